What follows belongs to an exercise in optimizing a design on an open flow for small area and a short achievable clock period; a production flow would make more cautious choices.
RTL that was checked went through simulation tests only; none was proved equivalent to the original.
Order is by start time. A run may have started before the one above it ended, and the first run may already hold edits.
Some runs may be left out. An edit can pass the tests and still lose a function that they never use.
Function not checked in runs 2 and 3: the RTL went through the layout flow alone.
The clock cells of runs 15 to 26 come from the design's own scripts or RTL, not from TritonCTS.
The flow treats the clock pin as an ideal source. Dropping or thinning the clock tree relies on that and would not hold on a real chip.
Power figures rest on the tool's default switching activity, not on a simulated workload.

<file path="design.v">
package led_scan_pkg;
  localparam int unsigned NUM_ROWS = 16;
  localparam int unsigned ROW_BITS = 4;
  localparam int unsigned ROW_MSB  = 35;
  localparam int unsigned ROW_LSB  = 32;
  localparam int unsigned GRN_MSB  = 31;
  localparam int unsigned RED_MSB  = 15;
  typedef logic [15:0][15:0] pixel_frame_t;
  typedef enum logic {
    SEEK,
    CAPTURE
  } capture_state_t;
  function automatic logic [15:0] reverse16(input logic [15:0] v);
    logic [15:0] r;
    r = '0;
    for (int unsigned i = 0; i < 16; i++) begin
      r[i] = v[15-i];
    end
    reverse16 = r;
  endfunction
endpackage
module led_row_stabiliser
#(
  parameter int unsigned STABLE_CYCLES = 4
) (
  input  logic       clk_i,
  input  logic       rst_i,
  input  logic [3:0] row_i,
  output logic [3:0] row_o,
  output logic       row_q_o,
  output logic [3:0] row_d_o,
  output logic       row_q_d_o
);
  localparam int unsigned CW = (STABLE_CYCLES > 2) ? $clog2(STABLE_CYCLES) : 1;
  logic [3:0]    row_q;
  logic [3:0]    last_q;
  logic          last_vld_q;
  logic [CW-1:0] cnt_q;
  logic          qual_q;
  logic [3:0]    row_d;
  logic [3:0]    last_d;
  logic          last_vld_d;
  logic [CW-1:0] cnt_d;
  logic          qual_d;
  always_comb begin
    if (rst_i) begin
      row_d      = '0;
      last_d     = '0;
      last_vld_d = 1'b0;
      cnt_d      = '0;
    end else begin
      row_d      = row_i;
      last_d     = qual_q ? row_q : last_q;
      last_vld_d = last_vld_q || qual_q;
      if (row_i != row_q) begin
        cnt_d = '0;
      end else if (cnt_q < CW'(STABLE_CYCLES - 1)) begin
        cnt_d = cnt_q + CW'(1);
      end else begin
        cnt_d = cnt_q;
      end
    end
    qual_d = (cnt_d == CW'(STABLE_CYCLES - 1)) && (!last_vld_d || (row_d != last_d));
  end
  always_ff @(posedge clk_i) begin
    row_q      <= row_d;
    last_q     <= last_d;
    last_vld_q <= last_vld_d;
    cnt_q      <= cnt_d;
    qual_q     <= qual_d;
  end
  assign row_o     = row_q;
  assign row_q_o   = qual_q;
  assign row_d_o   = row_d;
  assign row_q_d_o = qual_d;
endmodule
module led_scan_capture
#(
  parameter int unsigned STABLE_CYCLES  = 4,
  parameter int unsigned TIMEOUT_CYCLES = 1048576
) (
  input  logic         Clock,
  input  logic         RST,
  input  logic [35:0]  GPIO_1,
  output logic [15:0][15:0] RedPixels,
  output logic [15:0][15:0] GrnPixels,
  output logic         frame_valid,
  output logic         frame_error,
  output logic         stalled,
  output logic [15:0]  frame_count
);
  localparam int unsigned IW = (TIMEOUT_CYCLES > 2) ? $clog2(TIMEOUT_CYCLES) : 1;
  logic [31:0] col_q;
  always_ff @(posedge Clock) col_q <= GPIO_1[31:0];
  logic [3:0] row;       
  logic       row_q;     
  logic [3:0] row_d;
  logic       row_q_d;
  led_row_stabiliser #(
    .STABLE_CYCLES(STABLE_CYCLES)
  ) u_stab (
    .clk_i    (Clock),
    .rst_i    (RST),
    .row_i    (GPIO_1[35:32]),
    .row_o    (row),
    .row_q_o  (row_q),
    .row_d_o  (row_d),
    .row_q_d_o(row_q_d)
  );
  logic [15:0] red_rev;
  logic [15:0] grn_rev;
  always_comb begin
    for (int i = 0; i < 16; i++) begin
      red_rev[i] = col_q[15 - i];
      grn_rev[i] = col_q[31 - i];
    end
  end
  logic       state_q;       
  logic [3:0] exp_row_q;
  logic       state_d;
  logic [3:0] exp_row_d;
  logic       error_d;
  logic       row0;
  assign row0 = (row == 4'd0);
  always_comb begin
    state_d   = state_q;
    exp_row_d = exp_row_q;
    error_d   = 1'b0;
    if (RST) begin
      state_d   = 1'b0;
      exp_row_d = '0;
    end else if (row_q) begin
      if (!state_q) begin
        if (row0) begin
          state_d   = 1'b1;
          exp_row_d = 4'd1;
        end
      end else if (row0) begin
        error_d   = (exp_row_q != 4'd0);
        exp_row_d = 4'd1;
      end else if (row == exp_row_q) begin
        exp_row_d = exp_row_q + 4'd1;
      end else begin
        error_d = 1'b1;
        state_d = 1'b0;
      end
    end
  end
  logic commit_d;
  logic commit_q;
  logic keep_q;
  assign commit_d = row_q_d && (row_d == 4'd0) && state_d && (exp_row_d == 4'd0);
  always_ff @(posedge Clock) begin
    state_q   <= state_d;
    exp_row_q <= exp_row_d;
    commit_q  <= commit_d;
    keep_q    <= !commit_d;
  end
  always_ff @(posedge Clock) begin
    if (RST) begin
      frame_valid <= 1'b0;
      frame_error <= 1'b0;
      frame_count <= '0;
    end else begin
      frame_valid <= commit_q;
      frame_error <= error_d;
      if (commit_q) frame_count <= frame_count + 16'd1;
    end
  end
  logic [15:0][15:0] red_sh_q;
  logic [15:0][15:0] grn_sh_q;
  always_ff @(posedge Clock) begin
    for (int r = 0; r < 16; r++) begin
      if (row_q && (row == 4'(r))) begin
        red_sh_q[r] <= red_rev;
        grn_sh_q[r] <= grn_rev;
      end
    end
  end
  logic ld;
  logic hold;
  assign ld   = commit_q && !RST;
  assign hold = keep_q && !RST;
  always_ff @(posedge Clock) begin
    RedPixels <= (red_sh_q & {256{ld}}) | (RedPixels & {256{hold}});
    GrnPixels <= (grn_sh_q & {256{ld}}) | (GrnPixels & {256{hold}});
  end
  logic [IW-1:0] idle_q;
  always_ff @(posedge Clock) begin
    if (RST || row_q) begin
      idle_q  <= '0;
      stalled <= 1'b0;
    end else begin
      idle_q  <= idle_q + IW'(1);
      stalled <= stalled || (idle_q == IW'(TIMEOUT_CYCLES - 1));
    end
  end
endmodule
</file>
<file path="run.sh">
#!/bin/bash
# synth_recipe.tcl (not shown) runs the flow's synth.tcl, then flattens the netlist and writes it again
# the make line also repeats each setting of config.mk as NAME=value (left out here)
make -C /OpenROAD-flow-scripts/flow DESIGN_CONFIG=/design/flow/config.mk WORK_HOME=/design/flow/orfs CLKGATE_MAP_FILE= SYNTH_SCRIPT=/design/flow/synth_recipe.tcl finish
</file>
<file path="config.mk">
export PLATFORM = sky130hd
export DESIGN_NAME = led_scan_capture
export DESIGN_NICKNAME = led_scan_capture
export VERILOG_FILES = /design/flow/design.v
export SDC_FILE = /design/flow/constraint.sdc
export NUM_CORES = 4
export LEC_CHECK = 0
export CAP_MARGIN = 20
export CORE_MARGIN = 2
export CORE_UTILIZATION = 40
export SLEW_MARGIN = 20
</file>
<file path="constraint.sdc">
create_clock -name core_clock -period 6.0 [get_ports {Clock}]
set_input_delay 1.2000 -clock core_clock [delete_from_list [all_inputs] [get_ports {Clock}]]
set_output_delay 1.2000 -clock core_clock [all_outputs]
set_load 0.01 [all_outputs]
</file>
==> key figures, run 1 <==
Global route
  – Gr busiest metal: met2
  – Met1 track demand over resource: 0.254
  – Global-route track usage on met2: 0.367
  – First-pass GRT wire length: 134 mm
  – Global Route met3 Usage: 0.0458
  – Antenna violations before repair: 5
  – Total congestion overflow after global routing: 0
  – Vias in the first global route: 19300
  – Total Routing Usage GR: 0.211
  – Maximum number of pins on one net before global-route repair: 120

Floorplan
  – I/O pin count: around 570
  – Height of the chip: between 200 and 300 µm
  – Floorplan die area: roughly 87000 µm²
  – Core Region: around 84000 µm²
  – Initial standard-cell utilization of the core: 0.404
  – Core Rows: approximately 110
  – Horizontal die dimension: a little under 300 µm

Routing
  – Post-detailed-route count of antenna-violating nets: 0
  – DRC violation count after routing: 0
  – Via Count: ~19000
  – Final routed wirelength across all metal layers: roughly 94 mm
  – Average wire per cell in the routed design: 24.7 µm
  – Drt first-iter violations: between 1500 and 2000
  – Pre-Repair DR Iteration Count: 5
  – Average vias per placed instance: 5.09

Critical path
  – Startpoint-to-endpoint class of the critical path: primary input to register
  – CP Max Fanout: between 50 and 60
  – Master of the slowest instance on the critical path: sky130_fd_sc_hd__clkdlybuf4s50_1
  – Critical path depth in cells: 5
  – Sum of buffers and inverters on the critical path: 3
  – First element of the critical path: RST
  – Worst-path cell chain: clkdlybuf4s50_1 -> nor2b_4 -> buf_12 -> buf_4 -> a22o_1
  – Cells on worst reg2reg path: 7
  – Endpoint kind of the worst setup timing path: register
  – Startpoint Class: primary input
  – Crit path max-delay family: buffers and inverters
  – FF-to-FF Start: u_stab.qual_q
  – Worst Path Arrival: approximately 4 ns
  – WP data required: roughly 6.6 ns
  – Largest stage delay on the critical path: about 0.90 ns

Final layout
  – Layout area overhead: 33.0%
  – Final Util: 0.537
  – Number of nets in the finished design: approximately 2600
  – Fraction of final layout cells sized beyond drive strength 1: 0.0926

Clock network
  – Number of buffers inserted for hold repair after clock tree synthesis: 0
  – Clock net sink count: about 1100
  – Insertion delay of the later-clocked pin in the worst-skew pair: 0.68 ns
  – Clk pin slew, worst setup/hold paths: around 0.060 ns
  – TritonCTS clock tree: built
  – Master cell of the clock root buffer: sky130_fd_sc_hd__clkbuf_16
  – Inserted Clock Buffers: 111
  – Largest buffer count on any clock path: 3
  – H-tree depth reported by CTS: 3
  – Post-cts gate resize count: 0
  – Post-CTS Repair Setup Buffers: 0

Power
  – Clock power share: 0.465
  – Cell leakage power: roughly 16 nW
  – Net switching power figure: 0.00310 W
  – Total power density per cell area: 340 nW/µm²
  – Sequential power share: 0.525
  – Switching Share: 0.203
  – Internal portion of total power: between 0.01 and 0.015 W
  – Maximum resistive drop on vdd: roughly 0.25 mV
  – Logic gate share of total power: 0.010

Hold path
  – Hold wc startpoint: red_sh_q[74]
  – Hold Path Class: register to register
  – Worst hold path cell count: 1

Yosys
  – Synth async-reset ratio: 0
  – Net count after synthesis: about 2000
  – Flops & latches, synth: roughly 1100
  – Biggest area contributors in the synthesized netlist: sky130_fd_sc_hd__edfxtp_1, sky130_fd_sc_hd__dfxtp_1, sky130_fd_sc_hd__a22o_1
  – Ys Warns: 2
  – List of most frequent post-synthesis cells: sky130_fd_sc_hd__dfxtp_1, sky130_fd_sc_hd__a22o_1, sky130_fd_sc_hd__edfxtp_1, sky130_fd_sc_hd__clkbuf_1, sky130_fd_sc_hd__nor2_1
  – Post-synth cell types: 46
  – Proportion of netlist area held by the largest area contributor: 0.455
  – Number of enable-type register cells in the synthesized netlist: approximately 510
  – Area of the mapped netlist: 33800 µm²
  – Mean instance size in the synthesized netlist: about 17 µm²
  – Register area share after synthesis: 0.811
  – Most numerous cell in the Yosys netlist: sky130_fd_sc_hd__dfxtp_1
  – Post-Syn Instances: between 1500 and 2000
  – Main flop type after synthesis: sky130_fd_sc_hd__dfxtp_1
  – Cell accounting for the most synthesized area: sky130_fd_sc_hd__edfxtp_1

Place
  – Placer's final routability congestion estimate: 0.812
  – Input/output buffers: 568
  – Post-detailed-placement half-perimeter wirelength: 59.9 mm

Timing
  – Final Max Tran Viols: 0
  – Worst slew slack as a fraction of its limit: 0.229
  – RSZ-0062 raised after global routing: no
  – Worst Clk Skew: about 0.038 ns
  – Number of hold violations in the final report: 0
  – Number of setup violations in the final report: 0
  – Final clock period utilization by the worst path: 0.568
  – Shortest period the worst path allows: approximately 3.4 ns
  – Final-layout setup total negative slack: 0 ns
  – Maximum clock frequency: slightly below 300 MHz
  – Transition time of the tightest slew-check pin: roughly 1.2 ns

Status
  – Outcome: finished clean

Run
  – Max-cap violation count: 0
## metal layers
layer	wire length, µm	share of wire
met1	37000	0.39
met2	48600	0.52
met3	5390	0.057
met4	3190	0.034
met5	13	0.00014
## sequential cells by signal, indices dropped and copies added (netlist names), 2 cells and up
name	cells
u_stab.last_q	4
u_stab.row_q	4
idle_q	20
u_stab.cnt_q	2
exp_row_q	4
grn_sh_q	256
GrnPixels	256
frame_count	16
col_q	32
RedPixels	256
red_sh_q	256
## through the flow
stage	cells	setup slack (ns)	cell area, µm²	power, W	hold slack, ns
4_1_cts	3813	2.64	45000	0.0154	0.423
3_5_place_dp	3601	1.93	41100	0.00835	0.431
2_1_floorplan	1984	2.57	33800	0.00820	0.407
3_3_place_gp	3594	2.05	40900	0.00834	0.420
6_report	3814	2.59	45000	0.0153	0.418
5_1_grt	3813	2.42	45000	0.0157	0.445
## layout make-up
type | count | area, µm²
fillers | 6634 | 38700
multi-input cells | 736 | 5990
repair buffers | 611 | 6270
clock buffers | 163 | 3210
inverters | 6 | 27.5
clock inverters | 49 | 628
diodes | 1 | 2.50
well taps | 1134 | 1420
flip-flops and latches | 1114 | 27400
## layout by cell type (no fill, tap or decap), drive strengths merged, types with 2 or more instances in the layout
cell type / count
nand2b: 3
and4: 4
a31oi: 2
xnor2: 11
dfxtp: 602
and3: 8
or3: 6
a22o: 512
nand3b: 3
nor2: 62
edfxtp: 512
nor3: 6
clkinv: 35
o21ai: 8
clkbuf: 163
xor2: 30
inv: 8
buf: 43
nand2: 15
nor4: 2
mux2i: 5
a311oi: 3
ha: 4
nor2b: 7
or3b: 2
bufinv: 11
nand4: 8
nand3: 14
or2: 2
and2: 3
a21oi: 7
clkdlybuf4s50: 568
## worst reg2reg max path, delay by kind of cell, from the launching register on
| kind | cells | cell delay [ns] |
|---|---|---|
| AO/OA/AOI/OAI | 1 | 0.28 |
| flip-flops | 1 | 0.76 |
| AND/OR/NAND/NOR | 5 | 1.46 |
| buffers and inverters | 1 | 0.28 |
## final timing paths
kind                            slack (ns)             to
worst min register to register        0.42  RedPixels[74]
worst max register to register        3.12         keep_q
worst max-delay path                  2.59  RedPixels[48]
worst min-delay path                  0.42  RedPixels[74]
## power groups by stage
stage | logic (W) | registers, W | clock network, W
finish | 0.000151 | 0.00803 | 0.00711
detailed placement | 0.000150 | 0.00820 | 0
floorplan | 0.0000676 | 0.00814 | 0
global placement | 0.000146 | 0.00820 | 0
global route | 0.000161 | 0.00803 | 0.00756
CTS | 0.000151 | 0.00803 | 0.00723
## cell families after synthesis
logic type / synth area share
DFF: 0.811
AOI/OAI and AO/OA: 0.137
and+or+nand+nor: 0.0227
buffers and inverters: 0.0156
xor gates and xnor gates: 0.0106
muxes: 0.00148
adders and majority gates: 0.00148
==> run 2, diff against run 1 <==
--- a/design.v
+++ b/design.v
@@ -28,6 +28,7 @@
   input  logic [3:0] row_i,
   output logic [3:0] row_o,
   output logic       row_q_o,
+  output logic       row_q_n_o,
   output logic [3:0] row_d_o,
   output logic       row_q_d_o
 );
@@ -37,6 +38,7 @@
   logic          last_vld_q;
   logic [CW-1:0] cnt_q;
   logic          qual_q;
+  logic          qual_n_q;
   logic [3:0]    row_d;
   logic [3:0]    last_d;
   logic          last_vld_d;
@@ -68,9 +70,11 @@
     last_vld_q <= last_vld_d;
     cnt_q      <= cnt_d;
     qual_q     <= qual_d;
+    qual_n_q   <= !qual_d;
   end
   assign row_o     = row_q;
   assign row_q_o   = qual_q;
+  assign row_q_n_o = qual_n_q;
   assign row_d_o   = row_d;
   assign row_q_d_o = qual_d;
 endmodule
@@ -94,6 +98,7 @@
   always_ff @(posedge Clock) col_q <= GPIO_1[31:0];
   logic [3:0] row;       
   logic       row_q;     
+  logic       row_q_n;   
   logic [3:0] row_d;
   logic       row_q_d;
   led_row_stabiliser #(
@@ -104,6 +109,7 @@
     .row_i    (GPIO_1[35:32]),
     .row_o    (row),
     .row_q_o  (row_q),
+    .row_q_n_o(row_q_n),
     .row_d_o  (row_d),
     .row_q_d_o(row_q_d)
   );
@@ -169,12 +175,18 @@
   end
   logic [15:0][15:0] red_sh_q;
   logic [15:0][15:0] grn_sh_q;
-  always_ff @(posedge Clock) begin
+  logic [15:0] sh_wr;
+  logic [15:0] sh_keep;
+  always_comb begin
     for (int r = 0; r < 16; r++) begin
-      if (row_q && (row == 4'(r))) begin
-        red_sh_q[r] <= red_rev;
-        grn_sh_q[r] <= grn_rev;
-      end
+      sh_wr[r]   = row_q && (row == 4'(r));
+      sh_keep[r] = row_q_n || (row != 4'(r));
+    end
+  end
+  always_ff @(posedge Clock) begin
+    for (int r = 0; r < 16; r++) begin
+      red_sh_q[r] <= (red_rev & {16{sh_wr[r]}}) | (red_sh_q[r] & {16{sh_keep[r]}});
+      grn_sh_q[r] <= (grn_rev & {16{sh_wr[r]}}) | (grn_sh_q[r] & {16{sh_keep[r]}});
     end
   end
   logic ld;
--- a/config.mk
+++ b/config.mk
@@ -7,5 +7,6 @@
 export LEC_CHECK = 0
 export CAP_MARGIN = 20
 export CORE_MARGIN = 2
-export CORE_UTILIZATION = 40
+export CORE_UTILIZATION = 55
+export SETUP_SLACK_MARGIN = 3.6
 export SLEW_MARGIN = 20
==> key figures, run 2 <==
Timing
  – Worst Clk Skew: roughly 0.022 ns
  – Post-route worst hold slack: 0.456 ns
  – Number of setup violations in the final report: 0
  – Worst slew slack as a fraction of its limit: 0.236
  – Shortest period the worst path allows: about 2.4 ns
  – RSZ-0062 raised after global routing: yes
  – Final Max Tran Viols: 0
  – Final-layout setup total negative slack: 0 ns
  – Final clock period utilization by the worst path: 0.403
  – Maximum clock frequency: a little over 400 MHz
  – Transition time of the tightest slew-check pin: between 1 and 1.5 ns
  – Number of hold violations in the final report: 0

Power
  – Switching Share: 0.205
  – Cell leakage power: about 18 nW
  – Maximum resistive drop on vdd: about 0.31 mV
  – Clock power share: 0.471
  – Logic gate share of total power: 0.009
  – Internal portion of total power: between 0.01 and 0.015 W
  – Sequential power share: 0.520
  – Total power density per cell area: approximately 350 nW/µm²
  – Net switching power figure: 0.00296 W

Critical path
  – WP data required: ~6.6 ns
  – Flop2flop setup slack: 3.71 ns
  – CP Max Fanout: 171
  – Startpoint-to-endpoint class of the critical path: primary input to register
  – Worst Path Arrival: approximately 3.0 ns
  – Startpoint Class: primary input
  – Endpoint kind of the worst setup timing path: register

Floorplan
  – Core Region: roughly 61000 µm²
  – I/O pin count: around 570
  – Core Rows: approximately 90
  – Floorplan die area: 63600 µm²
  – Horizontal die dimension: 252 µm
  – Initial standard-cell utilization of the core: 0.552
  – Height of the chip: 252 µm

Yosys
  – Main flop type after synthesis: sky130_fd_sc_hd__dfxtp_1
  – Ys Warns: 2
  – Area of the mapped netlist: roughly 34000 µm²
  – Post-Syn Instances: between 2000 and 3000
  – Synth async-reset ratio: 0
  – Mean instance size in the synthesized netlist: around 13 µm²
  – Cell accounting for the most synthesized area: sky130_fd_sc_hd__dfxtp_1
  – Most numerous cell in the Yosys netlist: sky130_fd_sc_hd__dfxtp_1
  – Post-synth cell types: 46
  – Number of enable-type register cells in the synthesized netlist: 0
  – Register area share after synthesis: 0.658
  – Proportion of netlist area held by the largest area contributor: 0.658
  – Net count after synthesis: approximately 2700
  – Biggest area contributors in the synthesized netlist: sky130_fd_sc_hd__dfxtp_1, sky130_fd_sc_hd__a22o_1, sky130_fd_sc_hd__clkbuf_1
  – Flops & latches, synth: roughly 1100
  – List of most frequent post-synthesis cells: sky130_fd_sc_hd__dfxtp_1, sky130_fd_sc_hd__a22o_1, sky130_fd_sc_hd__clkbuf_1, sky130_fd_sc_hd__nor2_1, sky130_fd_sc_hd__buf_1

Routing
  – Average wire per cell in the routed design: 25.7 µm
  – Pre-Repair DR Iteration Count: 5
  – DRC violation count after routing: 0
  – Via Count: between 20000 and 25000
  – Post-detailed-route count of antenna-violating nets: 0
  – Drt first-iter violations: between 1500 and 2000
  – Final routed wirelength across all metal layers: between 100 and 150 mm
  – Average vias per placed instance: a little over 6

Clock network
  – Clk pin slew, worst setup/hold paths: ~0.06 ns
  – Master cell of the clock root buffer: sky130_fd_sc_hd__clkbuf_16
  – H-tree depth reported by CTS: 3
  – Insertion delay of the later-clocked pin in the worst-skew pair: between 0.6 and 0.7 ns
  – Inserted Clock Buffers: 106
  – Largest buffer count on any clock path: 3
  – TritonCTS clock tree: built
  – Clock net sink count: roughly 1100

Hold path
  – Hold Path Class: register to register

Final layout
  – Commonest cells after routing, fill and taps aside: sky130_fd_sc_hd__a22o_1, sky130_fd_sc_hd__dfxtp_1, sky130_fd_sc_hd__buf_2, sky130_fd_sc_hd__dfxtp_2, sky130_fd_sc_hd__clkbuf_16
  – Fill cell instance count of the final layout: around 4600
  – Final Util: 0.676
  – Non-Filler Cell Area, Final: roughly 41000 µm²
  – Number of nets in the finished design: around 3200
  – Fraction of final layout cells sized beyond drive strength 1: 0.306
  – Layout area overhead: 22.4%
  – Most common library cell in the layout ignoring fill and taps: sky130_fd_sc_hd__a22o_1

Global route
  – Total Routing Usage GR: 0.312
  – Vias in the first global route: around 24000
  – Maximum number of pins on one net before global-route repair: about 170
  – Antenna violations before repair: 1
  – Total congestion overflow after global routing: 0
  – First-pass GRT wire length: between 150 and 200 mm

Run
  – Max-cap violation count: 0

Place
  – Post-detailed-placement half-perimeter wirelength: ~63 mm
  – Placer's final routability congestion estimate: about 0.80
  – Input/output buffers: roughly 570
  – Placed cell area: ~40000 µm²

Status
  – Outcome: finished clean
## run 2: cell types whose count changed after synthesis, moves of 4 or more
cell,before,now
sky130_fd_sc_hd__a22o_1,512,1024
sky130_fd_sc_hd__buf_1,17,35
sky130_fd_sc_hd__clkbuf_1,106,251
sky130_fd_sc_hd__dfxtp_1,602,1115
sky130_fd_sc_hd__edfxtp_1,512,0
sky130_fd_sc_hd__inv_1,5,9
sky130_fd_sc_hd__nand2_1,15,30
sky130_fd_sc_hd__nand3_1,14,18
## run 2: repair_timing
action / 4_1_cts / 5_1_grt
hold buffers: 0 / 0
cloned: 2 / 0
endpoints found under the setup margin: 1127 / 79
setup buffers: 12 / 0
resized for setup: 2364 / 76
pin swaps: 1 / 1
## run 2: power groups by stage
stage	logic [W]	registers (W)	clock network, W
finish	0.000127	0.00751	0.00680
detailed placement	0.000122	0.00768	0
CTS	0.000125	0.00751	0.00685
global route	0.000135	0.00751	0.00717
floorplan	0.000121	0.00759	0
global placement	0.000119	0.00768	0
## run 2: cell families after synthesis
group                      count (synthesis)  share of synthesized area
buffers and inverters                    300                     0.0336
muxes                                      5                    0.00148
adders and majority gates                  4                    0.00148
and+or+nand+nor                          167                     0.0244
xor gates and xnor gates                  38                    0.00982
DFF                                     1115                      0.658
AOI/OAI and AO/OA                       1055                      0.271
## run 2: final cells by class
type	count	area, µm²	share of cell area
Antenna cell	2	5.00	0.000121
Clock buffer	159	3220	0.0775
Clock inverter	32	373	0.00899
Inverter	9	33.8	0.000814
Multi-Input combinational cell	1271	10600	0.254
Sequential cell	1115	22600	0.545
Tap cell	790	988	0.0238
Timing Repair Buffer	617	3720	0.0897
## run 2: final timing paths
path / end / depth (start not counted) / startpoint
min reg2reg: GrnPixels[77] / 1 / grn_sh_q[77]
max: RedPixels[67] / 4 / RST
min: GrnPixels[77] / 1 / grn_sh_q[77]
max reg2reg: red_sh_q[84] / 3 / u_stab.qual_q
## run 2: per-stage QoR
stage / power, W / cells / worst slack [ns]
final: 0.0144 / 3995 / 3.58
after global routing: 0.0148 / 3993 / 3.57
after CTS: 0.0145 / 3993 / 3.60
after detailed placement: 0.00780 / 3788 / 1.84
after global placement: 0.00780 / 3788 / 1.96
after floorplan: 0.00771 / 2684 / 3.52
## run 2: metal layers
metal / GRT usage / wire length (µm) / up-vias / share of wire
met5: 0 / 16 / - / 0.00016
met4: 0.114 / 3770 / 2 / 0.037
met3: 0.0682 / 7880 / 188 / 0.077
met2: 0.504 / 48100 / 1007 / 0.47
met1: 0.413 / 42700 / 12300 / 0.42
li1: - / - / 11000 / -
## run 2: worst max-delay path, stage by stage
cell and delay (ns):
sky130_fd_sc_hd__buf_4 0.22, sky130_fd_sc_hd__nor2b_4 0.50, sky130_fd_sc_hd__buf_12 0.58, sky130_fd_sc_hd__a22o_1 0.24
==> run 3, diff against run 2 <==
--- a/config.mk
+++ b/config.mk
@@ -8,5 +8,6 @@
 export CAP_MARGIN = 20
 export CORE_MARGIN = 2
 export CORE_UTILIZATION = 55
+export CTS_BUF_LIST = sky130_fd_sc_hd__clkbuf_8
 export SETUP_SLACK_MARGIN = 3.6
 export SLEW_MARGIN = 20
==> key figures, run 3 <==
Timing
  – Maximum clock frequency: ~400 MHz
  – Final-layout setup total negative slack: 0 ns
  – RSZ-0062 raised after global routing: yes
  – Number of setup violations in the final report: 0
  – Shortest period the worst path allows: 2.50 ns
  – Final clock period utilization by the worst path: 0.416
  – Transition time of the tightest slew-check pin: about 1.2 ns
  – Worst Clk Skew: ~0.03 ns
  – Number of hold violations in the final report: 0
  – Worst slew slack as a fraction of its limit: 0.224
  – Final Max Tran Viols: 0
  – Slack of the critical path: 3.50 ns

Critical path
  – Startpoint-to-endpoint class of the critical path: register to output port
  – Endpoint kind of the worst setup timing path: output port
  – Flop2flop setup slack: 3.73 ns
  – First element of the critical path: GrnPixels[81]
  – FF-to-FF Start: u_stab.row_q[0]
  – Sum of buffers and inverters on the critical path: 1
  – Startpoint Class: register
  – Largest stage delay on the critical path: 0.36 ns
  – Endpoint of the worst-slack reg-to-reg timing path: keep_q
  – Crit path max-delay family: flip-flops
  – Master of the slowest instance on the critical path: sky130_fd_sc_hd__dfxtp_4
  – Worst Path Arrival: 1.30 ns
  – Worst-path cell chain: buf_6
  – WP data required: between 4 and 5 ns
  – Cells on worst reg2reg path: 7
  – CP Max Fanout: 2

Power
  – Internal portion of total power: about 0.011 W
  – Maximum resistive drop on vdd: about 0.21 mV
  – Switching Share: 0.219
  – Logic gate share of total power: 0.009
  – Clock power share: 0.443
  – Total power density per cell area: 297 nW/µm²
  – Sequential power share: 0.548
  – Net switching power figure: roughly 0.003 W
  – Cell leakage power: between 15 and 20 nW

Clock network
  – TritonCTS clock tree: built
  – Clock net sink count: about 1100
  – Clk pin slew, worst setup/hold paths: ~0.070 ns
  – H-tree depth reported by CTS: 4
  – Largest buffer count on any clock path: 3
  – Insertion delay of the later-clocked pin in the worst-skew pair: about 0.81 ns
  – Master cell of the clock root buffer: sky130_fd_sc_hd__clkbuf_8
  – Inserted Clock Buffers: 170

Routing
  – Average vias per placed instance: about 6
  – Pre-Repair DR Iteration Count: 5
  – Average wire per cell in the routed design: around 25 µm
  – DRC violation count after routing: 0
  – Drt first-iter violations: around 2100
  – Via Count: roughly 26000
  – Final routed wirelength across all metal layers: around 100 mm
  – Post-detailed-route count of antenna-violating nets: 0

Yosys
  – Ys Warns: 2
  – Biggest area contributors in the synthesized netlist: sky130_fd_sc_hd__dfxtp_1, sky130_fd_sc_hd__a22o_1, sky130_fd_sc_hd__clkbuf_1
  – Net count after synthesis: approximately 2700
  – Mean instance size in the synthesized netlist: 12.6 µm²
  – Cell accounting for the most synthesized area: sky130_fd_sc_hd__dfxtp_1
  – Number of enable-type register cells in the synthesized netlist: 0
  – Most numerous cell in the Yosys netlist: sky130_fd_sc_hd__dfxtp_1
  – Flops & latches, synth: 1115
  – Main flop type after synthesis: sky130_fd_sc_hd__dfxtp_1
  – List of most frequent post-synthesis cells: sky130_fd_sc_hd__dfxtp_1, sky130_fd_sc_hd__a22o_1, sky130_fd_sc_hd__clkbuf_1, sky130_fd_sc_hd__nor2_1, sky130_fd_sc_hd__buf_1
  – Post-Syn Instances: around 2700
  – Area of the mapped netlist: about 34000 µm²
  – Post-synth cell types: 46
  – Synth async-reset ratio: 0
  – Proportion of netlist area held by the largest area contributor: 0.658
  – Register area share after synthesis: 0.658

Run
  – Max-cap violation count: 0

Place
  – Post-detailed-placement half-perimeter wirelength: approximately 63 mm
  – Placer's final routability congestion estimate: approximately 0.80
  – Input/output buffers: 568
  – Worst slack at placement: approximately 1.8 ns

Floorplan
  – Initial standard-cell utilization of the core: 0.552
  – Height of the chip: roughly 250 µm
  – Core Rows: roughly 90
  – Core Region: 61400 µm²
  – Horizontal die dimension: between 200 and 300 µm
  – Floorplan die area: 63600 µm²
  – I/O pin count: 569

Status
  – Outcome: finished clean

Final layout
  – Fraction of final layout cells sized beyond drive strength 1: 0.447
  – Number of nets in the finished design: between 3000 and 4000
  – Layout area overhead: 36.0%
  – Fill cell instance count of the final layout: around 4100
  – Commonest cells after routing, fill and taps aside: sky130_fd_sc_hd__a22o_1, sky130_fd_sc_hd__dfxtp_1, sky130_fd_sc_hd__buf_6, sky130_fd_sc_hd__dfxtp_2, sky130_fd_sc_hd__clkbuf_8
  – Most common library cell in the layout ignoring fill and taps: sky130_fd_sc_hd__a22o_1

Hold path
  – Sink of the worst hold path: u_stab.cnt_q[0]
  – Hold wc startpoint: u_stab.cnt_q[0]
  – Hold Path Class: register to register
  – Worst hold path cell count: 1

Global route
  – Total Routing Usage GR: 0.320
  – Total congestion overflow after global routing: 0
  – Maximum number of pins on one net before global-route repair: 172
  – Vias in the first global route: around 25000
  – First-pass GRT wire length: approximately 160 mm
  – Antenna violations before repair: 2
-- run 3: cell type report --
class | instances | area, µm² | area share
clock buffer | 220 | 3030 | 0.0657
sequential | 1115 | 23100 | 0.501
timing repair buffer | 787 | 8080 | 0.175
tap | 790 | 988 | 0.0214
inverter | 9 | 33.8 | 0.000733
antenna | 2 | 5.00 | 0.000109
multi-input combinational | 1271 | 10600 | 0.229
clock inverter | 74 | 318 | 0.00689
-- run 3: how the worst max path moves through the flow --
stage / slack, ns / cells past startpoint / end
finish: 3.50 / 1 / GrnPixels[81]
global route: 3.45 / 1 / GrnPixels[100]
CTS: 3.44 / 1 / GrnPixels[81]
detailed placement: 1.84 / 4 / RedPixels[88]
global placement: 1.96 / 4 / RedPixels[51]
floorplan: 3.52 / 6 / keep_q
-- run 3: timing repair --
item | 4_1_cts | 5_1_grt
endpoints found under the setup margin | 1106 | 550
pin swaps | 0 | 3
hold buffers | 0 | 0
cloned | 2 | 0
gates resized for setup | 3402 | 24
setup buffers | 147 | 35
-- run 3: power by group through the flow --
stage                     Combinational (W)  Sequential, W  Clock, W
final                              0.000126        0.00750   0.00607
after global routing               0.000134        0.00750   0.00650
after CTS                          0.000123        0.00750   0.00615
after floorplan                    0.000121        0.00759         0
after global placement             0.000119        0.00768         0
after detailed placement           0.000122        0.00768         0
-- run 3: per-layer routing --
layer,vias to the layer above,global-route usage,share of wire
met2,1002,0.518,0.48
met4,4,0.134,0.035
met5,-,0,0.00095
met3,197,0.0868,0.075
met1,12800,0.405,0.41
li1,11500,-,-
-- run 3: logic make-up after synthesis --
| logic type | count (synthesis) | share of synthesized area |
|---|---|---|
| adders and majority gates | 4 | 0.00148 |
| xor gates and xnor gates | 38 | 0.00982 |
| muxes | 5 | 0.00148 |
| DFF | 1115 | 0.658 |
| buffers and inverters | 300 | 0.0336 |
| AOI/OAI and AO/OA | 1055 | 0.271 |
| and+or+nand+nor | 167 | 0.0244 |
-- run 3: per-stage QoR --
| step | hold WS [ns] | utilization | cells | total power (W) | instance area, µm² |
|---|---|---|---|---|---|
| detailed placement | 0.438 | 0.650 | 3788 | 0.00780 | 39900 |
| finish | 0.449 | 0.751 | 4268 | 0.0137 | 46100 |
| floorplan | 0.417 | - | 2684 | 0.00771 | 33900 |
| global route | 0.469 | 0.751 | 4267 | 0.0141 | 46100 |
| global placement | 0.426 | 0.650 | 3788 | 0.00780 | 39900 |
| CTS | 0.449 | 0.746 | 4231 | 0.0138 | 45800 |
==> run 4, diff against run 3 <==
--- a/design.v
+++ b/design.v
@@ -155,7 +155,11 @@
   logic commit_d;
   logic commit_q;
   logic keep_q;
-  assign commit_d = row_q_d && (row_d == 4'd0) && state_d && (exp_row_d == 4'd0);
+  if (STABLE_CYCLES >= 2) begin : g_commit
+    assign commit_d = row_q_d && (row_d == 4'd0) && state_q && (exp_row_q == 4'd0);
+  end else begin : g_commit
+    assign commit_d = row_q_d && (row_d == 4'd0) && state_d && (exp_row_d == 4'd0);
+  end
   always_ff @(posedge Clock) begin
     state_q   <= state_d;
     exp_row_q <= exp_row_d;
==> flow/run.sh (new file) <==
#!/bin/bash
# Own layout flow: the standard ORFS flow, with the port buffers made
# from plain buffers instead of the default delay cells and no dummy loads
# added to the clock tree. Every make output goes to flow_make.log here;
# ORFS's per-step logs stay under orfs/logs/.
set -euo pipefail
bash standard.sh finish \
  BUFFER_PORTS_ARGS="-buffer_cell sky130_fd_sc_hd__buf_2" \
  CTS_ARGS="-sink_clustering_enable -repair_clock_nets -dont_use_dummy_load" \
  > flow_make.log 2>&1
==> standard.sh (new file) <==
#!/bin/bash
# synth_recipe.tcl (not shown) runs the flow's synth.tcl, then flattens the netlist and writes it again
# the make line also repeats each setting of config.mk as NAME=value (left out here)
make -C /OpenROAD-flow-scripts/flow DESIGN_CONFIG=/design/flow/config.mk WORK_HOME=/design/flow/orfs CLKGATE_MAP_FILE= SYNTH_SCRIPT=/design/flow/synth_recipe.tcl "${@:-finish}"
removed: run.sh
==> key figures, run 4 <==
Status
  – Outcome: finished clean

Timing
  – Final-layout setup total negative slack: 0 ns
  – Transition time of the tightest slew-check pin: ~1.2 ns
  – Final Max Tran Viols: 0
  – Shortest period the worst path allows: around 2.6 ns
  – Worst slew slack as a fraction of its limit: 0.225
  – Slack of the critical path: approximately 3.4 ns
  – Number of hold violations in the final report: 0
  – RSZ-0062 raised after global routing: yes
  – Number of setup violations in the final report: 0
  – Final clock period utilization by the worst path: 0.432
  – Maximum clock frequency: roughly 390 MHz
  – Post-route worst hold slack: 0.454 ns
  – Worst Clk Skew: about 0.056 ns

Routing
  – Post-detailed-route count of antenna-violating nets: 0
  – Final routed wirelength across all metal layers: about 100 mm
  – Via Count: 24500
  – DRC violation count after routing: 0
  – Pre-Repair DR Iteration Count: 5
  – Drt first-iter violations: about 2100
  – Average wire per cell in the routed design: 26.7 µm
  – Average vias per placed instance: between 6 and 7

Clock network
  – Largest buffer count on any clock path: 3
  – Inserted Clock Buffers: roughly 110
  – Clock net sink count: roughly 1100
  – Insertion delay of the later-clocked pin in the worst-skew pair: ~0.67 ns
  – Clk pin slew, worst setup/hold paths: about 0.050 ns
  – Number of buffers inserted for hold repair after clock tree synthesis: 0
  – H-tree depth reported by CTS: 3
  – Master cell of the clock root buffer: sky130_fd_sc_hd__clkbuf_16
  – TritonCTS clock tree: built

Floorplan
  – Floorplan die area: around 64000 µm²
  – Height of the chip: around 250 µm
  – Horizontal die dimension: ~250 µm
  – I/O pin count: about 570
  – Initial standard-cell utilization of the core: 0.554
  – Core Region: ~61000 µm²
  – Core Rows: 91

Critical path
  – Largest stage delay on the critical path: about 0.94 ns
  – Worst-path cell chain: nand3_1 -> nor2_4 -> a22o_1
  – Worst Path Arrival: roughly 3.2 ns
  – Endpoint kind of the worst setup timing path: register
  – Endpoint of the worst-slack reg-to-reg timing path: red_sh_q[115]
  – Master of the slowest instance on the critical path: sky130_fd_sc_hd__nor2_4
  – Startpoint Class: register
  – CP Max Fanout: 32
  – Crit path max-delay family: simple AND/OR/NAND/NOR gates
  – WP data required: 6.58 ns
  – Critical path depth in cells: 3
  – Termination of the worst setup path: red_sh_q[115]
  – First element of the critical path: u_stab.row_q[0]
  – Cells on worst reg2reg path: 3
  – Startpoint-to-endpoint class of the critical path: register to register
  – Flop2flop setup slack: 3.41 ns
  – FF-to-FF Start: u_stab.row_q[0]
  – Sum of buffers and inverters on the critical path: 0

Global route
  – Total congestion overflow after global routing: 0
  – Maximum number of pins on one net before global-route repair: about 210
  – First-pass GRT wire length: ~150 mm
  – Antenna violations before repair: 4
  – Total Routing Usage GR: 0.311
  – Vias in the first global route: 22800

Yosys
  – Cell accounting for the most synthesized area: sky130_fd_sc_hd__dfxtp_1
  – Ys Warns: 2
  – Most numerous cell in the Yosys netlist: sky130_fd_sc_hd__dfxtp_1
  – Post-Syn Instances: between 2000 and 3000
  – Biggest area contributors in the synthesized netlist: sky130_fd_sc_hd__dfxtp_1, sky130_fd_sc_hd__a22o_1, sky130_fd_sc_hd__clkbuf_1
  – Mean instance size in the synthesized netlist: 12.6 µm²
  – Main flop type after synthesis: sky130_fd_sc_hd__dfxtp_1
  – Net count after synthesis: 2739
  – Synth async-reset ratio: 0
  – Register area share after synthesis: 0.656
  – Number of enable-type register cells in the synthesized netlist: 0
  – List of most frequent post-synthesis cells: sky130_fd_sc_hd__dfxtp_1, sky130_fd_sc_hd__a22o_1, sky130_fd_sc_hd__clkbuf_1, sky130_fd_sc_hd__buf_2, sky130_fd_sc_hd__nor2_1
  – Area of the mapped netlist: around 34000 µm²
  – Post-synth cell types: 49
  – Flops & latches, synth: 1115
  – Proportion of netlist area held by the largest area contributor: 0.656

Final layout
  – Commonest cells after routing, fill and taps aside: sky130_fd_sc_hd__dfxtp_1, sky130_fd_sc_hd__a22o_1, sky130_fd_sc_hd__buf_2, sky130_fd_sc_hd__clkbuf_16, sky130_fd_sc_hd__buf_4
  – Fraction of final layout cells sized beyond drive strength 1: 0.264
  – Non-filler cells in the finished layout: 3923
  – Non-Filler Cell Area, Final: ~40000 µm²
  – Number of nets in the finished design: 3175
  – Most common library cell in the layout ignoring fill and taps: sky130_fd_sc_hd__dfxtp_1
  – Layout area overhead: 18.6%

Place
  – Placed cell area: roughly 37000 µm²
  – Placer's final routability congestion estimate: 0.840
  – Placed cell count: 3796
  – Post-detailed-placement half-perimeter wirelength: between 60 and 70 mm
  – Worst slack at placement: ~2.4 ns
  – Input/output buffers: about 570

Power
  – Total power density per cell area: 330 nW/µm²
  – Cell leakage power: ~17 nW
  – Maximum resistive drop on vdd: between 0.2 and 0.25 mV

Hold path
  – Hold Path Class: register to register

Run
  – Max-cap violation count: 0
==> run 4: cell count changes after synthesis, moves of 4 or more <==
| cell | before | now |
|---|---|---|
| sky130_fd_sc_hd__buf_2 | 4 | 69 |
| sky130_fd_sc_hd__or4_1 | 2 | 6 |
| sky130_fd_sc_hd__clkbuf_1 | 251 | 181 |
| sky130_fd_sc_hd__xnor2_1 | 10 | 25 |
| sky130_fd_sc_hd__and3_1 | 6 | 2 |
| sky130_fd_sc_hd__nor4_1 | 2 | 9 |
| sky130_fd_sc_hd__xor2_1 | 28 | 10 |
| sky130_fd_sc_hd__nor2_1 | 59 | 65 |
==> run 4: timing repair <==
item | 4_1_cts | 5_1_grt
pin swaps | 2 | 3
cloned | 3 | 4
endpoints found under the setup margin | 662 | 541
setup buffers | 10 | 0
gates resized for setup | 58 | 117
==> run 4: worst min-delay path by stage <==
stage                                from         endpoint  slack (ns)  cells after the start
after global routing      u_stab.cnt_q[0]  u_stab.cnt_q[0]        0.47                      1
after detailed placement  u_stab.cnt_q[0]  u_stab.cnt_q[0]        0.43                      1
final                     u_stab.cnt_q[0]  u_stab.cnt_q[0]        0.45                      1
after floorplan           u_stab.cnt_q[0]  u_stab.cnt_q[0]        0.41                      1
after CTS                 u_stab.cnt_q[0]  u_stab.cnt_q[0]        0.44                      1
after global placement    u_stab.cnt_q[0]  u_stab.cnt_q[0]        0.42                      1
==> run 4: final cells by class <==
| cell class | count | area (µm²) |
|---|---|---|
| fillers | 4772 | 21100 |
| diodes | 2 | 5.00 |
| flip-flops and latches | 1115 | 22400 |
| inverters | 9 | 33.8 |
| multi-input cells | 1290 | 10700 |
| repair buffers | 609 | 3500 |
| clock buffers | 108 | 2700 |
| well taps | 790 | 988 |
==> run 4: per-stage QoR <==
| step | utilization | power (W) |
|---|---|---|
| final | 0.657 | 0.0133 |
| after global routing | 0.657 | 0.0137 |
| after CTS | 0.652 | 0.0134 |
| after detailed placement | 0.604 | 0.00780 |
| after global placement | 0.604 | 0.00780 |
| after floorplan | - | 0.00771 |
==> run 4: logic make-up after synthesis <==
logic type	count (synthesis)	share of synthesized area
simple gates	184	0.0274
xor+xnor	35	0.00900
fa+ha+maj	4	0.00147
mux	7	0.00206
compound gates	1054	0.269
flops	1115	0.656
buf+inv	298	0.0355
==> run 4: power by group <==
group	internal, W	switching (W)	total [W]
Combinational	0.0000308	0.0000944	0.000125
Clock	0.00314	0.00254	0.00567
Sequential	0.00742	0.000103	0.00752
==> run 4: routing by layer <==
metal / vias up / track usage / share of wire
met5: - / 0 / 0.00029
met3: 192 / 0.0743 / 0.078
met2: 968 / 0.485 / 0.46
li1: 11000 / - / -
met4: 4 / 0.123 / 0.037
met1: 12300 / 0.419 / 0.43
==> run 5, diff against run 4 <==
--- a/config.mk
+++ b/config.mk
@@ -9,5 +9,5 @@
 export CORE_MARGIN = 2
 export CORE_UTILIZATION = 55
 export CTS_BUF_LIST = sky130_fd_sc_hd__clkbuf_8
-export SETUP_SLACK_MARGIN = 3.6
+export SETUP_SLACK_MARGIN = 3.8
 export SLEW_MARGIN = 20
==> key figures, run 5 <==
Place
  – Input/output buffers: roughly 570
  – Worst slack at placement: 2.59 ns
  – Post-detailed-placement half-perimeter wirelength: approximately 67 mm
  – Placer's final routability congestion estimate: a little over 0.8

Critical path
  – Endpoint kind of the worst setup timing path: register
  – Endpoint of the worst-slack reg-to-reg timing path: grn_sh_q[172]
  – Startpoint Class: primary input
  – FF-to-FF Start: u_stab.row_q[1]
  – WP data required: 6.57 ns
  – Cells on worst reg2reg path: 4
  – First element of the critical path: RST
  – Flop2flop setup slack: around 3.8 ns
  – Worst Path Arrival: 2.93 ns
  – Startpoint-to-endpoint class of the critical path: primary input to register
  – CP Max Fanout: approximately 240

Yosys
  – Post-synth cell types: 49
  – Number of enable-type register cells in the synthesized netlist: 0
  – Register area share after synthesis: 0.656
  – Most numerous cell in the Yosys netlist: sky130_fd_sc_hd__dfxtp_1
  – Ys Warns: 2
  – Flops & latches, synth: around 1100
  – Area of the mapped netlist: between 30000 and 40000 µm²
  – Main flop type after synthesis: sky130_fd_sc_hd__dfxtp_1
  – Mean instance size in the synthesized netlist: 12.6 µm²
  – Post-Syn Instances: 2697
  – Synth async-reset ratio: 0
  – Biggest area contributors in the synthesized netlist: sky130_fd_sc_hd__dfxtp_1, sky130_fd_sc_hd__a22o_1, sky130_fd_sc_hd__clkbuf_1
  – List of most frequent post-synthesis cells: sky130_fd_sc_hd__dfxtp_1, sky130_fd_sc_hd__a22o_1, sky130_fd_sc_hd__clkbuf_1, sky130_fd_sc_hd__buf_2, sky130_fd_sc_hd__nor2_1
  – Net count after synthesis: roughly 2700
  – Proportion of netlist area held by the largest area contributor: 0.656
  – Cell accounting for the most synthesized area: sky130_fd_sc_hd__dfxtp_1

Power
  – Cell leakage power: 19.3 nW
  – Maximum resistive drop on vdd: about 0.22 mV
  – Total power density per cell area: around 290 nW/µm²

Final layout
  – Storage cell area: 23000 µm²
  – Area occupied by multi-input gates: roughly 11000 µm²
  – Fraction of final layout cells sized beyond drive strength 1: 0.455
  – Most common library cell in the layout ignoring fill and taps: sky130_fd_sc_hd__a22o_1
  – Fill cell instance count of the final layout: 3979
  – Layout area overhead: 34.6%
  – Commonest cells after routing, fill and taps aside: sky130_fd_sc_hd__a22o_1, sky130_fd_sc_hd__dfxtp_1, sky130_fd_sc_hd__buf_6, sky130_fd_sc_hd__dfxtp_2, sky130_fd_sc_hd__buf_4
  – Number of nets in the finished design: between 3000 and 4000

Floorplan
  – Core Region: around 61000 µm²
  – Core Rows: 91
  – Floorplan die area: 63900 µm²
  – I/O pin count: around 570
  – Horizontal die dimension: around 250 µm
  – Initial standard-cell utilization of the core: 0.554
  – Height of the chip: 253 µm

Timing
  – Slack of the critical path: around 3.6 ns
  – Final Max Tran Viols: 0
  – Maximum clock frequency: roughly 420 MHz
  – Shortest period the worst path allows: approximately 2.4 ns
  – Worst slew slack as a fraction of its limit: 0.165
  – Number of setup violations in the final report: 0
  – Transition time of the tightest slew-check pin: 1.25 ns
  – RSZ-0062 raised after global routing: yes
  – Final clock period utilization by the worst path: 0.393
  – Worst Clk Skew: between 0.04 and 0.05 ns
  – Number of hold violations in the final report: 0
  – Final-layout setup total negative slack: 0 ns

Global route
  – Total Routing Usage GR: 0.335
  – Maximum number of pins on one net before global-route repair: about 240
  – Total congestion overflow after global routing: 0
  – First-pass GRT wire length: 162 mm
  – Antenna violations before repair: 9
  – Vias in the first global route: 25100

Run
  – Max-cap violation count: 0

Clock network
  – Insertion delay of the later-clocked pin in the worst-skew pair: 0.66 ns
  – Clock net sink count: between 1000 and 1500
  – TritonCTS clock tree: built
  – H-tree depth reported by CTS: 3
  – Clk pin slew, worst setup/hold paths: around 0.05 ns
  – Inserted Clock Buffers: 106
  – Number of buffers inserted for hold repair after clock tree synthesis: 0
  – Master cell of the clock root buffer: sky130_fd_sc_hd__clkbuf_16
  – Largest buffer count on any clock path: 3

Routing
  – Via Count: between 20000 and 30000
  – Final routed wirelength across all metal layers: around 110 mm
  – Pre-Repair DR Iteration Count: 5
  – DRC violation count after routing: 0
  – Average wire per cell in the routed design: 26.9 µm
  – Average vias per placed instance: between 6 and 7
  – Drt first-iter violations: a little over 2000
  – Post-detailed-route count of antenna-violating nets: 0

Hold path
  – Hold wc startpoint: u_stab.cnt_q[0]
  – Hold Path Class: register to register
  – Worst hold path cell count: 1
  – Sink of the worst hold path: u_stab.cnt_q[0]

Status
  – Outcome: finished clean
run 5: cells by family (layout without fill, tap and decap cells):
kind of cell	after synthesis	count (layout)	share of synthesized area
DFF	1115	1115	0.656
AOI/OAI and AO/OA	1054	1054	0.269
buffers and inverters	298	962	0.0355
and+or+nand+nor	184	189	0.0274
xor gates and xnor gates	35	35	0.00900
muxes	7	7	0.00206
adders and majority gates	4	4	0.00147
other	0	2	0
run 5: how the worst max path moves through the flow:
| stage | cells after the start | endpoint | slack, ns |
|---|---|---|---|
| finish | 4 | RedPixels[163] | 3.64 |
| CTS | 1 | RedPixels[118] | 3.64 |
| floorplan | 4 | keep_q | 3.77 |
| detailed placement | 4 | RedPixels[242] | 2.59 |
| global route | 4 | RedPixels[166] | 3.59 |
| global placement | 4 | RedPixels[198] | 2.66 |
run 5: through the flow:
step | power [W] | area [µm²] | utilization | instances | hold WS (ns)
2_1_floorplan | 0.00772 | 34200 | - | 2697 | 0.409
4_1_cts | 0.0133 | 45300 | 0.738 | 4100 | 0.438
3_3_place_gp | 0.00782 | 37200 | 0.605 | 3817 | 0.418
3_5_place_dp | 0.00782 | 37200 | 0.605 | 3817 | 0.430
6_report | 0.0133 | 45800 | 0.745 | 4158 | 0.432
5_1_grt | 0.0136 | 45800 | 0.745 | 4156 | 0.467
run 5: critical path: stages:
cell and delay, ns:
sky130_fd_sc_hd__buf_4 0.24, sky130_fd_sc_hd__nor2b_4 0.30, sky130_fd_sc_hd__buf_16 0.59, sky130_fd_sc_hd__a22o_1 0.31
run 5: layout make-up:
type / instances / area share
inverter: 9 / 0.000737
antenna: 2 / 0.000109
clock buffer: 106 / 0.0579
multi-input combinational: 1289 / 0.234
timing repair buffer: 847 / 0.183
sequential: 1115 / 0.503
tap: 790 / 0.0216
run 5: what timing repair did:
item | CTS | global route
gates resized for setup | 1280 | 17
gates cloned | 5 | 2
setup buffers | 172 | 54
endpoints found under the setup margin | 1206 | 1008
pin swaps | 2 | 2
run 5: where the power goes:
part           total, W  internal, W  switching, W
Combinational  0.000183    0.0000325      0.000150
Clock           0.00563      0.00308       0.00255
Sequential      0.00747      0.00741     0.0000642
run 5: metal layers:
layer	global-route usage	part of all wire	up-vias
met5	0	0.00024	-
met4	0.141	0.045	4
met3	0.0866	0.085	243
met2	0.532	0.46	1069
met1	0.435	0.41	13000
li1	-	-	11400
==> run 6, diff against run 5 <==
==> flow/run.sh (replaced) <==
#!/bin/bash
# Own layout flow: the standard ORFS flow, with plain buffers on the
# ports, no dummy loads in the clock tree and a fanout limit for the
# placement-stage buffering. Make's output goes to flow_make.log here;
# ORFS's per-step logs stay under orfs/logs/.
set -euo pipefail
bash standard.sh finish \
  BUFFER_PORTS_ARGS="-buffer_cell sky130_fd_sc_hd__buf_2" \
  PRE_RESIZE_TCL="$PWD/flow/pre_resize.tcl" \
  CTS_ARGS="-sink_clustering_enable -repair_clock_nets -dont_use_dummy_load" \
  > flow_make.log 2>&1
==> flow/pre_resize.tcl (new file) <==
set_max_fanout 16 [current_design]
--- a/config.mk
+++ b/config.mk
@@ -8,6 +8,5 @@
 export CAP_MARGIN = 20
 export CORE_MARGIN = 2
 export CORE_UTILIZATION = 55
-export CTS_BUF_LIST = sky130_fd_sc_hd__clkbuf_8
-export SETUP_SLACK_MARGIN = 3.8
+export SETUP_SLACK_MARGIN = 3.6
 export SLEW_MARGIN = 20
==> key figures, run 6 <==
Yosys
  – Area of the mapped netlist: between 30000 and 40000 µm²
  – Synth async-reset ratio: 0
  – Biggest area contributors in the synthesized netlist: sky130_fd_sc_hd__dfxtp_1, sky130_fd_sc_hd__a22o_1, sky130_fd_sc_hd__clkbuf_1
  – Combinational family with the most area after synthesis: compound AO/OA/AOI/OAI gates
  – Mean instance size in the synthesized netlist: between 10 and 15 µm²
  – List of most frequent post-synthesis cells: sky130_fd_sc_hd__dfxtp_1, sky130_fd_sc_hd__a22o_1, sky130_fd_sc_hd__clkbuf_1, sky130_fd_sc_hd__buf_2, sky130_fd_sc_hd__nor2_1
  – Net count after synthesis: about 2700
  – Post-synthesis xor/xnor area fraction: 0.00900
  – Post-synth cell types: between 40 and 50
  – Cell accounting for the most synthesized area: sky130_fd_sc_hd__dfxtp_1
  – Proportion of netlist area held by the largest area contributor: 0.656
  – Flops & latches, synth: 1115
  – Share of synthesized cell area in and, or, nand and nor gates: 0.0274
  – Synthesized-area fraction occupied by adder cells: 0.00147
  – Number of enable-type register cells in the synthesized netlist: 0
  – Area fraction in compound gates after synthesis: 0.269
  – Ys Warns: 2
  – Most numerous cell in the Yosys netlist: sky130_fd_sc_hd__dfxtp_1
  – Main flop type after synthesis: sky130_fd_sc_hd__dfxtp_1
  – Share of synthesized area spent on multiplexers: 0.00206
  – Register area share after synthesis: 0.656
  – Post-Syn Instances: roughly 2700

Final layout
  – Commonest cells after routing, fill and taps aside: sky130_fd_sc_hd__dfxtp_1, sky130_fd_sc_hd__a22o_1, sky130_fd_sc_hd__buf_2, sky130_fd_sc_hd__clkbuf_16, sky130_fd_sc_hd__buf_4
  – Fraction of final layout cells sized beyond drive strength 1: 0.273
  – Number of nets in the finished design: 3300
  – Layout area overhead: 21.0%
  – Most common library cell in the layout ignoring fill and taps: sky130_fd_sc_hd__dfxtp_1
  – Non-Filler Cell Area, Final: a little over 40000 µm²

Power
  – Internal portion of total power: ~0.011 W
  – Switching Share: 0.206
  – Logic gate share of total power: 0.011
  – Maximum resistive drop on vdd: 0.254 mV
  – Clock power share: 0.424
  – Sequential power share: 0.565
  – Total power density per cell area: 323 nW/µm²
  – Total power: about 0.013 W
  – Cell leakage power: between 15 and 20 nW
  – Net switching power figure: between 0.002 and 0.003 W

Routing
  – Final routed wirelength across all metal layers: around 110 mm
  – Pre-Repair DR Iteration Count: 5
  – Via Count: 25200
  – Post-detailed-route count of antenna-violating nets: 0
  – Average vias per placed instance: approximately 6.2
  – DRC violation count after routing: 0
  – Drt first-iter violations: 2077
  – Average wire per cell in the routed design: about 27 µm

Timing
  – Shortest period the worst path allows: between 2 and 2.5 ns
  – Final Max Tran Viols: 0
  – Worst slew slack as a fraction of its limit: 0.229
  – Maximum clock frequency: between 400 and 500 MHz
  – Number of setup violations in the final report: 0
  – RSZ-0062 raised after global routing: yes
  – Final clock period utilization by the worst path: 0.397
  – Number of hold violations in the final report: 0
  – Transition time of the tightest slew-check pin: 1.16 ns
  – Worst Clk Skew: 0.0331 ns

Clock network
  – Inserted Clock Buffers: between 100 and 150
  – TritonCTS clock tree: built
  – Largest buffer count on any clock path: 3
  – Master cell of the clock root buffer: sky130_fd_sc_hd__clkbuf_16
  – Number of buffers inserted for hold repair after clock tree synthesis: 0
  – H-tree depth reported by CTS: 3
  – Insertion delay of the later-clocked pin in the worst-skew pair: between 0.6 and 0.7 ns
  – Clock net sink count: between 1000 and 1500
  – Clk pin slew, worst setup/hold paths: roughly 0.050 ns

Critical path
  – Startpoint-to-endpoint class of the critical path: primary input to register
  – Cells on worst reg2reg path: 5
  – Worst-path cell chain: buf_4 -> nor2b_4 -> buf_12 -> clkdlybuf4s18_2 -> buf_4 -> clkbuf_4 -> a22o_1
  – Crit path max-delay family: buffers and inverters
  – Worst Path Arrival: between 2 and 3 ns
  – Critical path depth in cells: 7
  – CP Max Fanout: 16
  – Sum of buffers and inverters on the critical path: 5
  – WP data required: between 6 and 7 ns
  – Startpoint Class: primary input
  – Master of the slowest instance on the critical path: sky130_fd_sc_hd__clkdlybuf4s18_2
  – Largest stage delay on the critical path: around 0.45 ns
  – Endpoint kind of the worst setup timing path: register
  – Cell with the most instances on the worst path: sky130_fd_sc_hd__buf_4

Floorplan
  – I/O pin count: 569
  – Height of the chip: ~250 µm
  – Core Rows: 91
  – Horizontal die dimension: around 250 µm
  – Floorplan die area: approximately 64000 µm²
  – Initial standard-cell utilization of the core: 0.554
  – Core Region: 61500 µm²

Place
  – Placer's final routability congestion estimate: about 0.84
  – Placed cell area: around 39000 µm²
  – Input/output buffers: roughly 570
  – Post-detailed-placement half-perimeter wirelength: around 75 mm

Global route
  – Total Routing Usage GR: 0.333
  – Maximum number of pins on one net before global-route repair: 17
  – First-pass GRT wire length: 161 mm
  – Antenna violations before repair: 5
  – Total congestion overflow after global routing: 0
  – Vias in the first global route: between 20000 and 25000

Run
  – Max-cap violation count: 0

Hold path
  – Hold Path Class: register to register
  – Worst hold path cell count: 1

Status
  – Outcome: finished clean
## run 6: power by group through the flow
stage	clock, W	combinational [W]	sequential (W)
after floorplan	0	0.000122	0.00759
after global placement	0	0.000113	0.00769
after detailed placement	0	0.000148	0.00769
after CTS	0.00571	0.000145	0.00753
after global routing	0.00600	0.000157	0.00752
final	0.00565	0.000146	0.00753
## run 6: cell type report
cell class	instances	area, µm²
diodes	2	5.00
clock buffers	107	2680
fillers	4722	20300
inverters	9	33.8
multi-input cells	1284	10600
flip-flops and latches	1115	22400
well taps	790	988
repair buffers	741	4470
## run 6: layer usage
layer | part of all wire | wire [µm] | track usage | up-vias
met5 | 0.00027 | 30 | 0 | -
met4 | 0.034 | 3750 | 0.115 | 4
met3 | 0.074 | 8110 | 0.0675 | 199
met2 | 0.47 | 51200 | 0.533 | 1003
met1 | 0.43 | 46900 | 0.449 | 12700
li1 | - | - | - | 11200
## run 6: metrics by stage
stage	instances	setup TNS, ns	hold slack, ns	setup slack (ns)	utilization
finish	4048	0	0.440	3.62	0.670
global route	4046	0	0.468	3.59	0.670
CTS	4043	0	0.442	3.32	0.667
detailed placement	3936	-109.43	0.433	-1.04	0.626
global placement	3796	0	0.419	2.48	0.604
floorplan	2697	0	0.409	3.71	-
## run 6: logic make-up after synthesis
group                    count (synthesis)
buffers and inverters                  298
flip-flops                            1115
AO/OA/AOI/OAI                         1054
multiplexers                             7
AND/OR/NAND/NOR                        184
XOR/XNOR                                35
adder cells (fa/ha/maj)                  4
## run 6: path summary, 6_finish.rpt
check	startpoint	end	slack, ns
max	RST	GrnPixels[68]	3.62
min	u_stab.cnt_q[0]	u_stab.cnt_q[0]	0.44
max reg2reg	u_stab.row_q[1]	red_sh_q[165]	3.66
min reg2reg	u_stab.cnt_q[0]	u_stab.cnt_q[0]	0.44
## run 6: timing repair
item | CTS | global route
setup buffers | 0 | 3
gates cloned | 0 | 0
endpoints found under the setup margin | 1079 | 677
pin swaps | 0 | 2
resized for setup | 518 | 152
==> run 7, diff against run 6 <==
--- a/flow/run.sh
+++ b/flow/run.sh
@@ -7,5 +7,5 @@
 bash standard.sh finish \
   BUFFER_PORTS_ARGS="-buffer_cell sky130_fd_sc_hd__buf_2" \
   PRE_RESIZE_TCL="$PWD/flow/pre_resize.tcl" \
-  CTS_ARGS="-sink_clustering_enable -repair_clock_nets -dont_use_dummy_load" \
+  CTS_ARGS="-sink_clustering_enable -repair_clock_nets -dont_use_dummy_load -sink_clustering_size 30 -sink_clustering_max_diameter 100" \
   > flow_make.log 2>&1
==> key figures, run 7 <==
Status
  – Outcome: finished clean

Critical path
  – Startpoint Class: register
  – CP Max Fanout: 2
  – Master of the slowest instance on the critical path: sky130_fd_sc_hd__dfxtp_1
  – Endpoint kind of the worst setup timing path: output port
  – Startpoint-to-endpoint class of the critical path: register to output port
  – Sum of buffers and inverters on the critical path: 1
  – Worst Path Arrival: ~1.2 ns
  – Endpoint of the worst-slack reg-to-reg timing path: red_sh_q[85]
  – Worst-path cell chain: buf_2
  – WP data required: 4.80 ns
  – Crit path max-delay family: flip-flops
  – Largest stage delay on the critical path: ~0.36 ns
  – Cells on worst reg2reg path: 7
  – FF-to-FF Start: u_stab.row_q[3]
  – First element of the critical path: RedPixels[237]
  – Flop2flop setup slack: ~3.7 ns

Routing
  – Via Count: roughly 25000
  – Post-detailed-route count of antenna-violating nets: 0
  – DRC violation count after routing: 0
  – Pre-Repair DR Iteration Count: 5
  – Final routed wirelength across all metal layers: between 100 and 150 mm
  – Average wire per cell in the routed design: 27.3 µm
  – Average vias per placed instance: about 6.2
  – Drt first-iter violations: roughly 2000

Floorplan
  – Height of the chip: ~250 µm
  – Core Region: 61500 µm²
  – Horizontal die dimension: 253 µm
  – Initial standard-cell utilization of the core: 0.554
  – Floorplan die area: between 60000 and 70000 µm²
  – I/O pin count: around 570
  – Core Rows: 91

Yosys
  – Number of enable-type register cells in the synthesized netlist: 0
  – Net count after synthesis: about 2700
  – Most numerous cell in the Yosys netlist: sky130_fd_sc_hd__dfxtp_1
  – Biggest area contributors in the synthesized netlist: sky130_fd_sc_hd__dfxtp_1, sky130_fd_sc_hd__a22o_1, sky130_fd_sc_hd__clkbuf_1
  – Post-synth cell types: slightly below 50
  – Mean instance size in the synthesized netlist: 12.6 µm²
  – Area of the mapped netlist: approximately 34000 µm²
  – Post-Syn Instances: ~2700
  – Ys Warns: 2
  – List of most frequent post-synthesis cells: sky130_fd_sc_hd__dfxtp_1, sky130_fd_sc_hd__a22o_1, sky130_fd_sc_hd__clkbuf_1, sky130_fd_sc_hd__buf_2, sky130_fd_sc_hd__nor2_1
  – Cell accounting for the most synthesized area: sky130_fd_sc_hd__dfxtp_1
  – Synth async-reset ratio: 0
  – Register area share after synthesis: 0.656
  – Flops & latches, synth: between 1000 and 1500
  – Proportion of netlist area held by the largest area contributor: 0.656
  – Main flop type after synthesis: sky130_fd_sc_hd__dfxtp_1

Global route
  – Maximum number of pins on one net before global-route repair: 31
  – Antenna violations before repair: 2
  – Total congestion overflow after global routing: 0
  – Vias in the first global route: 23600
  – Total Routing Usage GR: 0.327
  – First-pass GRT wire length: 159 mm

Clock network
  – Inserted Clock Buffers: 43
  – Number of buffers inserted for hold repair after clock tree synthesis: 0
  – Master cell of the clock root buffer: sky130_fd_sc_hd__clkbuf_16
  – TritonCTS clock tree: built
  – Largest buffer count on any clock path: 3
  – H-tree depth reported by CTS: 2
  – Insertion delay of the later-clocked pin in the worst-skew pair: approximately 0.60 ns
  – Clock net sink count: roughly 1100
  – Clk pin slew, worst setup/hold paths: ~0.11 ns

Timing
  – Shortest period the worst path allows: approximately 2.4 ns
  – Final-layout setup total negative slack: 0 ns
  – Maximum clock frequency: roughly 420 MHz
  – Transition time of the tightest slew-check pin: 1.19 ns
  – Number of hold violations in the final report: 0
  – Worst slew slack as a fraction of its limit: 0.204
  – Slack of the critical path: roughly 3.6 ns
  – Final clock period utilization by the worst path: 0.396
  – Post-route worst hold slack: ~0.45 ns
  – Final Max Tran Viols: 0
  – RSZ-0062 raised after global routing: no
  – Worst Clk Skew: 0.0607 ns
  – Number of setup violations in the final report: 0

Final layout
  – Commonest cells after routing, fill and taps aside: sky130_fd_sc_hd__dfxtp_1, sky130_fd_sc_hd__a22o_1, sky130_fd_sc_hd__buf_2, sky130_fd_sc_hd__buf_4, sky130_fd_sc_hd__dfxtp_2
  – Non-filler cells in the finished layout: 3981
  – Most common library cell in the layout ignoring fill and taps: sky130_fd_sc_hd__dfxtp_1
  – Layout area overhead: 16.3%
  – Number of nets in the finished design: roughly 3200
  – Number of antenna diodes: 0
  – Fraction of final layout cells sized beyond drive strength 1: 0.266

Place
  – Placer's final routability congestion estimate: 0.840
  – Placed cell count: roughly 3900
  – Input/output buffers: approximately 570
  – Post-detailed-placement half-perimeter wirelength: ~75 mm
  – Worst slack at placement: -1.04 ns

Power
  – Maximum resistive drop on vdd: 0.234 mV
  – Total power: around 0.011 W
  – Cell leakage power: approximately 17 nW
  – Total power density per cell area: ~280 nW/µm²

Hold path
  – Worst hold path cell count: 1
  – Sink of the worst hold path: u_stab.cnt_q[0]
  – Hold wc startpoint: u_stab.cnt_q[0]
  – Hold Path Class: register to register

Run
  – Max-cap violation count: 0
==> run 7: routing by layer <==
metal / track usage / vias up / wire (µm)
li1: - / 11100 / -
met1: 0.450 / 12600 / 46500
met2: 0.525 / 997 / 50300
met3: 0.0569 / 172 / 7920
met4: 0.104 / 2 / 3760
met5: 0 / - / 16
==> run 7: area by class of cell <==
cell class                 instances  area, µm²
timing repair buffer             740       4450
multi-input combinational       1284      10600
clock buffer                      43       1080
tap                              790        988
inverter                           9       33.8
fill                            4892      21900
sequential                      1115      22400
==> run 7: how the worst max path moves through the flow <==
stage                                end  cells past startpoint
after floorplan             GrnPixels[0]                      5
after global placement    GrnPixels[229]                      4
after detailed placement   GrnPixels[91]                      9
after CTS                   grn_sh_q[39]                      6
after global routing      GrnPixels[108]                      1
final                     RedPixels[237]                      1
==> run 7: cell families after synthesis <==
family / after synthesis / share of synthesized area
compound gates: 1054 / 0.269
xor+xnor: 35 / 0.00900
fa+ha+maj: 4 / 0.00147
buf+inv: 298 / 0.0355
flops: 1115 / 0.656
mux: 7 / 0.00206
simple gates: 184 / 0.0274
==> run 7: metrics by stage <==
step	cell area [µm²]	util
after detailed placement	38500	0.626
after CTS	39400	0.641
final	39600	0.644
after global routing	39600	0.644
after floorplan	34100	-
after global placement	37100	0.604
==> run 7: report_power, final <==
group	switching, W	total [W]	internal (W)
Combinational	0.000102	0.000148	0.0000460
Sequential	0.000103	0.00752	0.00742
Clock	0.00219	0.00350	0.00130
Total	0.00240	0.0112	0.00876
==> run 7: timing repair <==
| item | 4_1_cts | 5_1_grt |
|---|---|---|
| setup buffers | 0 | 2 |
| setup endpoints to repair | 1074 | 683 |
| resized for setup | 530 | 179 |
| pin swaps | 1 | 2 |
==> run 8, diff against run 7 <==
==> flow/run.sh (replaced) <==
#!/bin/bash
# Own layout flow: the standard ORFS flow, with plain buffers on the
# ports, no dummy loads in the clock tree and a fanout limit for the
# placement-stage buffering. Make's output goes to flow_make.log here;
# ORFS's per-step logs stay under orfs/logs/.
set -euo pipefail
bash standard.sh finish \
  BUFFER_PORTS_ARGS="-buffer_cell sky130_fd_sc_hd__buf_1" \
  PRE_RESIZE_TCL="$PWD/flow/pre_resize.tcl" \
  CTS_ARGS="-sink_clustering_enable -repair_clock_nets -dont_use_dummy_load -sink_clustering_size 24 -sink_clustering_max_diameter 80" \
  > flow_make.log 2>&1
==> flow/pre_resize.tcl (replaced) <==
set_max_fanout 16 [current_design]
set_dont_use {sky130_fd_sc_hd__dlygate* sky130_fd_sc_hd__dlymetal* sky130_fd_sc_hd__clkdlybuf*}
==> key figures, run 8 <==
Routing
  – Average wire per cell in the routed design: approximately 27 µm
  – Final routed wirelength across all metal layers: approximately 110 mm
  – DRC violation count after routing: 0
  – Via Count: approximately 25000
  – Drt first-iter violations: roughly 2200
  – Average vias per placed instance: just over 6
  – Post-detailed-route count of antenna-violating nets: 0
  – Pre-Repair DR Iteration Count: 7

Power
  – Total power density per cell area: around 290 nW/µm²
  – Cell leakage power: 16.4 nW
  – Maximum resistive drop on vdd: between 0.2 and 0.25 mV
  – Total power: ~0.011 W

Global route
  – Vias in the first global route: 23700
  – First-pass GRT wire length: 157 mm
  – Maximum number of pins on one net before global-route repair: 25
  – Antenna violations before repair: 6
  – Total congestion overflow after global routing: 0
  – Total Routing Usage GR: 0.324

Timing
  – Maximum clock frequency: a little over 400 MHz
  – Number of setup violations in the final report: 0
  – Shortest period the worst path allows: between 2 and 2.5 ns
  – Final clock period utilization by the worst path: 0.404
  – Post-route worst hold slack: about 0.46 ns
  – RSZ-0062 raised after global routing: yes
  – Transition time of the tightest slew-check pin: between 1 and 1.5 ns
  – Final-layout setup total negative slack: 0 ns
  – Final Max Tran Viols: 0
  – Worst slew slack as a fraction of its limit: 0.196
  – Number of hold violations in the final report: 0
  – Worst Clk Skew: 0.0361 ns

Critical path
  – WP data required: approximately 6.6 ns
  – Largest stage delay on the critical path: roughly 0.38 ns
  – Startpoint-to-endpoint class of the critical path: primary input to register
  – Worst-path cell chain: buf_4 -> buf_4 -> buf_4 -> nor2b_4 -> buf_12 -> buf_2 -> buf_2 -> a22o_1
  – Worst Path Arrival: approximately 3.0 ns
  – Cell with the most instances on the worst path: sky130_fd_sc_hd__buf_4
  – Endpoint kind of the worst setup timing path: register
  – Startpoint Class: primary input
  – Master of the slowest instance on the critical path: sky130_fd_sc_hd__buf_2
  – CP Max Fanout: 16

Yosys
  – Post-Syn Instances: between 2000 and 3000
  – Number of enable-type register cells in the synthesized netlist: 0
  – Flops & latches, synth: between 1000 and 1500
  – Ys Warns: 2
  – Mean instance size in the synthesized netlist: approximately 13 µm²
  – Area of the mapped netlist: around 34000 µm²
  – Proportion of netlist area held by the largest area contributor: 0.656
  – List of most frequent post-synthesis cells: sky130_fd_sc_hd__dfxtp_1, sky130_fd_sc_hd__a22o_1, sky130_fd_sc_hd__clkbuf_1, sky130_fd_sc_hd__buf_2, sky130_fd_sc_hd__nor2_1
  – Register area share after synthesis: 0.656
  – Net count after synthesis: roughly 2700
  – Post-synth cell types: 49
  – Synth async-reset ratio: 0
  – Main flop type after synthesis: sky130_fd_sc_hd__dfxtp_1
  – Cell accounting for the most synthesized area: sky130_fd_sc_hd__dfxtp_1
  – Biggest area contributors in the synthesized netlist: sky130_fd_sc_hd__dfxtp_1, sky130_fd_sc_hd__a22o_1, sky130_fd_sc_hd__clkbuf_1
  – Most numerous cell in the Yosys netlist: sky130_fd_sc_hd__dfxtp_1

Final layout
  – Non-Filler Cell Area, Final: 39400 µm²
  – Fraction of final layout cells sized beyond drive strength 1: 0.205
  – Layout area overhead: 15.6%
  – Number of nets in the finished design: ~3200
  – Commonest cells after routing, fill and taps aside: sky130_fd_sc_hd__dfxtp_1, sky130_fd_sc_hd__a22o_1, sky130_fd_sc_hd__buf_2, sky130_fd_sc_hd__buf_1, sky130_fd_sc_hd__buf_4
  – Most common library cell in the layout ignoring fill and taps: sky130_fd_sc_hd__dfxtp_1
  – Fill cell instance count of the final layout: about 4900
  – Non-filler cells in the finished layout: ~4000

Floorplan
  – I/O pin count: 569
  – Height of the chip: roughly 250 µm
  – Core Rows: 91
  – Core Region: about 61000 µm²
  – Horizontal die dimension: 253 µm
  – Initial standard-cell utilization of the core: 0.554
  – Floorplan die area: roughly 64000 µm²

Place
  – Input/output buffers: 568
  – Placed cell area: 36900 µm²
  – Post-detailed-placement half-perimeter wirelength: around 75 mm
  – Placer's final routability congestion estimate: 0.823
  – Placed cell count: approximately 4000

Hold path
  – Hold Path Class: register to register

Clock network
  – Insertion delay of the later-clocked pin in the worst-skew pair: ~0.63 ns
  – Clk pin slew, worst setup/hold paths: roughly 0.1 ns
  – TritonCTS clock tree: built
  – Inserted Clock Buffers: between 50 and 60
  – Largest buffer count on any clock path: 3
  – H-tree depth reported by CTS: 2
  – Clock net sink count: roughly 1100
  – Master cell of the clock root buffer: sky130_fd_sc_hd__clkbuf_16

Status
  – Outcome: finished clean

Run
  – Max-cap violation count: 0
run 8: worst max-delay path, delay by kind of cell:
family | cells | cell delay [ns]
buf+inv | 6 | 1.35
simple gates | 1 | 0.25
compound gates | 1 | 0.19
run 8: worst paths after layout:
path | to | startpoint | cells after the start | slack [ns]
worst min register to register | GrnPixels[41] | grn_sh_q[41] | 1 | 0.46
worst max register to register | grn_sh_q[41] | u_stab.row_q[0] | 5 | 3.68
worst max-delay path | GrnPixels[234] | RST | 8 | 3.58
worst min-delay path | GrnPixels[41] | grn_sh_q[41] | 1 | 0.46
run 8: per-stage QoR:
stage | worst slack, ns | util
finish | 3.58 | 0.640
global route | 3.54 | 0.640
detailed placement | 0.998 | 0.601
global placement | 2.68 | 0.592
floorplan | 3.71 | -
CTS | 3.60 | 0.634
run 8: where the power goes:
group	switching, W	leakage (nW)	total (W)	internal, W
combinational	0.000102	6.72	0.000137	0.0000348
clock	0.00224	0.641	0.00379	0.00155
sequential	0.0000994	9.02	0.00751	0.00741
run 8: metal layers:
layer  up-vias  track usage  wire (µm)
li1      11200            -          -
met1     12400        0.432      44500
met2      1018        0.512      49300
met3       195       0.0735       9070
met4         8        0.126       4270
met5         -            0         54
run 8: logic make-up after synthesis:
family / after synthesis / synth area share
simple gates: 184 / 0.0274
mux: 7 / 0.00206
fa+ha+maj: 4 / 0.00147
buf+inv: 298 / 0.0355
flops: 1115 / 0.656
compound gates: 1054 / 0.269
xor+xnor: 35 / 0.00900
run 8: final cells by class:
type	instances	area (µm²)	area share
clock buffer	52	1300	0.0331
antenna	2	5.00	0.000127
timing repair buffer	745	3990	0.101
multi-input combinational	1284	10600	0.270
sequential	1115	22400	0.569
tap	790	988	0.0251
inverter	9	33.8	0.000858
run 8: timing repair:
action	in CTS	in global routing
pin swaps	1	0
endpoints found under the setup margin	1239	553
gates resized for setup	544	212
setup buffers	4	0
hold buffers	0	0
==> run 9, diff against run 8 <==
==> flow/run.sh (replaced) <==
#!/bin/bash
# Own layout flow: the standard ORFS flow, with plain buffers on the
# ports, no dummy loads in the clock tree and a fanout limit for the
# placement-stage buffering. Make's output goes to flow_make.log here;
# ORFS's per-step logs stay under orfs/logs/.
set -euo pipefail
bash standard.sh finish \
  BUFFER_PORTS_ARGS="-buffer_cell sky130_fd_sc_hd__buf_2" \
  PRE_RESIZE_TCL="$PWD/flow/pre_resize.tcl" \
  CTS_ARGS="-sink_clustering_enable -repair_clock_nets -dont_use_dummy_load -sink_clustering_size 30 -sink_clustering_max_diameter 100" \
  > flow_make.log 2>&1
==> key figures, run 9 <==
Run
  – Max-cap violation count: 0

Critical path
  – Sum of buffers and inverters on the critical path: 1
  – Startpoint Class: register
  – Worst Path Arrival: ~1.2 ns
  – WP data required: 4.80 ns
  – Crit path max-delay family: flip-flops
  – Largest stage delay on the critical path: around 0.37 ns
  – CP Max Fanout: 2
  – Worst-path cell chain: buf_2
  – Master of the slowest instance on the critical path: sky130_fd_sc_hd__dfxtp_1
  – Startpoint-to-endpoint class of the critical path: register to output port
  – Endpoint kind of the worst setup timing path: output port

Final layout
  – Number of nets in the finished design: 3238
  – Most common library cell in the layout ignoring fill and taps: sky130_fd_sc_hd__dfxtp_1
  – Fill cell instance count of the final layout: 4947
  – Non-filler cells in the finished layout: ~4000
  – Area occupied by multi-input gates: 10600 µm²
  – Layout area overhead: 15.4%
  – Fraction of final layout cells sized beyond drive strength 1: 0.265
  – Storage cell area: 22400 µm²
  – Commonest cells after routing, fill and taps aside: sky130_fd_sc_hd__dfxtp_1, sky130_fd_sc_hd__a22o_1, sky130_fd_sc_hd__buf_2, sky130_fd_sc_hd__buf_4, sky130_fd_sc_hd__dfxtp_2
  – Non-Filler Cell Area, Final: 39300 µm²

Timing
  – Number of setup violations in the final report: 0
  – Final Max Tran Viols: 0
  – Final clock period utilization by the worst path: 0.398
  – Transition time of the tightest slew-check pin: 1.15 ns
  – Slack of the critical path: roughly 3.6 ns
  – Number of hold violations in the final report: 0
  – Worst Clk Skew: 0.0640 ns
  – Worst slew slack as a fraction of its limit: 0.234
  – Post-route worst hold slack: 0.448 ns
  – Shortest period the worst path allows: around 2.4 ns
  – Final-layout setup total negative slack: 0 ns
  – Maximum clock frequency: between 400 and 500 MHz
  – RSZ-0062 raised after global routing: yes

Clock network
  – Inserted Clock Buffers: 43
  – Clk pin slew, worst setup/hold paths: about 0.11 ns
  – Largest buffer count on any clock path: 3
  – Master cell of the clock root buffer: sky130_fd_sc_hd__clkbuf_16
  – Clock net sink count: around 1100
  – TritonCTS clock tree: built
  – H-tree depth reported by CTS: 2
  – Insertion delay of the later-clocked pin in the worst-skew pair: approximately 0.61 ns

Yosys
  – Post-synth cell types: between 40 and 50
  – Number of enable-type register cells in the synthesized netlist: 0
  – Most numerous cell in the Yosys netlist: sky130_fd_sc_hd__dfxtp_1
  – List of most frequent post-synthesis cells: sky130_fd_sc_hd__dfxtp_1, sky130_fd_sc_hd__a22o_1, sky130_fd_sc_hd__clkbuf_1, sky130_fd_sc_hd__buf_2, sky130_fd_sc_hd__nor2_1
  – Mean instance size in the synthesized netlist: 12.6 µm²
  – Register area share after synthesis: 0.656
  – Post-Syn Instances: between 2000 and 3000
  – Synth async-reset ratio: 0
  – Area of the mapped netlist: between 30000 and 40000 µm²
  – Ys Warns: 2
  – Net count after synthesis: 2739
  – Cell accounting for the most synthesized area: sky130_fd_sc_hd__dfxtp_1
  – Proportion of netlist area held by the largest area contributor: 0.656
  – Biggest area contributors in the synthesized netlist: sky130_fd_sc_hd__dfxtp_1, sky130_fd_sc_hd__a22o_1, sky130_fd_sc_hd__clkbuf_1
  – Flops & latches, synth: ~1100
  – Main flop type after synthesis: sky130_fd_sc_hd__dfxtp_1

Routing
  – Drt first-iter violations: approximately 2100
  – Pre-Repair DR Iteration Count: 7
  – Final routed wirelength across all metal layers: about 110 mm
  – Post-detailed-route count of antenna-violating nets: 0
  – DRC violation count after routing: 0
  – Via Count: 24900
  – Average wire per cell in the routed design: between 20 and 30 µm
  – Average vias per placed instance: between 6 and 7

Floorplan
  – Height of the chip: around 250 µm
  – Initial standard-cell utilization of the core: 0.554
  – I/O pin count: roughly 570
  – Core Region: 61500 µm²
  – Floorplan die area: 63900 µm²
  – Core Rows: 91
  – Horizontal die dimension: between 200 and 300 µm

Status
  – Outcome: finished clean

Hold path
  – Hold Path Class: register to register

Power
  – Net switching power figure: about 0.0024 W
  – Total power density per cell area: roughly 280 nW/µm²
  – Logic gate share of total power: 0.013
  – Cell leakage power: between 15 and 20 nW
  – Maximum resistive drop on vdd: roughly 0.20 mV
  – Clock power share: 0.312
  – Switching Share: 0.214
  – Internal portion of total power: 0.00876 W
  – Sequential power share: 0.675

Place
  – Placed cell area: between 30000 and 40000 µm²
  – Post-detailed-placement half-perimeter wirelength: around 75 mm
  – Placer's final routability congestion estimate: 0.840
  – Worst slack at placement: 0.667 ns
  – Input/output buffers: about 570
  – Placed cell count: 3938

Global route
  – First-pass GRT wire length: around 160 mm
  – Maximum number of pins on one net before global-route repair: 31
  – Vias in the first global route: 23500
  – Total congestion overflow after global routing: 0
  – Antenna violations before repair: 6
  – Total Routing Usage GR: 0.326
[run 9: power groups by stage]
stage | Sequential (W) | Clock [W] | Combinational [W]
floorplan | 0.00759 | 0 | 0.000122
global placement | 0.00769 | 0 | 0.000113
detailed placement | 0.00769 | 0 | 0.000130
CTS | 0.00752 | 0.00352 | 0.000140
global route | 0.00752 | 0.00378 | 0.000154
finish | 0.00752 | 0.00347 | 0.000144
[run 9: per-layer routing]
metal | part of all wire | GRT usage | vias to the layer above
met1 | 0.42 | 0.443 | 12600
met4 | 0.041 | 0.119 | 6
met3 | 0.078 | 0.0632 | 198
li1 | - | - | 11100
met5 | 0.00036 | 0 | -
met2 | 0.46 | 0.518 | 935
[run 9: final timing paths]
kind,to,slack [ns],cells after the start,startpoint
max reg2reg,grn_sh_q[181],3.66,6,u_stab.row_q[2]
min,u_stab.cnt_q[0],0.45,1,u_stab.cnt_q[0]
max,GrnPixels[83],3.61,1,GrnPixels[83]
min reg2reg,u_stab.cnt_q[0],0.45,1,u_stab.cnt_q[0]
[run 9: cell families (layout without fill, tap and decap cells)]
kind of cell	Yosys count	count (layout)	share of synthesized area
muxes	7	7	0.00206
other	0	1	0
and+or+nand+nor	184	184	0.0274
buffers and inverters	298	795	0.0355
adders and majority gates	4	4	0.00147
xor gates and xnor gates	35	35	0.00900
AOI/OAI and AO/OA	1054	1054	0.269
DFF	1115	1115	0.656
[run 9: timing repair]
action                                  in CTS  in global routing
cloned                                       0                  0
resized for setup                          263                110
pin swaps                                    0                  2
hold buffers                                 0                  0
endpoints found under the setup margin     983                467
setup buffers                                1                  2
[run 9: per-stage QoR]
step	power, W	util
global route	0.0115	0.639
floorplan	0.00771	-
finish	0.0111	0.639
global placement	0.00780	0.604
CTS	0.0112	0.636
detailed placement	0.00782	0.613
[run 9: cell type report]
type,instances,area share
multi-input cells,1284,0.271
inverters,9,0.000860
clock buffers,43,0.0274
diodes,1,0.0000637
well taps,790,0.0252
repair buffers,743,0.106
flip-flops and latches,1115,0.570
==> run 10, diff against run 9 <==
--- a/config.mk
+++ b/config.mk
@@ -7,6 +7,6 @@
 export LEC_CHECK = 0
 export CAP_MARGIN = 20
 export CORE_MARGIN = 2
-export CORE_UTILIZATION = 55
+export CORE_UTILIZATION = 70
 export SETUP_SLACK_MARGIN = 3.6
 export SLEW_MARGIN = 20
==> key figures, run 10 <==
Timing
  – Final-layout setup total negative slack: 0 ns
  – Number of setup violations in the final report: 0
  – Worst slew slack as a fraction of its limit: 0.235
  – Number of hold violations in the final report: 0
  – Shortest period the worst path allows: between 2 and 2.5 ns
  – Final Max Tran Viols: 0
  – Transition time of the tightest slew-check pin: roughly 1.1 ns
  – Final clock period utilization by the worst path: 0.401
  – RSZ-0062 raised after global routing: yes
  – Post-route worst hold slack: ~0.44 ns
  – Maximum clock frequency: about 420 MHz
  – Worst Clk Skew: around 0.063 ns

Floorplan
  – Core Rows: 80
  – Height of the chip: between 200 and 250 µm
  – I/O pin count: ~570
  – Initial standard-cell utilization of the core: 0.712
  – Floorplan die area: ~50000 µm²
  – Horizontal die dimension: between 200 and 250 µm
  – Core Region: ~48000 µm²

Critical path
  – Termination of the worst setup path: RedPixels[151]
  – Critical path depth in cells: 8
  – Cells on worst reg2reg path: 5
  – First element of the critical path: RST
  – Startpoint Class: primary input
  – Largest stage delay on the critical path: 0.30 ns
  – Flop2flop setup slack: roughly 3.7 ns
  – Crit path max-delay family: buffers and inverters
  – FF-to-FF Start: u_stab.qual_q
  – Worst Path Arrival: 2.95 ns
  – Startpoint-to-endpoint class of the critical path: primary input to register
  – WP data required: between 6 and 7 ns
  – Endpoint kind of the worst setup timing path: register
  – Master of the slowest instance on the critical path: sky130_fd_sc_hd__buf_2
  – CP Max Fanout: 16
  – Worst-path cell chain: buf_2 -> nor2b_4 -> buf_4 -> buf_12 -> buf_2 -> buf_6 -> buf_4 -> a22o_1
  – Sum of buffers and inverters on the critical path: 6
  – Endpoint of the worst-slack reg-to-reg timing path: grn_sh_q[201]

Place
  – Placer's final routability congestion estimate: about 0.85
  – Placed cell area: about 37000 µm²
  – Post-detailed-placement half-perimeter wirelength: between 70 and 80 mm
  – Input/output buffers: between 500 and 600

Final layout
  – Non-Filler Cell Area, Final: 39000 µm²
  – Number of nets in the finished design: about 3200
  – Layout area overhead: 14.6%
  – Commonest cells after routing, fill and taps aside: sky130_fd_sc_hd__dfxtp_1, sky130_fd_sc_hd__a22o_1, sky130_fd_sc_hd__buf_2, sky130_fd_sc_hd__buf_4, sky130_fd_sc_hd__nor2_1
  – Final Util: 0.816
  – Fraction of final layout cells sized beyond drive strength 1: 0.260
  – Most common library cell in the layout ignoring fill and taps: sky130_fd_sc_hd__dfxtp_1

Clock network
  – Clock net sink count: between 1000 and 1500
  – H-tree depth reported by CTS: 2
  – TritonCTS clock tree: built
  – Master cell of the clock root buffer: sky130_fd_sc_hd__clkbuf_16
  – Largest buffer count on any clock path: 3
  – Clk pin slew, worst setup/hold paths: between 0.1 and 0.15 ns
  – Insertion delay of the later-clocked pin in the worst-skew pair: about 0.60 ns
  – Inserted Clock Buffers: 43
  – Number of buffers inserted for hold repair after clock tree synthesis: 0

Yosys
  – Ys Warns: 2
  – Net count after synthesis: ~2700
  – Flops & latches, synth: approximately 1100
  – Proportion of netlist area held by the largest area contributor: 0.656
  – Post-Syn Instances: 2697
  – Cell accounting for the most synthesized area: sky130_fd_sc_hd__dfxtp_1
  – Mean instance size in the synthesized netlist: approximately 13 µm²
  – Register area share after synthesis: 0.656
  – List of most frequent post-synthesis cells: sky130_fd_sc_hd__dfxtp_1, sky130_fd_sc_hd__a22o_1, sky130_fd_sc_hd__clkbuf_1, sky130_fd_sc_hd__buf_2, sky130_fd_sc_hd__nor2_1
  – Synth async-reset ratio: 0
  – Biggest area contributors in the synthesized netlist: sky130_fd_sc_hd__dfxtp_1, sky130_fd_sc_hd__a22o_1, sky130_fd_sc_hd__clkbuf_1
  – Number of enable-type register cells in the synthesized netlist: 0
  – Post-synth cell types: 49
  – Most numerous cell in the Yosys netlist: sky130_fd_sc_hd__dfxtp_1
  – Main flop type after synthesis: sky130_fd_sc_hd__dfxtp_1
  – Area of the mapped netlist: 34100 µm²

Run
  – Max-cap violation count: 0

Global route
  – Antenna violations before repair: 4
  – Total Routing Usage GR: 0.399
  – Maximum number of pins on one net before global-route repair: 31
  – Total congestion overflow after global routing: 0
  – Vias in the first global route: 24200
  – First-pass GRT wire length: between 150 and 200 mm

Power
  – Maximum resistive drop on vdd: 0.262 mV
  – Cell leakage power: between 15 and 20 nW
  – Total power density per cell area: 284 nW/µm²

Hold path
  – Hold Path Class: register to register

Routing
  – Via Count: around 26000
  – DRC violation count after routing: 0
  – Final routed wirelength across all metal layers: roughly 100 mm
  – Post-detailed-route count of antenna-violating nets: 0
  – Average vias per placed instance: about 6.7
  – Drt first-iter violations: ~2600
  – Pre-Repair DR Iteration Count: 5
  – Average wire per cell in the routed design: 27.3 µm

Status
  – Outcome: finished clean
==> run 10: timing repair <==
item,in CTS,in global routing
pin swaps,0,1
endpoints found under the setup margin,967,518
gates resized for setup,265,94
setup buffers,4,2
==> run 10: logic make-up (layout without fill, tap and decap cells) <==
family / after synthesis / count (layout) / synth area share
xor+xnor: 35 / 35 / 0.00900
mux: 7 / 7 / 0.00206
buf+inv: 298 / 799 / 0.0355
simple gates: 184 / 184 / 0.0274
compound gates: 1054 / 1054 / 0.269
flops: 1115 / 1115 / 0.656
other cells: 0 / 4 / 0
fa+ha+maj: 4 / 4 / 0.00147
==> run 10: final cells by class <==
cell class / instances / area (µm²)
Clock buffer: 43 / 1080
Inverter: 9 / 33.8
Timing Repair Buffer: 747 / 4150
Multi-Input combinational cell: 1284 / 10600
Tap cell: 615 / 769
Fill cell: 2885 / 8820
Antenna cell: 4 / 10.0
Sequential cell: 1115 / 22400
==> run 10: worst min-delay path by stage <==
| stage | from | to | slack (ns) | depth (start not counted) |
|---|---|---|---|---|
| 2_1_floorplan | u_stab.cnt_q[0] | u_stab.cnt_q[0] | 0.41 | 1 |
| 3_3_place_gp | u_stab.cnt_q[0] | u_stab.cnt_q[0] | 0.42 | 1 |
| 3_5_place_dp | u_stab.cnt_q[0] | u_stab.cnt_q[0] | 0.45 | 1 |
| 4_1_cts | grn_sh_q[41] | GrnPixels[41] | 0.43 | 1 |
| 5_1_grt | grn_sh_q[41] | GrnPixels[41] | 0.44 | 1 |
| 6_report | grn_sh_q[41] | GrnPixels[41] | 0.44 | 1 |
==> run 10: per-stage QoR <==
step / instances / setup WS (ns) / power [W]
after global routing: 3814 / 3.57 / 0.0113
after floorplan: 2697 / 3.71 / 0.00771
after global placement: 3626 / 2.85 / 0.00778
after detailed placement: 3764 / 0.997 / 0.00780
final: 3817 / 3.60 / 0.0111
after CTS: 3811 / 3.48 / 0.0111
==> run 10: routing by layer <==
layer / share of wire / track usage / wire, µm / up-vias
met3: 0.11 / 0.106 / 11500 / 294
met1: 0.38 / 0.514 / 39700 / 12800
met4: 0.059 / 0.212 / 6170 / 2
met5: 0.00012 / 0 / 13 / -
met2: 0.45 / 0.619 / 46900 / 1497
li1: - / - / - / 11100
==> run 10: power breakdown <==
part           switching, W  total, W  internal, W  leakage, nW
sequential         0.000102   0.00752      0.00742         9.01
clock               0.00214   0.00344      0.00130        0.530
combinational     0.0000945  0.000138    0.0000440         7.63
==> run 11, diff against run 10 <==
--- a/config.mk
+++ b/config.mk
@@ -8,5 +8,5 @@
 export CAP_MARGIN = 20
 export CORE_MARGIN = 2
 export CORE_UTILIZATION = 70
-export SETUP_SLACK_MARGIN = 3.6
+export SETUP_SLACK_MARGIN = 3.75
 export SLEW_MARGIN = 20
==> key figures, run 11 <==
Yosys
  – Main flop type after synthesis: sky130_fd_sc_hd__dfxtp_1
  – Post-synthesis xor/xnor area fraction: 0.00900
  – Net count after synthesis: roughly 2700
  – Post-Syn Instances: between 2000 and 3000
  – Post-synth cell types: 49
  – List of most frequent post-synthesis cells: sky130_fd_sc_hd__dfxtp_1, sky130_fd_sc_hd__a22o_1, sky130_fd_sc_hd__clkbuf_1, sky130_fd_sc_hd__buf_2, sky130_fd_sc_hd__nor2_1
  – Share of synthesized area spent on multiplexers: 0.00206
  – Biggest area contributors in the synthesized netlist: sky130_fd_sc_hd__dfxtp_1, sky130_fd_sc_hd__a22o_1, sky130_fd_sc_hd__clkbuf_1
  – Register area share after synthesis: 0.656
  – Area fraction in compound gates after synthesis: 0.269
  – Share of synthesized cell area in and, or, nand and nor gates: 0.0274
  – Synthesized-area fraction occupied by adder cells: 0.00147
  – Most numerous cell in the Yosys netlist: sky130_fd_sc_hd__dfxtp_1
  – Proportion of netlist area held by the largest area contributor: 0.656
  – Number of enable-type register cells in the synthesized netlist: 0
  – Ys Warns: 2
  – Mean instance size in the synthesized netlist: approximately 13 µm²
  – Synth async-reset ratio: 0
  – Combinational family with the most area after synthesis: compound AO/OA/AOI/OAI gates
  – Area of the mapped netlist: roughly 34000 µm²
  – Flops & latches, synth: 1115
  – Cell accounting for the most synthesized area: sky130_fd_sc_hd__dfxtp_1

Global route
  – Maximum number of pins on one net before global-route repair: 31
  – Antenna violations before repair: 33
  – Total congestion overflow after global routing: 17
  – Total Routing Usage GR: 0.829

Place
  – Worst slack at placement: roughly 0.041 ns
  – Placed cell count: between 3000 and 4000
  – Placer's final routability congestion estimate: slightly below 0.9
  – Placed cell area: 37500 µm²
  – Input/output buffers: ~570
  – Post-detailed-placement half-perimeter wirelength: between 70 and 80 mm

Floorplan
  – I/O pin count: 569
  – Core Rows: 80
  – Horizontal die dimension: about 220 µm
  – Height of the chip: ~220 µm
  – Initial standard-cell utilization of the core: 0.712

Status
  – Log Error: [ERROR GRT-0232] Routing congestion too high. Check the congestion heatmap in the GUI.
  – Outcome: stopped before the end
  – Terminating stage of the flow: 5_1_grt

Timing
  – Post-GRT worst EP: GrnPixels[99]
  – Worst_ep kind: primary output

Clock network
  – Master cell of the clock root buffer: sky130_fd_sc_hd__clkbuf_16
  – Inserted Clock Buffers: 43
  – Number of buffers inserted for hold repair after clock tree synthesis: 0
  – Clock net sink count: ~1100
  – Largest buffer count on any clock path: 3
  – H-tree depth reported by CTS: 2
[run 11: cells by family after synthesis]
family          after synthesis
flops                      1115
compound gates             1054
buf+inv                     298
simple gates                184
xor+xnor                     35
mux                           7
fa+ha+maj                     4
[run 11: how the worst max path moves through the flow]
stage | from | to | depth (start not counted) | slack, ns
after CTS | GrnPixels[99] | GrnPixels[99] | 1 | 3.62
after detailed placement | RST | GrnPixels[23] | 11 | 0.04
after global placement | RST | RedPixels[7] | 4 | 2.59
after floorplan | RST | GrnPixels[0] | 5 | 3.71
[run 11: per-layer routing]
layer,overflow,global-route usage
met5,0,0.478
met3,7,0.728
met4,7,0.819
met2,3,0.950
met1,0,0.825
[run 11: power groups by stage]
stage	clock, W	combinational (W)	sequential [W]
floorplan	0	0.000122	0.00759
CTS	0.00343	0.000139	0.00750
detailed placement	0	0.000122	0.00768
global placement	0	0.000105	0.00768
[run 11: stage by stage]
stage,utilization,power [W]
after floorplan,-,0.00771
after global placement,0.772,0.00779
after detailed placement,0.783,0.00780
after CTS,0.926,0.0111
[run 11: what timing repair did]
action	CTS
setup buffers	170
hold endpoints to repair	0
gates resized for setup	1526
cloned	0
setup endpoints to repair	1549
pin swaps	2
==> run 12, diff against run 11 <==
--- a/design.v
+++ b/design.v
@@ -201,14 +201,29 @@
     RedPixels <= (red_sh_q & {256{ld}}) | (RedPixels & {256{hold}});
     GrnPixels <= (grn_sh_q & {256{ld}}) | (GrnPixels & {256{hold}});
   end
-  logic [IW-1:0] idle_q;
-  always_ff @(posedge Clock) begin
-    if (RST || row_q) begin
-      idle_q  <= '0;
-      stalled <= 1'b0;
-    end else begin
-      idle_q  <= idle_q + IW'(1);
-      stalled <= stalled || (idle_q == IW'(TIMEOUT_CYCLES - 1));
+  if (TIMEOUT_CYCLES == 1048576) begin : g_idle
+    logic [19:0] idle_q;
+    logic        low_zero;
+    assign low_zero = (idle_q[18:0] == 19'd0);
+    always_ff @(posedge Clock) begin
+      if (RST || row_q) begin
+        idle_q  <= '0;
+        stalled <= 1'b0;
+      end else begin
+        idle_q  <= {idle_q[18:0], idle_q[19] ^ idle_q[16] ^ low_zero};
+        stalled <= stalled || (idle_q[19] && low_zero);
+      end
+    end
+  end else begin : g_idle
+    logic [IW-1:0] idle_q;
+    always_ff @(posedge Clock) begin
+      if (RST || row_q) begin
+        idle_q  <= '0;
+        stalled <= 1'b0;
+      end else begin
+        idle_q  <= idle_q + IW'(1);
+        stalled <= stalled || (idle_q == IW'(TIMEOUT_CYCLES - 1));
+      end
     end
   end
 endmodule
--- a/config.mk
+++ b/config.mk
@@ -7,6 +7,6 @@
 export LEC_CHECK = 0
 export CAP_MARGIN = 20
 export CORE_MARGIN = 2
-export CORE_UTILIZATION = 70
-export SETUP_SLACK_MARGIN = 3.75
+export CORE_UTILIZATION = 55
+export SETUP_SLACK_MARGIN = 3.6
 export SLEW_MARGIN = 20
==> key figures, run 12 <==
Timing
  – Number of setup violations in the final report: 0
  – Transition time of the tightest slew-check pin: between 1 and 1.5 ns
  – Final Max Tran Viols: 0
  – Slack of the critical path: 3.62 ns
  – Shortest period the worst path allows: about 2.4 ns
  – Final clock period utilization by the worst path: 0.397
  – Number of hold violations in the final report: 0
  – Final-layout setup total negative slack: 0 ns
  – RSZ-0062 raised after global routing: yes
  – Worst Clk Skew: roughly 0.058 ns
  – Maximum clock frequency: about 420 MHz
  – Worst slew slack as a fraction of its limit: 0.230

Global route
  – Total congestion overflow after global routing: 0
  – Total Routing Usage GR: 0.320
  – Maximum number of pins on one net before global-route repair: 31
  – Antenna violations before repair: 3
  – First-pass GRT wire length: approximately 150 mm
  – Vias in the first global route: between 20000 and 25000

Yosys
  – Net count after synthesis: approximately 2700
  – Most numerous cell in the Yosys netlist: sky130_fd_sc_hd__dfxtp_1
  – Cell accounting for the most synthesized area: sky130_fd_sc_hd__dfxtp_1
  – Post-synth cell types: between 40 and 50
  – Proportion of netlist area held by the largest area contributor: 0.658
  – Area of the mapped netlist: 33900 µm²
  – Ys Warns: 2
  – Flops & latches, synth: ~1100
  – Synth async-reset ratio: 0
  – List of most frequent post-synthesis cells: sky130_fd_sc_hd__dfxtp_1, sky130_fd_sc_hd__a22o_1, sky130_fd_sc_hd__buf_2, sky130_fd_sc_hd__clkbuf_1, sky130_fd_sc_hd__nor2_1
  – Biggest area contributors in the synthesized netlist: sky130_fd_sc_hd__dfxtp_1, sky130_fd_sc_hd__a22o_1, sky130_fd_sc_hd__buf_2
  – Post-Syn Instances: between 2000 and 3000
  – Main flop type after synthesis: sky130_fd_sc_hd__dfxtp_1
  – Number of enable-type register cells in the synthesized netlist: 0
  – Register area share after synthesis: 0.658
  – Mean instance size in the synthesized netlist: approximately 13 µm²

Power
  – Total power density per cell area: roughly 280 nW/µm²
  – Cell leakage power: roughly 17 nW
  – Maximum resistive drop on vdd: approximately 0.25 mV

Routing
  – Post-detailed-route count of antenna-violating nets: 0
  – Topmost layer with routed signal wires: met5
  – Average vias per placed instance: a little over 6
  – DRC violation count after routing: 0
  – Final routed wirelength across all metal layers: between 100 and 150 mm
  – Routed wire length on met2: ~49 mm
  – Average wire per cell in the routed design: roughly 27 µm
  – Met1 routed wirelength after detailed routing: 45.1 mm
  – Via Count: around 24000
  – Wire length on met3: around 7.5 mm
  – Drt first-iter violations: 1869
  – Pre-Repair DR Iteration Count: 6

Hold path
  – Worst hold path cell count: 1
  – Hold Path Class: register to register
  – Sink of the worst hold path: u_stab.cnt_q[0]
  – Hold wc startpoint: u_stab.cnt_q[0]

Final layout
  – Number of nets in the finished design: between 3000 and 4000
  – Commonest cells after routing, fill and taps aside: sky130_fd_sc_hd__dfxtp_1, sky130_fd_sc_hd__a22o_1, sky130_fd_sc_hd__buf_2, sky130_fd_sc_hd__buf_4, sky130_fd_sc_hd__dfxtp_2
  – Fraction of final layout cells sized beyond drive strength 1: 0.273
  – Area occupied by multi-input gates: between 10000 and 15000 µm²
  – Storage cell area: ~22000 µm²
  – Fill cell instance count of the final layout: a little under 5000
  – Layout area overhead: 15.9%
  – Most common library cell in the layout ignoring fill and taps: sky130_fd_sc_hd__dfxtp_1

Critical path
  – Cells on worst reg2reg path: 7
  – Master of the slowest instance on the critical path: sky130_fd_sc_hd__dfxtp_1
  – Flop2flop setup slack: roughly 3.7 ns
  – Startpoint Class: register
  – Startpoint-to-endpoint class of the critical path: register to output port
  – WP data required: approximately 4.8 ns
  – Largest stage delay on the critical path: 0.42 ns
  – Worst-path cell chain: buf_2
  – Worst Path Arrival: 1.18 ns
  – Endpoint kind of the worst setup timing path: output port
  – CP Max Fanout: 2
  – Crit path max-delay family: flip-flops
  – Sum of buffers and inverters on the critical path: 1
  – Endpoint of the worst-slack reg-to-reg timing path: grn_sh_q[30]
  – FF-to-FF Start: u_stab.row_q[3]

Place
  – Input/output buffers: approximately 570
  – Post-detailed-placement half-perimeter wirelength: between 70 and 80 mm
  – Worst slack at placement: between 0.2 and 0.25 ns
  – Placer's final routability congestion estimate: approximately 0.83

Floorplan
  – Horizontal die dimension: 252 µm
  – Initial standard-cell utilization of the core: 0.553
  – Core Rows: slightly above 90
  – Core Region: between 60000 and 70000 µm²
  – Height of the chip: about 250 µm
  – Floorplan die area: roughly 64000 µm²
  – I/O pin count: about 570

Clock network
  – Inserted Clock Buffers: 43
  – Master cell of the clock root buffer: sky130_fd_sc_hd__clkbuf_16
  – TritonCTS clock tree: built
  – Clock net sink count: about 1100
  – Insertion delay of the later-clocked pin in the worst-skew pair: 0.60 ns
  – H-tree depth reported by CTS: 2
  – Clk pin slew, worst setup/hold paths: 0.11 ns
  – Largest buffer count on any clock path: 3

Status
  – Outcome: finished clean

Run
  – Max-cap violation count: 0
run 12: changes by cell type after synthesis, sizes merged, moves of 6 or more:
cell	delta
buf	+83
a21oi	-6
nand2	-6
clkbuf	-85
nor2	-14
nand3	-7
and2	+17
xnor2	-6
run 12: how the worst max path moves through the flow:
stage                    from        endpoint  slack [ns]  cells after the start
3_5_place_dp              RST  GrnPixels[211]        0.20                     10
5_1_grt                   RST  RedPixels[113]        3.60                     10
2_1_floorplan             RST          keep_q        3.71                      4
4_1_cts                   RST  GrnPixels[175]        3.60                     10
6_report       GrnPixels[133]  GrnPixels[133]        3.62                      1
3_3_place_gp              RST   GrnPixels[44]        2.72                      5
run 12: power by group:
part | internal (W) | leakage, nW | switching, W
registers | 0.00742 | 9.02 | 0.000105
clock network | 0.00130 | 0.530 | 0.00217
logic | 0.0000500 | 7.67 | 0.000101
total | 0.00876 | 17.2 | 0.00237
run 12: timing repair:
action	CTS	global route
setup buffers	4	0
hold buffers	0	0
resized for setup	327	116
setup endpoints to repair	1025	626
run 12: through the flow:
stage	utilization	total power, W	cells	hold WS (ns)	instance area [µm²]
6_report	0.640	0.0111	3949	0.440	39300
5_1_grt	0.640	0.0114	3947	0.472	39300
4_1_cts	0.638	0.0112	3947	0.445	39100
3_5_place_dp	0.610	0.00782	3900	0.425	37500
3_3_place_gp	0.602	0.00780	3756	0.417	36900
2_1_floorplan	-	0.00772	2649	0.409	33900
run 12: cell type report:
type,instances,area share
inverter,9,0.000860
timing repair buffer,752,0.112
antenna,2,0.000127
tap,790,0.0252
multi-input combinational,1238,0.264
sequential,1115,0.570
clock buffer,43,0.0274
run 12: kinds of logic after synthesis:
logic type                 Yosys count  share of synthesized area
DFF                               1115                      0.658
AOI/OAI and AO/OA                 1043                      0.268
buffers and inverters              296                     0.0386
and+or+nand+nor                    161                     0.0255
xor gates and xnor gates            24                    0.00620
muxes                                7                    0.00207
adders and majority gates            3                    0.00111
run 12: routing by layer:
layer / up-vias / global-route usage
met2: 899 / 0.512
met3: 170 / 0.0608
met1: 12400 / 0.430
met5: - / 0
met4: 2 / 0.127
li1: 11000 / -
==> run 13, diff against run 12 <==
--- a/config.mk
+++ b/config.mk
@@ -8,5 +8,5 @@
 export CAP_MARGIN = 20
 export CORE_MARGIN = 2
 export CORE_UTILIZATION = 55
-export SETUP_SLACK_MARGIN = 3.6
+export SETUP_SLACK_MARGIN = 3.68
 export SLEW_MARGIN = 20
==> key figures, run 13 <==
Final layout
  – Fraction of final layout cells sized beyond drive strength 1: 0.445
  – Most common library cell in the layout ignoring fill and taps: sky130_fd_sc_hd__a22o_1
  – Fill cell instance count of the final layout: between 4000 and 5000
  – Layout area overhead: 27.9%
  – Commonest cells after routing, fill and taps aside: sky130_fd_sc_hd__a22o_1, sky130_fd_sc_hd__dfxtp_1, sky130_fd_sc_hd__dfxtp_2, sky130_fd_sc_hd__buf_6, sky130_fd_sc_hd__buf_4
  – Number of nets in the finished design: 3335
  – Non-filler cells in the finished layout: 4085

Critical path
  – Startpoint Class: register
  – Endpoint kind of the worst setup timing path: output port
  – Worst Path Arrival: 1.14 ns
  – Sum of buffers and inverters on the critical path: 1
  – Cells on worst reg2reg path: 5
  – CP Max Fanout: 2
  – Crit path max-delay family: flip-flops
  – Startpoint-to-endpoint class of the critical path: register to output port
  – WP data required: between 4 and 5 ns
  – Critical path depth in cells: 1
  – Worst-path cell chain: buf_6
  – Largest stage delay on the critical path: between 0.3 and 0.4 ns
  – Master of the slowest instance on the critical path: sky130_fd_sc_hd__dfxtp_4

Global route
  – First-pass GRT wire length: ~160 mm
  – Total Routing Usage GR: 0.327
  – Maximum number of pins on one net before global-route repair: 31
  – Vias in the first global route: around 24000
  – Antenna violations before repair: 3
  – Total congestion overflow after global routing: 0

Clock network
  – Master cell of the clock root buffer: sky130_fd_sc_hd__clkbuf_16
  – Insertion delay of the later-clocked pin in the worst-skew pair: 0.60 ns
  – H-tree depth reported by CTS: 2
  – Clk pin slew, worst setup/hold paths: around 0.11 ns
  – Largest buffer count on any clock path: 3
  – Number of buffers inserted for hold repair after clock tree synthesis: 0
  – TritonCTS clock tree: built
  – Clock net sink count: between 1000 and 1500
  – Inserted Clock Buffers: 43

Yosys
  – Share of synthesized area spent on multiplexers: 0.00207
  – Post-synth cell types: 49
  – Number of enable-type register cells in the synthesized netlist: 0
  – Most numerous cell in the Yosys netlist: sky130_fd_sc_hd__dfxtp_1
  – Area fraction in compound gates after synthesis: 0.268
  – Post-synthesis xor/xnor area fraction: 0.00620
  – Post-Syn Instances: approximately 2600
  – Biggest area contributors in the synthesized netlist: sky130_fd_sc_hd__dfxtp_1, sky130_fd_sc_hd__a22o_1, sky130_fd_sc_hd__buf_2
  – Main flop type after synthesis: sky130_fd_sc_hd__dfxtp_1
  – Synth async-reset ratio: 0
  – Synthesized-area fraction occupied by adder cells: 0.00111
  – Proportion of netlist area held by the largest area contributor: 0.658
  – Register area share after synthesis: 0.658
  – Net count after synthesis: around 2700
  – Mean instance size in the synthesized netlist: approximately 13 µm²
  – Area of the mapped netlist: 33900 µm²
  – Combinational family with the most area after synthesis: compound AO/OA/AOI/OAI gates
  – Cell accounting for the most synthesized area: sky130_fd_sc_hd__dfxtp_1
  – Share of synthesized cell area in and, or, nand and nor gates: 0.0255
  – List of most frequent post-synthesis cells: sky130_fd_sc_hd__dfxtp_1, sky130_fd_sc_hd__a22o_1, sky130_fd_sc_hd__buf_2, sky130_fd_sc_hd__clkbuf_1, sky130_fd_sc_hd__nor2_1
  – Ys Warns: 2
  – Flops & latches, synth: ~1100

Timing
  – Final Max Tran Viols: 0
  – Number of hold violations in the final report: 0
  – RSZ-0062 raised after global routing: yes
  – Transition time of the tightest slew-check pin: 1.22 ns
  – Final-layout setup total negative slack: 0 ns
  – Worst Clk Skew: 0.0582 ns
  – Shortest period the worst path allows: between 2 and 2.5 ns
  – Maximum clock frequency: 428 MHz
  – Slack of the critical path: between 3 and 4 ns
  – Number of setup violations in the final report: 0
  – Worst slew slack as a fraction of its limit: 0.186
  – Final clock period utilization by the worst path: 0.390

Power
  – Total power density per cell area: about 260 nW/µm²
  – Total power: around 0.011 W
  – Switching Share: 0.215
  – Sequential power share: 0.673
  – Net switching power figure: approximately 0.0024 W
  – Logic gate share of total power: 0.014
  – Maximum resistive drop on vdd: between 0.2 and 0.3 mV
  – Cell leakage power: between 15 and 20 nW
  – Clock power share: 0.313
  – Internal portion of total power: between 0.008 and 0.009 W

Floorplan
  – Height of the chip: around 250 µm
  – Core Region: 61400 µm²
  – Horizontal die dimension: 252 µm
  – Core Rows: 91
  – Initial standard-cell utilization of the core: 0.553
  – Floorplan die area: 63700 µm²
  – I/O pin count: ~570

Place
  – Post-detailed-placement half-perimeter wirelength: 73.9 mm
  – Placed cell count: a little under 4000
  – Input/output buffers: 568
  – Worst slack at placement: around 0.20 ns
  – Placer's final routability congestion estimate: 0.828

Run
  – Max-cap violation count: 0

Routing
  – Via Count: 25300
  – Average wire per cell in the routed design: between 20 and 30 µm
  – Pre-Repair DR Iteration Count: 5
  – Average vias per placed instance: 6.19
  – Post-detailed-route count of antenna-violating nets: 0
  – DRC violation count after routing: 0
  – Drt first-iter violations: 1833
  – Final routed wirelength across all metal layers: 109 mm

Status
  – Outcome: finished clean

Hold path
  – Hold Path Class: register to register
  – Worst hold path cell count: 1
run 13: cell types whose count changed in the layout (fill, tap and decap cells not counted), moves of 2 or more:
cell	delta
sky130_fd_sc_hd__dfxtp_1	-461
sky130_fd_sc_hd__dfxtp_2	+433
sky130_fd_sc_hd__buf_2	-376
sky130_fd_sc_hd__buf_6	+369
sky130_fd_sc_hd__buf_4	+141
sky130_fd_sc_hd__dfxtp_4	+28
sky130_fd_sc_hd__buf_8	+7
sky130_fd_sc_hd__buf_1	-6
sky130_fd_sc_hd__clkbuf_4	-6
sky130_fd_sc_hd__clkbuf_2	+3
sky130_fd_sc_hd__buf_12	+2
run 13: layer usage:
metal	part of all wire	track usage
met1	0.42	0.436
met2	0.47	0.535
met3	0.074	0.0596
met4	0.039	0.117
met5	0.00012	0
run 13: logic make-up (layout without fill, tap and decap cells):
logic type,after synthesis,after routing
fa+ha+maj,3,3
xor+xnor,24,24
compound gates,1043,1043
flops,1115,1115
buf+inv,296,939
other cells,0,3
mux,7,7
simple gates,161,161
run 13: area by class of cell:
cell class	count	area (µm²)	share of cell area
Clock buffer	43	1080	0.0248
Antenna cell	3	7.51	0.000173
Sequential cell	1115	23100	0.531
Timing Repair Buffer	887	7840	0.181
Multi-Input combinational cell	1238	10400	0.239
Tap cell	790	988	0.0228
Inverter	9	33.8	0.000779
run 13: power by group through the flow:
stage          logic (W)  registers [W]  clock network (W)
3_3_place_gp    0.000114        0.00769                  0
6_report        0.000156        0.00750            0.00348
3_5_place_dp    0.000130        0.00769                  0
2_1_floorplan   0.000127        0.00759                  0
5_1_grt         0.000166        0.00751            0.00377
4_1_cts         0.000149        0.00751            0.00350
run 13: repair_timing:
| action | CTS | global route |
|---|---|---|
| setup buffers | 91 | 48 |
| cloned | 0 | 0 |
| pin swaps | 0 | 2 |
| setup endpoints to repair | 1473 | 905 |
| resized for setup | 1297 | 225 |
run 13: final timing paths:
kind	from	to	slack (ns)
setup / recovery	RedPixels[60]	RedPixels[60]	3.66
hold / removal	u_stab.cnt_q[0]	u_stab.cnt_q[0]	0.44
setup reg to reg	u_stab.row_q[0]	grn_sh_q[239]	3.75
hold reg to reg	u_stab.cnt_q[0]	u_stab.cnt_q[0]	0.44
run 13: through the flow:
stage | util | area [µm²] | hold WS (ns)
5_1_grt | 0.707 | 43400 | 0.472
6_report | 0.707 | 43400 | 0.443
2_1_floorplan | - | 33900 | 0.409
4_1_cts | 0.690 | 42300 | 0.445
3_5_place_dp | 0.610 | 37500 | 0.425
3_3_place_gp | 0.602 | 36900 | 0.417
==> run 14, diff against run 13 <==
--- a/config.mk
+++ b/config.mk
@@ -7,6 +7,6 @@
 export LEC_CHECK = 0
 export CAP_MARGIN = 20
 export CORE_MARGIN = 2
-export CORE_UTILIZATION = 55
-export SETUP_SLACK_MARGIN = 3.68
+export CORE_UTILIZATION = 62
+export SETUP_SLACK_MARGIN = 3.6
 export SLEW_MARGIN = 20
==> key figures, run 14 <==
Place
  – Post-detailed-placement half-perimeter wirelength: ~73 mm
  – Placer's final routability congestion estimate: approximately 0.85
  – Placed cell count: approximately 3800
  – Input/output buffers: 568
  – Worst slack at placement: 0.844 ns

Run
  – Max-cap violation count: 0

Critical path
  – CP Max Fanout: 2
  – Startpoint-to-endpoint class of the critical path: register to output port
  – Startpoint Class: register
  – Endpoint kind of the worst setup timing path: output port
  – Worst Path Arrival: 1.17 ns
  – Cells on worst reg2reg path: 6
  – WP data required: about 4.8 ns
  – Largest stage delay on the critical path: ~0.39 ns
  – FF-to-FF Start: u_stab.row_q[1]
  – Flop2flop setup slack: ~3.6 ns
  – Endpoint of the worst-slack reg-to-reg timing path: red_sh_q[46]
  – Worst-path cell chain: buf_2
  – Sum of buffers and inverters on the critical path: 1
  – Master of the slowest instance on the critical path: sky130_fd_sc_hd__dfxtp_1
  – Crit path max-delay family: flip-flops

Final layout
  – Number of nets in the finished design: ~3200
  – Layout area overhead: 14.8%
  – Commonest cells after routing, fill and taps aside: sky130_fd_sc_hd__dfxtp_1, sky130_fd_sc_hd__a22o_1, sky130_fd_sc_hd__buf_2, sky130_fd_sc_hd__buf_4, sky130_fd_sc_hd__dfxtp_2
  – Storage cell area: between 20000 and 25000 µm²
  – Fill cell instance count of the final layout: 3856
  – Final Util: 0.722
  – Fraction of final layout cells sized beyond drive strength 1: 0.270
  – Area occupied by multi-input gates: 10400 µm²
  – Most common library cell in the layout ignoring fill and taps: sky130_fd_sc_hd__dfxtp_1
  – Non-filler cells in the finished layout: 3850

Global route
  – Global Route met3 Usage: 0.0678
  – Vias in the first global route: between 20000 and 25000
  – Global-route track usage on met2: 0.563
  – Total Routing Usage GR: 0.358
  – Met1 track demand over resource: 0.487
  – Total congestion overflow after global routing: 0
  – First-pass GRT wire length: about 150 mm
  – Gr busiest metal: met2
  – Antenna violations before repair: 7
  – Maximum number of pins on one net before global-route repair: 31

Routing
  – Final routed wirelength across all metal layers: 105 mm
  – DRC violation count after routing: 0
  – Average wire per cell in the routed design: about 27 µm
  – Drt first-iter violations: between 2000 and 2500
  – Via Count: 24800
  – Average vias per placed instance: 6.44
  – Post-detailed-route count of antenna-violating nets: 0
  – Pre-Repair DR Iteration Count: 5

Clock network
  – Clk pin slew, worst setup/hold paths: approximately 0.11 ns
  – Insertion delay of the later-clocked pin in the worst-skew pair: about 0.6 ns
  – Largest buffer count on any clock path: 3
  – H-tree depth reported by CTS: 2
  – Master cell of the clock root buffer: sky130_fd_sc_hd__clkbuf_16
  – Clock net sink count: roughly 1100
  – Number of buffers inserted for hold repair after clock tree synthesis: 0
  – TritonCTS clock tree: built
  – Inserted Clock Buffers: 43

Timing
  – Number of hold violations in the final report: 0
  – Transition time of the tightest slew-check pin: between 1 and 1.5 ns
  – Worst slew slack as a fraction of its limit: 0.203
  – Slack of the critical path: 3.63 ns
  – Maximum clock frequency: 421 MHz
  – Final-layout setup total negative slack: 0 ns
  – RSZ-0062 raised after global routing: yes
  – Worst Clk Skew: 0.0590 ns
  – Number of setup violations in the final report: 0
  – Shortest period the worst path allows: about 2.4 ns
  – Final Max Tran Viols: 0
  – Final clock period utilization by the worst path: 0.396

Power
  – Maximum resistive drop on vdd: about 0.27 mV
  – Total power: between 0.01 and 0.015 W
  – Cell leakage power: 17.2 nW
  – Total power density per cell area: approximately 290 nW/µm²

Floorplan
  – Horizontal die dimension: roughly 240 µm
  – Height of the chip: around 240 µm
  – Initial standard-cell utilization of the core: 0.629
  – I/O pin count: roughly 570
  – Floorplan die area: around 57000 µm²
  – Core Rows: 85
  – Core Region: about 54000 µm²

Yosys
  – Synth async-reset ratio: 0
  – Post-synth cell types: between 40 and 50
  – List of most frequent post-synthesis cells: sky130_fd_sc_hd__dfxtp_1, sky130_fd_sc_hd__a22o_1, sky130_fd_sc_hd__buf_2, sky130_fd_sc_hd__clkbuf_1, sky130_fd_sc_hd__nor2_1
  – Flops & latches, synth: around 1100
  – Cell accounting for the most synthesized area: sky130_fd_sc_hd__dfxtp_1
  – Number of enable-type register cells in the synthesized netlist: 0
  – Ys Warns: 2
  – Area of the mapped netlist: 33900 µm²
  – Most numerous cell in the Yosys netlist: sky130_fd_sc_hd__dfxtp_1
  – Biggest area contributors in the synthesized netlist: sky130_fd_sc_hd__dfxtp_1, sky130_fd_sc_hd__a22o_1, sky130_fd_sc_hd__buf_2
  – Net count after synthesis: roughly 2700
  – Post-Syn Instances: 2649
  – Register area share after synthesis: 0.658
  – Mean instance size in the synthesized netlist: roughly 13 µm²
  – Proportion of netlist area held by the largest area contributor: 0.658
  – Main flop type after synthesis: sky130_fd_sc_hd__dfxtp_1

Hold path
  – Sink of the worst hold path: RedPixels[87]
  – Hold Path Class: register to register
  – Hold wc startpoint: red_sh_q[87]
  – Worst hold path cell count: 1

Status
  – Outcome: finished clean
[run 14: cell types whose count changed in the layout (fill, tap and decap cells not counted), moves of 6 or more]
cell and change:
sky130_fd_sc_hd__dfxtp_2 -433, sky130_fd_sc_hd__buf_4 -156, sky130_fd_sc_hd__buf_2 +404, sky130_fd_sc_hd__dfxtp_1 +464
sky130_fd_sc_hd__buf_12 -6, sky130_fd_sc_hd__buf_8 -18, sky130_fd_sc_hd__dfxtp_4 -31, sky130_fd_sc_hd__buf_6 -367
[run 14: logic make-up after synthesis]
group                      share of synthesized area
AOI/OAI and AO/OA                              0.268
xor gates and xnor gates                     0.00620
adders and majority gates                    0.00111
buffers and inverters                         0.0386
DFF                                            0.658
muxes                                        0.00207
and+or+nand+nor                               0.0255
[run 14: repair_timing]
item	CTS	global route
pin swaps	0	1
endpoints found under the setup margin	895	483
gates resized for setup	272	109
setup buffers	0	1
endpoints found under the hold margin	0	0
[run 14: layout make-up]
type / count / share of cell area
well taps: 696 / 0.0224
flip-flops and latches: 1115 / 0.575
diodes: 3 / 0.000193
clock buffers: 43 / 0.0276
multi-input cells: 1238 / 0.266
inverters: 9 / 0.000868
repair buffers: 746 / 0.107
[run 14: metal layers]
layer	part of all wire	up-vias
met5	0.00060	-
met1	0.41	12500
met4	0.046	10
li1	-	10900
met2	0.45	1122
met3	0.085	208
[run 14: report_power, final]
group          switching [W]  internal, W  leakage [nW]  total, W
Clock                0.00214      0.00130         0.530   0.00344
Sequential          0.000106      0.00742          9.02   0.00752
Combinational      0.0000965    0.0000471          7.60  0.000144
[run 14: how the worst max path moves through the flow]
stage	start	endpoint	slack, ns	cells past startpoint
finish	RedPixels[185]	RedPixels[185]	3.63	1
global route	RST	GrnPixels[27]	3.60	9
CTS	GrnPixels[248]	GrnPixels[248]	3.60	1
detailed placement	RST	GrnPixels[187]	0.84	10
global placement	RST	RedPixels[198]	2.63	4
floorplan	RST	keep_q	3.71	4
[run 14: metrics by stage]
step	area (µm²)	hold WS [ns]
global placement	36700	0.418
floorplan	33900	0.409
finish	38900	0.409
CTS	38800	0.411
global route	38900	0.414
detailed placement	37300	0.439
==> run 15, diff against run 14 <==
==> flow/run.sh (replaced) <==
#!/bin/bash
# Own layout flow: the standard ORFS flow, with plain buffers on the
# ports, a fanout limit and no delay cells for the placement-stage
# buffering, and a two-level clock tree (clock_tree.tcl) in place of
# TritonCTS. Make's output goes to flow_make.log here; ORFS's per-step logs
# stay under orfs/logs/.
set -euo pipefail
bash standard.sh finish \
  BUFFER_PORTS_ARGS="-buffer_cell sky130_fd_sc_hd__buf_2" \
  PRE_RESIZE_TCL="$PWD/flow/pre_resize.tcl" \
  PRE_CTS_TCL="$PWD/flow/clock_tree.tcl" \
  > flow_make.log 2>&1
==> flow/clock_tree.tcl (new file) <==
# Shallow clock tree, built in place of TritonCTS (sourced as the PRE_CTS
# hook). The registers are split by recursive bisection of their placement
# into leaf groups of at most CT_LEAF_MAX; each group gets a leaf clock
# buffer at its centre. The leaf buffers are split the same way into
# CT_MID groups, each driven by one buffer on the clock port's net, so
# the port drives CT_MID buffer inputs and every register is two buffers
# from the port. No register's clock is delayed against another's on
# purpose: all take the same two-buffer path.
set ct_leaf_max 26
set ct_mid      4
set ct_leaf_cell sky130_fd_sc_hd__clkbuf_16
set ct_mid_cell  sky130_fd_sc_hd__clkbuf_16

set ct_block [ord::get_db_block]
set ct_clk_net [$ct_block findNet Clock]

# Split items {name x y} into k groups of near-equal size by recursive
# bisection along the wider side.
proc ct_split { items k } {
  if { $k <= 1 } { return [list $items] }
  set xs [lmap it $items { lindex $it 1 }]
  set ys [lmap it $items { lindex $it 2 }]
  set w [expr { [tcl::mathfunc::max {*}$xs] - [tcl::mathfunc::min {*}$xs] }]
  set h [expr { [tcl::mathfunc::max {*}$ys] - [tcl::mathfunc::min {*}$ys] }]
  set idx [expr { $w >= $h ? 1 : 2 }]
  set sorted [lsort -real -index $idx $items]
  set k1 [expr { $k / 2 }]
  set k2 [expr { $k - $k1 }]
  set n [llength $sorted]
  set n1 [expr { int(round(double($n) * $k1 / $k)) }]
  return [concat [ct_split [lrange $sorted 0 [expr { $n1 - 1 }]] $k1] \
                 [ct_split [lrange $sorted $n1 end] $k2]]
}

proc ct_centre { items } {
  set sx 0.0; set sy 0.0
  foreach it $items { set sx [expr { $sx + [lindex $it 1] }]; set sy [expr { $sy + [lindex $it 2] }] }
  set n [llength $items]
  return [list [expr { int($sx / $n) }] [expr { int($sy / $n) }]]
}

proc ct_buffer { block cell name in_net x y } {
  set master [[ord::get_db] findMaster $cell]
  set inst [odb::dbInst_create $block $master $name]
  $inst setLocation [expr { $x - [$master getWidth] / 2 }] [expr { $y - [$master getHeight] / 2 }]
  $inst setPlacementStatus PLACED
  [$inst findITerm A] connect $in_net
  set out [odb::dbNet_create $block "${name}_net"]
  $out setSigType CLOCK
  [$inst findITerm X] connect $out
  return [list $inst $out]
}

# Register clock pins on the port's net.
set ct_sinks {}
foreach it [$ct_clk_net getITerms] {
  set inst [$it getInst]
  set b [$inst getBBox]
  lappend ct_sinks [list $it [expr { ([$b xMin] + [$b xMax]) / 2 }] [expr { ([$b yMin] + [$b yMax]) / 2 }]]
}
set ct_n [llength $ct_sinks]
set ct_nleaf [expr { ($ct_n + $ct_leaf_max - 1) / $ct_leaf_max }]
puts "clock_tree: $ct_n sinks, $ct_nleaf leaf buffers, $ct_mid mid buffers"
$ct_clk_net setSigType CLOCK

set ct_leaves {}
set i 0
foreach grp [ct_split $ct_sinks $ct_nleaf] {
  lassign [ct_centre $grp] x y
  lappend ct_leaves [list $grp $x $y $i]
  incr i
}
set j 0
foreach mgrp [ct_split $ct_leaves $ct_mid] {
  lassign [ct_centre $mgrp] mx my
  lassign [ct_buffer $ct_block $ct_mid_cell "clkbuf_mid_$j" $ct_clk_net $mx $my] minst mnet
  foreach leaf $mgrp {
    lassign $leaf grp x y li
    lassign [ct_buffer $ct_block $ct_leaf_cell "clkbuf_leaf_$li" $mnet $x $y] linst lnet
    foreach s $grp {
      set it [lindex $s 0]
      $it disconnect
      $it connect $lnet
    }
  }
  incr j
}

# Stand in for TritonCTS: cts.tcl's call then does nothing.
rename clock_tree_synthesis ct_unused_clock_tree_synthesis
proc clock_tree_synthesis { args } {
  puts "clock_tree: TritonCTS skipped, tree built by clock_tree.tcl"
  set_propagated_clock [all_clocks]
}
--- a/config.mk
+++ b/config.mk
@@ -8,5 +8,5 @@
 export CAP_MARGIN = 20
 export CORE_MARGIN = 2
 export CORE_UTILIZATION = 62
-export SETUP_SLACK_MARGIN = 3.6
+export SETUP_SLACK_MARGIN = 3.8
 export SLEW_MARGIN = 20
==> key figures, run 15 <==
Power
  – Total power density per cell area: around 280 nW/µm²
  – Maximum resistive drop on vdd: between 0.3 and 0.4 mV
  – Cell leakage power: around 18 nW

Place
  – Placer's final routability congestion estimate: roughly 0.82
  – Input/output buffers: 568
  – Placed cell count: about 3800
  – Post-detailed-placement half-perimeter wirelength: between 70 and 80 mm

Yosys
  – Net count after synthesis: between 2000 and 3000
  – Synth async-reset ratio: 0
  – List of most frequent post-synthesis cells: sky130_fd_sc_hd__dfxtp_1, sky130_fd_sc_hd__a22o_1, sky130_fd_sc_hd__buf_2, sky130_fd_sc_hd__clkbuf_1, sky130_fd_sc_hd__nor2_1
  – Proportion of netlist area held by the largest area contributor: 0.658
  – Flops & latches, synth: roughly 1100
  – Number of enable-type register cells in the synthesized netlist: 0
  – Most numerous cell in the Yosys netlist: sky130_fd_sc_hd__dfxtp_1
  – Cell accounting for the most synthesized area: sky130_fd_sc_hd__dfxtp_1
  – Post-Syn Instances: about 2600
  – Post-synth cell types: 49
  – Ys Warns: 2
  – Mean instance size in the synthesized netlist: approximately 13 µm²
  – Biggest area contributors in the synthesized netlist: sky130_fd_sc_hd__dfxtp_1, sky130_fd_sc_hd__a22o_1, sky130_fd_sc_hd__buf_2
  – Area of the mapped netlist: between 30000 and 40000 µm²
  – Register area share after synthesis: 0.658
  – Main flop type after synthesis: sky130_fd_sc_hd__dfxtp_1

Final layout
  – Most common library cell in the layout ignoring fill and taps: sky130_fd_sc_hd__dfxtp_1
  – Fraction of final layout cells sized beyond drive strength 1: 0.280
  – Number of nets in the finished design: roughly 3200
  – Commonest cells after routing, fill and taps aside: sky130_fd_sc_hd__dfxtp_1, sky130_fd_sc_hd__a22o_1, sky130_fd_sc_hd__buf_2, sky130_fd_sc_hd__buf_4, sky130_fd_sc_hd__clkbuf_16
  – Fill cell instance count of the final layout: 3702
  – Area occupied by multi-input gates: roughly 10000 µm²
  – Layout area overhead: 18.2%
  – Non-filler cells in the finished layout: between 3000 and 4000
  – Storage cell area: roughly 22000 µm²

Global route
  – Vias in the first global route: 23800
  – Total Routing Usage GR: 0.355
  – First-pass GRT wire length: 154 mm
  – Maximum number of pins on one net before global-route repair: 27
  – Antenna violations before repair: 2
  – Total congestion overflow after global routing: 0

Timing
  – Final Max Tran Viols: 0
  – Final clock period utilization by the worst path: 0.390
  – Number of setup violations in the final report: 0
  – Post-route worst hold slack: around 0.45 ns
  – Transition time of the tightest slew-check pin: 1.16 ns
  – Shortest period the worst path allows: between 2 and 2.5 ns
  – Maximum clock frequency: 428 MHz
  – RSZ-0062 raised after global routing: yes
  – Worst Clk Skew: roughly 0.019 ns
  – Worst slew slack as a fraction of its limit: 0.222
  – Number of hold violations in the final report: 0

Floorplan
  – Initial standard-cell utilization of the core: 0.629
  – Floorplan die area: between 50000 and 60000 µm²
  – I/O pin count: 569
  – Height of the chip: 238 µm
  – Core Region: 53900 µm²
  – Core Rows: 85
  – Horizontal die dimension: roughly 240 µm

Routing
  – Via Count: 25200
  – Pre-Repair DR Iteration Count: 6
  – Final routed wirelength across all metal layers: between 100 and 150 mm
  – Average vias per placed instance: approximately 6.5
  – Routed wire length on met2: just under 50 mm
  – Wire length on met3: 10.3 mm
  – Met1 routed wirelength after detailed routing: between 40 and 50 mm
  – Average wire per cell in the routed design: around 27 µm
  – Topmost layer with routed signal wires: met5
  – Drt first-iter violations: 1913
  – Post-detailed-route count of antenna-violating nets: 0
  – DRC violation count after routing: 0

Critical path
  – WP data required: 6.31 ns
  – Endpoint kind of the worst setup timing path: register
  – Startpoint-to-endpoint class of the critical path: primary input to register
  – CP Max Fanout: 6
  – Startpoint Class: primary input
  – Worst Path Arrival: 2.65 ns

Clock network
  – Insertion delay of the later-clocked pin in the worst-skew pair: between 0.4 and 0.5 ns
  – Clk pin slew, worst setup/hold paths: 0.10 ns

Run
  – Max-cap violation count: 0

Hold path
  – Hold Path Class: register to register

Status
  – Outcome: finished clean
-- run 15: cell count changes in the layout (fill, tap and decap cells not counted), sizes merged --
cell,delta
buf,+30
clkbuf,+14
clkdlybuf4s15,+8
diode,-2
-- run 15: worst paths after layout --
path	end	start	cells after the start	slack (ns)
worst max-delay path	GrnPixels[137]	RST	12	3.66
worst max register to register	grn_sh_q[45]	u_stab.row_q[3]	6	3.87
worst min register to register	u_stab.cnt_q[0]	u_stab.cnt_q[0]	1	0.45
worst min-delay path	u_stab.cnt_q[0]	u_stab.cnt_q[0]	1	0.45
-- run 15: cells by family (layout without fill, tap and decap cells) --
| kind of cell | Yosys count | after routing | share of synthesized area |
|---|---|---|---|
| adder cells (fa/ha/maj) | 3 | 3 | 0.00111 |
| buffers and inverters | 296 | 850 | 0.0386 |
| AND/OR/NAND/NOR | 161 | 161 | 0.0255 |
| other | 0 | 1 | 0 |
| flip-flops | 1115 | 1115 | 0.658 |
| AO/OA/AOI/OAI | 1043 | 1043 | 0.268 |
| XOR/XNOR | 24 | 24 | 0.00620 |
| multiplexers | 7 | 7 | 0.00207 |
-- run 15: critical path: stages --
cell and delay (ns):
sky130_fd_sc_hd__buf_12 0.10, sky130_fd_sc_hd__buf_12 0.10, sky130_fd_sc_hd__nor2b_4 0.03, sky130_fd_sc_hd__buf_12 0.12
sky130_fd_sc_hd__buf_12 0.13, sky130_fd_sc_hd__buf_12 0.12, sky130_fd_sc_hd__buf_12 0.11, sky130_fd_sc_hd__buf_12 0.12
sky130_fd_sc_hd__buf_12 0.14, sky130_fd_sc_hd__buf_12 0.12, sky130_fd_sc_hd__buf_8 0.12, sky130_fd_sc_hd__a22o_1 0.22
-- run 15: area by class of cell --
type                       instances  share of cell area
sequential                      1115               0.558
multi-input combinational       1238               0.260
timing repair buffer             794               0.130
buffer                            47              0.0293
tap                              696              0.0217
inverter                           9            0.000843
antenna                            1           0.0000624
-- run 15: through the flow --
| stage | TNS (ns) | util | area [µm²] | worst slack, ns | power (W) |
|---|---|---|---|---|---|
| after floorplan | 0 | - | 33900 | 3.75 | 0.00772 |
| after global placement | 0 | 0.682 | 36800 | 2.58 | 0.00779 |
| after detailed placement | -3.50 | 0.692 | 37300 | -0.254 | 0.00781 |
| after CTS | 0 | 0.734 | 39600 | 3.68 | 0.0112 |
| after global routing | 0 | 0.744 | 40100 | 3.66 | 0.0115 |
| final | 0 | 0.744 | 40100 | 3.66 | 0.0112 |
-- run 15: per-layer routing --
layer | track usage | vias up
li1 | - | 11100
met1 | 0.482 | 12700
met2 | 0.556 | 1218
met3 | 0.0683 | 230
met4 | 0.156 | 2
met5 | 0 | -
-- run 15: repair_timing --
item                                     CTS  global route
gates resized for setup                  389           103
setup buffers                             24            14
hold buffers                               0             0
pin swaps                                 38            67
cloned                                     3             6
endpoints found under the setup margin  1058           570
-- run 15: power breakdown --
group / switching, W / internal [W]
sequential: 0.000104 / 0.00741
combinational: 0.000114 / 0.000106
clock: 0.00210 / 0.00141
total: 0.00232 / 0.00893
==> run 16, diff against run 15 <==
--- a/config.mk
+++ b/config.mk
@@ -8,5 +8,5 @@
 export CAP_MARGIN = 20
 export CORE_MARGIN = 2
 export CORE_UTILIZATION = 62
-export SETUP_SLACK_MARGIN = 3.8
+export SETUP_SLACK_MARGIN = 3.7
 export SLEW_MARGIN = 20
==> key figures, run 16 <==
Status
  – Outcome: finished clean

Routing
  – DRC violation count after routing: 0
  – Post-detailed-route count of antenna-violating nets: 0
  – Average wire per cell in the routed design: 27.3 µm
  – Final routed wirelength across all metal layers: 105 mm
  – Pre-Repair DR Iteration Count: 5
  – Via Count: 25100
  – Average vias per placed instance: between 6 and 7
  – Drt first-iter violations: ~2300

Yosys
  – Main flop type after synthesis: sky130_fd_sc_hd__dfxtp_1
  – Net count after synthesis: 2690
  – Most numerous cell in the Yosys netlist: sky130_fd_sc_hd__dfxtp_1
  – Post-Syn Instances: about 2600
  – Post-synth cell types: 49
  – Synth async-reset ratio: 0
  – Ys Warns: 2
  – Biggest area contributors in the synthesized netlist: sky130_fd_sc_hd__dfxtp_1, sky130_fd_sc_hd__a22o_1, sky130_fd_sc_hd__buf_2
  – Area of the mapped netlist: about 34000 µm²
  – Number of enable-type register cells in the synthesized netlist: 0
  – Proportion of netlist area held by the largest area contributor: 0.658
  – Mean instance size in the synthesized netlist: 12.8 µm²
  – Register area share after synthesis: 0.658
  – List of most frequent post-synthesis cells: sky130_fd_sc_hd__dfxtp_1, sky130_fd_sc_hd__a22o_1, sky130_fd_sc_hd__buf_2, sky130_fd_sc_hd__clkbuf_1, sky130_fd_sc_hd__nor2_1
  – Cell accounting for the most synthesized area: sky130_fd_sc_hd__dfxtp_1
  – Flops & latches, synth: between 1000 and 1500

Final layout
  – Fraction of final layout cells sized beyond drive strength 1: 0.259
  – Number of nets in the finished design: 3203
  – Layout area overhead: 15.8%
  – Commonest cells after routing, fill and taps aside: sky130_fd_sc_hd__dfxtp_1, sky130_fd_sc_hd__a22o_1, sky130_fd_sc_hd__buf_2, sky130_fd_sc_hd__buf_4, sky130_fd_sc_hd__clkbuf_16
  – Most common library cell in the layout ignoring fill and taps: sky130_fd_sc_hd__dfxtp_1

Timing
  – Transition time of the tightest slew-check pin: 1.22 ns
  – Final clock period utilization by the worst path: 0.378
  – Number of hold violations in the final report: 0
  – Final Max Tran Viols: 0
  – Maximum clock frequency: 441 MHz
  – Worst Clk Skew: between 0.02 and 0.025 ns
  – Number of setup violations in the final report: 0
  – Worst slew slack as a fraction of its limit: 0.188
  – RSZ-0062 raised after global routing: yes
  – Final-layout setup total negative slack: 0 ns
  – Slack of the critical path: roughly 3.7 ns
  – Shortest period the worst path allows: roughly 2.3 ns

Hold path
  – Hold Path Class: register to register

Floorplan
  – I/O pin count: around 570
  – Horizontal die dimension: between 200 and 250 µm
  – Core Region: between 50000 and 60000 µm²
  – Floorplan die area: 56600 µm²
  – Initial standard-cell utilization of the core: 0.629
  – Height of the chip: around 240 µm
  – Core Rows: 85

Critical path
  – Startpoint-to-endpoint class of the critical path: primary input to register
  – WP data required: 6.37 ns
  – Endpoint kind of the worst setup timing path: register
  – Startpoint Class: primary input
  – Worst Path Arrival: about 2.6 ns
  – CP Max Fanout: 16

Global route
  – Maximum number of pins on one net before global-route repair: 27
  – Antenna violations before repair: 4
  – Vias in the first global route: around 24000
  – Total Routing Usage GR: 0.354
  – First-pass GRT wire length: 154 mm
  – Total congestion overflow after global routing: 0

Power
  – Maximum resistive drop on vdd: 0.307 mV
  – Total power density per cell area: ~290 nW/µm²
  – Total power: ~0.011 W
  – Cell leakage power: 17.3 nW

Place
  – Post-detailed-placement half-perimeter wirelength: 73.0 mm
  – Worst slack at placement: 0.844 ns
  – Input/output buffers: about 570
  – Placer's final routability congestion estimate: 0.849

Run
  – Max-cap violation count: 0

Clock network
  – Clk pin slew, worst setup/hold paths: ~0.090 ns
  – Insertion delay of the later-clocked pin in the worst-skew pair: 0.43 ns
## run 16: cell counts after synthesis
No cell type changed its count.
## run 16: area by class of cell
type	count	area (µm²)
well taps	696	871
plain buffers	47	1180
multi-input cells	1238	10400
inverters	9	33.8
flip-flops and latches	1115	22300
repair buffers	751	4470
fillers	3772	14700
diodes	1	2.50
## run 16: repair_timing
action,in CTS,in global routing
hold buffers,0,0
pin swaps,1,0
endpoints found under the setup margin,963,530
resized for setup,337,71
hold endpoints to repair,0,0
setup buffers,3,3
## run 16: routing by layer
metal  track usage  vias up  part of all wire
met3        0.0568      212             0.089
met2         0.566     1264              0.46
met4         0.130        6             0.044
met1         0.488    12600              0.41
li1              -    11000                 -
met5             0        -           0.00032
## run 16: through the flow
step | instances | instance area [µm²] | hold slack (ns) | utilization
after floorplan | 2649 | 33900 | 0.409 | -
after global placement | 3660 | 36700 | 0.418 | 0.681
after detailed placement | 3803 | 37300 | 0.439 | 0.692
after CTS | 3853 | 39100 | 0.454 | 0.724
after global routing | 3856 | 39300 | 0.481 | 0.728
final | 3857 | 39300 | 0.453 | 0.728
## run 16: critical path: stages
cell	delay (ns)
sky130_fd_sc_hd__buf_6	0.13
sky130_fd_sc_hd__buf_8	0.15
sky130_fd_sc_hd__nor2b_4	0.20
sky130_fd_sc_hd__buf_12	0.15
sky130_fd_sc_hd__buf_12	0.09
sky130_fd_sc_hd__buf_6	0.15
sky130_fd_sc_hd__buf_8	0.17
sky130_fd_sc_hd__buf_6	0.20
sky130_fd_sc_hd__a22o_1	0.17
## run 16: cells by family (layout without fill, tap and decap cells)
logic type	count (synthesis)	after routing	share of synthesized area
fa+ha+maj	3	3	0.00111
mux	7	7	0.00207
buf+inv	296	807	0.0386
simple gates	161	161	0.0255
other cells	0	1	0
flops	1115	1115	0.658
compound gates	1043	1043	0.268
xor+xnor	24	24	0.00620
## run 16: final timing paths
path	from	end	slack [ns]	cells past startpoint
setup / recovery	RST	GrnPixels[65]	3.73	9
hold / removal	stalled	stalled	0.45	2
setup reg to reg	u_stab.row_q[1]	grn_sh_q[11]	3.74	6
hold reg to reg	stalled	stalled	0.45	2
## run 16: power by group
group | total [W] | internal (W) | switching [W] | leakage [nW]
Clock | 0.00352 | 0.00141 | 0.00211 | 0.579
Sequential | 0.00752 | 0.00741 | 0.000106 | 8.99
Combinational | 0.000159 | 0.0000593 | 0.0000998 | 7.74
Total | 0.0112 | 0.00888 | 0.00231 | 17.3
==> run 17, diff against run 16 <==
--- a/flow/clock_tree.tcl
+++ b/flow/clock_tree.tcl
@@ -6,9 +6,9 @@
 # the port drives CT_MID buffer inputs and every register is two buffers
 # from the port. No register's clock is delayed against another's on
 # purpose: all take the same two-buffer path.
-set ct_leaf_max 26
+set ct_leaf_max 20
 set ct_mid      4
-set ct_leaf_cell sky130_fd_sc_hd__clkbuf_16
+set ct_leaf_cell sky130_fd_sc_hd__clkbuf_8
 set ct_mid_cell  sky130_fd_sc_hd__clkbuf_16
 
 set ct_block [ord::get_db_block]
==> key figures, run 17 <==
Critical path
  – Startpoint-to-endpoint class of the critical path: primary input to register
  – Termination of the worst setup path: GrnPixels[83]
  – Endpoint kind of the worst setup timing path: register
  – CP Max Fanout: 16
  – Flop2flop setup slack: 3.76 ns
  – Worst Path Arrival: about 2.7 ns
  – Endpoint of the worst-slack reg-to-reg timing path: grn_sh_q[205]
  – WP data required: 6.36 ns
  – FF-to-FF Start: u_stab.row_q[2]
  – Cells on worst reg2reg path: 6
  – Startpoint Class: primary input
  – First element of the critical path: RST

Yosys
  – Area fraction in compound gates after synthesis: 0.268
  – Synthesized-area fraction occupied by adder cells: 0.00111
  – Ys Warns: 2
  – Register area share after synthesis: 0.658
  – Share of synthesized area spent on multiplexers: 0.00207
  – Net count after synthesis: between 2000 and 3000
  – Share of synthesized cell area in and, or, nand and nor gates: 0.0255
  – Cell accounting for the most synthesized area: sky130_fd_sc_hd__dfxtp_1
  – Area of the mapped netlist: around 34000 µm²
  – Biggest area contributors in the synthesized netlist: sky130_fd_sc_hd__dfxtp_1, sky130_fd_sc_hd__a22o_1, sky130_fd_sc_hd__buf_2
  – Proportion of netlist area held by the largest area contributor: 0.658
  – Flops & latches, synth: 1115
  – Post-synth cell types: 49
  – Number of enable-type register cells in the synthesized netlist: 0
  – List of most frequent post-synthesis cells: sky130_fd_sc_hd__dfxtp_1, sky130_fd_sc_hd__a22o_1, sky130_fd_sc_hd__buf_2, sky130_fd_sc_hd__clkbuf_1, sky130_fd_sc_hd__nor2_1
  – Synth async-reset ratio: 0
  – Main flop type after synthesis: sky130_fd_sc_hd__dfxtp_1
  – Post-synthesis xor/xnor area fraction: 0.00620
  – Mean instance size in the synthesized netlist: roughly 13 µm²
  – Post-Syn Instances: between 2000 and 3000
  – Most numerous cell in the Yosys netlist: sky130_fd_sc_hd__dfxtp_1
  – Combinational family with the most area after synthesis: compound AO/OA/AOI/OAI gates

Hold path
  – Hold Path Class: register to register
  – Hold wc startpoint: stalled

Timing
  – Slack of the critical path: ~3.7 ns
  – Transition time of the tightest slew-check pin: approximately 1.2 ns
  – Number of setup violations in the final report: 0
  – Shortest period the worst path allows: between 2 and 2.5 ns
  – Maximum clock frequency: 436 MHz
  – RSZ-0062 raised after global routing: yes
  – Number of hold violations in the final report: 0
  – Final-layout setup total negative slack: 0 ns
  – Worst slew slack as a fraction of its limit: 0.209
  – Worst Clk Skew: approximately 0.016 ns
  – Final clock period utilization by the worst path: 0.382
  – Post-route worst hold slack: approximately 0.46 ns
  – Final Max Tran Viols: 0

Routing
  – Via Count: roughly 25000
  – Post-detailed-route count of antenna-violating nets: 0
  – Final routed wirelength across all metal layers: 105 mm
  – Drt first-iter violations: between 2000 and 2500
  – Pre-Repair DR Iteration Count: 6
  – Average vias per placed instance: 6.47
  – Average wire per cell in the routed design: between 20 and 30 µm
  – DRC violation count after routing: 0

Place
  – Worst slack at placement: 0.844 ns
  – Input/output buffers: approximately 570
  – Placer's final routability congestion estimate: around 0.85
  – Placed cell count: about 3800
  – Placed cell area: around 37000 µm²
  – Post-detailed-placement half-perimeter wirelength: between 70 and 80 mm

Floorplan
  – Initial standard-cell utilization of the core: 0.629
  – Floorplan die area: 56600 µm²
  – Core Rows: 85
  – Horizontal die dimension: approximately 240 µm
  – Core Region: ~54000 µm²
  – Height of the chip: 238 µm
  – I/O pin count: roughly 570

Power
  – Total power density per cell area: between 200 and 300 nW/µm²
  – Maximum resistive drop on vdd: roughly 0.22 mV
  – Cell leakage power: about 17 nW

Final layout
  – Number of nets in the finished design: roughly 3200
  – Layout area overhead: 15.3%
  – Fraction of final layout cells sized beyond drive strength 1: 0.263
  – Commonest cells after routing, fill and taps aside: sky130_fd_sc_hd__dfxtp_1, sky130_fd_sc_hd__a22o_1, sky130_fd_sc_hd__buf_2, sky130_fd_sc_hd__buf_4, sky130_fd_sc_hd__clkbuf_8
  – Non-filler cells in the finished layout: between 3000 and 4000
  – Most common library cell in the layout ignoring fill and taps: sky130_fd_sc_hd__dfxtp_1
  – Non-Filler Cell Area, Final: between 30000 and 40000 µm²

Run
  – Max-cap violation count: 0

Global route
  – First-pass GRT wire length: 154 mm
  – Vias in the first global route: about 24000
  – Antenna violations before repair: 5
  – Total congestion overflow after global routing: 0
  – Total Routing Usage GR: 0.354
  – Maximum number of pins on one net before global-route repair: 21

Clock network
  – Insertion delay of the later-clocked pin in the worst-skew pair: 0.41 ns
  – Number of buffers inserted for hold repair after clock tree synthesis: 0
  – Clk pin slew, worst setup/hold paths: ~0.11 ns

Status
  – Outcome: finished clean
run 17: cell counts after synthesis:
Identical to the previous run, type by type.
run 17: worst max-delay path, stage by stage:
cell,delay [ns]
sky130_fd_sc_hd__buf_4,0.16
sky130_fd_sc_hd__buf_8,0.16
sky130_fd_sc_hd__nor2b_4,0.20
sky130_fd_sc_hd__buf_12,0.15
sky130_fd_sc_hd__buf_12,0.10
sky130_fd_sc_hd__buf_8,0.15
sky130_fd_sc_hd__buf_12,0.16
sky130_fd_sc_hd__buf_6,0.19
sky130_fd_sc_hd__a22o_1,0.15
run 17: how the worst min path moves through the flow:
stage	to	slack (ns)	cells after the start
after detailed placement	stalled	0.44	2
final	stalled	0.46	2
after global placement	u_stab.cnt_q[0]	0.42	1
after floorplan	u_stab.cnt_q[0]	0.41	1
after CTS	u_stab.cnt_q[0]	0.46	1
after global routing	RedPixels[138]	0.48	1
run 17: cells by family (layout without fill, tap and decap cells):
family / after synthesis / count (layout)
flip-flops: 1115 / 1115
multiplexers: 7 / 7
adder cells (fa/ha/maj): 3 / 3
other: 0 / 1
XOR/XNOR: 24 / 24
AND/OR/NAND/NOR: 161 / 161
AO/OA/AOI/OAI: 1043 / 1043
buffers and inverters: 296 / 823
run 17: layout make-up:
class	instances	area, µm²
Antenna cell	1	2.50
Inverter	9	33.8
Buffer	60	871
Sequential cell	1115	22300
Tap cell	696	871
Multi-Input combinational cell	1238	10400
Timing Repair Buffer	754	4600
Fill cell	3800	14800
run 17: repair_timing:
action	CTS	global route
cloned	0	0
endpoints found under the setup margin	966	598
resized for setup	349	82
setup buffers	3	6
pin swaps	1	0
run 17: per-stage QoR:
stage                     total power [W]  utilization
final                              0.0107        0.725
after global routing               0.0110        0.725
after CTS                          0.0107        0.720
after detailed placement          0.00781        0.692
after global placement            0.00780        0.681
after floorplan                   0.00772            -
run 17: per-layer routing:
metal | global-route usage | up-vias | wire length, µm | share of wire
li1 | - | 11000 | - | -
met1 | 0.484 | 12600 | 43000 | 0.41
met2 | 0.563 | 1251 | 47600 | 0.45
met3 | 0.0597 | 239 | 9300 | 0.088
met4 | 0.145 | 8 | 5160 | 0.049
met5 | 0 | - | 45 | 0.00043
run 17: power breakdown:
group | internal [W] | switching [W] | total [W]
Combinational | 0.0000666 | 0.000102 | 0.000168
Sequential | 0.00742 | 0.000105 | 0.00752
Clock | 0.000974 | 0.00207 | 0.00305
==> run 18, diff against run 17 <==
--- a/flow/run.sh
+++ b/flow/run.sh
@@ -6,7 +6,7 @@
 # stay under orfs/logs/.
 set -euo pipefail
 bash standard.sh finish \
-  BUFFER_PORTS_ARGS="-buffer_cell sky130_fd_sc_hd__buf_2" \
+  BUFFER_PORTS_ARGS="-buffer_cell sky130_fd_sc_hd__buf_1" \
   PRE_RESIZE_TCL="$PWD/flow/pre_resize.tcl" \
   PRE_CTS_TCL="$PWD/flow/clock_tree.tcl" \
   > flow_make.log 2>&1
--- a/flow/clock_tree.tcl
+++ b/flow/clock_tree.tcl
@@ -6,9 +6,9 @@
 # the port drives CT_MID buffer inputs and every register is two buffers
 # from the port. No register's clock is delayed against another's on
 # purpose: all take the same two-buffer path.
-set ct_leaf_max 20
+set ct_leaf_max 26
 set ct_mid      4
-set ct_leaf_cell sky130_fd_sc_hd__clkbuf_8
+set ct_leaf_cell sky130_fd_sc_hd__clkbuf_16
 set ct_mid_cell  sky130_fd_sc_hd__clkbuf_16
 
 set ct_block [ord::get_db_block]
==> key figures, run 18 <==
Routing
  – Post-detailed-route count of antenna-violating nets: 0
  – Drt first-iter violations: 2023
  – Final routed wirelength across all metal layers: around 100 mm
  – DRC violation count after routing: 0
  – Average wire per cell in the routed design: around 27 µm
  – Average vias per placed instance: roughly 6.4
  – Pre-Repair DR Iteration Count: 6
  – Via Count: 24800

Yosys
  – List of most frequent post-synthesis cells: sky130_fd_sc_hd__dfxtp_1, sky130_fd_sc_hd__a22o_1, sky130_fd_sc_hd__buf_2, sky130_fd_sc_hd__clkbuf_1, sky130_fd_sc_hd__nor2_1
  – Combinational family with the most area after synthesis: compound AO/OA/AOI/OAI gates
  – Ys Warns: 2
  – Mean instance size in the synthesized netlist: 12.8 µm²
  – Post-synthesis xor/xnor area fraction: 0.00620
  – Post-synth cell types: between 40 and 50
  – Flops & latches, synth: approximately 1100
  – Share of synthesized area spent on multiplexers: 0.00207
  – Share of synthesized cell area in and, or, nand and nor gates: 0.0255
  – Net count after synthesis: ~2700
  – Number of enable-type register cells in the synthesized netlist: 0
  – Synth async-reset ratio: 0
  – Proportion of netlist area held by the largest area contributor: 0.658
  – Cell accounting for the most synthesized area: sky130_fd_sc_hd__dfxtp_1
  – Area fraction in compound gates after synthesis: 0.268
  – Post-Syn Instances: roughly 2600
  – Register area share after synthesis: 0.658
  – Area of the mapped netlist: 33900 µm²
  – Synthesized-area fraction occupied by adder cells: 0.00111
  – Biggest area contributors in the synthesized netlist: sky130_fd_sc_hd__dfxtp_1, sky130_fd_sc_hd__a22o_1, sky130_fd_sc_hd__buf_2
  – Main flop type after synthesis: sky130_fd_sc_hd__dfxtp_1
  – Most numerous cell in the Yosys netlist: sky130_fd_sc_hd__dfxtp_1

Critical path
  – Startpoint Class: primary input
  – Flop2flop setup slack: 3.76 ns
  – CP Max Fanout: 16
  – Worst Path Arrival: roughly 2.6 ns
  – WP data required: 6.36 ns
  – Endpoint kind of the worst setup timing path: register
  – Startpoint-to-endpoint class of the critical path: primary input to register
  – Endpoint of the worst-slack reg-to-reg timing path: red_sh_q[51]
  – First element of the critical path: RST
  – Termination of the worst setup path: RedPixels[238]
  – FF-to-FF Start: u_stab.qual_q
  – Cells on worst reg2reg path: 5

Floorplan
  – Initial standard-cell utilization of the core: 0.629
  – Height of the chip: roughly 240 µm
  – Horizontal die dimension: 238 µm
  – Core Region: 53900 µm²
  – Core Rows: 85
  – I/O pin count: approximately 570
  – Floorplan die area: 56600 µm²

Final layout
  – Commonest cells after routing, fill and taps aside: sky130_fd_sc_hd__dfxtp_1, sky130_fd_sc_hd__a22o_1, sky130_fd_sc_hd__buf_1, sky130_fd_sc_hd__buf_4, sky130_fd_sc_hd__clkbuf_16
  – Fill cell instance count of the final layout: 3945
  – Most common library cell in the layout ignoring fill and taps: sky130_fd_sc_hd__dfxtp_1
  – Fraction of final layout cells sized beyond drive strength 1: 0.0817
  – Layout area overhead: 13.2%
  – Number of nets in the finished design: ~3200
  – Area occupied by multi-input gates: roughly 10000 µm²
  – Storage cell area: roughly 22000 µm²

Power
  – Total power density per cell area: around 290 nW/µm²
  – Cell leakage power: around 15 nW
  – Maximum resistive drop on vdd: between 0.2 and 0.3 mV

Timing
  – Final clock period utilization by the worst path: 0.380
  – Number of setup violations in the final report: 0
  – Worst slew slack as a fraction of its limit: 0.202
  – Maximum clock frequency: roughly 440 MHz
  – Post-route worst hold slack: between 0.4 and 0.5 ns
  – RSZ-0062 raised after global routing: yes
  – Transition time of the tightest slew-check pin: 1.20 ns
  – Final Max Tran Viols: 0
  – Worst Clk Skew: 0.0246 ns
  – Shortest period the worst path allows: about 2.3 ns
  – Final-layout setup total negative slack: 0 ns
  – Number of hold violations in the final report: 0

Global route
  – Antenna violations before repair: 6
  – Vias in the first global route: about 23000
  – First-pass GRT wire length: between 150 and 200 mm
  – Maximum number of pins on one net before global-route repair: 27
  – Total Routing Usage GR: 0.345
  – Total congestion overflow after global routing: 0

Place
  – Placer's final routability congestion estimate: 0.861
  – Input/output buffers: 568
  – Post-detailed-placement half-perimeter wirelength: about 72 mm

Status
  – Outcome: finished clean

Hold path
  – Hold Path Class: register to register

Run
  – Max-cap violation count: 0

Clock network
  – Insertion delay of the later-clocked pin in the worst-skew pair: 0.42 ns
  – Clk pin slew, worst setup/hold paths: roughly 0.10 ns
[run 18: cell types whose count changed in the layout (fill, tap and decap cells not counted), moves of 4 or more]
cell	change
sky130_fd_sc_hd__buf_2	-559
sky130_fd_sc_hd__clkbuf_8	-56
sky130_fd_sc_hd__buf_4	+5
sky130_fd_sc_hd__buf_1	+555
sky130_fd_sc_hd__buf_12	-15
sky130_fd_sc_hd__clkbuf_16	+43
sky130_fd_sc_hd__clkbuf_2	+12
sky130_fd_sc_hd__buf_6	-4
sky130_fd_sc_hd__buf_8	-5
[run 18: where the power goes]
group	leakage (nW)	switching [W]	internal, W
Sequential	8.99	0.000104	0.00741
Combinational	5.26	0.0000948	0.0000447
Clock	0.579	0.00210	0.00141
Total	14.8	0.00230	0.00887
[run 18: through the flow]
step                total power [W]  instances  setup slack (ns)  instance area (µm²)   util
finish                       0.0112       3853              3.72                38400  0.712
global route                 0.0115       3852              3.69                38400  0.712
floorplan                   0.00772       2649              3.71                33900      -
global placement            0.00779       3662              2.51                36000  0.668
CTS                          0.0112       3851              3.69                38200  0.709
detailed placement          0.00781       3802              1.08                36600  0.678
[run 18: cell type report]
| class | count | area share |
|---|---|---|
| sequential | 1115 | 0.582 |
| multi-input combinational | 1238 | 0.270 |
| timing repair buffer | 747 | 0.0940 |
| buffer | 47 | 0.0306 |
| tap | 696 | 0.0227 |
| inverter | 9 | 0.000880 |
| antenna | 1 | 0.0000652 |
[run 18: what timing repair did]
action	4_1_cts	5_1_grt
pin swaps	2	1
setup buffers	2	1
setup endpoints to repair	1027	590
resized for setup	279	85
hold buffers	0	0
hold endpoints to repair	0	0
[run 18: logic make-up (layout without fill, tap and decap cells)]
logic type                 Yosys count  after routing
xor gates and xnor gates            24             24
other                                0              1
buffers and inverters              296            803
AOI/OAI and AO/OA                 1043           1043
muxes                                7              7
DFF                               1115           1115
and+or+nand+nor                    161            161
adders and majority gates            3              3
[run 18: layer usage]
metal | vias up | share of wire | GRT usage
li1 | 11000 | - | -
met1 | 12500 | 0.42 | 0.475
met2 | 1113 | 0.46 | 0.546
met3 | 196 | 0.084 | 0.0636
met4 | 8 | 0.044 | 0.128
met5 | - | 0.00058 | 0
[run 18: how the worst min path moves through the flow]
| stage | from | to | slack [ns] | cells after the start |
|---|---|---|---|---|
| floorplan | u_stab.cnt_q[0] | u_stab.cnt_q[0] | 0.41 | 1 |
| global placement | u_stab.cnt_q[0] | u_stab.cnt_q[0] | 0.42 | 1 |
| detailed placement | u_stab.cnt_q[0] | u_stab.cnt_q[0] | 0.43 | 1 |
| CTS | u_stab.cnt_q[0] | u_stab.cnt_q[0] | 0.44 | 1 |
| global route | u_stab.cnt_q[0] | u_stab.cnt_q[0] | 0.46 | 1 |
| finish | u_stab.cnt_q[0] | u_stab.cnt_q[0] | 0.43 | 1 |
[run 18: critical path: stages]
cell and delay, ns:
sky130_fd_sc_hd__buf_4 0.15, sky130_fd_sc_hd__nor2b_4 0.14, sky130_fd_sc_hd__buf_8 0.16, sky130_fd_sc_hd__buf_12 0.10, sky130_fd_sc_hd__buf_6 0.15, sky130_fd_sc_hd__buf_2 0.26, sky130_fd_sc_hd__buf_4 0.28, sky130_fd_sc_hd__a22o_1 0.17
==> run 19, diff against run 18 <==
--- a/config.mk
+++ b/config.mk
@@ -8,5 +8,5 @@
 export CAP_MARGIN = 20
 export CORE_MARGIN = 2
 export CORE_UTILIZATION = 62
-export SETUP_SLACK_MARGIN = 3.7
+export SETUP_SLACK_MARGIN = 3.74
 export SLEW_MARGIN = 20
==> key figures, run 19 <==
Power
  – Cell leakage power: around 15 nW
  – Total power density per cell area: approximately 290 nW/µm²
  – Maximum resistive drop on vdd: approximately 0.3 mV

Final layout
  – Area occupied by multi-input gates: just over 10000 µm²
  – Layout area overhead: 15.0%
  – Storage cell area: between 20000 and 25000 µm²
  – Number of nets in the finished design: around 3200
  – Final Util: 0.723
  – Fill cell instance count of the final layout: a little under 4000
  – Most common library cell in the layout ignoring fill and taps: sky130_fd_sc_hd__dfxtp_1
  – Fraction of final layout cells sized beyond drive strength 1: 0.107
  – Commonest cells after routing, fill and taps aside: sky130_fd_sc_hd__dfxtp_1, sky130_fd_sc_hd__a22o_1, sky130_fd_sc_hd__buf_1, sky130_fd_sc_hd__buf_4, sky130_fd_sc_hd__clkbuf_2
  – Number of antenna diodes: 0

Global route
  – Total Routing Usage GR: 0.347
  – Total congestion overflow after global routing: 0
  – Maximum number of pins on one net before global-route repair: 27
  – Vias in the first global route: roughly 23000
  – Antenna violations before repair: 1
  – First-pass GRT wire length: about 150 mm

Floorplan
  – Core Rows: 85
  – Floorplan die area: about 57000 µm²
  – Core Region: roughly 54000 µm²
  – Horizontal die dimension: about 240 µm
  – Initial standard-cell utilization of the core: 0.629
  – I/O pin count: around 570
  – Height of the chip: 238 µm

Critical path
  – WP data required: ~4.8 ns
  – Largest stage delay on the critical path: between 0.3 and 0.4 ns
  – Sum of buffers and inverters on the critical path: 1
  – Endpoint kind of the worst setup timing path: output port
  – Startpoint-to-endpoint class of the critical path: register to output port
  – Master of the slowest instance on the critical path: sky130_fd_sc_hd__dfxtp_1
  – Worst-path cell chain: buf_1
  – Worst Path Arrival: around 1.1 ns
  – Startpoint Class: register
  – Crit path max-delay family: flip-flops
  – CP Max Fanout: 2

Yosys
  – Register area share after synthesis: 0.658
  – Synthesized-area fraction occupied by adder cells: 0.00111
  – Number of enable-type register cells in the synthesized netlist: 0
  – Post-synth cell types: just under 50
  – Post-Syn Instances: 2649
  – Share of synthesized cell area in and, or, nand and nor gates: 0.0255
  – Most numerous cell in the Yosys netlist: sky130_fd_sc_hd__dfxtp_1
  – Share of synthesized area spent on multiplexers: 0.00207
  – Combinational family with the most area after synthesis: compound AO/OA/AOI/OAI gates
  – List of most frequent post-synthesis cells: sky130_fd_sc_hd__dfxtp_1, sky130_fd_sc_hd__a22o_1, sky130_fd_sc_hd__buf_2, sky130_fd_sc_hd__clkbuf_1, sky130_fd_sc_hd__nor2_1
  – Mean instance size in the synthesized netlist: approximately 13 µm²
  – Flops & latches, synth: about 1100
  – Post-synthesis xor/xnor area fraction: 0.00620
  – Main flop type after synthesis: sky130_fd_sc_hd__dfxtp_1
  – Synth async-reset ratio: 0
  – Proportion of netlist area held by the largest area contributor: 0.658
  – Area fraction in compound gates after synthesis: 0.268
  – Ys Warns: 2
  – Net count after synthesis: 2690
  – Biggest area contributors in the synthesized netlist: sky130_fd_sc_hd__dfxtp_1, sky130_fd_sc_hd__a22o_1, sky130_fd_sc_hd__buf_2
  – Cell accounting for the most synthesized area: sky130_fd_sc_hd__dfxtp_1
  – Area of the mapped netlist: approximately 34000 µm²

Timing
  – Final Max Tran Viols: 0
  – Shortest period the worst path allows: about 2.3 ns
  – Final clock period utilization by the worst path: 0.380
  – Final-layout setup total negative slack: 0 ns
  – Post-route worst hold slack: about 0.45 ns
  – Slack of the critical path: about 3.7 ns
  – RSZ-0062 raised after global routing: yes
  – Number of hold violations in the final report: 0
  – Transition time of the tightest slew-check pin: 1.17 ns
  – Maximum clock frequency: 439 MHz
  – Worst Clk Skew: ~0.035 ns
  – Worst slew slack as a fraction of its limit: 0.218
  – Number of setup violations in the final report: 0

Routing
  – Average wire per cell in the routed design: about 27 µm
  – Average vias per placed instance: about 6.4
  – Pre-Repair DR Iteration Count: 7
  – Post-detailed-route count of antenna-violating nets: 0
  – Final routed wirelength across all metal layers: roughly 100 mm
  – DRC violation count after routing: 0
  – Drt first-iter violations: roughly 2100
  – Via Count: ~25000

Hold path
  – Hold Path Class: register to register

Clock network
  – Clk pin slew, worst setup/hold paths: around 0.1 ns
  – Insertion delay of the later-clocked pin in the worst-skew pair: ~0.43 ns
  – Number of buffers inserted for hold repair after clock tree synthesis: 0

Place
  – Placer's final routability congestion estimate: between 0.8 and 0.9
  – Input/output buffers: 568
  – Post-detailed-placement half-perimeter wirelength: between 70 and 80 mm
  – Worst slack at placement: between 0.4 and 0.5 ns

Status
  – Outcome: finished clean

Run
  – Max-cap violation count: 0
[run 19: changes by cell type in the layout (fill, tap and decap cells not counted), sizes merged]
cell	before	now
diode	1	0
clkbuf	79	110
clkdlybuf4s18	1	0
clkdlybuf4s15	9	11
buf	705	691
[run 19: stage by stage]
stage | cells | instance area (µm²) | total power [W]
floorplan | 2649 | 33900 | 0.00772
global placement | 3659 | 36000 | 0.00779
detailed placement | 3803 | 36600 | 0.00781
CTS | 3867 | 38700 | 0.0112
global route | 3870 | 39000 | 0.0115
finish | 3870 | 39000 | 0.0112
[run 19: layout make-up]
cell class,instances,share of cell area
inverter,9,0.000867
timing repair buffer,765,0.107
sequential,1115,0.573
buffer,47,0.0302
multi-input combinational,1238,0.266
tap,696,0.0223
[run 19: worst paths after layout]
check,startpoint,endpoint,slack [ns],depth (start not counted)
min,u_stab.cnt_q[0],u_stab.cnt_q[0],0.45,1
max reg2reg,u_stab.qual_q,grn_sh_q[198],3.79,5
max,GrnPixels[52],GrnPixels[52],3.72,1
min reg2reg,u_stab.cnt_q[0],u_stab.cnt_q[0],0.45,1
[run 19: kinds of logic after synthesis]
group	after synthesis
multiplexers	7
buffers and inverters	296
AND/OR/NAND/NOR	161
XOR/XNOR	24
flip-flops	1115
AO/OA/AOI/OAI	1043
adder cells (fa/ha/maj)	3
[run 19: metal layers]
metal / routed length (µm) / global-route usage / vias up / part of all wire
li1: - / - / 11000 / -
met1: 42100 / 0.469 / 12300 / 0.41
met2: 47700 / 0.553 / 1102 / 0.46
met3: 9760 / 0.0758 / 193 / 0.094
met4: 4170 / 0.120 / 2 / 0.040
met5: 13 / 0 / - / 0.00013
[run 19: power breakdown]
| part | internal (W) | switching [W] |
|---|---|---|
| Clock | 0.00141 | 0.00211 |
| Sequential | 0.00741 | 0.000101 |
| Combinational | 0.0000548 | 0.000104 |
| Total | 0.00888 | 0.00231 |
[run 19: repair_timing]
action,4_1_cts,5_1_grt
cloned,2,0
setup buffers,15,3
pin swaps,5,5
gates resized for setup,385,126
setup endpoints to repair,1041,646
==> run 20, diff against run 19 <==
==> flow/pre_resize.tcl (replaced) <==
set_dont_use {sky130_fd_sc_hd__dlygate* sky130_fd_sc_hd__dlymetal* sky130_fd_sc_hd__clkdlybuf*}
--- a/config.mk
+++ b/config.mk
@@ -8,5 +8,5 @@
 export CAP_MARGIN = 20
 export CORE_MARGIN = 2
 export CORE_UTILIZATION = 62
-export SETUP_SLACK_MARGIN = 3.74
+export SETUP_SLACK_MARGIN = 3.7
 export SLEW_MARGIN = 20
==> key figures, run 20 <==
Place
  – Input/output buffers: around 570
  – Placer's final routability congestion estimate: ~0.86
  – Placed cell count: approximately 3700
  – Placed cell area: 36000 µm²
  – Worst slack at placement: 2.40 ns
  – Post-detailed-placement half-perimeter wirelength: roughly 62 mm

Final layout
  – Storage cell area: ~22000 µm²
  – Fill cell instance count of the final layout: 4063
  – Number of nets in the finished design: 3073
  – Number of antenna diodes: 0
  – Area occupied by multi-input gates: about 10000 µm²
  – Non-filler cells in the finished layout: 3726
  – Fraction of final layout cells sized beyond drive strength 1: 0.0475
  – Non-Filler Cell Area, Final: ~38000 µm²
  – Most common library cell in the layout ignoring fill and taps: sky130_fd_sc_hd__dfxtp_1
  – Commonest cells after routing, fill and taps aside: sky130_fd_sc_hd__dfxtp_1, sky130_fd_sc_hd__a22o_1, sky130_fd_sc_hd__buf_1, sky130_fd_sc_hd__clkbuf_16, sky130_fd_sc_hd__buf_4
  – Layout area overhead: 10.6%

Yosys
  – Synth async-reset ratio: 0
  – Most numerous cell in the Yosys netlist: sky130_fd_sc_hd__dfxtp_1
  – Area of the mapped netlist: about 34000 µm²
  – Mean instance size in the synthesized netlist: 12.8 µm²
  – List of most frequent post-synthesis cells: sky130_fd_sc_hd__dfxtp_1, sky130_fd_sc_hd__a22o_1, sky130_fd_sc_hd__buf_2, sky130_fd_sc_hd__clkbuf_1, sky130_fd_sc_hd__nor2_1
  – Flops & latches, synth: ~1100
  – Cell accounting for the most synthesized area: sky130_fd_sc_hd__dfxtp_1
  – Net count after synthesis: between 2000 and 3000
  – Post-Syn Instances: between 2000 and 3000
  – Post-synth cell types: 49
  – Number of enable-type register cells in the synthesized netlist: 0
  – Ys Warns: 2
  – Main flop type after synthesis: sky130_fd_sc_hd__dfxtp_1
  – Register area share after synthesis: 0.658
  – Proportion of netlist area held by the largest area contributor: 0.658
  – Biggest area contributors in the synthesized netlist: sky130_fd_sc_hd__dfxtp_1, sky130_fd_sc_hd__a22o_1, sky130_fd_sc_hd__buf_2

Status
  – Outcome: finished clean

Timing
  – Final clock period utilization by the worst path: 0.381
  – Final Max Tran Viols: 0
  – Number of setup violations in the final report: 0
  – Transition time of the tightest slew-check pin: roughly 1.2 ns
  – Final-layout setup total negative slack: 0 ns
  – Worst Clk Skew: roughly 0.031 ns
  – Slack of the critical path: between 3 and 4 ns
  – RSZ-0062 raised after global routing: yes
  – Post-route worst hold slack: between 0.4 and 0.5 ns
  – Number of hold violations in the final report: 0
  – Maximum clock frequency: around 440 MHz
  – Shortest period the worst path allows: about 2.3 ns
  – Worst slew slack as a fraction of its limit: 0.216

Hold path
  – Hold Path Class: register to register

Routing
  – Drt first-iter violations: 2283
  – Average vias per placed instance: ~6.5
  – Average wire per cell in the routed design: approximately 27 µm
  – Via Count: approximately 24000
  – Post-detailed-route count of antenna-violating nets: 0
  – Final routed wirelength across all metal layers: just under 100 mm
  – DRC violation count after routing: 0
  – Pre-Repair DR Iteration Count: 5

Critical path
  – Startpoint Class: register
  – Crit path max-delay family: flip-flops
  – WP data required: roughly 4.8 ns
  – Flop2flop setup slack: 3.78 ns
  – CP Max Fanout: 2
  – Worst-path cell chain: buf_1
  – Largest stage delay on the critical path: ~0.42 ns
  – Sum of buffers and inverters on the critical path: 1
  – Master of the slowest instance on the critical path: sky130_fd_sc_hd__dfxtp_1
  – Endpoint kind of the worst setup timing path: output port
  – Startpoint-to-endpoint class of the critical path: register to output port
  – Worst Path Arrival: 1.08 ns

Power
  – Maximum resistive drop on vdd: ~0.28 mV
  – Cell leakage power: 14.3 nW
  – Total power density per cell area: a little under 300 nW/µm²

Global route
  – Maximum number of pins on one net before global-route repair: roughly 150
  – First-pass GRT wire length: approximately 150 mm
  – Total Routing Usage GR: 0.329
  – Total congestion overflow after global routing: 0
  – Vias in the first global route: between 20000 and 25000
  – Antenna violations before repair: 3

Floorplan
  – I/O pin count: 569
  – Horizontal die dimension: 238 µm
  – Floorplan die area: approximately 57000 µm²
  – Height of the chip: 238 µm
  – Core Rows: between 80 and 90
  – Core Region: 53900 µm²
  – Initial standard-cell utilization of the core: 0.629

Clock network
  – Clk pin slew, worst setup/hold paths: 0.10 ns
  – Insertion delay of the later-clocked pin in the worst-skew pair: around 0.42 ns
  – Number of buffers inserted for hold repair after clock tree synthesis: 0

Run
  – Max-cap violation count: 0
## run 20: cell counts after synthesis
Identical to the previous run, type by type.
## run 20: worst paths after layout
path	cells after the start	endpoint	from
setup / recovery	1	GrnPixels[97]	GrnPixels[97]
setup reg to reg	4	grn_sh_q[46]	u_stab.row_q[2]
hold / removal	1	u_stab.cnt_q[0]	u_stab.cnt_q[0]
hold reg to reg	1	u_stab.cnt_q[0]	u_stab.cnt_q[0]
## run 20: power by group
part           switching [W]  total (W)  internal (W)
sequential          0.000105    0.00752       0.00741
clock                0.00209    0.00350       0.00141
combinational      0.0000886   0.000118     0.0000298
## run 20: repair_timing
action / 4_1_cts / 5_1_grt
setup endpoints to repair: 710 / 203
cloned: 5 / 2
setup buffers: 9 / 1
resized for setup: 18 / 16
pin swaps: 2 / 3
## run 20: logic make-up after synthesis
family,after synthesis,share of synthesized area
mux,7,0.00207
compound gates,1043,0.268
simple gates,161,0.0255
buf+inv,296,0.0386
xor+xnor,24,0.00620
fa+ha+maj,3,0.00111
flops,1115,0.658
## run 20: per-layer routing
metal / share of wire / vias up / track usage
met3: 0.087 / 171 / 0.0553
met1: 0.41 / 12200 / 0.459
li1: - / 10700 / -
met2: 0.46 / 1069 / 0.522
met5: 0.00046 / - / 0
met4: 0.040 / 6 / 0.113
## run 20: area by class of cell
class                      instances  area share
multi-input combinational       1244       0.279
sequential                      1115       0.595
inverter                           9    0.000901
buffer                            47      0.0314
tap                              696      0.0232
timing repair buffer             615      0.0706
## run 20: worst register-to-register path, stage by stage (launching register included)
cell	delay, ns
sky130_fd_sc_hd__dfxtp_1	0.45
sky130_fd_sc_hd__or2_1	0.46
sky130_fd_sc_hd__nor2_2	0.21
sky130_fd_sc_hd__nand2_2	0.50
sky130_fd_sc_hd__a22o_1	0.48
## run 20: metrics by stage
| stage | utilization | total power (W) |
|---|---|---|
| floorplan | - | 0.00772 |
| global placement | 0.668 | 0.00779 |
| detailed placement | 0.668 | 0.00780 |
| CTS | 0.694 | 0.0112 |
| global route | 0.696 | 0.0114 |
| finish | 0.696 | 0.0111 |
==> run 21, diff against run 20 <==
--- a/design.v
+++ b/design.v
@@ -30,7 +30,8 @@
   output logic       row_q_o,
   output logic       row_q_n_o,
   output logic [3:0] row_d_o,
-  output logic       row_q_d_o
+  output logic       row_q_d_o,
+  output logic       row0_q_pre_o
 );
   localparam int unsigned CW = (STABLE_CYCLES > 2) ? $clog2(STABLE_CYCLES) : 1;
   logic [3:0]    row_q;
@@ -77,6 +78,12 @@
   assign row_q_n_o = qual_n_q;
   assign row_d_o   = row_d;
   assign row_q_d_o = qual_d;
+  logic [3:0] last_nr;
+  logic       last_vld_nr;
+  assign last_nr      = qual_q ? row_q : last_q;
+  assign last_vld_nr  = last_vld_q || qual_q;
+  assign row0_q_pre_o = (row_q == 4'd0) && (cnt_q >= CW'(STABLE_CYCLES - 2))
+                        && (!last_vld_nr || (last_nr != 4'd0));
 endmodule
 module led_scan_capture
 #(
@@ -101,6 +108,7 @@
   logic       row_q_n;   
   logic [3:0] row_d;
   logic       row_q_d;
+  logic       row0_q_pre;
   led_row_stabiliser #(
     .STABLE_CYCLES(STABLE_CYCLES)
   ) u_stab (
@@ -111,7 +119,8 @@
     .row_q_o  (row_q),
     .row_q_n_o(row_q_n),
     .row_d_o  (row_d),
-    .row_q_d_o(row_q_d)
+    .row_q_d_o(row_q_d),
+    .row0_q_pre_o(row0_q_pre)
   );
   logic [15:0] red_rev;
   logic [15:0] grn_rev;
@@ -156,7 +165,7 @@
   logic commit_q;
   logic keep_q;
   if (STABLE_CYCLES >= 2) begin : g_commit
-    assign commit_d = row_q_d && (row_d == 4'd0) && state_q && (exp_row_q == 4'd0);
+    assign commit_d = !RST && (GPIO_1[35:32] == 4'd0) && row0_q_pre && state_q && (exp_row_q == 4'd0);
   end else begin : g_commit
     assign commit_d = row_q_d && (row_d == 4'd0) && state_d && (exp_row_d == 4'd0);
   end
==> key figures, run 21 <==
Critical path
  – First element of the critical path: GrnPixels[145]
  – Flop2flop setup slack: between 3 and 4 ns
  – WP data required: between 4 and 5 ns
  – Sum of buffers and inverters on the critical path: 1
  – Termination of the worst setup path: GrnPixels[145]
  – Endpoint of the worst-slack reg-to-reg timing path: red_sh_q[234]
  – Largest stage delay on the critical path: 0.37 ns
  – CP Max Fanout: 2
  – Cells on worst reg2reg path: 5
  – Startpoint Class: register
  – Critical path depth in cells: 1
  – Worst Path Arrival: between 1 and 1.5 ns
  – Startpoint-to-endpoint class of the critical path: register to output port
  – Worst-path cell chain: buf_1
  – Master of the slowest instance on the critical path: sky130_fd_sc_hd__dfxtp_1
  – FF-to-FF Start: u_stab.row_q[3]
  – Crit path max-delay family: flip-flops
  – Endpoint kind of the worst setup timing path: output port

Power
  – Cell leakage power: 14.3 nW
  – Maximum resistive drop on vdd: between 0.2 and 0.3 mV
  – Total power density per cell area: just under 300 nW/µm²

Global route
  – First-pass GRT wire length: ~140 mm
  – Total congestion overflow after global routing: 0
  – Vias in the first global route: about 23000
  – Maximum number of pins on one net before global-route repair: around 140
  – Antenna violations before repair: 3
  – Total Routing Usage GR: 0.324

Routing
  – Average wire per cell in the routed design: ~26 µm
  – Post-detailed-route count of antenna-violating nets: 0
  – Drt first-iter violations: about 2100
  – Final routed wirelength across all metal layers: just under 100 mm
  – DRC violation count after routing: 0
  – Via Count: approximately 24000
  – Average vias per placed instance: 6.44
  – Pre-Repair DR Iteration Count: 5

Floorplan
  – Initial standard-cell utilization of the core: 0.628
  – I/O pin count: between 500 and 600
  – Horizontal die dimension: 238 µm
  – Height of the chip: approximately 240 µm
  – Core Region: between 50000 and 60000 µm²
  – Core Rows: 85
  – Floorplan die area: around 56000 µm²

Yosys
  – Number of enable-type register cells in the synthesized netlist: 0
  – Combinational family with the most area after synthesis: compound AO/OA/AOI/OAI gates
  – Proportion of netlist area held by the largest area contributor: 0.659
  – Cell accounting for the most synthesized area: sky130_fd_sc_hd__dfxtp_1
  – Area of the mapped netlist: 33900 µm²
  – Area fraction in compound gates after synthesis: 0.271
  – Post-synth cell types: 47
  – Post-Syn Instances: 2662
  – Most numerous cell in the Yosys netlist: sky130_fd_sc_hd__dfxtp_1
  – Flops & latches, synth: between 1000 and 1500
  – Share of synthesized cell area in and, or, nand and nor gates: 0.0247
  – Synthesized-area fraction occupied by adder cells: 0.00111
  – Post-synthesis xor/xnor area fraction: 0.00621
  – Mean instance size in the synthesized netlist: around 13 µm²
  – Ys Warns: 2
  – Register area share after synthesis: 0.659
  – Biggest area contributors in the synthesized netlist: sky130_fd_sc_hd__dfxtp_1, sky130_fd_sc_hd__a22o_1, sky130_fd_sc_hd__clkbuf_1
  – Share of synthesized area spent on multiplexers: 0.00211
  – List of most frequent post-synthesis cells: sky130_fd_sc_hd__dfxtp_1, sky130_fd_sc_hd__a22o_1, sky130_fd_sc_hd__clkbuf_1, sky130_fd_sc_hd__buf_1
  – Synth async-reset ratio: 0
  – Main flop type after synthesis: sky130_fd_sc_hd__dfxtp_1
  – Net count after synthesis: around 2700

Hold path
  – Hold Path Class: register to register

Run
  – Max-cap violation count: 0

Timing
  – Final Max Tran Viols: 0
  – Number of setup violations in the final report: 0
  – Worst slew slack as a fraction of its limit: 0.212
  – Final-layout setup total negative slack: 0 ns
  – Worst Clk Skew: just over 0.03 ns
  – Transition time of the tightest slew-check pin: 1.18 ns
  – Number of hold violations in the final report: 0
  – Final clock period utilization by the worst path: 0.381
  – Slack of the critical path: about 3.7 ns
  – Post-route worst hold slack: ~0.44 ns
  – RSZ-0062 raised after global routing: no
  – Maximum clock frequency: roughly 440 MHz
  – Shortest period the worst path allows: roughly 2.3 ns

Place
  – Placed cell area: between 30000 and 40000 µm²
  – Post-detailed-placement half-perimeter wirelength: 61.9 mm
  – Worst slack at placement: between 2 and 3 ns
  – Placer's final routability congestion estimate: 0.826
  – Input/output buffers: around 570

Clock network
  – Clk pin slew, worst setup/hold paths: 0.10 ns
  – Number of buffers inserted for hold repair after clock tree synthesis: 0
  – Insertion delay of the later-clocked pin in the worst-skew pair: about 0.43 ns

Final layout
  – Layout area overhead: 11.2%
  – Number of nets in the finished design: between 3000 and 4000
  – Most common library cell in the layout ignoring fill and taps: sky130_fd_sc_hd__dfxtp_1
  – Fill cell instance count of the final layout: 4062
  – Non-Filler Cell Area, Final: 37700 µm²
  – Fraction of final layout cells sized beyond drive strength 1: 0.0499
  – Final Util: 0.698
  – Commonest cells after routing, fill and taps aside: sky130_fd_sc_hd__dfxtp_1, sky130_fd_sc_hd__a22o_1, sky130_fd_sc_hd__buf_1, sky130_fd_sc_hd__clkbuf_16, sky130_fd_sc_hd__buf_4

Status
  – Outcome: finished clean
-- run 21: changes by cell type in the layout (fill, tap and decap cells not counted), sizes merged, moves of 3 or more --
cell	previous run	this run
a21oi	5	10
xnor2	19	15
nor2	56	42
buf	612	621
nor3	5	17
nand3b	3	0
or3	4	1
nand3	11	16
xor2	5	9
nor4	13	10
inv	9	12
-- run 21: what timing repair did --
item / 4_1_cts / 5_1_grt
setup buffers: 12 / 0
cloned: 3 / 3
gates resized for setup: 20 / 14
pin swaps: 0 / 2
endpoints found under the setup margin: 622 / 186
-- run 21: per-stage QoR --
| stage | power (W) | cells |
|---|---|---|
| after floorplan | 0.00771 | 2662 |
| after global placement | 0.00779 | 3677 |
| after detailed placement | 0.00780 | 3677 |
| after CTS | 0.0112 | 3739 |
| after global routing | 0.0114 | 3742 |
| final | 0.0111 | 3744 |
-- run 21: logic make-up (layout without fill, tap and decap cells) --
kind of cell | after synthesis | after routing
buffers and inverters | 304 | 684
muxes | 7 | 7
other | 0 | 2
xor gates and xnor gates | 24 | 24
AOI/OAI and AO/OA | 1051 | 1051
adders and majority gates | 3 | 3
DFF | 1115 | 1115
and+or+nand+nor | 158 | 162
-- run 21: how the worst min path moves through the flow --
stage                    startpoint              end  slack (ns)  cells past startpoint
global route        u_stab.cnt_q[0]  u_stab.cnt_q[0]        0.47                      1
detailed placement  u_stab.cnt_q[0]  u_stab.cnt_q[0]        0.42                      1
CTS                 u_stab.cnt_q[0]  u_stab.cnt_q[0]        0.44                      1
finish              u_stab.cnt_q[0]  u_stab.cnt_q[0]        0.44                      1
floorplan           u_stab.cnt_q[0]  u_stab.cnt_q[0]        0.41                      1
global placement    u_stab.cnt_q[0]  u_stab.cnt_q[0]        0.42                      1
-- run 21: cell type report --
class	instances	area, µm²	area share
sequential	1115	22300	0.593
antenna	2	5.00	0.000133
timing repair buffer	625	2760	0.0732
tap	696	871	0.0231
multi-input combinational	1247	10500	0.278
buffer	47	1180	0.0312
inverter	12	45.0	0.00120
-- run 21: where the power goes --
| group | internal [W] | switching, W |
|---|---|---|
| Sequential | 0.00741 | 0.000105 |
| Combinational | 0.0000313 | 0.0000867 |
| Clock | 0.00141 | 0.00210 |
| Total | 0.00885 | 0.00229 |
-- run 21: routing by layer --
metal	wire [µm]	GRT usage
met4	3600	0.110
met1	40900	0.450
met2	45100	0.519
met3	7710	0.0512
met5	14	0
==> run 22, diff against run 21 <==
--- a/design.v
+++ b/design.v
@@ -30,8 +30,7 @@
   output logic       row_q_o,
   output logic       row_q_n_o,
   output logic [3:0] row_d_o,
-  output logic       row_q_d_o,
-  output logic       row0_q_pre_o
+  output logic       row_q_d_o
 );
   localparam int unsigned CW = (STABLE_CYCLES > 2) ? $clog2(STABLE_CYCLES) : 1;
   logic [3:0]    row_q;
@@ -78,12 +77,6 @@
   assign row_q_n_o = qual_n_q;
   assign row_d_o   = row_d;
   assign row_q_d_o = qual_d;
-  logic [3:0] last_nr;
-  logic       last_vld_nr;
-  assign last_nr      = qual_q ? row_q : last_q;
-  assign last_vld_nr  = last_vld_q || qual_q;
-  assign row0_q_pre_o = (row_q == 4'd0) && (cnt_q >= CW'(STABLE_CYCLES - 2))
-                        && (!last_vld_nr || (last_nr != 4'd0));
 endmodule
 module led_scan_capture
 #(
@@ -108,7 +101,6 @@
   logic       row_q_n;   
   logic [3:0] row_d;
   logic       row_q_d;
-  logic       row0_q_pre;
   led_row_stabiliser #(
     .STABLE_CYCLES(STABLE_CYCLES)
   ) u_stab (
@@ -119,8 +111,7 @@
     .row_q_o  (row_q),
     .row_q_n_o(row_q_n),
     .row_d_o  (row_d),
-    .row_q_d_o(row_q_d),
-    .row0_q_pre_o(row0_q_pre)
+    .row_q_d_o(row_q_d)
   );
   logic [15:0] red_rev;
   logic [15:0] grn_rev;
@@ -165,7 +156,7 @@
   logic commit_q;
   logic keep_q;
   if (STABLE_CYCLES >= 2) begin : g_commit
-    assign commit_d = !RST && (GPIO_1[35:32] == 4'd0) && row0_q_pre && state_q && (exp_row_q == 4'd0);
+    assign commit_d = row_q_d && (row_d == 4'd0) && state_q && (exp_row_q == 4'd0);
   end else begin : g_commit
     assign commit_d = row_q_d && (row_d == 4'd0) && state_d && (exp_row_d == 4'd0);
   end
--- a/config.mk
+++ b/config.mk
@@ -8,5 +8,5 @@
 export CAP_MARGIN = 20
 export CORE_MARGIN = 2
 export CORE_UTILIZATION = 62
-export SETUP_SLACK_MARGIN = 3.7
+export SETUP_SLACK_MARGIN = 3.74
 export SLEW_MARGIN = 20
==> key figures, run 22 <==
Timing
  – Post-route worst hold slack: 0.442 ns
  – Final clock period utilization by the worst path: 0.375
  – Number of hold violations in the final report: 0
  – Final Max Tran Viols: 0
  – Maximum clock frequency: 444 MHz
  – Transition time of the tightest slew-check pin: 1.18 ns
  – RSZ-0062 raised after global routing: yes
  – Final-layout setup total negative slack: 0 ns
  – Worst slew slack as a fraction of its limit: 0.213
  – Worst Clk Skew: between 0.03 and 0.04 ns
  – Number of setup violations in the final report: 0
  – Shortest period the worst path allows: 2.25 ns

Floorplan
  – Height of the chip: approximately 240 µm
  – Initial standard-cell utilization of the core: 0.629
  – Core Region: 53900 µm²
  – Floorplan die area: 56600 µm²
  – Core Rows: 85
  – Horizontal die dimension: ~240 µm
  – I/O pin count: ~570

Place
  – Input/output buffers: ~570
  – Placer's final routability congestion estimate: roughly 0.84
  – Placed cell count: ~3700
  – Post-detailed-placement half-perimeter wirelength: 61.8 mm

Routing
  – Met1 routed wirelength after detailed routing: ~41 mm
  – Wire length on met3: 9.20 mm
  – Post-detailed-route count of antenna-violating nets: 0
  – Via Count: ~24000
  – Routed wire length on met2: 45.5 mm
  – Drt first-iter violations: roughly 2300
  – Average wire per cell in the routed design: 26.8 µm
  – Topmost layer with routed signal wires: met4
  – Pre-Repair DR Iteration Count: 5
  – DRC violation count after routing: 0
  – Final routed wirelength across all metal layers: between 100 and 150 mm
  – Average vias per placed instance: 6.43

Run
  – Max-cap violation count: 0

Critical path
  – CP Max Fanout: approximately 140
  – Endpoint of the worst-slack reg-to-reg timing path: grn_sh_q[248]
  – Startpoint Class: primary input
  – WP data required: between 6 and 7 ns
  – Cells on worst reg2reg path: 4
  – Startpoint-to-endpoint class of the critical path: primary input to register
  – FF-to-FF Start: u_stab.row_q[3]
  – Endpoint kind of the worst setup timing path: register
  – Worst Path Arrival: roughly 2.6 ns
  – First element of the critical path: RST
  – Flop2flop setup slack: approximately 3.8 ns
  – Termination of the worst setup path: GrnPixels[221]

Hold path
  – Worst hold path cell count: 1
  – Hold Path Class: register to register

Global route
  – First-pass GRT wire length: around 150 mm
  – Total congestion overflow after global routing: 0
  – Antenna violations before repair: 0
  – Total Routing Usage GR: 0.333
  – Vias in the first global route: 22200
  – Maximum number of pins on one net before global-route repair: between 100 and 150

Final layout
  – Layout area overhead: 11.5%
  – Number of antenna diodes: 0
  – Commonest cells after routing, fill and taps aside: sky130_fd_sc_hd__dfxtp_1, sky130_fd_sc_hd__a22o_1, sky130_fd_sc_hd__buf_1, sky130_fd_sc_hd__clkbuf_2, sky130_fd_sc_hd__clkbuf_16
  – Non-filler cells in the finished layout: 3733
  – Number of nets in the finished design: about 3100
  – Most common library cell in the layout ignoring fill and taps: sky130_fd_sc_hd__dfxtp_1
  – Fraction of final layout cells sized beyond drive strength 1: 0.0708

Yosys
  – Biggest area contributors in the synthesized netlist: sky130_fd_sc_hd__dfxtp_1, sky130_fd_sc_hd__a22o_1, sky130_fd_sc_hd__buf_2
  – Register area share after synthesis: 0.658
  – Flops & latches, synth: 1115
  – Area of the mapped netlist: between 30000 and 40000 µm²
  – Post-synth cell types: 49
  – Mean instance size in the synthesized netlist: approximately 13 µm²
  – Synth async-reset ratio: 0
  – List of most frequent post-synthesis cells: sky130_fd_sc_hd__dfxtp_1, sky130_fd_sc_hd__a22o_1, sky130_fd_sc_hd__buf_2, sky130_fd_sc_hd__clkbuf_1, sky130_fd_sc_hd__nor2_1
  – Proportion of netlist area held by the largest area contributor: 0.658
  – Net count after synthesis: 2690
  – Ys Warns: 2
  – Main flop type after synthesis: sky130_fd_sc_hd__dfxtp_1
  – Number of enable-type register cells in the synthesized netlist: 0
  – Most numerous cell in the Yosys netlist: sky130_fd_sc_hd__dfxtp_1
  – Post-Syn Instances: between 2000 and 3000
  – Cell accounting for the most synthesized area: sky130_fd_sc_hd__dfxtp_1

Status
  – Outcome: finished clean

Power
  – Total power density per cell area: between 200 and 300 nW/µm²
  – Total power: between 0.01 and 0.015 W
  – Maximum resistive drop on vdd: 0.277 mV
  – Cell leakage power: around 15 nW

Clock network
  – Clk pin slew, worst setup/hold paths: 0.10 ns
  – Insertion delay of the later-clocked pin in the worst-skew pair: 0.43 ns
run 22: changes by cell type after synthesis, sizes merged, moves of 5 or more:
cell    change
nor3       -12
a21oi       -5
clkbuf    -107
nor2       +12
buf       +102
run 22: worst min-delay path by stage:
stage	endpoint	start	slack, ns
floorplan	u_stab.cnt_q[0]	u_stab.cnt_q[0]	0.41
global placement	u_stab.cnt_q[0]	u_stab.cnt_q[0]	0.42
detailed placement	u_stab.cnt_q[0]	u_stab.cnt_q[0]	0.42
CTS	u_stab.cnt_q[0]	u_stab.cnt_q[0]	0.44
global route	g_idle.idle_q[18]	g_idle.idle_q[17]	0.47
finish	u_stab.cnt_q[0]	u_stab.cnt_q[0]	0.44
run 22: cell type report:
type	count	area (µm²)
multi-input cells	1245	10500
plain buffers	47	1180
well taps	696	871
inverters	9	33.8
flip-flops and latches	1115	22300
fillers	3999	16100
repair buffers	621	2930
run 22: logic make-up (layout without fill, tap and decap cells):
kind of cell	count (synthesis)	in the layout	share of synthesized area
AO/OA/AOI/OAI	1043	1043	0.268
AND/OR/NAND/NOR	161	168	0.0255
adder cells (fa/ha/maj)	3	3	0.00111
XOR/XNOR	24	24	0.00620
buffers and inverters	296	677	0.0386
flip-flops	1115	1115	0.658
multiplexers	7	7	0.00207
run 22: report_power, final:
part | internal [W] | switching (W)
clock | 0.00141 | 0.00210
combinational | 0.0000367 | 0.0000976
sequential | 0.00741 | 0.000101
total | 0.00886 | 0.00230
run 22: metal layers:
| layer | up-vias | track usage |
|---|---|---|
| li1 | 10700 | - |
| met1 | 12100 | 0.462 |
| met2 | 996 | 0.518 |
| met3 | 172 | 0.0711 |
| met4 | 0 | 0.118 |
| met5 | - | 0 |
run 22: per-stage QoR:
stage               utilization  area (µm²)  setup slack, ns
floorplan                     -       33900             3.75
global placement          0.668       36000             2.66
detailed placement        0.668       36000             2.62
CTS                       0.697       37600             3.50
global route              0.701       37800             3.68
finish                    0.701       37800             3.75
run 22: critical path: stages:
cell	delay, ns
sky130_fd_sc_hd__buf_2	0.13
sky130_fd_sc_hd__buf_12	0.16
sky130_fd_sc_hd__nor2b_4	0.24
sky130_fd_sc_hd__clkbuf_16	0.44
sky130_fd_sc_hd__a22o_1	0.24
run 22: repair_timing:
action,CTS,global route
endpoints found under the setup margin,727,680
pin swaps,5,6
gates cloned,9,2
hold buffers,0,0
resized for setup,29,73
setup buffers,9,7
==> run 23, diff against run 22 <==
--- a/design.v
+++ b/design.v
@@ -30,7 +30,8 @@
   output logic       row_q_o,
   output logic       row_q_n_o,
   output logic [3:0] row_d_o,
-  output logic       row_q_d_o
+  output logic       row_q_d_o,
+  output logic       row0_q_pre_o
 );
   localparam int unsigned CW = (STABLE_CYCLES > 2) ? $clog2(STABLE_CYCLES) : 1;
   logic [3:0]    row_q;
@@ -77,6 +78,12 @@
   assign row_q_n_o = qual_n_q;
   assign row_d_o   = row_d;
   assign row_q_d_o = qual_d;
+  logic [3:0] last_nr;
+  logic       last_vld_nr;
+  assign last_nr      = qual_q ? row_q : last_q;
+  assign last_vld_nr  = last_vld_q || qual_q;
+  assign row0_q_pre_o = (row_q == 4'd0) && (cnt_q >= CW'(STABLE_CYCLES - 2))
+                        && (!last_vld_nr || (last_nr != 4'd0));
 endmodule
 module led_scan_capture
 #(
@@ -101,6 +108,7 @@
   logic       row_q_n;   
   logic [3:0] row_d;
   logic       row_q_d;
+  logic       row0_q_pre;
   led_row_stabiliser #(
     .STABLE_CYCLES(STABLE_CYCLES)
   ) u_stab (
@@ -111,7 +119,8 @@
     .row_q_o  (row_q),
     .row_q_n_o(row_q_n),
     .row_d_o  (row_d),
-    .row_q_d_o(row_q_d)
+    .row_q_d_o(row_q_d),
+    .row0_q_pre_o(row0_q_pre)
   );
   logic [15:0] red_rev;
   logic [15:0] grn_rev;
@@ -156,7 +165,7 @@
   logic commit_q;
   logic keep_q;
   if (STABLE_CYCLES >= 2) begin : g_commit
-    assign commit_d = row_q_d && (row_d == 4'd0) && state_q && (exp_row_q == 4'd0);
+    assign commit_d = !RST && (GPIO_1[35:32] == 4'd0) && row0_q_pre && state_q && (exp_row_q == 4'd0);
   end else begin : g_commit
     assign commit_d = row_q_d && (row_d == 4'd0) && state_d && (exp_row_d == 4'd0);
   end
==> key figures, run 23 <==
Floorplan
  – Core Region: between 50000 and 60000 µm²
  – Core Rows: 85
  – I/O pin count: roughly 570
  – Floorplan die area: about 56000 µm²
  – Height of the chip: 238 µm
  – Horizontal die dimension: 238 µm
  – Initial standard-cell utilization of the core: 0.628

Clock network
  – Insertion delay of the later-clocked pin in the worst-skew pair: roughly 0.43 ns
  – Clk pin slew, worst setup/hold paths: approximately 0.10 ns
  – Number of buffers inserted for hold repair after clock tree synthesis: 0

Critical path
  – Largest stage delay on the critical path: 0.34 ns
  – FF-to-FF Start: u_stab.row_q[1]
  – Worst Path Arrival: between 1 and 1.5 ns
  – Cells on worst reg2reg path: 3
  – Termination of the worst setup path: GrnPixels[66]
  – Crit path max-delay family: flip-flops
  – CP Max Fanout: 2
  – Endpoint of the worst-slack reg-to-reg timing path: grn_sh_q[126]
  – Endpoint kind of the worst setup timing path: output port
  – WP data required: between 4 and 5 ns
  – Startpoint Class: register
  – Flop2flop setup slack: between 3 and 4 ns
  – Worst-path cell chain: buf_1
  – Master of the slowest instance on the critical path: sky130_fd_sc_hd__dfxtp_1
  – Critical path depth in cells: 1
  – First element of the critical path: GrnPixels[66]
  – Sum of buffers and inverters on the critical path: 1
  – Startpoint-to-endpoint class of the critical path: register to output port

Routing
  – Pre-Repair DR Iteration Count: 5
  – DRC violation count after routing: 0
  – Average vias per placed instance: roughly 6.4
  – Final routed wirelength across all metal layers: just under 100 mm
  – Average wire per cell in the routed design: roughly 26 µm
  – Post-detailed-route count of antenna-violating nets: 0
  – Via Count: between 20000 and 25000
  – Drt first-iter violations: around 2000

Power
  – Clock power share: 0.315
  – Maximum resistive drop on vdd: around 0.34 mV
  – Internal portion of total power: about 0.009 W
  – Switching Share: 0.205
  – Net switching power figure: around 0.0023 W
  – Sequential power share: 0.674
  – Total power density per cell area: 295 nW/µm²
  – Cell leakage power: about 15 nW
  – Logic gate share of total power: 0.011

Global route
  – Gr busiest metal: met2
  – Global Route met3 Usage: 0.0552
  – Antenna violations before repair: 1
  – Total congestion overflow after global routing: 0
  – Vias in the first global route: roughly 22000
  – Total Routing Usage GR: 0.329
  – Met1 track demand over resource: 0.451
  – Maximum number of pins on one net before global-route repair: ~110
  – First-pass GRT wire length: between 100 and 150 mm
  – Global-route track usage on met2: 0.524

Yosys
  – Net count after synthesis: about 2700
  – Area of the mapped netlist: 33900 µm²
  – Synthesized-area fraction occupied by adder cells: 0.00111
  – Area fraction in compound gates after synthesis: 0.271
  – Mean instance size in the synthesized netlist: 12.7 µm²
  – Register area share after synthesis: 0.659
  – Cell accounting for the most synthesized area: sky130_fd_sc_hd__dfxtp_1
  – Ys Warns: 2
  – Post-Syn Instances: between 2000 and 3000
  – Number of enable-type register cells in the synthesized netlist: 0
  – Combinational family with the most area after synthesis: compound AO/OA/AOI/OAI gates
  – Share of synthesized cell area in and, or, nand and nor gates: 0.0247
  – Proportion of netlist area held by the largest area contributor: 0.659
  – Share of synthesized area spent on multiplexers: 0.00211
  – Synth async-reset ratio: 0
  – Most numerous cell in the Yosys netlist: sky130_fd_sc_hd__dfxtp_1
  – List of most frequent post-synthesis cells: sky130_fd_sc_hd__dfxtp_1, sky130_fd_sc_hd__a22o_1, sky130_fd_sc_hd__clkbuf_1, sky130_fd_sc_hd__buf_1
  – Post-synth cell types: 47
  – Flops & latches, synth: 1115
  – Post-synthesis xor/xnor area fraction: 0.00621
  – Main flop type after synthesis: sky130_fd_sc_hd__dfxtp_1
  – Biggest area contributors in the synthesized netlist: sky130_fd_sc_hd__dfxtp_1, sky130_fd_sc_hd__a22o_1, sky130_fd_sc_hd__clkbuf_1

Timing
  – Maximum clock frequency: roughly 440 MHz
  – Final clock period utilization by the worst path: 0.376
  – Shortest period the worst path allows: about 2.3 ns
  – Final Max Tran Viols: 0
  – Number of hold violations in the final report: 0
  – Transition time of the tightest slew-check pin: roughly 1.1 ns
  – RSZ-0062 raised after global routing: no
  – Worst slew slack as a fraction of its limit: 0.242
  – Worst Clk Skew: 0.0313 ns
  – Slack of the critical path: 3.74 ns
  – Number of setup violations in the final report: 0
  – Final-layout setup total negative slack: 0 ns

Final layout
  – Number of nets in the finished design: between 3000 and 4000
  – Storage cell area: 22300 µm²
  – Non-filler cells in the finished layout: about 3700
  – Layout area overhead: 11.7%
  – Commonest cells after routing, fill and taps aside: sky130_fd_sc_hd__dfxtp_1, sky130_fd_sc_hd__a22o_1, sky130_fd_sc_hd__buf_1, sky130_fd_sc_hd__clkbuf_16, sky130_fd_sc_hd__buf_4
  – Fraction of final layout cells sized beyond drive strength 1: 0.0667
  – Fill cell instance count of the final layout: between 3000 and 4000
  – Area occupied by multi-input gates: ~10000 µm²
  – Most common library cell in the layout ignoring fill and taps: sky130_fd_sc_hd__dfxtp_1

Place
  – Placer's final routability congestion estimate: between 0.8 and 0.9
  – Post-detailed-placement half-perimeter wirelength: ~62 mm
  – Placed cell count: 3672
  – Worst slack at placement: ~2.5 ns
  – Input/output buffers: approximately 570

Hold path
  – Hold Path Class: register to register

Status
  – Outcome: finished clean

Run
  – Max-cap violation count: 0
==> run 23: changes by cell type in the layout (fill, tap and decap cells not counted), sizes merged, moves of 4 or more <==
cell    change
buf        +25
a21oi       +5
xor2        +4
xnor2       -4
clkbuf     -23
nor2       -15
nor3       +12
==> run 23: how the worst min path moves through the flow <==
stage	slack, ns	cells past startpoint	startpoint	endpoint
after CTS	0.45	1	u_stab.cnt_q[0]	u_stab.cnt_q[0]
final	0.46	1	u_stab.cnt_q[0]	u_stab.cnt_q[0]
after global placement	0.42	1	u_stab.cnt_q[0]	u_stab.cnt_q[0]
after global routing	0.48	1	u_stab.cnt_q[0]	u_stab.cnt_q[0]
after floorplan	0.41	1	u_stab.cnt_q[0]	u_stab.cnt_q[0]
after detailed placement	0.44	1	u_stab.cnt_q[0]	u_stab.cnt_q[0]
==> run 23: timing repair <==
item | in CTS | in global routing
resized for setup | 51 | 43
setup buffers | 14 | 0
gates cloned | 7 | 0
pin swaps | 2 | 0
endpoints found under the setup margin | 709 | 396
==> run 23: kinds of logic after synthesis <==
group / Yosys count
fa+ha+maj: 3
flops: 1115
mux: 7
simple gates: 158
xor+xnor: 24
buf+inv: 304
compound gates: 1051
==> run 23: area by class of cell <==
| class | instances | area share |
|---|---|---|
| antenna | 1 | 0.0000662 |
| buffer | 47 | 0.0311 |
| inverter | 12 | 0.00119 |
| multi-input combinational | 1245 | 0.277 |
| sequential | 1115 | 0.591 |
| tap | 696 | 0.0230 |
| timing repair buffer | 625 | 0.0775 |
==> run 23: power by group through the flow <==
stage	sequential, W	clock (W)	combinational, W
4_1_cts	0.00751	0.00353	0.000121
3_5_place_dp	0.00768	0	0.000104
2_1_floorplan	0.00759	0	0.000125
3_3_place_gp	0.00768	0	0.000102
5_1_grt	0.00752	0.00378	0.000132
6_report	0.00751	0.00351	0.000125
==> run 23: routing by layer <==
metal  part of all wire  up-vias
met4              0.043        0
li1                   -    10700
met3              0.078      173
met1               0.42    12100
met2               0.46     1068
met5                  0        -
==> run 23: metrics by stage <==
stage	power [W]	instance area (µm²)	hold slack, ns	utilization
after floorplan	0.00772	33900	0.409	-
after global placement	0.00779	36100	0.421	0.670
after detailed placement	0.00779	36100	0.435	0.670
after CTS	0.0112	37800	0.453	0.700
after global routing	0.0114	37800	0.478	0.701
final	0.0111	37800	0.461	0.701
==> run 24, diff against run 23 <==
--- a/flow/clock_tree.tcl
+++ b/flow/clock_tree.tcl
@@ -6,7 +6,7 @@
 # the port drives CT_MID buffer inputs and every register is two buffers
 # from the port. No register's clock is delayed against another's on
 # purpose: all take the same two-buffer path.
-set ct_leaf_max 26
+set ct_leaf_max 30
 set ct_mid      4
 set ct_leaf_cell sky130_fd_sc_hd__clkbuf_16
 set ct_mid_cell  sky130_fd_sc_hd__clkbuf_16
==> key figures, run 24 <==
Final layout
  – Layout area overhead: 11.4%
  – Final Util: 0.699
  – Commonest cells after routing, fill and taps aside: sky130_fd_sc_hd__dfxtp_1, sky130_fd_sc_hd__a22o_1, sky130_fd_sc_hd__buf_1, sky130_fd_sc_hd__clkbuf_16, sky130_fd_sc_hd__buf_4
  – Most common library cell in the layout ignoring fill and taps: sky130_fd_sc_hd__dfxtp_1
  – Fill cell instance count of the final layout: approximately 4000
  – Number of nets in the finished design: slightly above 3000
  – Fraction of final layout cells sized beyond drive strength 1: 0.0625

Yosys
  – Most numerous cell in the Yosys netlist: sky130_fd_sc_hd__dfxtp_1
  – Post-synth cell types: 47
  – Register area share after synthesis: 0.659
  – Mean instance size in the synthesized netlist: 12.7 µm²
  – Area of the mapped netlist: 33900 µm²
  – Main flop type after synthesis: sky130_fd_sc_hd__dfxtp_1
  – Net count after synthesis: around 2700
  – Cell accounting for the most synthesized area: sky130_fd_sc_hd__dfxtp_1
  – List of most frequent post-synthesis cells: sky130_fd_sc_hd__dfxtp_1, sky130_fd_sc_hd__a22o_1, sky130_fd_sc_hd__clkbuf_1, sky130_fd_sc_hd__buf_1
  – Flops & latches, synth: approximately 1100
  – Synth async-reset ratio: 0
  – Biggest area contributors in the synthesized netlist: sky130_fd_sc_hd__dfxtp_1, sky130_fd_sc_hd__a22o_1, sky130_fd_sc_hd__clkbuf_1
  – Number of enable-type register cells in the synthesized netlist: 0
  – Proportion of netlist area held by the largest area contributor: 0.659
  – Ys Warns: 2
  – Post-Syn Instances: approximately 2700

Place
  – Placer's final routability congestion estimate: between 0.8 and 0.9
  – Input/output buffers: around 570
  – Post-detailed-placement half-perimeter wirelength: 61.5 mm

Critical path
  – Endpoint kind of the worst setup timing path: register
  – FF-to-FF Start: u_stab.row_q[1]
  – CP Max Fanout: 22
  – Worst Path Arrival: 2.59 ns
  – Largest stage delay on the critical path: 0.68 ns
  – Startpoint Class: register
  – WP data required: around 6.3 ns
  – First element of the critical path: u_stab.row_q[1]
  – Flop2flop setup slack: approximately 3.7 ns
  – Startpoint-to-endpoint class of the critical path: register to register
  – Cells on worst reg2reg path: 4
  – Endpoint of the worst-slack reg-to-reg timing path: grn_sh_q[111]
  – Worst-path cell chain: nor2b_1 -> nand2_1 -> buf_4 -> a22o_1
  – Master of the slowest instance on the critical path: sky130_fd_sc_hd__dfxtp_2

Floorplan
  – Height of the chip: roughly 240 µm
  – Initial standard-cell utilization of the core: 0.628
  – Core Rows: 85
  – Floorplan die area: 56500 µm²
  – I/O pin count: around 570
  – Horizontal die dimension: approximately 240 µm
  – Core Region: 53900 µm²

Routing
  – Average wire per cell in the routed design: 26.5 µm
  – Average vias per placed instance: approximately 6.5
  – Post-detailed-route count of antenna-violating nets: 0
  – Pre-Repair DR Iteration Count: 5
  – DRC violation count after routing: 0
  – Drt first-iter violations: 2002
  – Final routed wirelength across all metal layers: about 100 mm
  – Via Count: between 20000 and 25000

Hold path
  – Worst hold path cell count: 1
  – Sink of the worst hold path: u_stab.cnt_q[0]
  – Hold wc startpoint: u_stab.cnt_q[0]
  – Hold Path Class: register to register

Timing
  – Transition time of the tightest slew-check pin: around 1.1 ns
  – Shortest period the worst path allows: between 2 and 2.5 ns
  – Final Max Tran Viols: 0
  – Worst Clk Skew: roughly 0.020 ns
  – Final-layout setup total negative slack: 0 ns
  – Number of hold violations in the final report: 0
  – Worst slew slack as a fraction of its limit: 0.236
  – Number of setup violations in the final report: 0
  – Post-route worst hold slack: 0.464 ns
  – Final clock period utilization by the worst path: 0.377
  – Maximum clock frequency: roughly 440 MHz
  – RSZ-0062 raised after global routing: yes

Power
  – Total power density per cell area: between 200 and 300 nW/µm²
  – Cell leakage power: 14.5 nW
  – Maximum resistive drop on vdd: between 0.2 and 0.25 mV

Global route
  – Total Routing Usage GR: 0.333
  – Vias in the first global route: 22600
  – Maximum number of pins on one net before global-route repair: 110
  – Antenna violations before repair: 1
  – Total congestion overflow after global routing: 0
  – First-pass GRT wire length: between 100 and 150 mm

Clock network
  – Insertion delay of the later-clocked pin in the worst-skew pair: about 0.42 ns
  – Clk pin slew, worst setup/hold paths: roughly 0.11 ns
  – Number of buffers inserted for hold repair after clock tree synthesis: 0

Status
  – Outcome: finished clean

Run
  – Max-cap violation count: 0
## run 24: changes by cell type in the layout (fill, tap and decap cells not counted)
cell | previous run | this run
sky130_fd_sc_hd__buf_8 | 3 | 4
sky130_fd_sc_hd__buf_2 | 21 | 9
sky130_fd_sc_hd__clkbuf_16 | 47 | 43
sky130_fd_sc_hd__bufbuf_16 | 4 | 5
sky130_fd_sc_hd__nand2_1 | 18 | 19
sky130_fd_sc_hd__nand2_4 | 2 | 1
sky130_fd_sc_hd__clkbuf_2 | 28 | 33
sky130_fd_sc_hd__buf_12 | 6 | 3
sky130_fd_sc_hd__buf_1 | 518 | 525
## run 24: critical path, delay by kind of cell, from the launching register on
| family | cells | cell delay [ns] |
|---|---|---|
| DFF | 1 | 0.68 |
| AOI/OAI and AO/OA | 1 | 0.26 |
| buffers and inverters | 1 | 0.39 |
| and+or+nand+nor | 2 | 0.83 |
## run 24: repair_timing
item / 4_1_cts / 5_1_grt
gates resized for setup: 42 / 45
endpoints found under the setup margin: 698 / 360
setup buffers: 11 / 1
cloned: 8 / 1
pin swaps: 2 / 1
endpoints found under the hold margin: 0 / 0
## run 24: area by class of cell
type	count	area (µm²)	share of cell area
flip-flops and latches	1115	22300	0.593
multi-input cells	1245	10500	0.277
repair buffers	625	2930	0.0778
plain buffers	42	1050	0.0279
well taps	696	871	0.0231
inverters	12	45.0	0.00119
diodes	1	2.50	0.0000664
## run 24: metrics by stage
step	area, µm²	std cells	worst slack (ns)	power [W]
4_1_cts	37600	3733	3.74	0.0110
3_5_place_dp	36100	3672	2.45	0.00779
3_3_place_gp	36100	3672	2.52	0.00779
6_report	37700	3736	3.74	0.0110
5_1_grt	37700	3735	3.68	0.0113
2_1_floorplan	33900	2662	3.71	0.00772
## run 24: logic make-up (layout without fill, tap and decap cells)
| group | count (synthesis) | in the layout | share of synthesized area |
|---|---|---|---|
| buffers and inverters | 304 | 679 | 0.0361 |
| XOR/XNOR | 24 | 24 | 0.00621 |
| other | 0 | 1 | 0 |
| flip-flops | 1115 | 1115 | 0.659 |
| AND/OR/NAND/NOR | 158 | 160 | 0.0247 |
| AO/OA/AOI/OAI | 1051 | 1051 | 0.271 |
| multiplexers | 7 | 7 | 0.00211 |
| adder cells (fa/ha/maj) | 3 | 3 | 0.00111 |
## run 24: routing by layer
| layer | track usage | part of all wire | routed length, µm | vias to the layer above |
|---|---|---|---|---|
| li1 | - | - | - | 10700 |
| met1 | 0.463 | 0.42 | 41800 | 12400 |
| met2 | 0.534 | 0.46 | 46100 | 1058 |
| met3 | 0.0532 | 0.076 | 7520 | 162 |
| met4 | 0.111 | 0.038 | 3740 | 0 |
| met5 | 0 | 0 | 0 | - |
## run 24: how the worst max path moves through the flow
stage          slack, ns             end  cells past startpoint
4_1_cts             3.74   GrnPixels[99]                      1
6_report            3.74   grn_sh_q[111]                      4
2_1_floorplan       3.71  GrnPixels[195]                      5
5_1_grt             3.68   grn_sh_q[100]                      4
3_3_place_gp        2.52  GrnPixels[202]                      5
3_5_place_dp        2.45  GrnPixels[252]                      5
## run 24: power breakdown
part           internal, W  switching, W
combinational    0.0000338     0.0000914
clock              0.00127       0.00208
sequential         0.00742      0.000101
total              0.00872       0.00227
==> run 25, diff against run 24 <==
--- a/flow/clock_tree.tcl
+++ b/flow/clock_tree.tcl
@@ -6,7 +6,7 @@
 # the port drives CT_MID buffer inputs and every register is two buffers
 # from the port. No register's clock is delayed against another's on
 # purpose: all take the same two-buffer path.
-set ct_leaf_max 30
+set ct_leaf_max 26
 set ct_mid      4
 set ct_leaf_cell sky130_fd_sc_hd__clkbuf_16
 set ct_mid_cell  sky130_fd_sc_hd__clkbuf_16
--- a/config.mk
+++ b/config.mk
@@ -8,5 +8,5 @@
 export CAP_MARGIN = 20
 export CORE_MARGIN = 2
 export CORE_UTILIZATION = 62
-export SETUP_SLACK_MARGIN = 3.74
+export SETUP_SLACK_MARGIN = 3.78
 export SLEW_MARGIN = 20
==> key figures, run 25 <==
Power
  – Net switching power figure: approximately 0.0023 W
  – Internal portion of total power: a little under 0.009 W
  – Maximum resistive drop on vdd: 0.337 mV
  – Clock power share: 0.314
  – Logic gate share of total power: 0.012
  – Cell leakage power: 15.0 nW
  – Switching Share: 0.206
  – Total power density per cell area: between 200 and 300 nW/µm²
  – Sequential power share: 0.674

Routing
  – Post-detailed-route count of antenna-violating nets: 0
  – Average vias per placed instance: 6.48
  – Pre-Repair DR Iteration Count: 5
  – Drt first-iter violations: a little under 2000
  – DRC violation count after routing: 0
  – Average wire per cell in the routed design: between 20 and 30 µm
  – Final routed wirelength across all metal layers: between 90 and 100 mm
  – Via Count: between 20000 and 25000

Floorplan
  – I/O pin count: around 570
  – Height of the chip: 238 µm
  – Core Rows: between 80 and 90
  – Initial standard-cell utilization of the core: 0.628
  – Core Region: 53900 µm²
  – Floorplan die area: about 56000 µm²
  – Horizontal die dimension: ~240 µm

Place
  – Input/output buffers: between 500 and 600
  – Post-detailed-placement half-perimeter wirelength: 61.5 mm
  – Placer's final routability congestion estimate: approximately 0.84
  – Placed cell area: approximately 36000 µm²

Yosys
  – Most numerous cell in the Yosys netlist: sky130_fd_sc_hd__dfxtp_1
  – List of most frequent post-synthesis cells: sky130_fd_sc_hd__dfxtp_1, sky130_fd_sc_hd__a22o_1, sky130_fd_sc_hd__clkbuf_1, sky130_fd_sc_hd__buf_1
  – Number of enable-type register cells in the synthesized netlist: 0
  – Main flop type after synthesis: sky130_fd_sc_hd__dfxtp_1
  – Synth async-reset ratio: 0
  – Cell accounting for the most synthesized area: sky130_fd_sc_hd__dfxtp_1
  – Net count after synthesis: around 2700
  – Post-Syn Instances: between 2000 and 3000
  – Proportion of netlist area held by the largest area contributor: 0.659
  – Flops & latches, synth: ~1100
  – Area of the mapped netlist: about 34000 µm²
  – Ys Warns: 2
  – Biggest area contributors in the synthesized netlist: sky130_fd_sc_hd__dfxtp_1, sky130_fd_sc_hd__a22o_1, sky130_fd_sc_hd__clkbuf_1
  – Register area share after synthesis: 0.659
  – Mean instance size in the synthesized netlist: between 10 and 15 µm²
  – Post-synth cell types: 47

Global route
  – Vias in the first global route: about 22000
  – Maximum number of pins on one net before global-route repair: around 110
  – Total congestion overflow after global routing: 0
  – Antenna violations before repair: 1
  – Total Routing Usage GR: 0.328
  – First-pass GRT wire length: 145 mm

Hold path
  – Hold wc startpoint: u_stab.cnt_q[0]
  – Hold Path Class: register to register
  – Worst hold path cell count: 1
  – Sink of the worst hold path: u_stab.cnt_q[0]

Critical path
  – Endpoint kind of the worst setup timing path: output port
  – Startpoint-to-endpoint class of the critical path: register to output port
  – Endpoint of the worst-slack reg-to-reg timing path: keep_q
  – Flop2flop setup slack: around 4 ns
  – CP Max Fanout: 2
  – Worst-path cell chain: buf_1
  – Master of the slowest instance on the critical path: sky130_fd_sc_hd__dfxtp_1
  – Startpoint Class: register
  – FF-to-FF Start: u_stab.row_q[0]
  – Worst Path Arrival: ~1 ns
  – WP data required: about 4.8 ns
  – Sum of buffers and inverters on the critical path: 1
  – Largest stage delay on the critical path: about 0.34 ns
  – Crit path max-delay family: flip-flops
  – Cells on worst reg2reg path: 4

Final layout
  – Non-Filler Cell Area, Final: roughly 38000 µm²
  – Layout area overhead: 12.3%
  – Final Util: 0.705
  – Most common library cell in the layout ignoring fill and taps: sky130_fd_sc_hd__dfxtp_1
  – Fraction of final layout cells sized beyond drive strength 1: 0.104
  – Commonest cells after routing, fill and taps aside: sky130_fd_sc_hd__dfxtp_1, sky130_fd_sc_hd__a22o_1, sky130_fd_sc_hd__buf_1, sky130_fd_sc_hd__buf_2, sky130_fd_sc_hd__clkbuf_2
  – Number of nets in the finished design: 3089

Timing
  – Final clock period utilization by the worst path: 0.368
  – Transition time of the tightest slew-check pin: about 1.2 ns
  – Shortest period the worst path allows: 2.21 ns
  – Number of setup violations in the final report: 0
  – Worst Clk Skew: around 0.033 ns
  – Maximum clock frequency: ~450 MHz
  – Final Max Tran Viols: 0
  – Worst slew slack as a fraction of its limit: 0.212
  – Number of hold violations in the final report: 0
  – Final-layout setup total negative slack: 0 ns
  – RSZ-0062 raised after global routing: yes

Clock network
  – Insertion delay of the later-clocked pin in the worst-skew pair: around 0.43 ns
  – Clk pin slew, worst setup/hold paths: roughly 0.1 ns

Status
  – Outcome: finished clean

Run
  – Max-cap violation count: 0
==> run 25: routing by layer <==
metal | global-route usage | vias up | part of all wire | routed length (µm)
li1 | - | 10700 | - | -
met1 | 0.451 | 12300 | 0.42 | 41500
met2 | 0.525 | 1025 | 0.46 | 45800
met3 | 0.0542 | 176 | 0.073 | 7210
met4 | 0.122 | 0 | 0.042 | 4180
met5 | 0 | - | 0 | 0
==> run 25: layout make-up <==
type                            instances  area (µm²)
Fill cell                            3942       15900
Antenna cell                            1        2.50
Timing Repair Buffer                  627        3110
Sequential cell                      1115       22400
Multi-Input combinational cell       1245       10500
Tap cell                              696         871
Inverter                               12        45.0
Buffer                                 47        1180
==> run 25: repair_timing <==
action | CTS | global route
setup endpoints to repair | 818 | 333
hold buffers | 0 | 0
pin swaps | 2 | 1
gates cloned | 7 | 2
setup buffers | 13 | 1
resized for setup | 131 | 77
==> run 25: per-stage QoR <==
| stage | hold slack [ns] | total power (W) | cells | setup slack [ns] |
|---|---|---|---|---|
| after floorplan | 0.409 | 0.00772 | 2662 | 3.71 |
| after global placement | 0.421 | 0.00779 | 3672 | 2.52 |
| after detailed placement | 0.435 | 0.00779 | 3672 | 2.45 |
| after CTS | 0.453 | 0.0112 | 3739 | 3.78 |
| after global routing | 0.478 | 0.0114 | 3742 | 3.75 |
| final | 0.462 | 0.0112 | 3743 | 3.79 |
==> run 25: cell families (layout without fill, tap and decap cells) <==
kind of cell,count (synthesis),in the layout,share of synthesized area
buffers and inverters,304,686,0.0361
muxes,7,7,0.00211
DFF,1115,1115,0.659
other,0,1,0
adders and majority gates,3,3,0.00111
and+or+nand+nor,158,160,0.0247
AOI/OAI and AO/OA,1051,1051,0.271
xor gates and xnor gates,24,24,0.00621
==> run 25: power groups by stage <==
stage	clock network, W	registers (W)	logic [W]
2_1_floorplan	0	0.00759	0.000125
3_3_place_gp	0	0.00768	0.000102
3_5_place_dp	0	0.00768	0.000104
4_1_cts	0.00353	0.00751	0.000122
5_1_grt	0.00377	0.00752	0.000140
6_report	0.00351	0.00751	0.000133
==> run 25: worst max-delay path by stage <==
stage | start | to | slack [ns] | cells after the start
6_report | RedPixels[94] | RedPixels[94] | 3.79 | 1
4_1_cts | RedPixels[225] | RedPixels[225] | 3.78 | 1
2_1_floorplan | RST | GrnPixels[195] | 3.71 | 5
5_1_grt | u_stab.row_q[3] | grn_sh_q[158] | 3.75 | 4
3_5_place_dp | RST | GrnPixels[252] | 2.45 | 5
3_3_place_gp | RST | GrnPixels[202] | 2.52 | 5
==> run 26, diff against run 25 <==
--- a/config.mk
+++ b/config.mk
@@ -8,5 +8,5 @@
 export CAP_MARGIN = 20
 export CORE_MARGIN = 2
 export CORE_UTILIZATION = 62
-export SETUP_SLACK_MARGIN = 3.78
+export SETUP_SLACK_MARGIN = 3.85
 export SLEW_MARGIN = 20
==> key figures, run 26 <==
Floorplan
  – Height of the chip: 238 µm
  – Core Rows: 85
  – Initial standard-cell utilization of the core: 0.628
  – Horizontal die dimension: between 200 and 250 µm
  – Floorplan die area: ~56000 µm²
  – Core Region: around 54000 µm²
  – I/O pin count: 569

Final layout
  – Fraction of final layout cells sized beyond drive strength 1: 0.308
  – Layout area overhead: 17.1%
  – Area occupied by multi-input gates: 10500 µm²
  – Most common library cell in the layout ignoring fill and taps: sky130_fd_sc_hd__a22o_1
  – Commonest cells after routing, fill and taps aside: sky130_fd_sc_hd__a22o_1, sky130_fd_sc_hd__dfxtp_1, sky130_fd_sc_hd__dfxtp_2, sky130_fd_sc_hd__buf_2, sky130_fd_sc_hd__buf_4
  – Fill cell instance count of the final layout: 3732
  – Number of nets in the finished design: between 3000 and 4000
  – Storage cell area: roughly 23000 µm²

Yosys
  – Net count after synthesis: 2703
  – Post-synth cell types: 47
  – Area of the mapped netlist: roughly 34000 µm²
  – Ys Warns: 2
  – Main flop type after synthesis: sky130_fd_sc_hd__dfxtp_1
  – Register area share after synthesis: 0.659
  – Post-Syn Instances: ~2700
  – Synth async-reset ratio: 0
  – Most numerous cell in the Yosys netlist: sky130_fd_sc_hd__dfxtp_1
  – Proportion of netlist area held by the largest area contributor: 0.659
  – Cell accounting for the most synthesized area: sky130_fd_sc_hd__dfxtp_1
  – List of most frequent post-synthesis cells: sky130_fd_sc_hd__dfxtp_1, sky130_fd_sc_hd__a22o_1, sky130_fd_sc_hd__clkbuf_1, sky130_fd_sc_hd__buf_1
  – Flops & latches, synth: roughly 1100
  – Number of enable-type register cells in the synthesized netlist: 0
  – Mean instance size in the synthesized netlist: between 10 and 15 µm²
  – Biggest area contributors in the synthesized netlist: sky130_fd_sc_hd__dfxtp_1, sky130_fd_sc_hd__a22o_1, sky130_fd_sc_hd__clkbuf_1

Critical path
  – Endpoint kind of the worst setup timing path: output port
  – Flop2flop setup slack: around 3.9 ns
  – Sum of buffers and inverters on the critical path: 1
  – FF-to-FF Start: u_stab.row_q[3]
  – Worst Path Arrival: 0.94 ns
  – CP Max Fanout: 2
  – Startpoint Class: register
  – Startpoint-to-endpoint class of the critical path: register to output port
  – Master of the slowest instance on the critical path: sky130_fd_sc_hd__dfxtp_2
  – Endpoint of the worst-slack reg-to-reg timing path: grn_sh_q[195]
  – WP data required: 4.80 ns
  – Cells on worst reg2reg path: 4
  – Largest stage delay on the critical path: 0.39 ns
  – Worst-path cell chain: buf_6
  – Crit path max-delay family: flip-flops

Routing
  – Final routed wirelength across all metal layers: 102 mm
  – DRC violation count after routing: 0
  – Drt first-iter violations: between 2000 and 2500
  – Via Count: around 24000
  – Pre-Repair DR Iteration Count: 5
  – Post-detailed-route count of antenna-violating nets: 0
  – Average wire per cell in the routed design: around 27 µm
  – Average vias per placed instance: 6.51

Power
  – Cell leakage power: 16.8 nW
  – Maximum resistive drop on vdd: 0.354 mV
  – Total power density per cell area: between 200 and 300 nW/µm²

Clock network
  – Clk pin slew, worst setup/hold paths: roughly 0.1 ns
  – Insertion delay of the later-clocked pin in the worst-skew pair: 0.42 ns
  – Number of buffers inserted for hold repair after clock tree synthesis: 0

Timing
  – Worst slew slack as a fraction of its limit: 0.190
  – Number of hold violations in the final report: 0
  – RSZ-0062 raised after global routing: yes
  – Final-layout setup total negative slack: 0 ns
  – Number of setup violations in the final report: 0
  – Shortest period the worst path allows: approximately 2.1 ns
  – Final clock period utilization by the worst path: 0.357
  – Post-route worst hold slack: roughly 0.47 ns
  – Worst Clk Skew: 0.0221 ns
  – Transition time of the tightest slew-check pin: ~1.2 ns
  – Maximum clock frequency: ~470 MHz
  – Final Max Tran Viols: 0

Global route
  – Vias in the first global route: between 20000 and 25000
  – Maximum number of pins on one net before global-route repair: 82
  – First-pass GRT wire length: ~150 mm
  – Total congestion overflow after global routing: 0
  – Antenna violations before repair: 4
  – Total Routing Usage GR: 0.336

Status
  – Outcome: finished clean

Place
  – Placer's final routability congestion estimate: roughly 0.85
  – Input/output buffers: 568
  – Post-detailed-placement half-perimeter wirelength: ~62 mm

Hold path
  – Hold wc startpoint: g_idle.idle_q[0]
  – Hold Path Class: register to register
  – Sink of the worst hold path: g_idle.idle_q[1]
  – Worst hold path cell count: 1

Run
  – Max-cap violation count: 0
==> run 26: worst max path at each step <==
stage | startpoint | endpoint | slack (ns) | cells past startpoint
global placement | RST | GrnPixels[41] | 2.51 | 6
CTS | GrnPixels[69] | GrnPixels[69] | 3.85 | 1
floorplan | RST | frame_count[0] | 3.79 | 4
finish | RedPixels[224] | RedPixels[224] | 3.86 | 1
global route | u_stab.row_q[3] | grn_sh_q[197] | 3.82 | 4
detailed placement | RST | GrnPixels[32] | 2.47 | 6
==> run 26: final cells by class <==
class / instances / share of cell area
Sequential cell: 1115 / 0.574
Tap cell: 696 / 0.0220
Buffer: 47 / 0.0297
Inverter: 12 / 0.00114
Multi-Input combinational cell: 1248 / 0.266
Timing Repair Buffer: 643 / 0.107
Antenna cell: 3 / 0.000189
==> run 26: power by group <==
part / total, W / internal, W / switching (W) / leakage, nW
Clock: 0.00351 / 0.00141 / 0.00210 / 0.579
Combinational: 0.000149 / 0.0000483 / 0.000101 / 7.05
Sequential: 0.00750 / 0.00740 / 0.000106 / 9.15
Total: 0.0112 / 0.00885 / 0.00230 / 16.8
==> run 26: kinds of logic (layout without fill, tap and decap cells) <==
kind of cell / after synthesis / after routing / share of synthesized area
AO/OA/AOI/OAI: 1051 / 1051 / 0.271
XOR/XNOR: 24 / 24 / 0.00621
adder cells (fa/ha/maj): 3 / 3 / 0.00111
buffers and inverters: 304 / 702 / 0.0361
flip-flops: 1115 / 1115 / 0.659
multiplexers: 7 / 7 / 0.00211
other: 0 / 3 / 0
AND/OR/NAND/NOR: 158 / 163 / 0.0247
==> run 26: metal layers <==
layer | track usage | vias to the layer above | part of all wire
met2 | 0.530 | 1168 | 0.46
met4 | 0.118 | 2 | 0.039
met1 | 0.469 | 12300 | 0.42
li1 | - | 10800 | -
met5 | 0 | - | 0.00013
met3 | 0.0595 | 191 | 0.089
==> run 26: per-stage QoR <==
stage / util / total power [W] / cells / setup WS, ns / instance area, µm²
floorplan: - / 0.00772 / 2662 / 3.79 / 34000
global placement: 0.670 / 0.00779 / 3672 / 2.51 / 36100
finish: 0.735 / 0.0112 / 3764 / 3.86 / 39600
detailed placement: 0.670 / 0.00779 / 3672 / 2.47 / 36100
CTS: 0.720 / 0.0112 / 3747 / 3.85 / 38800
global route: 0.735 / 0.0114 / 3762 / 3.82 / 39600
==> run 26: timing repair <==
action | in CTS | in global routing
pin swaps | 2 | 0
hold endpoints to repair | 0 | 0
cloned | 15 | 2
gates resized for setup | 627 | 383
setup endpoints to repair | 1206 | 793
setup buffers | 13 | 12

[static timing again, ports no longer ideal]
The results above use ideal ports. As a check the final layouts listed here were re-extracted and re-timed, cells and wires unchanged. Step 1 sets driving cells, clkbuf_16 on the clock port and buf_2 on the other inputs (assumed; they add their load-dependent delay and slew). Step 2 also shifts input and output timing later by t, the mid clock arrival at the registers, as if the neighbouring blocks saw the same clock. Slacks: no drivers / after step 1 / after step 2; pairs: no drivers / after step 1.
run	shift t [ns]	setup slack, ns	worst hold slack (ns)	worst slew at a driven data input, ns	pins driven straight from the clock port
run 1	0.725	2.594 / 2.634 / 1.909	0.418 / 0.418 / 0.418	0.07	1
run 2	0.715	3.581 / 3.557 / 2.912	0.456 / 0.456 / 0.456	0.11	1
run 3	0.845	3.502 / 3.449 / 2.787	0.449 / 0.449 / 0.449	0.11	1
run 4	0.710	3.409 / 3.409 / 2.921	0.454 / 0.454 / 0.454	0.11	1
run 5	0.700	3.641 / 3.597 / 2.987	0.432 / 0.432 / 0.432	0.07	1
run 6	0.700	3.615 / 3.553 / 2.955	0.440 / 0.440 / 0.440	0.09	1
run 7	0.650	3.623 / 3.561 / 3.019	0.453 / 0.453 / 0.453	0.09	1
run 8	0.682	3.579 / 3.557 / 2.937	0.457 / 0.457 / 0.457	0.10	1
run 9	0.655	3.615 / 3.547 / 3.028	0.448 / 0.448 / 0.448	0.10	1
run 10	0.648	3.597 / 3.542 / 2.995	0.436 / 0.436 / 0.436	0.07	1
run 12	0.648	3.615 / 3.551 / 3.013	0.440 / 0.440 / 0.440	0.06	1
run 13	0.649	3.663 / 3.599 / 3.089	0.443 / 0.443 / 0.443	0.07	1
run 14	0.641	3.626 / 3.563 / 3.048	0.409 / 0.409 / 0.409	0.07	1
run 15	0.544	3.662 / 3.660 / 3.185	0.452 / 0.452 / 0.452	0.06	4
run 16	0.556	3.733 / 3.613 / 3.277	0.453 / 0.453 / 0.453	0.07	4
run 17	0.540	3.708 / 3.620 / 3.279	0.456 / 0.456 / 0.456	0.07	4
run 18	0.546	3.722 / 3.588 / 3.287	0.433 / 0.433 / 0.433	0.08	4
run 19	0.555	3.723 / 3.583 / 3.312	0.449 / 0.449 / 0.449	0.07	4
run 20	0.540	3.716 / 3.585 / 3.270	0.440 / 0.440 / 0.440	0.08	4
run 21	0.549	3.712 / 3.576 / 3.282	0.442 / 0.442 / 0.442	0.10	4
run 22	0.547	3.747 / 3.611 / 3.313	0.442 / 0.442 / 0.442	0.06	4
run 23	0.549	3.744 / 3.610 / 3.327	0.461 / 0.461 / 0.461	0.06	4
run 24	0.546	3.739 / 3.610 / 3.323	0.464 / 0.464 / 0.464	0.06	4
run 25	0.547	3.789 / 3.656 / 3.352	0.462 / 0.462 / 0.462	0.06	4
run 26	0.549	3.859 / 3.723 / 3.428	0.470 / 0.470 / 0.470	0.09	4
After both steps every run listed still meets setup and hold. The setup slack of run 3, which loses most, moves by -0.053 ns with the drivers and by -0.715 ns with both steps.
